Background: an optimization exercise with open tools, aiming at small area. Do not read the settings as production practice. RTL that was checked went through simulation tests only; none was proved equivalent to the original. Runs are listed by start time; runs that overlapped did not see each other's results, and the first one shown may already differ from the original design. The series may have gaps, and a smaller design here may also do less where the tests do not look. Function not checked in runs 3 and 4: the RTL went through the layout flow alone. Power is estimated from default activity; no workload was simulated.

## run.sh

```bash
#!/bin/bash
# synth_recipe.tcl (not shown) runs the flow's synth.tcl, then flattens the netlist and writes it again
# the make line also repeats each setting of config.mk as NAME=value (left out here)
make -C /OpenROAD-flow-scripts/flow DESIGN_CONFIG=/design/flow/config.mk WORK_HOME=/design/flow/orfs CLKGATE_MAP_FILE= SYNTH_SCRIPT=/design/flow/synth_recipe.tcl finish
```

## config.mk

```make
export PLATFORM = sky130hd
export DESIGN_NAME = dtc_sim_top
export DESIGN_NICKNAME = dtc_sim_top
export VERILOG_FILES = /design/flow/design.v
export SDC_FILE = /design/flow/constraint.sdc
export NUM_CORES = 4
export LEC_CHECK = 0
export CAP_MARGIN = 20
export CORE_MARGIN = 2
export CORE_UTILIZATION = 40
export PLACE_DENSITY = 0.6
export SLEW_MARGIN = 20
```

## constraint.sdc

```tcl
create_clock -name core_clock -period 7.0 [get_ports {serdes_clk}]
set_input_delay 1.4000 -clock core_clock [delete_from_list [all_inputs] [get_ports {serdes_clk}]]
set_output_delay 1.4000 -clock core_clock [all_outputs]
set_load 0.01 [all_outputs]
```

## design.v

```verilog
package dtc_link_pkg;
   typedef struct packed {
      logic [1:0]  k;       
      logic [15:0] data;
   } link_word_t;
   localparam logic [1:0] K_IDLE = 2'b11;    
   localparam logic [1:0] K_CMD  = 2'b10;    
   localparam logic [1:0] K_DATA = 2'b00;    
   localparam logic [15:0] COMMA = 16'hBC3C;    
   localparam int PKT_WORDS     = 10;
   localparam int PAYLOAD_WORDS = 8;
   localparam logic [15:0] CRC_POLY = 16'h1021;
   localparam logic [15:0] CRC_INIT = 16'hFFFF;
endpackage
package dtc_req_pkg;
   typedef enum logic [3:0] {
      DCS_REQ   = 4'd0,
      HEARTBEAT = 4'd1,
      DATA_REQ  = 4'd2
   } pkt_kind_t;
   localparam int OP_W = 6;
   typedef logic [OP_W-1:0] op_t;
   localparam op_t OP_SINGLE_RD = 6'd0;
   localparam op_t OP_SINGLE_WR = 6'd1;
   localparam int TAG_W = 48;
   typedef logic [TAG_W-1:0] tag_t;
   localparam logic [7:0]  HDR_K_BASE = 8'h1C;     
   localparam logic [15:0] DMA_COUNT  = 16'h0010;  
   localparam logic [7:0]  VALID_BIT  = 8'h80;     
   typedef logic [2:0] ring_cnt_t;    
endpackage
`timescale 1ns/1ps
module dtc_crc16 (
   input  logic        serdes_clk,
   input  logic        serdes_resetn,
   input  logic        clear,     
   input  logic        enable,    
   input  logic [15:0] data,
   output logic [15:0] crc
);
   logic [15:0] crc_next;
   always_comb
   begin
      crc_next = crc;
      for (int i = 15; i >= 0; i--)
      begin
         if (crc_next[15] ^ data[i])
            crc_next = {crc_next[14:0], 1'b0} ^ dtc_link_pkg::CRC_POLY;
         else
            crc_next = {crc_next[14:0], 1'b0};
      end
   end
   always_ff @(posedge serdes_clk or negedge serdes_resetn)
   begin
      if (!serdes_resetn)
         crc <= dtc_link_pkg::CRC_INIT;
      else if (clear)
         crc <= dtc_link_pkg::CRC_INIT;
      else if (enable)
         crc <= crc_next;
   end
endmodule
`timescale 1ns/1ps
module dtc_request_capture (
   input  logic              serdes_clk,
   input  logic              serdes_resetn,
   input  logic              start,
   input  logic              cfo_emul_en,            
   input  logic [3:0]        packet_type,
   input  dtc_req_pkg::op_t  op_code,
   input  logic [15:0]       addr,
   input  logic [15:0]       wdata,
   input  dtc_req_pkg::tag_t event_window_tag,
   input  dtc_req_pkg::tag_t event_window_offset,    
   input  logic [31:0]       event_mode,
   input  logic [7:0]        rf_marker,
   input  logic              on_spill,
   input  logic              datareq_last_word,      
   output logic                   req_start,
   output dtc_req_pkg::pkt_kind_t req_kind,
   output dtc_req_pkg::op_t       req_op_code,
   output logic [15:0]            req_addr,
   output logic [15:0]            req_wdata,
   output dtc_req_pkg::tag_t      req_window_tag,
   output logic [31:0]            req_event_mode,
   output logic [7:0]             req_rf_marker,
   output logic                   req_on_spill,
   output dtc_req_pkg::tag_t      req_event_tag
);
   logic              last_d1, last_d2;    
   logic              last_rise;
   logic              first_start;         
   dtc_req_pkg::tag_t evt_tag;
   dtc_req_pkg::tag_t evt_tag_next;
   assign last_rise = last_d1 & ~last_d2;
   always_comb
   begin
      evt_tag_next = evt_tag;
      if (last_rise)
         evt_tag_next = evt_tag + 1'b1;    
      if (start)
      begin
         if (!cfo_emul_en)
            evt_tag_next = event_window_tag;
         else if (first_start)
            evt_tag_next = event_window_offset + 1'b1;
      end
   end
   always_ff @(posedge serdes_clk or negedge serdes_resetn)
   begin
      if (!serdes_resetn)
      begin
         req_start <= 1'b0;
         last_d1       <= 1'b0;
         last_d2       <= 1'b0;
         first_start   <= 1'b1;
         evt_tag       <= '0;
      end
      else
      begin
         req_start <= start;    
         last_d1       <= datareq_last_word;
         last_d2       <= last_d1;
         evt_tag       <= evt_tag_next;
         if (start && cfo_emul_en)
            first_start <= 1'b0;
      end
   end
   always_ff @(posedge serdes_clk)
   begin
      if (start)
      begin
         req_kind       <= dtc_req_pkg::pkt_kind_t'(packet_type);
         req_op_code    <= op_code;
         req_addr       <= addr;
         req_wdata      <= wdata;
         req_window_tag <= event_window_tag;
         req_event_mode <= event_mode;
         req_rf_marker  <= rf_marker;
         req_on_spill   <= on_spill;
         req_event_tag  <= evt_tag_next;    
      end
   end
endmodule
`timescale 1ns/1ps
module dtc_packet_builder (
   input  logic                    serdes_clk,
   input  logic                    serdes_resetn,
   input  logic                    req_start,
   input  dtc_req_pkg::pkt_kind_t  req_kind,
   input  dtc_req_pkg::op_t        req_op_code,
   input  logic [15:0]             req_addr,
   input  logic [15:0]             req_wdata,
   input  dtc_req_pkg::tag_t       req_window_tag,
   input  logic [31:0]             req_event_mode,
   input  logic [7:0]              req_rf_marker,
   input  logic                    req_on_spill,
   input  dtc_req_pkg::tag_t       req_event_tag,
   input  logic                    room,       
   output logic                    wr_en,      
   output dtc_link_pkg::link_word_t wr_word
);
   localparam int IW = $clog2(dtc_link_pkg::PAYLOAD_WORDS);
   typedef enum logic [1:0] {
      ST_IDLE,    
      ST_PAY,     
      ST_CRC,     
      ST_GAP      
   } state_t;
   state_t                 state;
   logic [IW-1:0]          idx;         
   dtc_req_pkg::ring_cnt_t ring_cnt;
   logic [15:0]            pay_word;    
   logic [15:0]            crc;
   logic                   crc_clr, crc_en;
   assign crc_clr = (state == ST_IDLE);    
   assign crc_en  = (state == ST_PAY);     
   always_comb
   begin
      pay_word = 16'h0000;    
      if (idx == 0)
         pay_word = dtc_req_pkg::DMA_COUNT;
      else if (idx == 1)
         pay_word = {dtc_req_pkg::VALID_BIT, req_kind, 4'h0};   
      else
      begin
         case (req_kind)
            dtc_req_pkg::DCS_REQ:
               case (idx)
                  2: pay_word = {10'b0, req_op_code};
                  3: pay_word = req_addr;
                  4: if (req_op_code == dtc_req_pkg::OP_SINGLE_WR)
                        pay_word = req_wdata;    
                  default: pay_word = 16'h0000;
               endcase
            dtc_req_pkg::HEARTBEAT:
               case (idx)
                  2: pay_word = req_window_tag[15:0];
                  3: pay_word = req_window_tag[31:16];
                  4: pay_word = req_window_tag[47:32];
                  5: pay_word = req_event_mode[15:0];
                  6: pay_word = req_event_mode[31:16];
                  default: pay_word = {req_rf_marker, 7'b0, req_on_spill};
               endcase
            dtc_req_pkg::DATA_REQ:
               case (idx)
                  2: pay_word = req_event_tag[15:0];
                  3: pay_word = req_event_tag[31:16];
                  4: pay_word = req_event_tag[47:32];
                  default: pay_word = 16'h0000;    
               endcase
            default: pay_word = 16'h0000;
         endcase
      end
   end
   always_ff @(posedge serdes_clk or negedge serdes_resetn)
   begin
      if (!serdes_resetn)
      begin
         state    <= ST_IDLE;
         idx      <= '0;
         ring_cnt <= '0;
         wr_en    <= 1'b0;
      end
      else
      begin
         wr_en <= 1'b0;
         case (state)
            ST_IDLE:
               if (req_start && room)    
               begin
                  wr_en    <= 1'b1;
                  ring_cnt <= ring_cnt + 1'b1;    
                  idx      <= '0;
                  state    <= ST_PAY;
               end
            ST_PAY:
            begin
               wr_en <= 1'b1;
               idx   <= idx + 1'b1;
               if (idx == IW'(dtc_link_pkg::PAYLOAD_WORDS - 1))
                  state <= ST_CRC;
            end
            ST_CRC:
            begin
               wr_en <= 1'b1;    
               state <= ST_GAP;
            end
            default:
               state <= ST_IDLE;
         endcase
      end
   end
   always_ff @(posedge serdes_clk)
   begin
      case (state)
         ST_IDLE: wr_word <= {dtc_link_pkg::K_CMD, dtc_req_pkg::HDR_K_BASE,
                              ring_cnt, 1'b0, req_kind};
         ST_PAY:  wr_word <= {dtc_link_pkg::K_DATA, pay_word};
         ST_CRC:  wr_word <= {dtc_link_pkg::K_DATA, crc};
         default: wr_word <= wr_word;
      endcase
   end
   dtc_crc16 u_crc (
      .serdes_clk    (serdes_clk),
      .serdes_resetn (serdes_resetn),
      .clear         (crc_clr),
      .enable        (crc_en),
      .data          (pay_word),
      .crc           (crc)
   );
endmodule
`timescale 1ns/1ps
module dtc_tx_sender #(
   parameter int FIFO_DEPTH = 32
) (
   input  logic                     serdes_clk,
   input  logic                     serdes_resetn,
   input  logic                     wr_en,
   input  dtc_link_pkg::link_word_t wr_word,
   input  logic                     marker_on,    
   output logic                     room,         
   output logic [15:0]              tx_data,
   output logic [1:0]               tx_k
);
   localparam int AW = $clog2(FIFO_DEPTH);
   localparam int CW = $clog2(FIFO_DEPTH + 1);
   localparam int BW = $clog2(dtc_link_pkg::PKT_WORDS);
   logic [17:0]   mem [0:FIFO_DEPTH-1];    
   logic [AW-1:0] wr_ptr, rd_ptr;
   logic [CW-1:0] fill;         
   logic          burst;        
   logic [BW-1:0] burst_cnt;    
   logic          rd_en;
   dtc_link_pkg::link_word_t rd_word;    
   assign room  = (fill <= CW'(FIFO_DEPTH - dtc_link_pkg::PKT_WORDS));
   assign rd_en = burst & ~marker_on;    
   assign rd_word = mem[rd_ptr];
   always_ff @(posedge serdes_clk)
   begin
      if (wr_en)
         mem[wr_ptr] <= wr_word;
   end
   always_ff @(posedge serdes_clk or negedge serdes_resetn)
   begin
      if (!serdes_resetn)
      begin
         wr_ptr    <= '0;
         rd_ptr    <= '0;
         fill      <= '0;
         burst     <= 1'b0;
         burst_cnt <= '0;
      end
      else
      begin
         if (wr_en)
            wr_ptr <= (wr_ptr == AW'(FIFO_DEPTH - 1)) ? '0 : wr_ptr + 1'b1;
         if (rd_en)
            rd_ptr <= (rd_ptr == AW'(FIFO_DEPTH - 1)) ? '0 : rd_ptr + 1'b1;
         fill <= fill + CW'(wr_en) - CW'(rd_en);
         if (!burst && fill >= CW'(dtc_link_pkg::PKT_WORDS))
            burst <= 1'b1;    
         else if (rd_en)
         begin
            burst_cnt <= burst_cnt + 1'b1;
            if (burst_cnt == BW'(dtc_link_pkg::PKT_WORDS - 1))
            begin
               burst     <= 1'b0;    
               burst_cnt <= '0;
            end
         end
      end
   end
   always_ff @(posedge serdes_clk or negedge serdes_resetn)
   begin
      if (!serdes_resetn)
      begin
         tx_data <= dtc_link_pkg::COMMA;
         tx_k    <= dtc_link_pkg::K_IDLE;
      end
      else if (rd_en)
      begin
         tx_data <= rd_word.data;
         tx_k    <= rd_word.k;
      end
      else
      begin
         tx_data <= dtc_link_pkg::COMMA;
         tx_k    <= dtc_link_pkg::K_IDLE;
      end
   end
endmodule
`timescale 1ns/1ps
module dtc_sim_top #(
   parameter int FIFO_DEPTH = 32    
) (
   input  logic                       serdes_clk,
   input  logic                       serdes_resetn,
   input  logic                       marker_on,
   input  logic                       start,
   input  logic                       cfo_emul_en,
   input  logic [3:0]                 packet_type,    
   input  logic [5:0]                 op_code,        
   input  logic [15:0]                addr,
   input  logic [15:0]                wdata,
   input  logic [dtc_req_pkg::TAG_W-1:0] event_window_tag,
   input  logic [dtc_req_pkg::TAG_W-1:0] event_window_offset,
   input  logic [31:0]                event_mode,
   input  logic [7:0]                 rf_marker,
   input  logic                       on_spill,
   input  logic                       datareq_last_word,
   output logic [15:0]                tx_data,
   output logic [1:0]                 tx_k
);
   logic                     req_start;
   dtc_req_pkg::pkt_kind_t   req_kind;
   dtc_req_pkg::op_t         req_op_code;
   logic [15:0]              req_addr;
   logic [15:0]              req_wdata;
   dtc_req_pkg::tag_t        req_window_tag;
   logic [31:0]              req_event_mode;
   logic [7:0]               req_rf_marker;
   logic                     req_on_spill;
   dtc_req_pkg::tag_t        req_event_tag;
   logic                     wr_en;
   dtc_link_pkg::link_word_t wr_word;
   logic                     room;
   dtc_request_capture u_capture (
      .serdes_clk          (serdes_clk),
      .serdes_resetn       (serdes_resetn),
      .start               (start),
      .cfo_emul_en         (cfo_emul_en),
      .packet_type         (packet_type),
      .op_code             (op_code),
      .addr                (addr),
      .wdata               (wdata),
      .event_window_tag    (event_window_tag),
      .event_window_offset (event_window_offset),
      .event_mode          (event_mode),
      .rf_marker           (rf_marker),
      .on_spill            (on_spill),
      .datareq_last_word   (datareq_last_word),
      .req_start           (req_start),
      .req_kind            (req_kind),
      .req_op_code         (req_op_code),
      .req_addr            (req_addr),
      .req_wdata           (req_wdata),
      .req_window_tag      (req_window_tag),
      .req_event_mode      (req_event_mode),
      .req_rf_marker       (req_rf_marker),
      .req_on_spill        (req_on_spill),
      .req_event_tag       (req_event_tag)
   );
   dtc_packet_builder u_builder (
      .serdes_clk     (serdes_clk),
      .serdes_resetn  (serdes_resetn),
      .req_start      (req_start),
      .req_kind       (req_kind),
      .req_op_code    (req_op_code),
      .req_addr       (req_addr),
      .req_wdata      (req_wdata),
      .req_window_tag (req_window_tag),
      .req_event_mode (req_event_mode),
      .req_rf_marker  (req_rf_marker),
      .req_on_spill   (req_on_spill),
      .req_event_tag  (req_event_tag),
      .room           (room),
      .wr_en          (wr_en),
      .wr_word        (wr_word)
   );
   dtc_tx_sender #(
      .FIFO_DEPTH (FIFO_DEPTH)
   ) u_sender (
      .serdes_clk    (serdes_clk),
      .serdes_resetn (serdes_resetn),
      .wr_en         (wr_en),
      .wr_word       (wr_word),
      .marker_on     (marker_on),
      .room          (room),
      .tx_data       (tx_data),
      .tx_k          (tx_k)
   );
endmodule
```

==> impl_metrics.tcl, run 1 <==
set metrics [dict create \
    worst-setup-path-type "reg2reg" \
    pwr_density_cell_nw_per_um2 387 \
    timing_max_transition_violations_final 0 \
    yosys_warnings 4 \
    tightestPinTransition_ns 1.04 \
    peakVddDrop_mv 0.207 \
    grt_start_max_net_pins 90 \
    critical_path.n_buffers_inverters 3 \
    grt_pass1_vias 20900 \
    route.detailed.wl_per_inst_um 25.6 \
    worstPathArrival_ns 5.29 \
    worst_path_max_delay_cell "o21ai_1" \
    setup_viol_count_final 0 \
    rsz0062_at_grt "false" \
    tns_ns 0 \
    synth.net_count 2345 \
    count_of_unique_library_cells_instantiated_by_yosys 79 \
    worst_ep_required_time_ns 7.56 \
    vias_per_cell 5.68 \
    yosys_register_bits 856 \
    dieHeight_um 304 \
    design.final.nets 2581 \
    gp_congestion 0.912 \
    drt-pass1-iter-count 7 \
    crit_path_max_incr_delay_ns 0.69 \
    worstPathCellList "buf_4 > inv_1 > ha_2 > buf_4 > a21o_1 > o21ai_1 > a221oi_1 > a211oi_2 > xnor3_1 > xor2_1 > xnor3_1 > xnor3_1 > a21oi_1 > or2_1" \
    synth.cell_area_um2 36000 \
    global_route.usage.total_pct 19.8 \
    rows 110 \
    fin_crit_sh_pct 67.5 \
    place.detailed.hpwl_mm 61.3 \
    synth.largest_area_cell "edfxtp_1" \
    synth_top_flop_cell "edfxtp_1" \
    initial_detailed_routing_violation_count 2239 \
    max_slew_margin_pct 30.3 \
    core_area_um2 89600 \
    post_drt_antenna_nets 0 \
    holdBufCountCts 0 \
    port_buffers 202 \
    number_of_buffers_added_for_setup_after_cts 0 \
    h-tree-depth 3 \
    worst_path_dominant_cell_family "compound AO/OA/AOI/OAI gates" \
    yosysMostFrequentCell "edfxtp_1" \
    number_of_cts_inserted_buffers 91 \
    clk_pin_slew_worst_paths_ns 0.06 \
    hold_violations 0 \
    synthTopCellsByCount "740 x edfxtp_1, 170 x mux4_2, 151 x nand2_1" \
    holdCritPathClass "reg2reg" \
    syn_inst 2129 \
    grt_first_pass_wirelength_mm 137 \
    tritoncts "done" \
    clk_latency_ns 0.67 \
    horizontal_extent_of_the_die_um 304 \
    post_synth.cell_area_avg_um2 16.9 \
    number_of_sinks_driven_by_the_clock_tree 856 \
    die-area_um2 92400 \
    post_cts_resize_count 0 \
    status "no timing/DRC/antenna violations" \
    ys_async_sr_fraction_pct 13.6 \
    total_leakage_power_nw 14.0 \
    cts.root.buffer_cell "clkbuf_16" \
    layout_min_cycle_time_ns 4.72 \
    post_synth_top_area_share_pct 61.7 \
    worstPathMaxFanout 34 \
    ios 203 \
    clock_skew_ns 0.0370 \
    fmax_ghz 0.212 \
    synth_area_leaders "edfxtp_1 62%, mux4_2 11%, dfrtp_1 6.1%, dfstp_2 2.0%, xnor2_1 2.0%" \
    antenna_cells_inserted 0 \
    critical_path.most_common_cell "xnor3_1" \
    wl_mm 92.4 \
    finalCoreUtilization_pct 47.5 \
    crit_path_start_kind "register" \
    synth_edf_count 740 \
    initial_core_util_pct 40.2 \
    share_of_final_layout_standard_cells_stronger_than_drive_strength_1_pct 18.1 \
    max-cap-violations 0 \
    seq_area_frac_synth_pct 69.9 \
    antenna_found_initial 0 \
    grt.overflow.total 0 \
    residual_drc 0 \
    route.vias.total 20500 \
    area_growth_syn_to_layout_pct 18.1 \
    cp_capture_type "register" \
    cts_buffer_depth 3 \
]
-- cell usage in the layout, fill, tap and decap left out, drive strengths merged, types with 12 or more instances in the layout --
cell,Yosys,routed
a21oi,68,68
a222oi,31,31
a22o,15,15
a31oi,12,12
and3,15,15
buf,38,58
clkbuf,77,136
clkdlybuf4s50,0,199
clkinv,1,23
dfrtp,88,88
dfstp,28,28
edfxtp,740,740
ha,30,30
inv,33,34
mux2i,19,19
mux4,170,170
nand2,151,151
nand3,49,49
nand4,17,17
nor2,103,103
nor3,27,27
o211ai,26,26
o21ai,36,36
o22ai,75,75
or2,17,17
xnor2,88,88
xor2,51,51
-- flip-flops by register name, indices dropped and copies added, names as in the netlist, 17 cells and up --
register / flops
u_capture.req_window_tag: 48
u_capture.req_event_tag: 48
u_capture.req_event_mode: 32
u_builder.wr_word: 17
u_capture.evt_tag: 48
u_sender.mem: 544
-- area by class of cell --
cell class	count	area [um2]
clock buffer	135	2570
clock inverter	30	455
fill	7520	47100
inverter	34	128
multi-input combinational	1124	10300
sequential	856	25200
tap	1176	1470
timing repair buffer	258	2460
-- per-layer routing --
layer | vias to the layer above | global-route usage (%) | part of all wire (%)
li1 | 8933 | - | -
met2 | 928 | 32.7 | 49
met4 | 0 | 5.75 | 2.6
met3 | 140 | 3.01 | 6.8
met5 | - | 0 | 0
met1 | 10500 | 27.4 | 42
-- cells by family (layout without fill, tap and decap cells) --
kind of cell | after synthesis | count (layout) | share of synthesized area [%]
DFF | 856 | 856 | 69.9
buffers and inverters | 149 | 457 | 1.84
AOI/OAI and AO/OA | 325 | 325 | 6.28
and+or+nand+nor | 431 | 431 | 5.68
xor gates and xnor gates | 146 | 146 | 4.01
adders and majority gates | 31 | 31 | 1.10
muxes | 191 | 191 | 11.2
-- report_power, final --
part	total [W]	leakage (nW)	internal (W)	switching, W
sequential	0.00742	8.20	0.00665	0.000770
clock	0.00477	1.45	0.00276	0.00201
combinational	0.00428	4.38	0.00203	0.00225
total	0.0165	14.0	0.0114	0.00503
-- final timing paths --
check	start	end	slack, ns	cells after the start
setup / recovery	u_builder.idx[2]	u_builder.u_crc.crc[12]	2.28	14
hold / removal	u_capture.last_d1	u_capture.last_d2	0.38	0
setup reg to reg	u_builder.idx[2]	u_builder.u_crc.crc[12]	2.28	14
hold reg to reg	u_capture.last_d1	u_capture.last_d2	0.38	0
max in group asynchronous	serdes_resetn	u_builder.ring_cnt[2]	4.94	2
min in group asynchronous	serdes_resetn	u_capture.evt_tag[35]	0.79	1
-- metrics by stage --
stage | setup slack (ns) | total power, W | instances | area [um2] | hold slack (ns)
3_3_place_gp | 2.42 | 0.0117 | 3445 | 39400 | 0.353
2_1_floorplan | 3.31 | 0.0103 | 2129 | 36000 | 0.347
3_5_place_dp | 2.34 | 0.0118 | 3445 | 39500 | 0.371
6_report | 2.28 | 0.0165 | 3613 | 42500 | 0.378
5_1_grt | 2.03 | 0.0172 | 3613 | 42500 | 0.399
4_1_cts | 2.35 | 0.0166 | 3610 | 42500 | 0.379
==> run 2, diff against run 1 <==
==> design.v (replaced) <==
package dtc_link_pkg;
   typedef struct packed {
      logic [1:0]  k;       
      logic [15:0] data;
   } link_word_t;
   localparam logic [1:0] K_IDLE = 2'b11;    
   localparam logic [1:0] K_CMD  = 2'b10;    
   localparam logic [1:0] K_DATA = 2'b00;    
   localparam logic [15:0] COMMA = 16'hBC3C;    
   localparam int PKT_WORDS     = 10;
   localparam int PAYLOAD_WORDS = 8;
   localparam logic [15:0] CRC_POLY = 16'h1021;
   localparam logic [15:0] CRC_INIT = 16'hFFFF;
endpackage
package dtc_req_pkg;
   typedef enum logic [3:0] {
      DCS_REQ   = 4'd0,
      HEARTBEAT = 4'd1,
      DATA_REQ  = 4'd2
   } pkt_kind_t;
   localparam int OP_W = 6;
   typedef logic [OP_W-1:0] op_t;
   localparam op_t OP_SINGLE_RD = 6'd0;
   localparam op_t OP_SINGLE_WR = 6'd1;
   localparam int TAG_W = 48;
   typedef logic [TAG_W-1:0] tag_t;
   localparam logic [7:0]  HDR_K_BASE = 8'h1C;     
   localparam logic [15:0] DMA_COUNT  = 16'h0010;  
   localparam logic [7:0]  VALID_BIT  = 8'h80;     
   typedef logic [2:0] ring_cnt_t;    
endpackage
`timescale 1ns/1ps
module dtc_crc16 (
   input  logic [15:0] crc_in,
   input  logic [15:0] data,
   output logic [15:0] crc_out
);
   always_comb
   begin
      crc_out = crc_in;
      for (int i = 15; i >= 0; i--)
      begin
         if (crc_out[15] ^ data[i])
            crc_out = {crc_out[14:0], 1'b0} ^ dtc_link_pkg::CRC_POLY;
         else
            crc_out = {crc_out[14:0], 1'b0};
      end
   end
endmodule
`timescale 1ns/1ps
module dtc_sim_top (
   input  logic        serdes_clk,
   input  logic        serdes_resetn,
   input  logic        marker_on,
   input  logic        start,
   input  logic        cfo_emul_en,
   input  logic [3:0]  packet_type,    
   input  logic [5:0]  op_code,        
   input  logic [15:0] addr,
   input  logic [15:0] wdata,
   input  logic [47:0] event_window_tag,
   input  logic [47:0] event_window_offset,
   input  logic [31:0] event_mode,
   input  logic [7:0]  rf_marker,
   input  logic        on_spill,
   input  logic        datareq_last_word,
   output logic [15:0] tx_data,
   output logic [1:0]  tx_k
);
   localparam int NSLOT = 3;
   logic        last_d1, last_d2, first_start;
   logic [47:0] evt_tag, evt_next, tag_base, tag_sum;
   logic        ld_off;
   assign ld_off   = start & cfo_emul_en & first_start;
   assign tag_base = ld_off ? event_window_offset : evt_tag;
   assign tag_sum  = tag_base + 48'(ld_off | (last_d1 & ~last_d2));
   assign evt_next = (start & ~cfo_emul_en) ? event_window_tag : tag_sum;
   always_ff @(posedge serdes_clk or negedge serdes_resetn)
   begin
      if (!serdes_resetn)
      begin
         last_d1     <= 1'b0;
         last_d2     <= 1'b0;
         first_start <= 1'b1;
         evt_tag     <= '0;
      end
      else
      begin
         last_d1 <= datareq_last_word;
         last_d2 <= last_d1;
         evt_tag <= evt_next;
         if (start & cfo_emul_en)
            first_start <= 1'b0;
      end
   end
   logic [3:0] wcnt;         
   logic [5:0] fill, fill_next;
   logic       burst;
   logic [3:0] bcnt;
   logic       wr_en, rd_en, accept;
   assign wr_en     = (wcnt != 4'd0) && (wcnt != 4'd11);
   assign rd_en     = burst & ~marker_on;
   assign fill_next = fill + 6'(wr_en) - 6'(rd_en);
   assign accept    = start && (fill_next <= 6'd22);
   always_ff @(posedge serdes_clk or negedge serdes_resetn)
   begin
      if (!serdes_resetn)
      begin
         wcnt  <= '0;
         fill  <= '0;
         burst <= 1'b0;
         bcnt  <= '0;
      end
      else
      begin
         if (accept)
            wcnt <= 4'd11;
         else if (wcnt != 4'd0)
            wcnt <= wcnt - 1'b1;
         fill <= fill_next;
         if (!burst && fill >= 6'd10)
            burst <= 1'b1;
         else if (rd_en)
         begin
            bcnt <= bcnt + 1'b1;
            if (bcnt == 4'd9)
            begin
               burst <= 1'b0;
               bcnt  <= '0;
            end
         end
      end
   end
   logic        s_hb [NSLOT];
   logic [79:0] s_w  [NSLOT];
   logic [8:0]  s_p7 [NSLOT];
   logic [1:0]  wslot, rslot;
   logic [2:0]  ring;
   logic [8:0]  tail;           
   logic        in_hb;
   logic [79:0] in_w;
   assign in_hb = (packet_type == 4'd1);
   always_comb
   begin
      in_w = '0;
      case (packet_type)
         4'd0: in_w[47:0] = {((op_code == 6'd1) ? wdata : 16'h0000), addr, 10'b0, op_code};
         4'd1: in_w[47:0] = event_window_tag;
         4'd2: in_w[47:0] = evt_next;
         default: ;
      endcase
      in_w[79:48] = event_mode;
      if (!in_hb)
         in_w[51:48] = packet_type;
   end
   always_ff @(posedge serdes_clk)
   begin
      for (int i = 0; i < NSLOT; i++)
         if (accept && wslot == 2'(i))
         begin
            s_hb[i] <= in_hb;
            s_w[i]  <= in_w;
            s_p7[i] <= {rf_marker, on_spill};
         end
   end
   logic        r_hb;
   logic [79:0] r_w;
   logic [8:0]  r_p7;
   logic [3:0]  r_kind;
   logic [15:0] rd_data, crc, crc_step;
   logic [1:0]  rd_k;
   always_comb
   begin
      r_hb = s_hb[0];
      r_w  = s_w[0];
      r_p7 = s_p7[0];
      for (int i = 1; i < NSLOT; i++)
         if (rslot == 2'(i))
         begin
            r_hb = s_hb[i];
            r_w  = s_w[i];
            r_p7 = s_p7[i];
         end
   end
   assign r_kind = r_hb ? 4'd1 : r_w[51:48];
   always_comb
   begin
      rd_k    = dtc_link_pkg::K_DATA;
      rd_data = 16'h0000;
      case (bcnt)
         4'd0:
         begin
            rd_k    = dtc_link_pkg::K_CMD;
            rd_data = {dtc_req_pkg::HDR_K_BASE, ring, 1'b0, r_kind};
         end
         4'd1: rd_data = dtc_req_pkg::DMA_COUNT;
         4'd2: rd_data = {dtc_req_pkg::VALID_BIT, r_kind, 4'h0};
         4'd3: rd_data = r_w[15:0];
         4'd4: rd_data = r_w[31:16];
         4'd5: rd_data = r_w[47:32];
         4'd6: rd_data = r_hb ? r_w[63:48] : 16'h0000;
         4'd7: rd_data = r_hb ? r_w[79:64] : 16'h0000;
         4'd8: rd_data = {tail[8:1], 7'b0, tail[0]};
         default: rd_data = crc;
      endcase
   end
   dtc_crc16 u_crc (
      .crc_in  (crc),
      .data    (rd_data),
      .crc_out (crc_step)
   );
   always_ff @(posedge serdes_clk)
   begin
      if (rd_en)
      begin
         if (bcnt == 4'd0)
            crc <= 16'h0F3E;    
         else if (bcnt != 4'd1 && bcnt != 4'd9)
            crc <= crc_step;
         if (bcnt == 4'd7)
            tail <= r_hb ? r_p7 : 9'h000;
      end
   end
   always_ff @(posedge serdes_clk or negedge serdes_resetn)
   begin
      if (!serdes_resetn)
      begin
         wslot   <= '0;
         rslot   <= '0;
         ring    <= '0;
         tx_data <= dtc_link_pkg::COMMA;
         tx_k    <= dtc_link_pkg::K_IDLE;
      end
      else
      begin
         if (accept)
            wslot <= (wslot == 2'(NSLOT - 1)) ? '0 : wslot + 1'b1;
         if (rd_en && bcnt == 4'd9)
         begin
            rslot <= (rslot == 2'(NSLOT - 1)) ? '0 : rslot + 1'b1;
            ring  <= ring + 1'b1;
         end
         if (rd_en)
         begin
            tx_data <= rd_data;
            tx_k    <= rd_k;
         end
         else
         begin
            tx_data <= dtc_link_pkg::COMMA;
            tx_k    <= dtc_link_pkg::K_IDLE;
         end
      end
   end
endmodule
==> run 2 against run 1 <==
Setup slack worse by 0.54 ns. Critical path type is now in2reg. Die area is 47% lower. Sequential share of layout area is 10 points lower.
==> impl_metrics.tcl, run 2 <==
set metrics [dict create \
    pre_cts_slack_ns 1.22 \
    route.vias.total 13500 \
    cp_capture_type "register" \
    holdPathStages 0 \
    port_buffers 202 \
    cp.depth 11 \
    combinational_cell_fraction_of_total_power_pct 44.5 \
    fin_hold_ws_ns 0.372 \
    r2r-start "rslot[1]" \
    worst-setup-path-type "in2reg" \
    post_synth_top_area_share_pct 47.2 \
    clk_pin_slew_worst_paths_ns 0.06 \
    regMostFlops "s_w" \
    holdBufCountCts 0 \
    ios 203 \
    yosysMostFrequentCell "edfxtp_1" \
    initial_core_util_pct 40.4 \
    residual_drc 0 \
    yosys_register_bits 386 \
    holdCritPathClass "reg2reg" \
    wl_mm 54.5 \
    post-place-cells 2319 \
    crit_path_start_kind "primary input" \
    vias_per_cell 5.62 \
    placement.cell_area_um2 21500 \
    dieHeight_um 221 \
    horizontal_extent_of_the_die_um 221 \
    rows 79 \
    number_of_sinks_driven_by_the_clock_tree 386 \
    layout_commonest_cell "edfxtp_1" \
    design.final.nets 1957 \
    pwr_density_cell_nw_per_um2 482 \
    timing_max_transition_violations_final 0 \
    post_cts_resize_count 0 \
    initial_detailed_routing_violation_count 1324 \
    synth_edf_count 295 \
    post-route-cell-area_um2 22900 \
    final_cells 2399 \
    global_route.usage.total_pct 22.5 \
    grt_start_max_net_pins 81 \
    switching_power_w 0.00414 \
    largest_register_ffs 240 \
    h-tree-depth 2 \
    layout_min_cycle_time_ns 5.26 \
    number_of_cts_inserted_buffers 43 \
    tritoncts "done" \
    max_slew_margin_pct 29.0 \
    timing.reg2reg.setup_slack_ns 2.02 \
    yosys_warnings 5 \
    peakVddDrop_mv 0.460 \
    total_leakage_power_nw 8.22 \
    crit_path_max_incr_delay_ns 0.65 \
    setup_viol_count_final 0 \
    synth.cell_area_um2 18800 \
    worst_ep_required_time_ns 7.26 \
    cts.root.buffer_cell "clkbuf_16" \
    cell_internal_pwr_w 0.00688 \
    hold_start "last_d1" \
    worstPathCellList "clkdlybuf4s50_1 > and3_2 > buf_4 > mux2i_1 > or3_4 > or4_1 > nor2b_1 > nand2_1 > xnor2_1 > a222oi_1 > o31ai_1" \
    worst_path_max_delay_cell "clkdlybuf4s50_1" \
    rr_worst_depth 12 \
    core_area_um2 46500 \
    synth_area_leaders "edfxtp_1 47%, dfrtp_1 11%, mux2i_1 7.2%, nand2_1 3.7%, nor2_1 2.2%" \
    clk_latency_ns 0.57 \
    count_of_unique_library_cells_instantiated_by_yosys 87 \
    clock_skew_ns 0.0220 \
    critical_path.n_buffers_inverters 2 \
    synth_top_flop_cell "edfxtp_1" \
    mostFrequentLayoutCells "295 x edfxtp_1, 201 x clkdlybuf4s50_1, 183 x nand2_1" \
    status "no timing/DRC/antenna violations" \
    worstPathArrival_ns 5.53 \
    die-area_um2 48700 \
    grt_pass1_vias 13300 \
    grt_first_pass_wirelength_mm 81.9 \
    hold_violations 0 \
    post_drt_antenna_nets 0 \
    share_of_final_layout_standard_cells_stronger_than_drive_strength_1_pct 8.76 \
    grt.overflow.total 0 \
    place.detailed.hpwl_mm 38.5 \
    cts_buffer_depth 3 \
    fin_crit_sh_pct 75.2 \
    worstPathMaxFanout 42 \
    post_synth.cell_area_avg_um2 11.9 \
    power.total_w 0.0110 \
    max-cap-violations 0 \
    power.share.switching_pct 37.6 \
    seq_area_frac_synth_pct 59.4 \
    synth.net_count 1772 \
    fmax_ghz 0.190 \
    hold_path_end "last_d2" \
    regToRegEndpoint "crc[12]" \
    largestRegisters "s_w: 240 flops, evt_tag: 48 flops, s_p7: 27 flops" \
    syn_inst 1572 \
    drt-pass1-iter-count 7 \
    number_of_buffers_added_for_setup_after_cts 0 \
    final.setup.worst_slack_ns 1.74 \
    synthTopCellsByCount "295 x edfxtp_1, 183 x nand2_1, 136 x mux2i_1" \
    rsz0062_at_grt "false" \
    seqPwrFrac_pct 35.1 \
    tightestPinTransition_ns 1.07 \
    antenna_found_initial 0 \
    route.detailed.wl_per_inst_um 22.7 \
    ys_async_sr_fraction_pct 23.6 \
    gp_congestion 0.902 \
    antenna_cells_inserted 0 \
    area_growth_syn_to_layout_pct 21.8 \
    layout.filler_cells 4126 \
    synth.largest_area_cell "edfxtp_1" \
    pwr-share-clk_pct 20.4 \
    worst_path_dominant_cell_family "simple AND/OR/NAND/NOR gates" \
]
[run 2: layer usage]
metal / part of all wire [%] / GRT usage (%) / vias to the layer above / routed length, um
met5: 0 / 0 / - / 0
met4: 2.5 / 6.49 / 0 / 1350
met3: 7.1 / 3.68 / 85 / 3900
met2: 47 / 36.4 / 569 / 25600
met1: 43 / 31.3 / 6609 / 23700
li1: - / - / 6224 / -
[run 2: final cells by class]
type	instances	area, um2	share of cell area (%)
flip-flops and latches	386	11200	48.8
well taps	607	759	3.32
clock inverters	21	224	0.979
clock buffers	59	1190	5.19
repair buffers	233	2290	10.0
inverters	29	109	0.476
multi-input cells	1064	7140	31.2
[run 2: power by group through the flow]
stage | clock network [W] | registers (W) | logic, W
final | 0.00225 | 0.00387 | 0.00491
after floorplan | 0 | 0.00386 | 0.00349
after global placement | 0 | 0.00388 | 0.00484
after CTS | 0.00230 | 0.00386 | 0.00492
after detailed placement | 0 | 0.00390 | 0.00488
after global routing | 0.00239 | 0.00393 | 0.00537
[run 2: cells by family (layout without fill, tap and decap cells)]
logic type / Yosys count / count (layout) / synth area share, %
AOI/OAI and AO/OA: 363 / 363 / 12.9
xor gates and xnor gates: 88 / 88 / 4.51
adders and majority gates: 15 / 15 / 1.04
buffers and inverters: 122 / 342 / 2.92
DFF: 386 / 386 / 59.4
muxes: 149 / 149 / 8.04
and+or+nand+nor: 449 / 449 / 11.2
[run 2: per-stage QoR]
step           utilization [%]  TNS (ns)
5_1_grt                   49.2         0
2_1_floorplan                -   -163.94
4_1_cts                   49.2         0
3_5_place_dp              46.2         0
3_3_place_gp              46.2         0
6_report                  49.2         0
[run 2: worst max path at each step]
| stage | from | endpoint |
|---|---|---|
| 2_1_floorplan | marker_on | s_hb[2] |
| 3_3_place_gp | start | s_w[0][40] |
| 3_5_place_dp | start | s_w[2][40] |
| 4_1_cts | start | s_w[0][40] |
| 5_1_grt | start | s_w[0][40] |
| 6_report | start | s_w[1][40] |
==> run 3, diff against run 2 <==
--- a/design.v
+++ b/design.v
@@ -163,46 +163,49 @@
             s_p7[i] <= {rf_marker, on_spill};
          end
    end
-   logic        r_hb;
-   logic [79:0] r_w;
-   logic [8:0]  r_p7;
-   logic [3:0]  r_kind;
-   logic [15:0] rd_data, crc, crc_step;
-   logic [1:0]  rd_k;
-   always_comb
-   begin
-      r_hb = s_hb[0];
-      r_w  = s_w[0];
-      r_p7 = s_p7[0];
-      for (int i = 1; i < NSLOT; i++)
-         if (rslot == 2'(i))
-         begin
-            r_hb = s_hb[i];
-            r_w  = s_w[i];
-            r_p7 = s_p7[i];
-         end
-   end
-   assign r_kind = r_hb ? 4'd1 : r_w[51:48];
-   always_comb
-   begin
-      rd_k    = dtc_link_pkg::K_DATA;
-      rd_data = 16'h0000;
-      case (bcnt)
-         4'd0:
-         begin
-            rd_k    = dtc_link_pkg::K_CMD;
-            rd_data = {dtc_req_pkg::HDR_K_BASE, ring, 1'b0, r_kind};
-         end
-         4'd1: rd_data = dtc_req_pkg::DMA_COUNT;
-         4'd2: rd_data = {dtc_req_pkg::VALID_BIT, r_kind, 4'h0};
-         4'd3: rd_data = r_w[15:0];
-         4'd4: rd_data = r_w[31:16];
-         4'd5: rd_data = r_w[47:32];
-         4'd6: rd_data = r_hb ? r_w[63:48] : 16'h0000;
-         4'd7: rd_data = r_hb ? r_w[79:64] : 16'h0000;
-         4'd8: rd_data = {tail[8:1], 7'b0, tail[0]};
-         default: rd_data = crc;
-      endcase
+   logic [NSLOT-1:0] rs;         
+   logic [9:0]       pos;        
+   logic [3:0]       r_kind;
+   logic             r_hb;
+   logic [8:0]       r_p7;
+   logic [15:0]      rd_data, crc, crc_step;
+   logic [1:0]       rd_k;
+   always_comb
+   begin
+      for (int j = 0; j < 10; j++)
+         pos[j] = (bcnt == 4'(j));
+      for (int i = 0; i < NSLOT; i++)
+         rs[i] = (rslot == 2'(i));
+   end
+   always_comb
+   begin
+      r_kind = '0;
+      r_hb   = 1'b0;
+      r_p7   = '0;
+      for (int i = 0; i < NSLOT; i++)
+      begin
+         r_kind = r_kind | ({4{rs[i]}} & (s_hb[i] ? 4'd1 : s_w[i][51:48]));
+         r_hb   = r_hb | (rs[i] & s_hb[i]);
+         r_p7   = r_p7 | ({9{rs[i] & s_hb[i]}} & s_p7[i]);
+      end
+   end
+   always_comb
+   begin
+      rd_k    = pos[0] ? dtc_link_pkg::K_CMD : dtc_link_pkg::K_DATA;
+      rd_data = ({16{pos[0]}} & {dtc_req_pkg::HDR_K_BASE, ring, 1'b0, r_kind})
+              | ({16{pos[1]}} & dtc_req_pkg::DMA_COUNT)
+              | ({16{pos[2]}} & {dtc_req_pkg::VALID_BIT, r_kind, 4'h0})
+              | ({16{pos[8]}} & {tail[8:1], 7'b0, tail[0]})
+              | ({16{pos[9]}} & crc);
+      for (int i = 0; i < NSLOT; i++)
+      begin
+         rd_data = rd_data
+                 | ({16{rs[i] & pos[3]}} & s_w[i][15:0])
+                 | ({16{rs[i] & pos[4]}} & s_w[i][31:16])
+                 | ({16{rs[i] & pos[5]}} & s_w[i][47:32])
+                 | ({16{rs[i] & pos[6] & s_hb[i]}} & s_w[i][63:48])
+                 | ({16{rs[i] & pos[7] & s_hb[i]}} & s_w[i][79:64]);
+      end
    end
    dtc_crc16 u_crc (
       .crc_in  (crc),
@@ -218,7 +221,7 @@
          else if (bcnt != 4'd1 && bcnt != 4'd9)
             crc <= crc_step;
          if (bcnt == 4'd7)
-            tail <= r_hb ? r_p7 : 9'h000;
+            tail <= r_p7;
       end
    end
    always_ff @(posedge serdes_clk or negedge serdes_resetn)
--- a/config.mk
+++ b/config.mk
@@ -8,5 +8,8 @@
 export CAP_MARGIN = 20
 export CORE_MARGIN = 2
 export CORE_UTILIZATION = 40
+export CTS_BUF_LIST = sky130_fd_sc_hd__clkbuf_16
+export CTS_CLUSTER_DIAMETER = 100
+export CTS_CLUSTER_SIZE = 30
 export PLACE_DENSITY = 0.6
 export SLEW_MARGIN = 20
==> run 3 against run 2 <==
Still clean on timing, DRC and antenna. Non-clock buffer count shrank 1. Fmax rose by 3.2%. Utilization decreased by 1.6 points. Design area down 6.0%. Worst hold slack better by 0.026 ns. Synthesized cell count is 8.1% lower. Global-route usage increased by 1.5 points. Critical path type unchanged. Critical endpoint unchanged. Largest power group unchanged.
==> impl_metrics.tcl, run 3 <==
set metrics [dict create \
    place.detailed.hpwl_mm 41.3 \
    initial_core_util_pct 40.3 \
    final_cells 2232 \
    worstPathArrival_ns 5.32 \
    combinational_cell_fraction_of_total_power_pct 46.9 \
    status "no timing/DRC/antenna violations" \
    hold_start "last_d1" \
    core_area_um2 45200 \
    synth_top_flop_cell "edfxtp_1" \
    clock_skew_ns 0.0295 \
    rr_worst_depth 10 \
    grt_pass1_vias 12800 \
    tritoncts "done" \
    yosysMostFrequentCell "edfxtp_1" \
    max_slew_margin_pct 29.5 \
    dieHeight_um 217 \
    fin_crit_sh_pct 72.9 \
    post_cts_resize_count 0 \
    holdBufCountCts 0 \
    gp_congestion 0.908 \
    power.share.switching_pct 37.6 \
    number_of_buffers_added_for_setup_after_cts 0 \
    synth.cell_area_um2 18200 \
    layout_commonest_cell "edfxtp_1" \
    post_drt_antenna_nets 0 \
    worst-setup-path-type "in2reg" \
    global_route.usage.total_pct 24.0 \
    synth_area_leaders "edfxtp_1 49%, dfrtp_1 11%, nand2_1 3.6%, mux2i_1 3.4%, a22oi_1 3.3%" \
    initial_detailed_routing_violation_count 1554 \
    multi_input_area_um2 6630 \
    die-area_um2 47200 \
    pwr_density_cell_nw_per_um2 467 \
    holdCritPathClass "reg2reg" \
    seqPwrFrac_pct 40.3 \
    antenna_found_initial 1 \
    regToRegEndpoint "crc[5]" \
    synthTopCellsByCount "295 x edfxtp_1, 176 x nand2_1, 80 x a22oi_1" \
    cts.root.buffer_cell "clkbuf_16" \
    seq_area_frac_synth_pct 61.3 \
    switching_power_w 0.00377 \
    port_buffers 202 \
    tightestPinTransition_ns 1.05 \
    peakVddDrop_mv 0.749 \
    syn_inst 1445 \
    clk_latency_ns 0.55 \
    worst_ep_required_time_ns 7.22 \
    number_of_sinks_driven_by_the_clock_tree 386 \
    rows 78 \
    h-tree-depth 1 \
    post_synth_top_area_share_pct 48.7 \
    max-cap-violations 0 \
    worstPathMaxFanout 25 \
    fmax_ghz 0.196 \
    pwr-share-clk_pct 12.8 \
    rsz0062_at_grt "false" \
    synth_edf_count 295 \
    hold_violations 0 \
    timing_max_transition_violations_final 0 \
    residual_drc 0 \
    setup_viol_count_final 0 \
    regMostFlops "s_w" \
    fin_hold_ws_ns 0.398 \
    grt_first_pass_wirelength_mm 84.2 \
    vias_per_cell 5.78 \
    layout.filler_cells 3947 \
    clk_pin_slew_worst_paths_ns 0.11 \
    mostFrequentLayoutCells "295 x edfxtp_1, 201 x clkdlybuf4s50_1, 176 x nand2_1" \
    yosys_register_bits 386 \
    post-place-cells 2198 \
    route.vias.total 12900 \
    largest_register_ffs 240 \
    wl_mm 57.1 \
    horizontal_extent_of_the_die_um 217 \
    timing.reg2reg.setup_slack_ns 2.06 \
    sequential_cell_area_um2 11200 \
    ios 203 \
    total_leakage_power_nw 7.72 \
    yosys_warnings 5 \
    cts_buffer_depth 3 \
    design.final.nets 1819 \
    area_growth_syn_to_layout_pct 18.1 \
    critPathLaunch "start" \
    cp-endpoint "s_w[1][40]" \
    synth.largest_area_cell "edfxtp_1" \
    route.detailed.wl_per_inst_um 25.6 \
    grt.overflow.total 0 \
    cp_capture_type "register" \
    ys_async_sr_fraction_pct 23.6 \
    cell_internal_pwr_w 0.00626 \
    layout_min_cycle_time_ns 5.10 \
    r2r-start "bcnt[1]" \
    synth.net_count 1645 \
    share_of_final_layout_standard_cells_stronger_than_drive_strength_1_pct 7.17 \
    crit_path_start_kind "primary input" \
    drt-pass1-iter-count 7 \
    number_of_cts_inserted_buffers 18 \
    largestRegisters "s_w: 240 flops, evt_tag: 48 flops, s_p7: 27 flops" \
    grt_start_max_net_pins 92 \
    post_synth.cell_area_avg_um2 12.6 \
    count_of_unique_library_cells_instantiated_by_yosys 84 \
]
run 3: power by group through the flow:
stage                     Clock [W]  Sequential [W]  Combinational, W
after CTS                   0.00131         0.00403           0.00467
after global placement            0         0.00406           0.00457
final                       0.00128         0.00404           0.00471
after global routing        0.00137         0.00410           0.00509
after detailed placement          0         0.00407           0.00466
after floorplan                   0         0.00398           0.00345
run 3: cells by family (layout without fill, tap and decap cells):
family,count (synthesis),in the layout,synth area share [%]
adder cells (fa/ha/maj),15,15,1.07
AND/OR/NAND/NOR,449,449,12.7
flip-flops,386,386,61.3
other,0,1,0
XOR/XNOR,112,112,6.40
buffers and inverters,103,289,2.65
multiplexers,68,68,3.78
AO/OA/AOI/OAI,312,312,12.2
run 3: final cells by class:
| type | count | area share (%) |
|---|---|---|
| diodes | 1 | 0.0116 |
| well taps | 600 | 3.49 |
| flip-flops and latches | 386 | 51.9 |
| clock buffers | 19 | 2.21 |
| multi-input cells | 956 | 30.8 |
| repair buffers | 232 | 10.7 |
| inverters | 25 | 0.437 |
| clock inverters | 13 | 0.477 |
run 3: layer usage:
layer | up-vias | global-route usage (%) | wire length [um]
li1 | 5775 | - | -
met1 | 6402 | 33.8 | 24300
met2 | 660 | 39.6 | 26900
met3 | 64 | 3.44 | 4750
met4 | 0 | 5.23 | 1150
met5 | - | 0 | 0
run 3: critical path, cell delays in order:
cell             delay, ns
clkdlybuf4s50_1       0.71
nand3_2               0.56
o21ai_0               0.25
ha_1                  0.24
ha_1                  0.27
o21ai_0               0.22
nor3_1                0.19
buf_4                 0.19
and3_1                0.24
nor2b_1               0.42
nand2_1               0.13
xnor2_1               0.14
mux2i_1               0.19
o21ai_0               0.17
run 3: worst min path at each step:
| stage | to | slack [ns] | cells past startpoint |
|---|---|---|---|
| final | last_d2 | 0.40 | 0 |
| after global routing | last_d2 | 0.41 | 0 |
| after CTS | last_d2 | 0.40 | 0 |
| after detailed placement | last_d2 | 0.37 | 0 |
| after global placement | last_d2 | 0.36 | 0 |
| after floorplan | last_d2 | 0.35 | 0 |
run 3: metrics by stage:
step | instance area (um2) | TNS (ns) | util [%] | setup slack [ns] | power, W
6_report | 21500 | 0 | 47.6 | 1.90 | 0.0100
3_5_place_dp | 20900 | 0 | 46.3 | 1.37 | 0.00873
4_1_cts | 21500 | 0 | 47.5 | 1.92 | 0.0100
2_1_floorplan | 18200 | -107.47 | - | -0.611 | 0.00743
3_3_place_gp | 20900 | 0 | 46.3 | 1.53 | 0.00863
5_1_grt | 21500 | 0 | 47.6 | 1.46 | 0.0106
==> run 4, diff against run 3 <==
--- a/design.v
+++ b/design.v
@@ -72,8 +72,22 @@
    logic [47:0] evt_tag, evt_next, tag_base, tag_sum;
    logic        ld_off;
    assign ld_off   = start & cfo_emul_en & first_start;
+   logic [47:0] tag_c;    
+   logic [5:0]  tag_bc;   
    assign tag_base = ld_off ? event_window_offset : evt_tag;
-   assign tag_sum  = tag_base + 48'(ld_off | (last_d1 & ~last_d2));
+   always_comb
+   begin
+      tag_bc[0] = ld_off | (last_d1 & ~last_d2);
+      for (int k = 1; k < 6; k++)
+         tag_bc[k] = tag_bc[k-1] & (&tag_base[8*k-8 +: 8]);
+      for (int k = 0; k < 6; k++)
+      begin
+         tag_c[8*k] = tag_bc[k];
+         for (int j = 1; j < 8; j++)
+            tag_c[8*k+j] = tag_c[8*k+j-1] & tag_base[8*k+j-1];
+      end
+   end
+   assign tag_sum  = tag_base ^ tag_c;
    assign evt_next = (start & ~cfo_emul_en) ? event_window_tag : tag_sum;
    always_ff @(posedge serdes_clk or negedge serdes_resetn)
    begin
@@ -101,7 +115,9 @@
    assign wr_en     = (wcnt != 4'd0) && (wcnt != 4'd11);
    assign rd_en     = burst & ~marker_on;
    assign fill_next = fill + 6'(wr_en) - 6'(rd_en);
-   assign accept    = start && (fill_next <= 6'd22);
+   assign accept    = start && ((fill <= 6'd21)
+                             || (fill == 6'd22 && !(wr_en && !rd_en))
+                             || (fill == 6'd23 && !wr_en && rd_en));
    always_ff @(posedge serdes_clk or negedge serdes_resetn)
    begin
       if (!serdes_resetn)
==> flow/run.sh (new file) <==
#!/bin/bash
set -uo pipefail
W=$(pwd)
rm -rf "$W/orfs_scripts"
cp -r "$FLOW_HOME/scripts" "$W/orfs_scripts"
cp "$W/flow/abc_map.script" "$W/orfs_scripts/abc_speed.script"
export BUFFER_PORTS_ARGS="-buffer_cell sky130_fd_sc_hd__buf_1"
SCRIPTS_DIR="$W/orfs_scripts" bash "$W/standard.sh" synth > "$W/flow_synth.log" 2>&1 || { tail -50 "$W/flow_synth.log"; exit 1; }
bash "$W/standard.sh" > "$W/flow_layout.log" 2>&1 || { tail -50 "$W/flow_layout.log"; exit 1; }
==> flow/abc_map.script (new file) <==
strash
dch
amap
topo
stime -c
buffer -c
upsize -c
dnsize -c
==> standard.sh (new file) <==
#!/bin/bash
# synth_recipe.tcl (not shown) runs the flow's synth.tcl, then flattens the netlist and writes it again
# the make line also repeats each setting of config.mk as NAME=value (left out here)
make -C /OpenROAD-flow-scripts/flow DESIGN_CONFIG=/design/flow/config.mk WORK_HOME=/design/flow/orfs CLKGATE_MAP_FILE= SYNTH_SCRIPT=/design/flow/synth_recipe.tcl "${@:-finish}"
--- a/config.mk
+++ b/config.mk
@@ -10,6 +10,6 @@
 export CORE_UTILIZATION = 40
 export CTS_BUF_LIST = sky130_fd_sc_hd__clkbuf_16
 export CTS_CLUSTER_DIAMETER = 100
-export CTS_CLUSTER_SIZE = 30
+export CTS_CLUSTER_SIZE = 25
 export PLACE_DENSITY = 0.6
 export SLEW_MARGIN = 20
removed: run.sh
==> run 4 against run 3 <==
Die area decreased by 8.1%. Routed wire length decreased by 7.4%. Synthesized cell count decreased by 13%. Highest routed layer is now met5.
==> impl_metrics.tcl, run 4 <==
set metrics [dict create \
    core_area_um2 41000 \
    regMostFlops "s_w" \
    gp_congestion 0.941 \
    post_synth_top_area_share_pct 53.0 \
    number_of_cts_inserted_buffers 19 \
    tightestPinTransition_ns 1.04 \
    placement.cell_area_um2 18300 \
    max-cap-violations 0 \
    route.vias.total 12000 \
    critical_path.most_common_cell "nand2_1" \
    seq_area_frac_synth_pct 66.8 \
    grt_first_pass_wirelength_mm 77.1 \
    ys_async_sr_fraction_pct 23.6 \
    layout.filler_cells 3760 \
    worst-setup-path-type "reg2reg" \
    clk_pin_slew_worst_paths_ns 0.11 \
    post-route-cell-area_um2 18900 \
    cts.root.buffer_cell "clkbuf_16" \
    post_cts_resize_count 0 \
    drt-pass1-iter-count 11 \
    worst_path_max_delay_cell "a222oi_1" \
    crit_path_start_kind "register" \
    ios 203 \
    largest_register_ffs 240 \
    count_of_unique_library_cells_instantiated_by_yosys 60 \
    worstPathMaxFanout 11 \
    share_of_final_layout_standard_cells_stronger_than_drive_strength_1_pct 7.54 \
    grt_start_max_net_pins 91 \
    area_growth_syn_to_layout_pct 13.0 \
    multi_input_area_um2 4870 \
    crit_path_max_incr_delay_ns 0.63 \
    place.detailed.hpwl_mm 37.8 \
    h-tree-depth 1 \
    layout_commonest_cell "edfxtp_1" \
    mostFrequentLayoutCells "295 x edfxtp_1, 201 x buf_1, 146 x inv_1" \
    holdBufCountCts 0 \
    status "no timing/DRC/antenna violations" \
    number_of_sinks_driven_by_the_clock_tree 386 \
    yosys_warnings 5 \
    antenna_cells_inserted 0 \
    grt.overflow.total 0 \
    global_route.usage.total_pct 23.9 \
    final_cells 2004 \
    die-area_um2 43400 \
    sequential_cell_area_um2 11200 \
    worst_ep_required_time_ns 7.38 \
    port_buffers 202 \
    yosys_register_bits 386 \
    rows 74 \
    horizontal_extent_of_the_die_um 208 \
    synth.largest_area_cell "edfxtp_1" \
    total_leakage_power_nw 7.22 \
    rsz0062_at_grt "false" \
    synth_top_flop_cell "edfxtp_1" \
    antenna_found_initial 4 \
    post_drt_antenna_nets 0 \
    pwr_density_cell_nw_per_um2 379 \
    syn_inst 1258 \
    tritoncts "done" \
    power.total_w 0.00715 \
    largestRegisters "s_w: 240 flops, evt_tag: 48 flops, s_p7: 27 flops" \
    residual_drc 0 \
    post-place-cells 1970 \
    initial_detailed_routing_violation_count 1651 \
    cp_capture_type "register" \
    clock_skew_ns 0.0288 \
    worstPathArrival_ns 6.25 \
    setup_viol_count_final 0 \
    max_slew_margin_pct 29.9 \
    synth_edf_count 295 \
    yosysMostFrequentCell "edfxtp_1" \
    synth_area_leaders "edfxtp_1 53%, dfrtp_1 12%, a222oi_1 4.5%, ha_1 4.2%, o22a_1 3.0%" \
    dieHeight_um 208 \
    hold_violations 0 \
    wl_mm 52.8 \
    synth.cell_area_um2 16700 \
    cts_buffer_depth 3 \
    vias_per_cell 5.99 \
    number_of_buffers_added_for_setup_after_cts 0 \
    layout_min_cycle_time_ns 5.86 \
    fin_hold_ws_ns 0.393 \
    clk_latency_ns 0.55 \
    fmax_ghz 0.171 \
    design.final.nets 1701 \
    synthTopCellsByCount "295 x edfxtp_1, 134 x inv_1, 99 x nand2_1" \
    peakVddDrop_mv 0.184 \
    synth.net_count 1500 \
    route.detailed.wl_per_inst_um 26.4 \
    timing_max_transition_violations_final 0 \
    fin_crit_sh_pct 83.8 \
    holdCritPathClass "reg2reg" \
    post_synth.cell_area_avg_um2 13.3 \
    initial_core_util_pct 40.7 \
    grt_pass1_vias 11900 \
]
-- run 4: cell types whose count changed after synthesis, moves of 32 or more --
cell | previous run | this run
a222oi_1 | 14 | 75
a22oi_1 | 80 | 15
ha_1 | 14 | 56
inv_1 | 25 | 134
mux2i_1 | 62 | 0
nand2_1 | 176 | 99
nand3_1 | 50 | 14
o21ai_0 | 76 | 17
o22a_1 | 0 | 58
o22ai_1 | 1 | 37
xnor2_1 | 62 | 3
xor2_1 | 35 | 3
-- run 4: critical path, delay by kind of cell, from the launching register on --
kind	cells	cell delay, ns
and+or+nand+nor	13	1.40
buffers and inverters	4	0.61
AOI/OAI and AO/OA	11	3.13
DFF	1	0.53
-- run 4: cell type report --
type,instances,area share [%]
flip-flops and latches,386,59.1
multi-input cells,671,25.8
repair buffers,239,5.71
well taps,532,3.53
inverters,142,2.84
clock buffers,19,2.52
clock inverters,15,0.504
-- run 4: cells by family after synthesis --
group	share of synthesized area [%]
simple gates	6.98
buf+inv	4.61
fa+ha+maj	4.32
flops	66.8
xor+xnor	0.412
compound gates	16.9
-- run 4: worst paths after layout --
path | start | to | slack [ns] | cells after the start
max | bcnt[1] | crc[13] | 1.14 | 28
min | last_d1 | last_d2 | 0.39 | 0
max reg2reg | bcnt[1] | crc[13] | 1.14 | 28
min reg2reg | last_d1 | last_d2 | 0.39 | 0
max in group asynchronous | serdes_resetn | tx_data[7] | 4.86 | 2
min in group asynchronous | serdes_resetn | evt_tag[24] | 0.90 | 1
-- run 4: report_power, final --
| group | switching (W) | internal (W) |
|---|---|---|
| sequential | 0.000227 | 0.00306 |
| combinational | 0.00169 | 0.000896 |
| clock | 0.000730 | 0.000543 |
| total | 0.00265 | 0.00450 |
-- run 4: through the flow --
step / TNS [ns] / setup slack (ns) / utilization, %
floorplan: -45.14 / -0.251 / -
global placement: 0 / 0.999 / 44.6
detailed placement: 0 / 0.920 / 44.6
CTS: 0 / 1.29 / 46.0
global route: 0 / 0.778 / 46.0
finish: 0 / 1.14 / 46.0
-- run 4: per-layer routing --
metal | GRT usage [%] | wire length, um
met5 | 0 | 38
met4 | 6.45 | 1300
met3 | 4.06 | 5410
met2 | 37.8 | 24000
met1 | 34.2 | 22100
==> run 5, diff against run 4 <==
--- a/design.v
+++ b/design.v
@@ -70,14 +70,12 @@
    localparam int NSLOT = 3;
    logic        last_d1, last_d2, first_start;
    logic [47:0] evt_tag, evt_next, tag_base, tag_sum;
-   logic        ld_off;
-   assign ld_off   = start & cfo_emul_en & first_start;
    logic [47:0] tag_c;    
    logic [5:0]  tag_bc;   
-   assign tag_base = ld_off ? event_window_offset : evt_tag;
-   always_comb
-   begin
-      tag_bc[0] = ld_off | (last_d1 & ~last_d2);
+   assign tag_base = first_start ? event_window_offset : evt_tag;
+   always_comb
+   begin
+      tag_bc[0] = first_start | (last_d1 & ~last_d2);
       for (int k = 1; k < 6; k++)
          tag_bc[k] = tag_bc[k-1] & (&tag_base[8*k-8 +: 8]);
       for (int k = 0; k < 6; k++)
@@ -94,18 +92,19 @@
       if (!serdes_resetn)
       begin
          last_d1     <= 1'b0;
-         last_d2     <= 1'b0;
          first_start <= 1'b1;
-         evt_tag     <= '0;
       end
       else
       begin
          last_d1 <= datareq_last_word;
-         last_d2 <= last_d1;
-         evt_tag <= evt_next;
          if (start & cfo_emul_en)
             first_start <= 1'b0;
       end
+   end
+   always_ff @(posedge serdes_clk)
+   begin
+      last_d2 <= last_d1;
+      evt_tag <= evt_next;
    end
    logic [3:0] wcnt;         
    logic [5:0] fill, fill_next;
==> run 5 against run 4 <==
Synthesized area shrank 1.1%. Non-clock buffer count shrank 6. Sequential power about the same. Via count decreased by 0.96%. Utilization down 0.39 points. Clock skew rose by 0.0070 ns. Count of clock-buffer cells in the layout unchanged. Routed wire length fell by 3.2%. Sequential share of layout area fell by 0.54 points. Power up 2.0%. Fmax is 2.3% higher. Synthesized cell count is 0.72% lower.
==> impl_metrics.tcl, run 5 <==
set metrics [dict create \
    tightestPinTransition_ns 1.08 \
    cp_capture_type "register" \
    rsz0062_at_grt "false" \
    finalCoreUtilization_pct 45.6 \
    pwr-share-clk_pct 16.9 \
    global_route.usage.total_pct 23.4 \
    holdBufCountCts 0 \
    syn_inst 1249 \
    ys_async_sr_fraction_pct 10.9 \
    grt_first_pass_wirelength_mm 75.9 \
    vias_per_cell 5.97 \
    tns_ns 0 \
    synth.net_count 1491 \
    design.final.nets 1690 \
    status "no timing/DRC/antenna violations" \
    drt-pass1-iter-count 9 \
    horizontal_extent_of_the_die_um 207 \
    clock_skew_ns 0.0358 \
    residual_drc 0 \
    fin_hold_ws_ns 0.379 \
    synth_area_leaders "edfxtp_1 54%, dfxtp_1 5.9%, dfrtp_1 4.5%, ha_1 4.2%, a222oi_1 3.3%" \
    final.setup.worst_slack_ns 1.27 \
    antenna_found_initial 0 \
    pwr_density_cell_nw_per_um2 391 \
    largestRegisters "s_w: 240 flops, evt_tag: 48 flops, s_p7: 27 flops" \
    timing_max_transition_violations_final 0 \
    cts.root.buffer_cell "clkbuf_16" \
    count_of_unique_library_cells_instantiated_by_yosys 59 \
    combinational_cell_fraction_of_total_power_pct 37.7 \
    initial_core_util_pct 40.5 \
    rows 74 \
    sequential_cell_area_um2 10900 \
    grt_start_max_net_pins 91 \
    max-cap-violations 0 \
    regMostFlops "s_w" \
    multi_input_area_um2 4980 \
    synth.cell_area_um2 16500 \
    total_leakage_power_nw 7.04 \
    share_of_final_layout_standard_cells_stronger_than_drive_strength_1_pct 8.28 \
    post_cts_resize_count 0 \
    power.share.switching_pct 37.5 \
    place.detailed.hpwl_mm 36.4 \
    worstPathArrival_ns 5.95 \
    core_area_um2 40800 \
    largest_register_ffs 240 \
    fmax_ghz 0.174 \
    tritoncts "done" \
    number_of_sinks_driven_by_the_clock_tree 386 \
    mostFrequentLayoutCells "295 x edfxtp_1, 201 x buf_1, 123 x inv_1" \
    r2r-start "first_start" \
    number_of_buffers_added_for_setup_after_cts 0 \
    worst_ep_required_time_ns 7.22 \
    hold_violations 0 \
    seqPwrFrac_pct 45.4 \
    layout.filler_cells 3708 \
    die-area_um2 42900 \
    antenna_cells_inserted 0 \
    synth_edf_count 295 \
    fin_crit_sh_pct 81.9 \
    number_of_cts_inserted_buffers 19 \
    post_drt_antenna_nets 0 \
    holdCritPathClass "reg2reg" \
    cell_internal_pwr_w 0.00456 \
    ios 203 \
    power.total_w 0.00729 \
    dieHeight_um 207 \
    yosysMostFrequentCell "edfxtp_1" \
    h-tree-depth 1 \
    port_buffers 202 \
    setup_viol_count_final 0 \
    area_growth_syn_to_layout_pct 12.7 \
    max_slew_margin_pct 27.8 \
    clk_pin_slew_worst_paths_ns 0.10 \
    seq_area_frac_synth_pct 66.0 \
    layout_commonest_cell "edfxtp_1" \
    route.detailed.wl_per_inst_um 25.7 \
    clk_latency_ns 0.55 \
    synthTopCellsByCount "295 x edfxtp_1, 111 x inv_1, 102 x nand2_1" \
    cts_buffer_depth 3 \
    grt_pass1_vias 11800 \
    post_synth.cell_area_avg_um2 13.2 \
    grt.overflow.total 0 \
    synth.largest_area_cell "edfxtp_1" \
    crit_path_start_kind "register" \
    layout_min_cycle_time_ns 5.73 \
    pre_cts_slack_ns 1.17 \
    wl_mm 51.1 \
    critPathLaunch "first_start" \
    route.vias.total 11900 \
    peakVddDrop_mv 0.230 \
    worstPathMaxFanout 29 \
    post_synth_top_area_share_pct 53.6 \
    switching_power_w 0.00273 \
    yosys_warnings 5 \
    synth_top_flop_cell "edfxtp_1" \
    hold_start "last_d1" \
    yosys_register_bits 386 \
    gp_congestion 0.874 \
    worst-setup-path-type "reg2reg" \
    initial_detailed_routing_violation_count 1684 \
]
run 5: cell types whose count changed after synthesis, sizes merged, moves of 6 or more:
cell / delta
a221oi: +13
nor2: -6
o21ai: +21
a221o: +6
dfxtp: +49
dfrtp: -49
nor4: -6
a22o: +24
a222oi: -20
a22oi: +9
o22a: -8
a21oi: -6
o22ai: -15
inv: -12
run 5: metal layers:
layer  part of all wire [%]  wire length [um]  GRT usage [%]  vias up
met5                      0                 0              0        -
met4                    3.6              1860           7.71        0
met3                    8.8              4500           3.34       88
met2                     47             23800           37.9      658
met1                     41             21000           32.4     5868
li1                       -                 -              -     5281
run 5: final timing paths:
kind                              endpoint  slack [ns]  cells past startpoint
min in group asynchronous          wcnt[3]        0.97                      2
worst max-delay path            s_w[0][46]        1.27                     20
worst min-delay path               last_d2        0.38                      0
worst min register to register     last_d2        0.38                      0
worst max register to register  s_w[0][46]        1.27                     20
max in group asynchronous          bcnt[0]        5.56                      2
run 5: power groups by stage:
stage	logic (W)	clock network, W	registers, W
3_5_place_dp	0.00274	0	0.00335
2_1_floorplan	0.00197	0	0.00330
6_report	0.00275	0.00123	0.00331
3_3_place_gp	0.00270	0	0.00335
4_1_cts	0.00274	0.00126	0.00331
5_1_grt	0.00309	0.00133	0.00335
run 5: critical path: stages (launching register included):
cell	delay, ns
dfstp_2	0.38
inv_1	0.56
buf_4	0.45
o22ai_1	0.22
nor3_1	0.26
nand4_1	0.11
nor3_1	0.47
nand2_1	0.25
nor3_1	0.42
nand2_1	0.19
nor3_1	0.23
ha_1	0.20
ha_1	0.14
ha_1	0.15
ha_1	0.15
ha_1	0.14
ha_1	0.16
ha_1	0.23
o22a_1	0.22
a22oi_1	0.22
o21ai_0	0.21
run 5: final cells by class:
type,count,share of cell area (%)
Clock buffer,19,2.55
Clock inverter,15,0.403
Inverter,129,2.61
Multi-Input combinational cell,679,26.8
Sequential cell,386,58.6
Tap cell,532,3.57
Timing Repair Buffer,233,5.53
run 5: kinds of logic (layout without fill, tap and decap cells):
logic type / Yosys count / in the layout / synth area share [%]
flops: 386 / 386 / 66.0
compound gates: 370 / 370 / 18.3
simple gates: 246 / 246 / 6.67
buf+inv: 184 / 396 / 4.31
fa+ha+maj: 57 / 57 / 4.36
xor+xnor: 6 / 6 / 0.364
run 5: stage by stage:
stage | area, um2 | std cells
after global placement | 18100 | 1959
final | 18600 | 1993
after global routing | 18600 | 1993
after floorplan | 16500 | 1249
after detailed placement | 18100 | 1959
after CTS | 18600 | 1993
==> run 6, diff against run 5 <==
==> flow/abc_map.script (replaced) <==
strash
dch
amap -F 4 -A 4
topo
stime -c
buffer -c
upsize -c
dnsize -c
--- a/config.mk
+++ b/config.mk
@@ -7,9 +7,9 @@
 export LEC_CHECK = 0
 export CAP_MARGIN = 20
 export CORE_MARGIN = 2
-export CORE_UTILIZATION = 40
+export CORE_UTILIZATION = 55
 export CTS_BUF_LIST = sky130_fd_sc_hd__clkbuf_16
 export CTS_CLUSTER_DIAMETER = 100
-export CTS_CLUSTER_SIZE = 25
-export PLACE_DENSITY = 0.6
+export CTS_CLUSTER_SIZE = 28
+export PLACE_DENSITY = 0.7
 export SLEW_MARGIN = 20
==> run 6 against run 5 <==
Power down 6.0%. Utilization up 16 points. Highest routed layer is now met5. Still clean on timing, DRC and antenna. Worst hold slack better by 0.062 ns. Count of clock-buffer cells in the layout down 2. Fmax up 9.2%. Final cell count down 8.0%. Routed wire length down 6.9%. Setup slack better by 0.49 ns. Global-route usage up 7.1 points. Clock power down 8%. Synthesized cell count down 1.1%. Sequential share of layout area up 1.3 points.
==> impl_metrics.tcl, run 6 <==
set metrics [dict create \
    multi_input_area_um2 4880 \
    mostFrequentLayoutCells "295 x edfxtp_1, 201 x buf_1, 113 x inv_1" \
    rsz0062_at_grt "false" \
    share_of_final_layout_standard_cells_stronger_than_drive_strength_1_pct 6.87 \
    tightestPinTransition_ns 0.887 \
    port_buffers 202 \
    sequential_cell_area_um2 10900 \
    seq_area_frac_synth_pct 66.6 \
    yosysMostFrequentCell "edfxtp_1" \
    holdPathStages 0 \
    regToRegEndpoint "s_w[1][46]" \
    peakVddDrop_mv 0.258 \
    largestRegisters "s_w: 240 flops, evt_tag: 48 flops, s_p7: 27 flops" \
    post_synth_top_area_share_pct 54.1 \
    syn_inst 1235 \
    clk_latency_ns 0.53 \
    gp_congestion 0.903 \
    pwr_density_cell_nw_per_um2 376 \
    worst_ep_required_time_ns 7.26 \
    hold_path_end "last_d2" \
    r2r-start "first_start" \
    crit_path_max_incr_delay_ns 0.54 \
    count_of_unique_library_cells_instantiated_by_yosys 60 \
    rr_worst_depth 19 \
    route.detailed.wl_per_inst_um 26.0 \
    vias_per_cell 6.45 \
    core_area_um2 29500 \
    synth.largest_area_cell "edfxtp_1" \
    total_leakage_power_nw 6.98 \
    number_of_buffers_added_for_setup_after_cts 0 \
    hold_violations 0 \
    dieHeight_um 176 \
    hold_start "last_d1" \
    fmax_ghz 0.191 \
    grt.overflow.total 0 \
    worst_path_dominant_cell_family "simple AND/OR/NAND/NOR gates" \
    tritoncts "done" \
    cts_buffer_depth 3 \
    grt_start_max_net_pins 91 \
    rows 63 \
    drt-pass1-iter-count 9 \
    post_cts_resize_count 0 \
    horizontal_extent_of_the_die_um 176 \
    timing_max_transition_violations_final 0 \
    yosys_warnings 5 \
    wl_mm 47.6 \
    tns_ns 0 \
    timing.reg2reg.setup_slack_ns 1.75 \
    grt_first_pass_wirelength_mm 69.6 \
    design.final.nets 1673 \
    route.vias.total 11800 \
    residual_drc 0 \
    yosys_register_bits 386 \
    synth_top_flop_cell "edfxtp_1" \
    cp_capture_type "register" \
    critical_path.n_buffers_inverters 2 \
    area_growth_syn_to_layout_pct 11.4 \
    worstPathArrival_ns 5.50 \
    ys_async_sr_fraction_pct 10.9 \
    synth.cell_area_um2 16400 \
    holdCritPathClass "reg2reg" \
    die-area_um2 31100 \
    crit_path_start_kind "register" \
    antenna_found_initial 4 \
    clk_pin_slew_worst_paths_ns 0.12 \
    worst_path_max_delay_cell "dfstp_2" \
    clock_skew_ns 0.0246 \
    synth_area_leaders "edfxtp_1 54%, dfxtp_1 6.0%, a222oi_1 4.8%, dfrtp_1 4.6%, ha_1 4.3%" \
    critical_path.most_common_cell "ha_1" \
    grt_pass1_vias 11500 \
    cts.root.buffer_cell "clkbuf_16" \
    h-tree-depth 1 \
    worst-setup-path-type "reg2reg" \
    worstPathMaxFanout 48 \
    post_synth.cell_area_avg_um2 13.2 \
    layout_commonest_cell "edfxtp_1" \
    max-cap-violations 0 \
    synth.net_count 1477 \
    layout_min_cycle_time_ns 5.25 \
    initial_core_util_pct 55.5 \
    fin_crit_sh_pct 75.0 \
    place.detailed.hpwl_mm 33.4 \
    setup_viol_count_final 0 \
    number_of_sinks_driven_by_the_clock_tree 386 \
    regMostFlops "s_w" \
    worstPathCellList "buf_4 > o22ai_1 > nor4_1 > nand4_1 > nor3_1 > nor3b_1 > nand2_1 > nor3_1 > nor4b_1 > ha_1 > ha_1 > ha_1 > ha_1 > ha_1 > ha_1 > ha_1 > o22a_1 > a222oi_1 > inv_1" \
    status "no timing/DRC/antenna violations" \
    initial_detailed_routing_violation_count 1901 \
    largest_register_ffs 240 \
    synth_edf_count 295 \
    layout.filler_cells 2368 \
    max_slew_margin_pct 40.7 \
    synthTopCellsByCount "295 x edfxtp_1, 109 x nand2_1, 103 x inv_1" \
    post_drt_antenna_nets 0 \
    number_of_cts_inserted_buffers 17 \
    power.total_w 0.00686 \
    holdBufCountCts 0 \
    global_route.usage.total_pct 30.5 \
    ios 203 \
]
-- run 6: cell count changes in the layout (fill, tap and decap cells not counted), moves of 6 or more --
cell      previous run  this run
a21oi_1             32        50
inv_1              123       113
a22oi_1             24        17
nand2_1            102       109
a221o_1             30        15
inv_2               14         5
o21ai_0             28        22
a222oi_1            55        78
-- run 6: where the power goes --
group | internal (W) | leakage [nW] | total (W) | switching, W
combinational | 0.000850 | 3.07 | 0.00244 | 0.00159
clock | 0.000451 | 0.272 | 0.00113 | 0.000675
sequential | 0.00307 | 3.63 | 0.00329 | 0.000226
total | 0.00437 | 6.98 | 0.00686 | 0.00249
-- run 6: through the flow --
step	cell area [um2]	util (%)	hold slack (ns)	cells	setup WS, ns
floorplan	16400	-	0.347	1235	-0.151
global placement	17700	60.1	0.389	1801	1.72
detailed placement	17700	60.1	0.393	1801	1.42
CTS	18200	61.7	0.432	1830	1.55
global route	18200	61.8	0.447	1832	1.23
finish	18200	61.8	0.440	1833	1.75
-- run 6: how the worst max path moves through the flow --
stage                                       from    endpoint  slack [ns]  cells past startpoint
after global placement    event_window_offset[5]  s_w[0][46]        1.72                     19
after global routing                     bcnt[2]     crc[12]        1.23                     30
after CTS                            first_start  s_w[1][46]        1.55                     19
final                                first_start  s_w[1][46]        1.75                     19
after detailed placement  event_window_offset[6]  s_w[0][46]        1.42                     19
after floorplan                        marker_on     s_hb[0]       -0.15                     11
-- run 6: cells by family (layout without fill, tap and decap cells) --
family,after synthesis,in the layout,share of synthesized area (%)
AND/OR/NAND/NOR,260,260,7.03
buffers and inverters,168,374,3.93
AO/OA/AOI/OAI,358,358,17.6
flip-flops,386,386,66.6
other,0,2,0
XOR/XNOR,6,6,0.367
adder cells (fa/ha/maj),57,57,4.40
-- run 6: area by class of cell --
class	instances	share of cell area (%)
flip-flops and latches	386	59.8
multi-input cells	681	26.8
repair buffers	233	5.75
well taps	390	2.68
clock buffers	17	2.33
inverters	112	2.31
clock inverters	12	0.275
diodes	2	0.0275
-- run 6: layer usage --
layer | vias up | share of wire [%] | track usage (%)
li1 | 5242 | - | -
met1 | 5758 | 38 | 40.8
met2 | 709 | 46 | 48.8
met3 | 104 | 11 | 6.05
met4 | 2 | 4.5 | 13.1
met5 | - | 0.027 | 0
==> run 7, diff against run 6 <==
--- a/config.mk
+++ b/config.mk
@@ -7,9 +7,9 @@
 export LEC_CHECK = 0
 export CAP_MARGIN = 20
 export CORE_MARGIN = 2
-export CORE_UTILIZATION = 55
+export CORE_UTILIZATION = 40
 export CTS_BUF_LIST = sky130_fd_sc_hd__clkbuf_16
 export CTS_CLUSTER_DIAMETER = 100
-export CTS_CLUSTER_SIZE = 28
-export PLACE_DENSITY = 0.7
+export CTS_CLUSTER_SIZE = 25
+export PLACE_DENSITY = 0.6
 export SLEW_MARGIN = 20
==> run 7 against run 6 <==
Still clean on timing, DRC and antenna. Combinational power about the same. Count of clock-buffer cells in the layout increased by 2. Synthesized area unchanged. Non-clock buffer count increased by 1. Sequential power about the same. Largest power group unchanged. Highest routed layer is now met4.
==> impl_metrics.tcl, run 7 <==
set metrics [dict create \
    hold_violations 0 \
    worst_ep_required_time_ns 7.29 \
    horizontal_extent_of_the_die_um 206 \
    grt_first_pass_wirelength_mm 74.0 \
    layout.filler_cells 3735 \
    yosys_warnings 5 \
    route.vias.total 11600 \
    area_growth_syn_to_layout_pct 12.5 \
    cp_capture_type "register" \
    fin_hold_ws_ns 0.381 \
    cp.depth 27 \
    synthTopCellsByCount "295 x edfxtp_1, 109 x nand2_1, 103 x inv_1" \
    post_synth.cell_area_avg_um2 13.2 \
    rr_worst_depth 27 \
    critical_path.most_common_cell "a221o_1" \
    setup_viol_count_final 0 \
    yosysMostFrequentCell "edfxtp_1" \
    max-cap-violations 0 \
    worstPathMaxFanout 14 \
    place.detailed.hpwl_mm 35.6 \
    synth_top_flop_cell "edfxtp_1" \
    timing_max_transition_violations_final 0 \
    crit_path_max_incr_delay_ns 0.49 \
    largest_register_ffs 240 \
    wl_mm 50.6 \
    holdPathStages 0 \
    max_slew_margin_pct 40.0 \
    antenna_found_initial 3 \
    tightestPinTransition_ns 0.897 \
    synth.cell_area_um2 16400 \
    final_cells 1978 \
    cell_internal_pwr_w 0.00442 \
    total_leakage_power_nw 7.00 \
    crit_path_start_kind "register" \
    peakVddDrop_mv 0.196 \
    count_of_unique_library_cells_instantiated_by_yosys 60 \
    seqPwrFrac_pct 47.4 \
    cts.root.buffer_cell "clkbuf_16" \
    synth_edf_count 295 \
    status "no timing/DRC/antenna violations" \
    post_synth_top_area_share_pct 54.1 \
    clk_latency_ns 0.54 \
    largestRegisters "s_w: 240 flops, evt_tag: 48 flops, s_p7: 27 flops" \
    fmax_ghz 0.188 \
    tritoncts "done" \
    worst-setup-path-type "reg2reg" \
    layout_commonest_cell "edfxtp_1" \
    fin_crit_sh_pct 75.8 \
    seq_area_frac_synth_pct 66.6 \
    rows 74 \
    number_of_cts_inserted_buffers 19 \
    placement.cell_area_um2 17900 \
    worst_path_dominant_cell_family "compound AO/OA/AOI/OAI gates" \
    global_route.usage.total_pct 23.8 \
    vias_per_cell 5.89 \
    gp_congestion 0.900 \
    grt_pass1_vias 11700 \
    share_of_final_layout_standard_cells_stronger_than_drive_strength_1_pct 6.78 \
    core_area_um2 40600 \
    layout_min_cycle_time_ns 5.31 \
    synth.net_count 1477 \
    initial_core_util_pct 40.3 \
    clk_pin_slew_worst_paths_ns 0.11 \
    antenna_cells_inserted 0 \
    h-tree-depth 1 \
    power.total_w 0.00696 \
    number_of_sinks_driven_by_the_clock_tree 386 \
    ys_async_sr_fraction_pct 10.9 \
    synth_area_leaders "edfxtp_1 54%, dfxtp_1 6.0%, a222oi_1 4.8%, dfrtp_1 4.6%, ha_1 4.3%" \
    post-place-cells 1945 \
    cts_buffer_depth 3 \
    mostFrequentLayoutCells "295 x edfxtp_1, 201 x buf_1, 115 x inv_1" \
    number_of_buffers_added_for_setup_after_cts 0 \
    synth.largest_area_cell "edfxtp_1" \
    critical_path.n_buffers_inverters 3 \
    grt_start_max_net_pins 67 \
    combinational_cell_fraction_of_total_power_pct 35.1 \
    port_buffers 202 \
    post_cts_resize_count 0 \
    regMostFlops "s_w" \
    power.share.switching_pct 36.5 \
    die-area_um2 42500 \
    ios 203 \
    residual_drc 0 \
    initial_detailed_routing_violation_count 1696 \
    switching_power_w 0.00254 \
    rsz0062_at_grt "false" \
    pwr-share-clk_pct 17.5 \
    holdBufCountCts 0 \
    grt.overflow.total 0 \
    clock_skew_ns 0.0185 \
    pwr_density_cell_nw_per_um2 378 \
    drt-pass1-iter-count 8 \
    dieHeight_um 206 \
    post-route-cell-area_um2 18400 \
    holdCritPathClass "reg2reg" \
    design.final.nets 1676 \
    yosys_register_bits 386 \
    worstPathArrival_ns 5.60 \
    route.detailed.wl_per_inst_um 25.6 \
    worst_path_max_delay_cell "dfrtp_1" \
    post_drt_antenna_nets 0 \
    syn_inst 1235 \
]
==> run 7: cell count changes in the layout (fill, tap and decap cells not counted), sizes merged <==
| cell | delta |
|---|---|
| inv | +3 |
| buf | +2 |
| clkinv | -2 |
| diode | -2 |
| clkbuf | +1 |
| clkinvlp | +1 |
==> run 7: routing by layer <==
layer	track usage, %	up-vias	part of all wire (%)
li1	-	5244	-
met1	31.9	5717	40
met2	38.6	603	47
met3	4.60	80	9.9
met4	8.49	0	3.6
met5	0	-	0
==> run 7: path summary, 6_finish.rpt <==
kind	to	from	slack [ns]
min in group asynchronous	fill[4]	serdes_resetn	0.95
max in group asynchronous	last_d1	serdes_resetn	5.60
min	last_d2	last_d1	0.38
min reg2reg	last_d2	last_d1	0.38
max reg2reg	crc[15]	bcnt[0]	1.69
max	crc[15]	bcnt[0]	1.69
==> run 7: cells by family after synthesis <==
logic type                 synth area share, %
AOI/OAI and AO/OA                         17.6
buffers and inverters                     3.93
xor gates and xnor gates                 0.367
adders and majority gates                 4.40
DFF                                       66.6
and+or+nand+nor                           7.03
==> run 7: final cells by class <==
class	count	area [um2]	share of cell area (%)
clock inverter	14	63.8	0.347
timing repair buffer	234	1010	5.50
inverter	112	422	2.29
tap	532	666	3.61
clock buffer	19	475	2.58
multi-input combinational	681	4870	26.4
sequential	386	10900	59.2
==> run 7: power groups by stage <==
stage	Combinational [W]	Clock (W)	Sequential, W
floorplan	0.00170	0	0.00330
CTS	0.00244	0.00124	0.00329
finish	0.00244	0.00122	0.00330
global route	0.00275	0.00131	0.00333
detailed placement	0.00242	0	0.00334
global placement	0.00237	0	0.00334
==> run 7: per-stage QoR <==
stage | TNS, ns | util, % | worst slack (ns)
6_report | 0 | 45.3 | 1.69
5_1_grt | 0 | 45.3 | 1.12
4_1_cts | 0 | 45.3 | 1.74
3_5_place_dp | 0 | 44.0 | 1.45
3_3_place_gp | 0 | 44.0 | 1.53
2_1_floorplan | -27.12 | - | -0.151
==> run 8, diff against run 7 <==
--- a/design.v
+++ b/design.v
@@ -67,7 +67,6 @@
    output logic [15:0] tx_data,
    output logic [1:0]  tx_k
 );
-   localparam int NSLOT = 3;
    logic        last_d1, last_d2, first_start;
    logic [47:0] evt_tag, evt_next, tag_base, tag_sum;
    logic [47:0] tag_c;    
@@ -146,10 +145,11 @@
          end
       end
    end
-   logic        s_hb [NSLOT];
-   logic [79:0] s_w  [NSLOT];
-   logic [8:0]  s_p7 [NSLOT];
-   logic [1:0]  wslot, rslot;
+   logic        s_hb [3];
+   logic [79:0] s_w  [3];
+   logic [8:0]  s_p7 [3];
+   logic [2:0]  s_v;            
+   logic        vac0, mv01, mv12;
    logic [2:0]  ring;
    logic [8:0]  tail;           
    logic        in_hb;
@@ -168,59 +168,55 @@
       if (!in_hb)
          in_w[51:48] = packet_type;
    end
+   assign vac0 = rd_en && (bcnt == 4'd7);
+   assign mv01 = s_v[1] && (!s_v[0] || vac0);
+   assign mv12 = s_v[2] && (!s_v[1] || mv01);
    always_ff @(posedge serdes_clk)
    begin
-      for (int i = 0; i < NSLOT; i++)
-         if (accept && wslot == 2'(i))
-         begin
-            s_hb[i] <= in_hb;
-            s_w[i]  <= in_w;
-            s_p7[i] <= {rf_marker, on_spill};
-         end
-   end
-   logic [NSLOT-1:0] rs;         
+      if (mv01)
+      begin
+         s_hb[0] <= s_hb[1];
+         s_w[0]  <= s_w[1];
+         s_p7[0] <= s_p7[1];
+      end
+      if (mv12)
+      begin
+         s_hb[1] <= s_hb[2];
+         s_w[1]  <= s_w[2];
+         s_p7[1] <= s_p7[2];
+      end
+      if (accept)
+      begin
+         s_hb[2] <= in_hb;
+         s_w[2]  <= in_w;
+         s_p7[2] <= {rf_marker, on_spill};
+      end
+   end
    logic [9:0]       pos;        
    logic [3:0]       r_kind;
    logic             r_hb;
-   logic [8:0]       r_p7;
    logic [15:0]      rd_data, crc, crc_step;
    logic [1:0]       rd_k;
    always_comb
    begin
       for (int j = 0; j < 10; j++)
          pos[j] = (bcnt == 4'(j));
-      for (int i = 0; i < NSLOT; i++)
-         rs[i] = (rslot == 2'(i));
-   end
-   always_comb
-   begin
-      r_kind = '0;
-      r_hb   = 1'b0;
-      r_p7   = '0;
-      for (int i = 0; i < NSLOT; i++)
-      begin
-         r_kind = r_kind | ({4{rs[i]}} & (s_hb[i] ? 4'd1 : s_w[i][51:48]));
-         r_hb   = r_hb | (rs[i] & s_hb[i]);
-         r_p7   = r_p7 | ({9{rs[i] & s_hb[i]}} & s_p7[i]);
-      end
-   end
+   end
+   assign r_hb   = s_hb[0];
+   assign r_kind = r_hb ? 4'd1 : s_w[0][51:48];
    always_comb
    begin
       rd_k    = pos[0] ? dtc_link_pkg::K_CMD : dtc_link_pkg::K_DATA;
       rd_data = ({16{pos[0]}} & {dtc_req_pkg::HDR_K_BASE, ring, 1'b0, r_kind})
               | ({16{pos[1]}} & dtc_req_pkg::DMA_COUNT)
               | ({16{pos[2]}} & {dtc_req_pkg::VALID_BIT, r_kind, 4'h0})
+              | ({16{pos[3]}} & s_w[0][15:0])
+              | ({16{pos[4]}} & s_w[0][31:16])
+              | ({16{pos[5]}} & s_w[0][47:32])
+              | ({16{pos[6] & r_hb}} & s_w[0][63:48])
+              | ({16{pos[7] & r_hb}} & s_w[0][79:64])
               | ({16{pos[8]}} & {tail[8:1], 7'b0, tail[0]})
               | ({16{pos[9]}} & crc);
-      for (int i = 0; i < NSLOT; i++)
-      begin
-         rd_data = rd_data
-                 | ({16{rs[i] & pos[3]}} & s_w[i][15:0])
-                 | ({16{rs[i] & pos[4]}} & s_w[i][31:16])
-                 | ({16{rs[i] & pos[5]}} & s_w[i][47:32])
-                 | ({16{rs[i] & pos[6] & s_hb[i]}} & s_w[i][63:48])
-                 | ({16{rs[i] & pos[7] & s_hb[i]}} & s_w[i][79:64]);
-      end
    end
    dtc_crc16 u_crc (
       .crc_in  (crc),
@@ -236,28 +232,25 @@
          else if (bcnt != 4'd1 && bcnt != 4'd9)
             crc <= crc_step;
          if (bcnt == 4'd7)
-            tail <= r_p7;
+            tail <= r_hb ? s_p7[0] : 9'h000;
       end
    end
    always_ff @(posedge serdes_clk or negedge serdes_resetn)
    begin
       if (!serdes_resetn)
       begin
-         wslot   <= '0;
-         rslot   <= '0;
+         s_v     <= '0;
          ring    <= '0;
          tx_data <= dtc_link_pkg::COMMA;
          tx_k    <= dtc_link_pkg::K_IDLE;
       end
       else
       begin
-         if (accept)
-            wslot <= (wslot == 2'(NSLOT - 1)) ? '0 : wslot + 1'b1;
+         s_v[0] <= (s_v[0] && !vac0) || mv01;
+         s_v[1] <= (s_v[1] && !mv01) || mv12;
+         s_v[2] <= (s_v[2] && !mv12) || accept;
          if (rd_en && bcnt == 4'd9)
-         begin
-            rslot <= (rslot == 2'(NSLOT - 1)) ? '0 : rslot + 1'b1;
-            ring  <= ring + 1'b1;
-         end
+            ring <= ring + 1'b1;
          if (rd_en)
          begin
             tx_data <= rd_data;
==> run 8 against run 7 <==
Worst hold slack improved by 0.0095 ns. Via count decreased by 19%. Combinational power fell by 19%. Die area decreased by 6.2%. Count of clock-buffer cells in the layout unchanged. Power fell by 7.1%. Register-to-register slack improved by 0.44 ns. Critical path type unchanged. Flip-flop and latch count shrank 1. Sequential power about the same. Sequential share of layout area grew 3.8 points. Global-route usage fell by 5.7 points. Largest power group unchanged. Synthesized area shrank 6.3%.
==> impl_metrics.tcl, run 8 <==
set metrics [dict create \
    status "no timing/DRC/antenna violations" \
    layout_min_cycle_time_ns 4.86 \
    grt.overflow.total 0 \
    yosys_warnings 5 \
    grt_start_max_net_pins 75 \
    synth_top_flop_cell "edfxtp_1" \
    synth-xor-area-share_pct 0.335 \
    clk_pin_slew_worst_paths_ns 0.10 \
    seq_area_frac_synth_pct 71.0 \
    wl_mm 36.0 \
    yosysMostFrequentCell "edfxtp_1" \
    cts_buffer_depth 3 \
    yosys_register_bits 385 \
    share_of_final_layout_standard_cells_stronger_than_drive_strength_1_pct 8.03 \
    timing_max_transition_violations_final 0 \
    design.final.nets 1476 \
    number_of_sinks_driven_by_the_clock_tree 385 \
    crit_path_max_incr_delay_ns 0.54 \
    total_leakage_power_nw 6.47 \
    combinational_family_with_the_most_area_after_synthesis "compound AO/OA/AOI/OAI gates" \
    area_growth_syn_to_layout_pct 12.7 \
    critical_path.most_common_cell "ha_1" \
    tightestPinTransition_ns 0.889 \
    synth-adder-area-share_pct 4.70 \
    route.vias.total 9425 \
    pre_cts_slack_ns 1.80 \
    antenna_cells_inserted 0 \
    worstPathArrival_ns 5.14 \
    ys_async_sr_fraction_pct 10.6 \
    timing.reg2reg.setup_slack_ns 2.14 \
    post_drt_antenna_nets 0 \
    synthTopCellsByCount "295 x edfxtp_1, 98 x inv_1, 59 x a222oi_1" \
    setup_viol_count_final 0 \
    rsz0062_at_grt "false" \
    critPathLaunch "first_start" \
    largestRegisters "s_w: 240 flops, evt_tag: 48 flops, s_p7: 27 flops" \
    largest_register_ffs 240 \
    port_buffers 202 \
    drt-pass1-iter-count 7 \
    clock_skew_ns 0.0334 \
    worst_path_max_delay_cell "dfstp_2" \
    peakVddDrop_mv 0.196 \
    place.detailed.hpwl_mm 26.2 \
    die-area_um2 39900 \
    route.detailed.wl_per_inst_um 20.5 \
    synth_edf_count 295 \
    synth-compound-area-share_pct 14.7 \
    number_of_cts_inserted_buffers 19 \
    dieHeight_um 200 \
    synth.largest_area_cell "edfxtp_1" \
    crit_path_start_kind "register" \
    critical_path.n_buffers_inverters 2 \
    post_synth.cell_area_avg_um2 14.7 \
    grt_pass1_vias 9396 \
    horizontal_extent_of_the_die_um 200 \
    antenna_found_initial 0 \
    rows 71 \
    synth-simple-area-share_pct 5.50 \
    hold_start "last_d1" \
    h-tree-depth 1 \
    synth.net_count 1282 \
    worstPathCellList "buf_4 > o22ai_1 > nor4_1 > nand4_1 > nor3_1 > nand2_1 > nor4_1 > nand2_1 > nor4_1 > ha_1 > ha_1 > ha_1 > ha_1 > ha_1 > ha_1 > ha_1 > o22a_1 > a222oi_1 > inv_1" \
    worst-setup-path-type "reg2reg" \
    syn_inst 1040 \
    tns_ns 0 \
    regMostFlops "s_w" \
    layout.filler_cells 3432 \
    post_synth_mux_area_share_pct 0 \
    layout_commonest_cell "edfxtp_1" \
    synth.cell_area_um2 15300 \
    r2r-start "first_start" \
    residual_drc 0 \
    vias_per_cell 5.36 \
    ios 203 \
    gp_congestion 0.876 \
    post_cts_resize_count 0 \
    fin_crit_sh_pct 69.4 \
    number_of_buffers_added_for_setup_after_cts 0 \
    fmax_ghz 0.206 \
    worst_path_dominant_cell_family "simple AND/OR/NAND/NOR gates" \
    clk_latency_ns 0.54 \
    post_synth_top_area_share_pct 57.8 \
    count_of_unique_library_cells_instantiated_by_yosys 57 \
    tritoncts "done" \
    max-cap-violations 0 \
    initial_core_util_pct 40.7 \
    core_area_um2 37700 \
    hold_violations 0 \
    power.total_w 0.00646 \
    final.setup.worst_slack_ns 2.14 \
    fin_hold_ws_ns 0.390 \
    worst_ep_required_time_ns 7.27 \
    grt_first_pass_wirelength_mm 54.7 \
    global_route.usage.total_pct 18.1 \
    max_slew_margin_pct 40.3 \
    pwr_density_cell_nw_per_um2 374 \
    mostFrequentLayoutCells "295 x edfxtp_1, 201 x buf_1, 109 x inv_1" \
    holdCritPathClass "reg2reg" \
    synth_area_leaders "edfxtp_1 58%, dfxtp_1 6.4%, dfrtp_1 4.7%, ha_1 4.6%, a222oi_1 3.9%" \
    initial_detailed_routing_violation_count 1015 \
    worstPathMaxFanout 48 \
    cp_capture_type "register" \
    cts.root.buffer_cell "clkbuf_16" \
    holdBufCountCts 0 \
]
## run 8: cell types whose count changed after synthesis, sizes merged, moves of 6 or more
| cell | before | now |
|---|---|---|
| nor2b | 4 | 15 |
| o21ai | 31 | 19 |
| a221o | 15 | 0 |
| a21oi | 53 | 46 |
| a222oi | 78 | 59 |
| a221oi | 22 | 8 |
| clkbuf | 48 | 35 |
| a22o | 49 | 43 |
| nand2 | 110 | 32 |
| nor2 | 80 | 61 |
| nand4 | 23 | 7 |
## run 8: per-stage QoR
step           cell area [um2]  instances  util, %
2_1_floorplan            15300       1040        -
3_3_place_gp             16700       1724     44.4
3_5_place_dp             16700       1724     44.4
4_1_cts                  17300       1757     45.9
5_1_grt                  17300       1757     45.9
6_report                 17300       1757     45.9
## run 8: worst reg2reg max path: stages, from the launching register on
cell	delay, ns
dfstp_2	0.54
buf_4	0.45
o22ai_1	0.22
nor4_1	0.35
nand4_1	0.14
nor3_1	0.24
nand2_1	0.11
nor4_1	0.35
nand2_1	0.23
nor4_1	0.24
ha_1	0.20
ha_1	0.14
ha_1	0.14
ha_1	0.14
ha_1	0.15
ha_1	0.15
ha_1	0.23
o22a_1	0.23
a222oi_1	0.33
inv_1	0.06
## run 8: layout make-up
class                      count  area (um2)  area share (%)
sequential                   385       10900            63.0
multi-input combinational    503        3900            22.6
timing repair buffer         219         912            5.28
tap                          511         639            3.70
clock buffer                  19         475            2.75
inverter                     106         404            2.34
clock inverter                14        62.6           0.362
## run 8: cells by family (layout without fill, tap and decap cells)
logic type,after synthesis,count (layout)
flops,385,385
compound gates,278,278
simple gates,163,163
buf+inv,152,358
fa+ha+maj,57,57
xor+xnor,5,5
## run 8: where the power goes
part,switching (W),total (W),internal (W)
logic,0.00129,0.00197,0.000684
clock network,0.000680,0.00118,0.000504
registers,0.000214,0.00331,0.00309
## run 8: worst paths after layout
kind	end	cells after the start
min in group asynchronous	fill[1]	2
max in group asynchronous	first_start	2
max reg2reg	s_w[2][46]	19
min reg2reg	last_d2	0
min	last_d2	0
max	s_w[2][46]	19
## run 8: per-layer routing
metal | part of all wire (%) | up-vias | track usage, %
met5 | 0 | - | 0
met4 | 1.4 | 0 | 3.65
met3 | 7.7 | 34 | 3.39
met2 | 47 | 394 | 29.5
met1 | 44 | 4577 | 25.5
li1 | - | 4420 | -
==> run 9, diff against run 8 <==
--- a/config.mk
+++ b/config.mk
@@ -8,8 +8,8 @@
 export CAP_MARGIN = 20
 export CORE_MARGIN = 2
 export CORE_UTILIZATION = 40
-export CTS_BUF_LIST = sky130_fd_sc_hd__clkbuf_16
-export CTS_CLUSTER_DIAMETER = 100
-export CTS_CLUSTER_SIZE = 25
+export CTS_BUF_LIST = sky130_fd_sc_hd__clkbuf_8
+export CTS_CLUSTER_DIAMETER = 60
+export CTS_CLUSTER_SIZE = 14
 export PLACE_DENSITY = 0.6
 export SLEW_MARGIN = 20
==> run 9 against run 8 <==
Critical path type unchanged. Critical path depth is the same. Combinational power hardly changed. Synthesized cell count unchanged. Sequential share of layout area decreased by 0.51 points. Final cell count rose by 1.7%. Count of clock-buffer cells in the layout is 18 higher. Fmax is 1.1% lower. First-iteration DRC count down 0.99%. Routed wire length is 1.3% higher. Register-to-register slack worse by 0.05 ns. Clock power grew 11%. Via count rose by 1.3%.
==> impl_metrics.tcl, run 9 <==
set metrics [dict create \
    status "no timing/DRC/antenna violations" \
    wl_mm 36.4 \
    number_of_buffers_added_for_setup_after_cts 0 \
    route.detailed.wl_per_inst_um 20.4 \
    ios 203 \
    hold_violations 0 \
    crit_path_start_kind "register" \
    synth.cell_area_um2 15300 \
    dieHeight_um 200 \
    power.total_w 0.00658 \
    mostFrequentLayoutCells "295 x edfxtp_1, 201 x buf_1, 108 x inv_1" \
    cts.root.buffer_cell "clkbuf_8" \
    horizontal_extent_of_the_die_um 200 \
    total_leakage_power_nw 6.53 \
    initial_core_util_pct 40.7 \
    global_route.usage.total_pct 18.4 \
    number_of_cts_inserted_buffers 37 \
    vias_per_cell 5.34 \
    synth_top_flop_cell "edfxtp_1" \
    post_cts_resize_count 0 \
    pre_cts_slack_ns 1.80 \
    cp_capture_type "register" \
    synth.net_count 1282 \
    clk_pin_slew_worst_paths_ns 0.09 \
    timing.reg2reg.setup_slack_ns 2.08 \
    yosys_warnings 5 \
    worst_path_max_delay_cell "dfstp_2" \
    final.setup.worst_slack_ns 2.08 \
    layout_min_cycle_time_ns 4.92 \
    gp_congestion 0.876 \
    regMostFlops "s_w" \
    post_drt_antenna_nets 0 \
    rows 71 \
    port_buffers 202 \
    crit_path_max_incr_delay_ns 0.54 \
    seq_area_frac_synth_pct 71.0 \
    worstPathCellList "buf_4 > o22ai_1 > nor4_1 > nand4_1 > nor3_1 > nand2_1 > nor4_1 > nand2_1 > nor4_1 > ha_1 > ha_1 > ha_1 > ha_1 > ha_1 > ha_1 > ha_1 > o22a_1 > a222oi_1 > inv_1" \
    tritoncts "done" \
    yosys_register_bits 385 \
    layout_commonest_cell "edfxtp_1" \
    timing_max_transition_violations_final 0 \
    antenna_cells_inserted 0 \
    max_slew_margin_pct 39.4 \
    clock_skew_ns 0.0290 \
    synthTopCellsByCount "295 x edfxtp_1, 98 x inv_1, 59 x a222oi_1" \
    share_of_final_layout_standard_cells_stronger_than_drive_strength_1_pct 10.2 \
    largestRegisters "s_w: 240 flops, evt_tag: 48 flops, s_p7: 27 flops" \
    yosysMostFrequentCell "edfxtp_1" \
    residual_drc 0 \
    tns_ns 0 \
    route.vias.total 9547 \
    synth_edf_count 295 \
    area_growth_syn_to_layout_pct 13.6 \
    ys_async_sr_fraction_pct 10.6 \
    holdBufCountCts 0 \
    number_of_sinks_driven_by_the_clock_tree 385 \
    worstPathMaxFanout 48 \
    pwr_density_cell_nw_per_um2 378 \
    grt.overflow.total 0 \
    tightestPinTransition_ns 0.902 \
    holdCritPathClass "reg2reg" \
    antenna_found_initial 0 \
    synth.largest_area_cell "edfxtp_1" \
    initial_detailed_routing_violation_count 1005 \
    fin_hold_ws_ns 0.391 \
    die-area_um2 39900 \
    setup_viol_count_final 0 \
    rsz0062_at_grt "false" \
    worst_ep_required_time_ns 7.31 \
    syn_inst 1040 \
    grt_first_pass_wirelength_mm 55.1 \
    cts_buffer_depth 3 \
    synth_area_leaders "edfxtp_1 58%, dfxtp_1 6.4%, dfrtp_1 4.7%, ha_1 4.6%, a222oi_1 3.9%" \
    core_area_um2 37700 \
    largest_register_ffs 240 \
    fin_crit_sh_pct 70.2 \
    critical_path.most_common_cell "ha_1" \
    max-cap-violations 0 \
    design.final.nets 1494 \
    worst-setup-path-type "reg2reg" \
    grt_start_max_net_pins 75 \
    peakVddDrop_mv 0.189 \
    worstPathArrival_ns 5.22 \
    fmax_ghz 0.203 \
    grt_pass1_vias 9618 \
    h-tree-depth 2 \
    layout.filler_cells 3403 \
    post_synth_top_area_share_pct 57.8 \
    post_synth.cell_area_avg_um2 14.7 \
    drt-pass1-iter-count 8 \
    clk_latency_ns 0.56 \
    place.detailed.hpwl_mm 26.2 \
    count_of_unique_library_cells_instantiated_by_yosys 57 \
]
run 9: cell counts after synthesis:
Identical to the previous run, type by type.
run 9: stage by stage:
stage               std cells  util [%]  cell area [um2]
CTS                      1787      46.2            17400
global route             1787      46.2            17400
finish                   1787      46.2            17400
detailed placement       1724      44.4            16700
global placement         1724      44.4            16700
floorplan                1040         -            15300
run 9: power breakdown:
| group | switching (W) | total, W | internal, W |
|---|---|---|---|
| logic | 0.00128 | 0.00197 | 0.000685 |
| clock network | 0.000758 | 0.00131 | 0.000547 |
| registers | 0.000213 | 0.00331 | 0.00309 |
run 9: worst paths after layout:
kind / cells past startpoint / to / from
worst max-delay path: 19 / s_w[2][46] / first_start
worst min-delay path: 0 / last_d2 / last_d1
worst max register to register: 19 / s_w[2][46] / first_start
worst min register to register: 0 / last_d2 / last_d1
max in group asynchronous: 2 / tx_data[4] / serdes_resetn
min in group asynchronous: 2 / fill[2] / serdes_resetn
run 9: layout make-up:
class | instances | area (um2) | share of cell area, %
inverter | 106 | 404 | 2.32
sequential | 385 | 10900 | 62.5
clock inverter | 26 | 170 | 0.977
timing repair buffer | 219 | 912 | 5.24
clock buffer | 37 | 509 | 2.92
tap | 511 | 639 | 3.67
multi-input combinational | 503 | 3900 | 22.4
run 9: routing by layer:
| layer | up-vias | wire (um) | track usage [%] |
|---|---|---|---|
| li1 | 4471 | - | - |
| met1 | 4608 | 15800 | 25.4 |
| met2 | 422 | 16900 | 29.3 |
| met3 | 46 | 3040 | 4.30 |
| met4 | 0 | 672 | 4.91 |
| met5 | - | 0 | 0 |
run 9: critical path: cells and delay by family, from the launching register on:
kind | cells | cell delay [ns]
and+or+nand+nor | 7 | 1.67
buffers and inverters | 2 | 0.52
AOI/OAI and AO/OA | 3 | 0.78
DFF | 1 | 0.54
adders and majority gates | 7 | 1.14
run 9: cell families (layout without fill, tap and decap cells):
logic type	Yosys count	count (layout)	share of synthesized area (%)
AND/OR/NAND/NOR	163	163	5.50
adder cells (fa/ha/maj)	57	57	4.70
flip-flops	385	385	71.0
AO/OA/AOI/OAI	278	278	14.7
buffers and inverters	152	388	3.82
XOR/XNOR	5	5	0.335
==> run 10, diff against run 9 <==
--- a/design.v
+++ b/design.v
@@ -68,13 +68,17 @@
    output logic [1:0]  tx_k
 );
    logic        last_d1, last_d2, first_start;
-   logic [47:0] evt_tag, evt_next, tag_base, tag_sum;
+   logic [47:0] evt_tag, evt_next, tag_base;
+   logic        sel_off, sel_win, tag_inc;
    logic [47:0] tag_c;    
    logic [5:0]  tag_bc;   
-   assign tag_base = first_start ? event_window_offset : evt_tag;
-   always_comb
-   begin
-      tag_bc[0] = first_start | (last_d1 & ~last_d2);
+   assign sel_off  = first_start & cfo_emul_en;
+   assign sel_win  = ~sel_off & (first_start | (start & ~cfo_emul_en));
+   assign tag_inc  = sel_off | (~sel_win & last_d1 & ~last_d2);
+   assign tag_base = sel_off ? event_window_offset : (sel_win ? event_window_tag : evt_tag);
+   always_comb
+   begin
+      tag_bc[0] = tag_inc;
       for (int k = 1; k < 6; k++)
          tag_bc[k] = tag_bc[k-1] & (&tag_base[8*k-8 +: 8]);
       for (int k = 0; k < 6; k++)
@@ -84,8 +88,7 @@
             tag_c[8*k+j] = tag_c[8*k+j-1] & tag_base[8*k+j-1];
       end
    end
-   assign tag_sum  = tag_base ^ tag_c;
-   assign evt_next = (start & ~cfo_emul_en) ? event_window_tag : tag_sum;
+   assign evt_next = tag_base ^ tag_c;
    always_ff @(posedge serdes_clk or negedge serdes_resetn)
    begin
       if (!serdes_resetn)
@@ -188,7 +191,7 @@
       if (accept)
       begin
          s_hb[2] <= in_hb;
-         s_w[2]  <= in_w;
+         s_w[2]  <= {in_w[79:48], ~in_w[47:0]};    
          s_p7[2] <= {rf_marker, on_spill};
       end
    end
@@ -210,9 +213,9 @@
       rd_data = ({16{pos[0]}} & {dtc_req_pkg::HDR_K_BASE, ring, 1'b0, r_kind})
               | ({16{pos[1]}} & dtc_req_pkg::DMA_COUNT)
               | ({16{pos[2]}} & {dtc_req_pkg::VALID_BIT, r_kind, 4'h0})
-              | ({16{pos[3]}} & s_w[0][15:0])
-              | ({16{pos[4]}} & s_w[0][31:16])
-              | ({16{pos[5]}} & s_w[0][47:32])
+              | ({16{pos[3]}} & ~s_w[0][15:0])
+              | ({16{pos[4]}} & ~s_w[0][31:16])
+              | ({16{pos[5]}} & ~s_w[0][47:32])
               | ({16{pos[6] & r_hb}} & s_w[0][63:48])
               | ({16{pos[7] & r_hb}} & s_w[0][79:64])
               | ({16{pos[8]}} & {tail[8:1], 7'b0, tail[0]})
--- a/config.mk
+++ b/config.mk
@@ -8,8 +8,8 @@
 export CAP_MARGIN = 20
 export CORE_MARGIN = 2
 export CORE_UTILIZATION = 40
-export CTS_BUF_LIST = sky130_fd_sc_hd__clkbuf_8
-export CTS_CLUSTER_DIAMETER = 60
-export CTS_CLUSTER_SIZE = 14
+export CTS_BUF_LIST = sky130_fd_sc_hd__clkbuf_16
+export CTS_CLUSTER_DIAMETER = 100
+export CTS_CLUSTER_SIZE = 25
 export PLACE_DENSITY = 0.6
 export SLEW_MARGIN = 20
==> run 10 against run 9 <==
Die area decreased by 1.5%. Highest routed layer unchanged. Synthesized cell count grew 0.96%. Sequential power decreased by 2%. Register-to-register slack worse by 0.21 ns. Global-route usage decreased by 0.84 points. Via count is 1.0% lower. Worst hold slack lost 0.0039 ns. Routed wire length fell by 5.4%. Synthesized area fell by 1.6%. Non-clock buffer count grew 1. Power is 3.1% lower. Sequential share of layout area is 1.3 points higher.
==> impl_metrics.tcl, run 10 <==
set metrics [dict create \
    status "no timing/DRC/antenna violations" \
    rr_worst_depth 20 \
    max_slew_margin_pct 33.4 \
    synth_area_leaders "edfxtp_1 59%, dfxtp_1 6.5%, dfrtp_1 4.8%, ha_1 4.6%, a222oi_1 3.0%" \
    post_drt_antenna_nets 0 \
    crit_path_start_kind "primary input" \
    place.detailed.hpwl_mm 24.7 \
    clk_latency_ns 0.52 \
    rsz0062_at_grt "false" \
    horizontal_extent_of_the_die_um 198 \
    worstPathArrival_ns 6.17 \
    number_of_sinks_driven_by_the_clock_tree 385 \
    h-tree-depth 1 \
    drt-pass1-iter-count 8 \
    pwr_density_cell_nw_per_um2 374 \
    area_growth_syn_to_layout_pct 13.1 \
    route.detailed.wl_per_inst_um 19.5 \
    hold_start "last_d1" \
    design.final.nets 1486 \
    yosys_warnings 5 \
    synth_edf_count 295 \
    final_cells 1768 \
    number_of_buffers_added_for_setup_after_cts 0 \
    layout_min_cycle_time_ns 5.85 \
    grt_start_max_net_pins 89 \
    mostFrequentLayoutCells "295 x edfxtp_1, 201 x buf_1, 92 x nor2_1" \
    yosysMostFrequentCell "edfxtp_1" \
    wl_met1_mm 15.3 \
    timing_max_transition_violations_final 0 \
    multi_input_area_um2 3780 \
    syn_inst 1050 \
    dieHeight_um 198 \
    top_layer_used "met4" \
    post-place-cells 1735 \
    core_area_um2 37400 \
    initial_detailed_routing_violation_count 939 \
    clk_pin_slew_worst_paths_ns 0.10 \
    regMostFlops "s_w" \
    gp_congestion 0.876 \
    synth_top_flop_cell "edfxtp_1" \
    cts_buffer_depth 3 \
    post_cts_resize_count 0 \
    route.vias.total 9450 \
    antenna_found_initial 0 \
    antenna_cells_inserted 0 \
    holdBufCountCts 0 \
    tritoncts "done" \
    regToRegEndpoint "s_w[2][47]" \
    count_of_unique_library_cells_instantiated_by_yosys 59 \
    ys_async_sr_fraction_pct 10.6 \
    wl_mm 34.5 \
    yosys_register_bits 385 \
    cp_capture_type "register" \
    grt_pass1_vias 9168 \
    grt_first_pass_wirelength_mm 52.7 \
    die-area_um2 39300 \
    synthTopCellsByCount "295 x edfxtp_1, 95 x nor2_1, 69 x o22ai_1" \
    largest_register_ffs 240 \
    wl_met2_mm 16.2 \
    initial_core_util_pct 40.3 \
    synth.largest_area_cell "edfxtp_1" \
    synth.net_count 1291 \
    largestRegisters "s_w: 240 flops, evt_tag: 48 flops, s_p7: 27 flops" \
    layout_commonest_cell "edfxtp_1" \
    fmax_ghz 0.171 \
    power.total_w 0.00638 \
    max-cap-violations 0 \
    ios 203 \
    peakVddDrop_mv 0.195 \
    tns_ns 0 \
    rows 71 \
    share_of_final_layout_standard_cells_stronger_than_drive_strength_1_pct 7.88 \
    number_of_cts_inserted_buffers 19 \
    critPathLaunch "start" \
    port_buffers 202 \
    timing.reg2reg.setup_slack_ns 1.87 \
    tightestPinTransition_ns 0.986 \
    sequential_cell_area_um2 10900 \
    seq_area_frac_synth_pct 72.1 \
    worstPathMaxFanout 34 \
    synth.cell_area_um2 15100 \
    worst-setup-path-type "in2reg" \
    layout.filler_cells 3385 \
    r2r-start "first_start" \
    holdCritPathClass "reg2reg" \
    setup_viol_count_final 0 \
    post_synth_top_area_share_pct 58.7 \
    fin_crit_sh_pct 83.6 \
    finalCoreUtilization_pct 45.6 \
    global_route.usage.total_pct 17.5 \
    residual_drc 0 \
    cp-endpoint "s_w[2][47]" \
    worst_ep_required_time_ns 7.32 \
    grt.overflow.total 0 \
    vias_per_cell 5.35 \
    clock_skew_ns 0.0149 \
    post_synth.cell_area_avg_um2 14.4 \
    route.met3.wl_mm 2.28 \
    cts.root.buffer_cell "clkbuf_16" \
    total_leakage_power_nw 5.98 \
    hold_violations 0 \
]
[run 10: changes by cell type after synthesis, sizes merged, moves of 8 or more]
| cell | previous run | this run |
|---|---|---|
| o21ai | 19 | 29 |
| o22ai | 19 | 69 |
| buf | 11 | 19 |
| clkbuf | 35 | 27 |
| nor2 | 61 | 97 |
| nand3 | 16 | 8 |
| a222oi | 59 | 45 |
| a21oi | 46 | 72 |
| a22o | 43 | 20 |
| inv | 106 | 75 |
| o22a | 51 | 1 |
| nand2 | 32 | 40 |
[run 10: where the power goes]
group,internal [W],switching (W),total (W)
clock,0.000540,0.000678,0.00122
combinational,0.000644,0.00126,0.00190
sequential,0.00307,0.000185,0.00325
total,0.00425,0.00212,0.00638
[run 10: kinds of logic (layout without fill, tap and decap cells)]
group | count (synthesis) | count (layout) | synth area share (%)
flops | 385 | 385 | 72.1
xor+xnor | 4 | 4 | 0.232
simple gates | 191 | 191 | 5.85
buf+inv | 121 | 328 | 3.14
compound gates | 293 | 293 | 14.0
fa+ha+maj | 56 | 56 | 4.69
[run 10: area by class of cell]
cell class	instances	share of cell area [%]
clock inverters	14	0.506
repair buffers	220	5.41
flip-flops and latches	385	63.7
well taps	511	3.75
multi-input cells	544	22.2
inverters	75	1.66
clock buffers	19	2.79
[run 10: critical path, stage by stage]
cell	delay, ns
buf_1	0.32
nor2_1	0.13
nor2_4	0.33
buf_4	0.44
o22ai_1	0.13
a21oi_1	0.24
nand4_1	0.12
nor4_1	0.27
nor3b_1	0.43
nand3_1	0.22
nor3_1	0.32
nor3b_1	0.31
ha_1	0.20
ha_1	0.13
ha_1	0.14
ha_1	0.15
ha_1	0.15
ha_1	0.16
ha_1	0.17
o21ai_0	0.13
a222oi_1	0.25
[run 10: worst min-delay path by stage]
stage | to | depth (start not counted)
2_1_floorplan | last_d2 | 0
3_3_place_gp | last_d2 | 0
3_5_place_dp | last_d2 | 0
4_1_cts | last_d2 | 0
5_1_grt | last_d2 | 0
6_report | last_d2 | 0
[run 10: stage by stage]
step	hold slack (ns)	area (um2)	setup slack, ns
after detailed placement	0.363	16500	0.635
after global placement	0.373	16500	0.712
after global routing	0.401	17100	0.809
after floorplan	0.347	15100	0.0155
final	0.387	17100	1.15
after CTS	0.387	17100	1.16
[run 10: per-layer routing]
metal	track usage [%]	vias to the layer above
met2	28.3	354
met5	0	-
met4	3.90	0
met3	2.23	41
li1	-	4472
met1	25.5	4583
==> run 11, diff against run 10 <==
--- a/design.v
+++ b/design.v
@@ -109,22 +109,21 @@
       evt_tag <= evt_next;
    end
    logic [3:0] wcnt;         
-   logic [5:0] fill, fill_next;
+   logic [2:0] s_v;          
    logic       burst;
    logic [3:0] bcnt;
-   logic       wr_en, rd_en, accept;
-   assign wr_en     = (wcnt != 4'd0) && (wcnt != 4'd11);
-   assign rd_en     = burst & ~marker_on;
-   assign fill_next = fill + 6'(wr_en) - 6'(rd_en);
-   assign accept    = start && ((fill <= 6'd21)
-                             || (fill == 6'd22 && !(wr_en && !rd_en))
-                             || (fill == 6'd23 && !wr_en && rd_en));
+   logic       rd_en, accept, room, full;
+   assign rd_en  = burst & ~marker_on;
+   assign room   = !(s_v[0] && s_v[1] && s_v[2]) || (bcnt == 4'd7 && rd_en);
+   assign accept = start && room;
+   assign full   = s_v[0] && (wcnt == 4'd0 || s_v[1])
+                || s_v[1] && (wcnt == 4'd0 || s_v[2])
+                || s_v[2] && (wcnt == 4'd0 || s_v[0]);
    always_ff @(posedge serdes_clk or negedge serdes_resetn)
    begin
       if (!serdes_resetn)
       begin
          wcnt  <= '0;
-         fill  <= '0;
          burst <= 1'b0;
          bcnt  <= '0;
       end
@@ -134,8 +133,7 @@
             wcnt <= 4'd11;
          else if (wcnt != 4'd0)
             wcnt <= wcnt - 1'b1;
-         fill <= fill_next;
-         if (!burst && fill >= 6'd10)
+         if (!burst && full)
             burst <= 1'b1;
          else if (rd_en)
          begin
@@ -151,7 +149,6 @@
    logic        s_hb [3];
    logic [79:0] s_w  [3];
    logic [8:0]  s_p7 [3];
-   logic [2:0]  s_v;            
    logic        vac0, mv01, mv12;
    logic [2:0]  ring;
    logic [8:0]  tail;           
==> flow/abc_map.script (replaced) <==
strash
ifraig
scorr
dc2
resub -K 8
dc2
dch -f
amap -F 4 -A 4
strash
dch -f
amap -F 4 -A 4
topo
stime -c
buffer -c
upsize -c
dnsize -c
==> run 11 against run 10 <==
Global-route usage down 0.13 points. Flip-flop and latch count is 6 lower. Sequential power down 6%. Critical path type unchanged. Register-to-register slack improved by 0.09 ns. Still clean on timing, DRC and antenna.
==> impl_metrics.tcl, run 11 <==
set metrics [dict create \
    layout_min_cycle_time_ns 5.55 \
    fmax_ghz 0.180 \
    hold_violations 0 \
    fin_crit_sh_pct 79.2 \
    ios 203 \
    number_of_sinks_driven_by_the_clock_tree 379 \
    regMostFlops "s_w" \
    tns_ns 0 \
    yosys_warnings 5 \
    yosys_register_bits 379 \
    peakVddDrop_mv 0.259 \
    initial_detailed_routing_violation_count 1052 \
    h-tree-depth 1 \
    worst_ep_required_time_ns 7.33 \
    seq_area_frac_synth_pct 74.2 \
    number_of_buffers_added_for_setup_after_cts 0 \
    holdBufCountCts 0 \
    clk_latency_ns 0.55 \
    critical_path.most_common_cell "ha_1" \
    cp_capture_type "register" \
    horizontal_extent_of_the_die_um 194 \
    tightestPinTransition_ns 0.984 \
    hold_path_end "last_d2" \
    crit_path_start_kind "primary input" \
    route.vias.total 8907 \
    gp_congestion 0.869 \
    initial_core_util_pct 40.7 \
    rr_worst_depth 21 \
    timing.reg2reg.setup_slack_ns 1.96 \
    multi_input_area_um2 3320 \
    cts.root.buffer_cell "clkbuf_16" \
    vias_per_cell 5.49 \
    worstPathArrival_ns 5.88 \
    mostFrequentLayoutCells "295 x edfxtp_1, 201 x buf_1, 92 x a222oi_1" \
    synth.net_count 1177 \
    antenna_found_initial 0 \
    synthTopCellsByCount "295 x edfxtp_1, 92 x a222oi_1, 68 x inv_1" \
    layout.filler_cells 3203 \
    clk_pin_slew_worst_paths_ns 0.09 \
    ys_async_sr_fraction_pct 9.23 \
    synth.cell_area_um2 14500 \
    grt_start_max_net_pins 64 \
    worstPathMaxFanout 49 \
    rsz0062_at_grt "false" \
    design.final.nets 1379 \
    finalCoreUtilization_pct 46.2 \
    post_cts_resize_count 0 \
    route.detailed.wl_per_inst_um 20.8 \
    drt-pass1-iter-count 9 \
    core_area_um2 35600 \
    pwr_density_cell_nw_per_um2 365 \
    wl_mm 33.7 \
    port_buffers 202 \
    worst-setup-path-type "in2reg" \
    syn_inst 947 \
    setup_viol_count_final 0 \
    grt.overflow.total 0 \
    worstPathCellList "buf_1 > inv_1 > nor2b_4 > buf_4 > a222oi_1 > inv_1 > nand4_1 > or3_1 > nor4_1 > and3_1 > nor4b_1 > nand2_1 > nor4_1 > ha_1 > ha_1 > ha_1 > ha_1 > ha_1 > ha_1 > ha_1 > o21ai_0 > a222oi_1" \
    regToRegEndpoint "s_w[2][47]" \
    holdCritPathClass "reg2reg" \
    count_of_unique_library_cells_instantiated_by_yosys 53 \
    post_synth.cell_area_avg_um2 15.3 \
    post_synth_top_area_share_pct 61.3 \
    grt_first_pass_wirelength_mm 51.2 \
    place.detailed.hpwl_mm 24.3 \
    status "no timing/DRC/antenna violations" \
    tritoncts "done" \
    dieHeight_um 194 \
    die-area_um2 37700 \
    sequential_cell_area_um2 10700 \
    r2r-start "first_start" \
    number_of_cts_inserted_buffers 19 \
    synth_area_leaders "edfxtp_1 61%, dfxtp_1 6.8%, a222oi_1 6.4%, dfrtp_1 4.0%, ha_1 3.9%" \
    timing_max_transition_violations_final 0 \
    antenna_cells_inserted 0 \
    max-cap-violations 0 \
    grt_pass1_vias 8792 \
    post_drt_antenna_nets 0 \
    largest_register_ffs 240 \
    total_leakage_power_nw 5.75 \
    crit_path_max_incr_delay_ns 0.48 \
    share_of_final_layout_standard_cells_stronger_than_drive_strength_1_pct 9.04 \
    max_slew_margin_pct 34.4 \
    global_route.usage.total_pct 17.4 \
    worst_path_max_delay_cell "buf_4" \
    synth_top_flop_cell "edfxtp_1" \
    hold_start "last_d1" \
    synth_edf_count 295 \
    cts_buffer_depth 3 \
    residual_drc 0 \
    yosysMostFrequentCell "edfxtp_1" \
    rows 69 \
    largestRegisters "s_w: 240 flops, evt_tag: 48 flops, s_p7: 27 flops" \
    holdPathStages 0 \
    synth.largest_area_cell "edfxtp_1" \
    clock_skew_ns 0.0330 \
    area_growth_syn_to_layout_pct 13.6 \
    layout_commonest_cell "edfxtp_1" \
]
run 11: cell count changes after synthesis, sizes merged, moves of 6 or more:
cell,previous run,this run
a21oi,72,43
a222oi,45,92
a22o,20,2
buf,19,12
dfrtp,29,23
ha,55,45
inv,75,84
nor2,97,67
o22ai,69,20
run 11: cell type report:
class	count	area share, %
inverters	84	1.94
flip-flops and latches	379	65.3
well taps	461	3.51
repair buffers	220	5.60
multi-input cells	445	20.2
clock buffers	19	2.90
clock inverters	15	0.495
run 11: routing by layer:
layer	share of wire (%)	GRT usage, %	vias to the layer above
met5	0	0	-
met4	2.2	4.57	0
met3	7.9	3.04	40
met2	45	26.8	400
met1	44	25.6	4309
li1	-	-	4158
run 11: logic make-up after synthesis:
family / share of synthesized area, %
xor+xnor: 0.0606
simple gates: 5.22
buf+inv: 3.30
compound gates: 13.3
flops: 74.2
fa+ha+maj: 3.89
run 11: worst max path at each step:
stage           startpoint         end
6_report       cfo_emul_en  s_w[2][47]
2_1_floorplan    marker_on     s_hb[1]
3_3_place_gp   cfo_emul_en  s_w[2][47]
4_1_cts        cfo_emul_en  s_w[2][47]
5_1_grt        cfo_emul_en  s_w[2][47]
3_5_place_dp   cfo_emul_en  s_w[2][47]
run 11: where the power goes:
group          leakage, nW  internal, W  switching (W)
sequential            3.45      0.00291       0.000139
clock                0.316     0.000510       0.000705
combinational         1.99     0.000575        0.00116
run 11: stage by stage:
step / cell area [um2] / setup slack (ns) / hold WS, ns / instances / total power (W)
2_1_floorplan: 14500 / 1.21 / 0.347 / 947 / 0.00432
5_1_grt: 16400 / 0.914 / 0.409 / 1623 / 0.00634
6_report: 16400 / 1.45 / 0.395 / 1623 / 0.00599
3_3_place_gp: 15800 / 1.10 / 0.376 / 1588 / 0.00480
3_5_place_dp: 15800 / 0.877 / 0.374 / 1588 / 0.00482
4_1_cts: 16400 / 1.42 / 0.395 / 1622 / 0.00602
run 11: critical path, delay by kind of cell:
kind	cells	cell delay (ns)
AND/OR/NAND/NOR	8	1.94
adder cells (fa/ha/maj)	7	1.07
buffers and inverters	4	0.83
AO/OA/AOI/OAI	3	0.60
==> run 12, diff against run 11 <==
--- a/config.mk
+++ b/config.mk
@@ -9,7 +9,7 @@
 export CORE_MARGIN = 2
 export CORE_UTILIZATION = 40
 export CTS_BUF_LIST = sky130_fd_sc_hd__clkbuf_16
-export CTS_CLUSTER_DIAMETER = 100
-export CTS_CLUSTER_SIZE = 25
+export CTS_CLUSTER_DIAMETER = 80
+export CTS_CLUSTER_SIZE = 30
 export PLACE_DENSITY = 0.6
 export SLEW_MARGIN = 20
==> run 12 against run 11 <==
Final cell count is 0.18% lower. Power is 0.67% higher. Sequential share of layout area about the same. Worst hold slack improved by 0.0092 ns. Count of clock-buffer cells in the layout unchanged. Utilization about the same. Via count about the same. Sequential power about the same. Largest cell class unchanged. Highest routed layer unchanged.
==> impl_metrics.tcl, run 12 <==
set metrics [dict create \
    status "no timing/DRC/antenna violations" \
    rows 69 \
    number_of_buffers_added_for_setup_after_cts 0 \
    worst-setup-path-type "in2reg" \
    timing_max_transition_violations_final 0 \
    clk_latency_ns 0.54 \
    design.final.nets 1377 \
    fmax_ghz 0.180 \
    setup_viol_count_final 0 \
    placement.cell_area_um2 15800 \
    layout_commonest_cell "edfxtp_1" \
    yosys_warnings 5 \
    total_leakage_power_nw 5.73 \
    layout_min_cycle_time_ns 5.57 \
    r2r-start "first_start" \
    global_route.usage.met1_pct 25.3 \
    largestRegisters "s_w: 240 flops, evt_tag: 48 flops, s_p7: 27 flops" \
    synth_area_leaders "edfxtp_1 61%, dfxtp_1 6.8%, a222oi_1 6.4%, dfrtp_1 4.0%, ha_1 3.9%" \
    cts.root.buffer_cell "clkbuf_16" \
    synth.largest_area_cell "edfxtp_1" \
    crit_path_start_kind "primary input" \
    largest_register_ffs 240 \
    timing.reg2reg.setup_slack_ns 1.93 \
    clk_pin_slew_worst_paths_ns 0.12 \
    hold_start "last_d1" \
    gp_congestion 0.869 \
    regMostFlops "s_w" \
    post-route-cell-area_um2 16400 \
    wl_mm 33.7 \
    hold_violations 0 \
    post_cts_resize_count 0 \
    clock_skew_ns 0.0280 \
    antenna_found_initial 0 \
    max_slew_margin_pct 33.6 \
    synth_top_flop_cell "edfxtp_1" \
    peakVddDrop_mv 0.198 \
    syn_inst 947 \
    tightestPinTransition_ns 0.982 \
    pwr_density_cell_nw_per_um2 367 \
    hold_path_end "last_d2" \
    post_synth.cell_area_avg_um2 15.3 \
    ios 203 \
    number_of_sinks_driven_by_the_clock_tree 379 \
    global_route.usage.total_pct 17.4 \
    rsz0062_at_grt "false" \
    synth.net_count 1177 \
    h-tree-depth 1 \
    grt.overflow.total 0 \
    dieHeight_um 194 \
    number_of_cts_inserted_buffers 18 \
    worstPathMaxFanout 49 \
    layout.filler_cells 3196 \
    post_drt_antenna_nets 0 \
    holdCritPathClass "reg2reg" \
    tritoncts "done" \
    synthTopCellsByCount "295 x edfxtp_1, 92 x a222oi_1, 68 x inv_1" \
    count_of_unique_library_cells_instantiated_by_yosys 53 \
    area_growth_syn_to_layout_pct 13.6 \
    place.detailed.hpwl_mm 24.3 \
    max-cap-violations 0 \
    mostFrequentLayoutCells "295 x edfxtp_1, 201 x buf_1, 92 x a222oi_1" \
    grt_busiest_layer "met2" \
    seq_area_frac_synth_pct 74.2 \
    synth_edf_count 295 \
    cts_buffer_depth 3 \
    ys_async_sr_fraction_pct 9.23 \
    holdBufCountCts 0 \
    use_met2_pct 27.0 \
    tns_ns 0 \
    yosys_register_bits 379 \
    port_buffers 202 \
    route.vias.total 8899 \
    critPathLaunch "cfo_emul_en" \
    drt-pass1-iter-count 11 \
    horizontal_extent_of_the_die_um 194 \
    residual_drc 0 \
    post_synth_top_area_share_pct 61.3 \
    route.detailed.wl_per_inst_um 20.8 \
    worst_ep_required_time_ns 7.33 \
    core_area_um2 35600 \
    worstPathArrival_ns 5.90 \
    initial_core_util_pct 40.7 \
    antenna_cells_inserted 0 \
    rr_worst_depth 21 \
    initial_detailed_routing_violation_count 1086 \
    share_of_final_layout_standard_cells_stronger_than_drive_strength_1_pct 9.32 \
    vias_per_cell 5.49 \
    die-area_um2 37700 \
    grt_first_pass_wirelength_mm 51.0 \
    cp_capture_type "register" \
    synth.cell_area_um2 14500 \
    regToRegEndpoint "s_w[2][47]" \
    grt_start_max_net_pins 64 \
    grtUsageMet3_pct 3.04 \
    yosysMostFrequentCell "edfxtp_1" \
    holdPathStages 0 \
    fin_crit_sh_pct 79.5 \
    grt_pass1_vias 8803 \
]
-- run 12: cell counts after synthesis --
No cell type changed its count.
-- run 12: cell type report --
class                           instances  area, um2  share of cell area [%]
Clock buffer                           19        475                    2.89
Timing Repair Buffer                  219        900                    5.48
Clock inverter                         13        108                   0.655
Sequential cell                       379      10700                    65.3
Tap cell                              461        577                    3.51
Multi-Input combinational cell        445       3320                    20.2
Inverter                               84        319                    1.94
-- run 12: cells by family after synthesis --
logic type                 Yosys count  share of synthesized area (%)
xor gates and xnor gates             1                         0.0606
adders and majority gates           45                           3.89
DFF                                379                           74.2
buffers and inverters              123                           3.30
AOI/OAI and AO/OA                  237                           13.3
and+or+nand+nor                    162                           5.22
-- run 12: routing by layer --
layer	vias up	share of wire [%]	wire, um
met5	-	0	0
met4	0	2.3	782
met3	48	7.8	2620
met2	404	46	15500
met1	4287	44	14800
li1	4160	-	-
-- run 12: worst max-delay path, cell delays in order --
cell and delay [ns]:
buf_1 0.14, inv_1 0.10, nor2b_4 0.15, buf_4 0.47
a222oi_1 0.13, inv_1 0.11, nand4_1 0.09, or3_1 0.30
nor4_1 0.26, and3_1 0.32, nor4b_1 0.37, nand2_1 0.18
nor4_1 0.25, ha_1 0.21, ha_1 0.14, ha_1 0.14
ha_1 0.14, ha_1 0.15, ha_1 0.14, ha_1 0.15
o21ai_0 0.14, a222oi_1 0.37
-- run 12: report_power, final --
part | leakage (nW) | internal, W | total, W | switching [W]
registers | 3.45 | 0.00291 | 0.00305 | 0.000140
logic | 1.98 | 0.000574 | 0.00174 | 0.00117
clock network | 0.308 | 0.000525 | 0.00124 | 0.000718
-- run 12: worst max path at each step --
stage	to	slack [ns]	cells past startpoint
floorplan	s_hb[1]	1.21	7
global placement	s_w[2][47]	1.10	22
detailed placement	s_w[2][47]	0.88	22
CTS	s_w[2][47]	1.43	22
global route	s_w[2][47]	0.92	22
finish	s_w[2][47]	1.43	22
-- run 12: per-stage QoR --
stage               total power [W]  util [%]  worst slack (ns)  cells  hold slack, ns
CTS                         0.00607      46.2              1.43   1620           0.401
finish                      0.00603      46.2              1.43   1620           0.404
global placement            0.00480      44.5              1.10   1588           0.376
floorplan                   0.00432         -              1.21    947           0.347
global route                0.00638      46.2             0.923   1620           0.417
detailed placement          0.00482      44.5             0.877   1588           0.374
==> run 13, diff against run 12 <==
--- a/config.mk
+++ b/config.mk
@@ -7,9 +7,9 @@
 export LEC_CHECK = 0
 export CAP_MARGIN = 20
 export CORE_MARGIN = 2
-export CORE_UTILIZATION = 40
+export CORE_UTILIZATION = 55
 export CTS_BUF_LIST = sky130_fd_sc_hd__clkbuf_16
-export CTS_CLUSTER_DIAMETER = 80
-export CTS_CLUSTER_SIZE = 30
-export PLACE_DENSITY = 0.6
+export CTS_CLUSTER_DIAMETER = 100
+export CTS_CLUSTER_SIZE = 25
+export PLACE_DENSITY = 0.7
 export SLEW_MARGIN = 20
==> run 13 against run 12 <==
Still clean. Flip-flop and latch count did not move. Synthesized cell count did not move. Die area fell by 27%. Highest routed layer unchanged.
==> impl_metrics.tcl, run 13 <==
set metrics [dict create \
    synth_edf_count 295 \
    count_of_unique_library_cells_instantiated_by_yosys 53 \
    rsz0062_at_grt "false" \
    post_synth_top_area_share_pct 61.3 \
    die-area_um2 27600 \
    pwr-share-clk_pct 19.7 \
    synth.cell_area_um2 14500 \
    initial_core_util_pct 55.8 \
    fmax_ghz 0.175 \
    seq_area_frac_synth_pct 74.2 \
    route.detailed.wl_per_inst_um 21.5 \
    crit_path_start_kind "primary input" \
    fin_crit_sh_pct 81.8 \
    number_of_sinks_driven_by_the_clock_tree 379 \
    layout_commonest_cell "edfxtp_1" \
    synth.net_count 1177 \
    hold_path_end "last_d2" \
    cell_internal_pwr_w 0.00399 \
    grt.overflow.total 0 \
    post_drt_antenna_nets 0 \
    synth_area_leaders "edfxtp_1 61%, dfxtp_1 6.8%, a222oi_1 6.4%, dfrtp_1 4.0%, ha_1 3.9%" \
    design.final.nets 1378 \
    grt_first_pass_wirelength_mm 49.4 \
    layout.filler_cells 1922 \
    drt-pass1-iter-count 10 \
    antenna_found_initial 1 \
    worst_path_max_delay_cell "nor2_2" \
    holdBufCountCts 0 \
    worstPathMaxFanout 19 \
    multi_input_area_um2 3310 \
    max-cap-violations 0 \
    tritoncts "done" \
    number_of_cts_inserted_buffers 19 \
    vias_per_cell 5.95 \
    dieHeight_um 166 \
    regToRegEndpoint "s_w[2][47]" \
    share_of_final_layout_standard_cells_stronger_than_drive_strength_1_pct 8.79 \
    layout_min_cycle_time_ns 5.73 \
    number_of_buffers_added_for_setup_after_cts 0 \
    peakVddDrop_mv 0.218 \
    route.vias.total 8904 \
    combinational_cell_fraction_of_total_power_pct 28.9 \
    cts_buffer_depth 3 \
    cp_capture_type "register" \
    ios 203 \
    mostFrequentLayoutCells "295 x edfxtp_1, 201 x buf_1, 92 x a222oi_1" \
    tns_ns 0 \
    grt_start_max_net_pins 64 \
    rr_worst_depth 21 \
    rows 59 \
    wl_mm 32.1 \
    residual_drc 0 \
    total_leakage_power_nw 5.74 \
    cts.root.buffer_cell "clkbuf_16" \
    clock_skew_ns 0.0323 \
    timing.reg2reg.setup_slack_ns 1.89 \
    initial_detailed_routing_violation_count 1229 \
    holdPathStages 0 \
    setup_viol_count_final 0 \
    switching_power_w 0.00195 \
    h-tree-depth 1 \
    critical_path.most_common_cell "ha_1" \
    core_area_um2 25900 \
    sequential_cell_area_um2 10700 \
    pwr_density_cell_nw_per_um2 366 \
    worst_ep_required_time_ns 7.32 \
    post_cts_resize_count 0 \
    gp_congestion 0.899 \
    finalCoreUtilization_pct 62.7 \
    ys_async_sr_fraction_pct 9.23 \
    post_synth.cell_area_avg_um2 15.3 \
    synth.largest_area_cell "edfxtp_1" \
    power.share.switching_pct 32.8 \
    crit_path_max_incr_delay_ns 0.54 \
    max_slew_margin_pct 30.0 \
    clk_latency_ns 0.52 \
    yosysMostFrequentCell "edfxtp_1" \
    synth_top_flop_cell "edfxtp_1" \
    clk_pin_slew_worst_paths_ns 0.10 \
    yosys_register_bits 379 \
    port_buffers 202 \
    area_growth_syn_to_layout_pct 12.3 \
    yosys_warnings 5 \
    timing_max_transition_violations_final 0 \
    largestRegisters "s_w: 240 flops, evt_tag: 48 flops, s_p7: 27 flops" \
    worstPathArrival_ns 6.05 \
    horizontal_extent_of_the_die_um 166 \
    largest_register_ffs 240 \
    worstPathCellList "buf_1 > nor2_1 > nor2_4 > nor2_2 > a222oi_1 > inv_1 > nand4_1 > or3_1 > nor4_1 > and3_1 > nor4b_1 > nand2_1 > nor4_1 > ha_1 > ha_1 > ha_1 > ha_1 > ha_1 > ha_1 > ha_1 > o21ai_0 > a222oi_1" \
    seqPwrFrac_pct 51.3 \
    r2r-start "first_start" \
    syn_inst 947 \
    hold_violations 0 \
    place.detailed.hpwl_mm 23.1 \
    tightestPinTransition_ns 1.05 \
    global_route.usage.total_pct 23.1 \
    status "no timing/DRC/antenna violations" \
    regMostFlops "s_w" \
    grt_pass1_vias 8800 \
    holdCritPathClass "reg2reg" \
    worst-setup-path-type "in2reg" \
    synthTopCellsByCount "295 x edfxtp_1, 92 x a222oi_1, 68 x inv_1" \
    hold_start "last_d1" \
]
run 13: cell families after synthesis:
family | synth area share (%)
flip-flops | 74.2
AO/OA/AOI/OAI | 13.3
AND/OR/NAND/NOR | 5.22
buffers and inverters | 3.30
adder cells (fa/ha/maj) | 3.89
XOR/XNOR | 0.0606
run 13: power by group through the flow:
stage | Sequential [W] | Clock, W | Combinational (W)
after floorplan | 0.00308 | 0 | 0.00124
after global placement | 0.00309 | 0 | 0.00168
after detailed placement | 0.00310 | 0 | 0.00172
after CTS | 0.00305 | 0.00120 | 0.00173
after global routing | 0.00308 | 0.00128 | 0.00192
final | 0.00305 | 0.00117 | 0.00172
run 13: through the flow:
step,total power [W],worst slack [ns],hold slack (ns),cell area [um2],cells
6_report,0.00594,1.27,0.352,16200,1496
5_1_grt,0.00629,0.903,0.358,16200,1495
4_1_cts,0.00598,1.31,0.353,16200,1495
3_5_place_dp,0.00482,0.769,0.365,15700,1462
3_3_place_gp,0.00477,0.875,0.362,15700,1462
2_1_floorplan,0.00432,1.21,0.347,14500,947
run 13: routing by layer:
layer  share of wire (%)  GRT usage [%]  vias up
met1                  43           34.1     4286
met5                   0              0        -
met4                 2.2           5.60        0
li1                    -              -     4166
met2                  47           36.6      406
met3                 7.7           3.74       46
run 13: critical path, delay by kind of cell:
kind,cells,cell delay (ns)
compound gates,3,0.68
fa+ha+maj,7,1.07
buf+inv,2,0.20
simple gates,10,2.68
run 13: how the worst max path moves through the flow:
stage                 end      start
2_1_floorplan     s_hb[1]  marker_on
3_3_place_gp   s_w[2][47]      start
3_5_place_dp   s_w[2][47]      start
4_1_cts        s_w[2][47]      start
5_1_grt        s_w[2][47]      start
6_report       s_w[2][47]      start
run 13: final cells by class:
type,count,share of cell area [%]
Antenna cell,1,0.0154
Clock buffer,19,2.93
Clock inverter,14,0.424
Inverter,84,1.96
Multi-Input combinational cell,445,20.4
Sequential cell,379,66.1
Tap cell,335,2.58
Timing Repair Buffer,219,5.62
==> run 14, diff against run 13 <==
--- a/design.v
+++ b/design.v
@@ -196,7 +196,6 @@
    logic [3:0]       r_kind;
    logic             r_hb;
    logic [15:0]      rd_data, crc, crc_step;
-   logic [1:0]       rd_k;
    always_comb
    begin
       for (int j = 0; j < 10; j++)
@@ -206,7 +205,6 @@
    assign r_kind = r_hb ? 4'd1 : s_w[0][51:48];
    always_comb
    begin
-      rd_k    = pos[0] ? dtc_link_pkg::K_CMD : dtc_link_pkg::K_DATA;
       rd_data = ({16{pos[0]}} & {dtc_req_pkg::HDR_K_BASE, ring, 1'b0, r_kind})
               | ({16{pos[1]}} & dtc_req_pkg::DMA_COUNT)
               | ({16{pos[2]}} & {dtc_req_pkg::VALID_BIT, r_kind, 4'h0})
@@ -235,14 +233,23 @@
             tail <= r_hb ? s_p7[0] : 9'h000;
       end
    end
+   logic        tx_valid;    
+   logic        tx_hdr;      
+   logic [15:0] tx_word;
+   assign tx_data = tx_valid ? tx_word : dtc_link_pkg::COMMA;
+   assign tx_k    = tx_valid ? {tx_hdr, 1'b0} : dtc_link_pkg::K_IDLE;
+   always_ff @(posedge serdes_clk)
+   begin
+      tx_word <= rd_data;
+      tx_hdr  <= pos[0];
+   end
    always_ff @(posedge serdes_clk or negedge serdes_resetn)
    begin
       if (!serdes_resetn)
       begin
-         s_v     <= '0;
-         ring    <= '0;
-         tx_data <= dtc_link_pkg::COMMA;
-         tx_k    <= dtc_link_pkg::K_IDLE;
+         s_v      <= '0;
+         ring     <= '0;
+         tx_valid <= 1'b0;
       end
       else
       begin
@@ -251,16 +258,7 @@
          s_v[2] <= (s_v[2] && !mv12) || accept;
          if (rd_en && bcnt == 4'd9)
             ring <= ring + 1'b1;
-         if (rd_en)
-         begin
-            tx_data <= rd_data;
-            tx_k    <= rd_k;
-         end
-         else
-         begin
-            tx_data <= dtc_link_pkg::COMMA;
-            tx_k    <= dtc_link_pkg::K_IDLE;
-         end
+         tx_valid <= rd_en;
       end
    end
 endmodule
--- a/config.mk
+++ b/config.mk
@@ -7,9 +7,9 @@
 export LEC_CHECK = 0
 export CAP_MARGIN = 20
 export CORE_MARGIN = 2
-export CORE_UTILIZATION = 55
+export CORE_UTILIZATION = 40
 export CTS_BUF_LIST = sky130_fd_sc_hd__clkbuf_16
 export CTS_CLUSTER_DIAMETER = 100
 export CTS_CLUSTER_SIZE = 25
-export PLACE_DENSITY = 0.7
+export PLACE_DENSITY = 0.6
 export SLEW_MARGIN = 20
==> run 14 against run 13 <==
Critical path depth is 1 lower. Worst hold slack better by 0.035 ns. Flip-flop and latch count unchanged. Routed wire length increased by 4.7%. Via count down 0.79%. Critical endpoint unchanged. Still clean on timing, DRC and antenna.
==> impl_metrics.tcl, run 14 <==
set metrics [dict create \
    yosysMostFrequentCell "edfxtp_1" \
    route.detailed.wl_per_inst_um 20.7 \
    max-cap-violations 0 \
    post_synth.cell_area_avg_um2 15.2 \
    fin_crit_sh_pct 79.9 \
    h-tree-depth 1 \
    seq_area_frac_synth_pct 73.5 \
    cp_capture_type "register" \
    mostFrequentLayoutCells "295 x edfxtp_1, 202 x buf_1, 89 x a222oi_1" \
    die-area_um2 37700 \
    crit_path_start_kind "primary input" \
    ios 203 \
    largest_register_ffs 240 \
    number_of_sinks_driven_by_the_clock_tree 379 \
    number_of_buffers_added_for_setup_after_cts 0 \
    holdBufCountCts 0 \
    regMostFlops "s_w" \
    post_cts_resize_count 0 \
    clock_skew_ns 0.0428 \
    synth_top_flop_cell "edfxtp_1" \
    pwr_density_cell_nw_per_um2 363 \
    post_drt_antenna_nets 0 \
    design.final.nets 1377 \
    tns_ns 0 \
    largestRegisters "s_w: 240 flops, evt_tag: 48 flops, s_p7: 27 flops" \
    grt.overflow.total 0 \
    rows 69 \
    yosys_warnings 5 \
    layout_commonest_cell "edfxtp_1" \
    drt-pass1-iter-count 7 \
    yosys_register_bits 379 \
    worst-setup-path-type "in2reg" \
    grt_first_pass_wirelength_mm 50.8 \
    synthTopCellsByCount "295 x edfxtp_1, 89 x a222oi_1, 70 x inv_1" \
    residual_drc 0 \
    timing_max_transition_violations_final 0 \
    tightestPinTransition_ns 1.06 \
    initial_detailed_routing_violation_count 1127 \
    hold_violations 0 \
    max_slew_margin_pct 29.1 \
    status "no timing/DRC/antenna violations" \
    cts_buffer_depth 3 \
    grt_start_max_net_pins 70 \
    share_of_final_layout_standard_cells_stronger_than_drive_strength_1_pct 8.71 \
    route.vias.total 8834 \
    place.detailed.hpwl_mm 24.0 \
    gp_congestion 0.851 \
    total_leakage_power_nw 5.65 \
    layout_min_cycle_time_ns 5.59 \
    synth_area_leaders "edfxtp_1 61%, dfxtp_1 9.1%, a222oi_1 6.2%, ha_1 3.9%, dfrtp_1 2.9%" \
    wl_mm 33.6 \
    cts.root.buffer_cell "clkbuf_16" \
    core_area_um2 35600 \
    post_synth_top_area_share_pct 61.2 \
    number_of_cts_inserted_buffers 19 \
    tritoncts "done" \
    synth.largest_area_cell "edfxtp_1" \
    count_of_unique_library_cells_instantiated_by_yosys 58 \
    worstPathArrival_ns 5.90 \
    ys_async_sr_fraction_pct 4.75 \
    rsz0062_at_grt "false" \
    worst_ep_required_time_ns 7.31 \
    global_route.usage.total_pct 17.3 \
    syn_inst 951 \
    grt_pass1_vias 8763 \
    port_buffers 202 \
    vias_per_cell 5.45 \
    clk_pin_slew_worst_paths_ns 0.09 \
    initial_core_util_pct 40.7 \
    peakVddDrop_mv 0.167 \
    clk_latency_ns 0.55 \
    synth.cell_area_um2 14500 \
    synth_edf_count 295 \
    area_growth_syn_to_layout_pct 13.2 \
    worstPathMaxFanout 40 \
    dieHeight_um 194 \
    finalCoreUtilization_pct 46.1 \
    horizontal_extent_of_the_die_um 194 \
    holdCritPathClass "reg2reg" \
    fmax_ghz 0.179 \
    antenna_found_initial 1 \
    setup_viol_count_final 0 \
    synth.net_count 1181 \
]
[run 14: per-stage QoR]
stage | setup WS, ns | instances | hold slack [ns] | total power, W | area (um2)
floorplan | 0.0450 | 951 | 0.347 | 0.00432 | 14500
global route | 0.923 | 1621 | 0.405 | 0.00630 | 16400
detailed placement | 0.837 | 1587 | 0.366 | 0.00481 | 15800
CTS | 1.41 | 1621 | 0.387 | 0.00600 | 16400
global placement | 1.16 | 1587 | 0.365 | 0.00478 | 15800
finish | 1.41 | 1622 | 0.388 | 0.00595 | 16400
[run 14: worst max-delay path, cell delays in order]
cell and delay (ns):
buf_1 0.16, inv_1 0.11, nor2b_4 0.30, buf_4 0.46, a222oi_1 0.14, inv_1 0.11, nand4_1 0.09, nor4_1 0.34
nand3_1 0.20, nor4_1 0.50, nand4_1 0.20, nor4_1 0.26, ha_1 0.22, ha_1 0.14, ha_1 0.14, ha_1 0.14
ha_1 0.14, ha_1 0.14, ha_1 0.15, o21ai_0 0.13, a222oi_1 0.40
[run 14: worst paths after layout]
path | start | to | slack [ns] | depth (start not counted)
setup / recovery | cfo_emul_en | s_w[2][47] | 1.41 | 21
hold / removal | last_d1 | last_d2 | 0.39 | 0
setup reg to reg | first_start | s_w[2][47] | 2.01 | 19
hold reg to reg | last_d1 | last_d2 | 0.39 | 0
max in group asynchronous | serdes_resetn | first_start | 5.86 | 2
min in group asynchronous | serdes_resetn | ring[2] | 0.81 | 2
[run 14: kinds of logic (layout without fill, tap and decap cells)]
| kind of cell | Yosys count | count (layout) | synth area share, % |
|---|---|---|---|
| xor gates and xnor gates | 1 | 1 | 0.0605 |
| DFF | 379 | 379 | 73.5 |
| buffers and inverters | 119 | 328 | 3.26 |
| adders and majority gates | 45 | 45 | 3.89 |
| other | 0 | 1 | 0 |
| AOI/OAI and AO/OA | 241 | 241 | 13.5 |
| and+or+nand+nor | 166 | 166 | 5.85 |
[run 14: layout make-up]
| class | count | area, um2 |
|---|---|---|
| antenna | 1 | 2.50 |
| clock buffer | 19 | 475 |
| clock inverter | 15 | 76.3 |
| fill | 3192 | 19200 |
| inverter | 81 | 314 |
| multi-input combinational | 453 | 3430 |
| sequential | 379 | 10600 |
| tap | 461 | 577 |
| timing repair buffer | 213 | 878 |
[run 14: layer usage]
layer / GRT usage [%] / up-vias / routed length, um
met3: 2.87 / 34 / 2460
met5: 0 / - / 17
met1: 25.1 / 4268 / 14900
met2: 27.4 / 375 / 15600
li1: - / 4155 / -
met4: 3.76 / 2 / 586
[run 14: where the power goes]
part	total (W)	internal, W	switching, W
registers	0.00305	0.00290	0.000147
logic	0.00171	0.000568	0.00114
clock network	0.00119	0.000509	0.000684
total	0.00595	0.00398	0.00197
==> run 15, diff against run 14 <==
==> flow/abc_map.script (replaced) <==
strash
ifraig
scorr
dc2
dch -f
amap -F 4 -A 4
strash
dch -f
amap -F 4 -A 4
topo
stime -c
buffer -c
upsize -c
dnsize -c
==> run 15 against run 14 <==
Design area down 0.31%. Die area shrank 0.46%. Sequential power rose by 1%. Largest cell class unchanged. Largest power group unchanged. Highest routed layer is now met4.
==> impl_metrics.tcl, run 15 <==
set metrics [dict create \
    status "no timing/DRC/antenna violations" \
    fin_crit_sh_pct 79.9 \
    grt.overflow.total 0 \
    hold_violations 0 \
    layout_min_cycle_time_ns 5.59 \
    power.total_w 0.00594 \
    worst_path_max_delay_cell "nor4_1" \
    r2r-start "first_start" \
    cts.root.buffer_cell "clkbuf_16" \
    core_area_um2 35500 \
    grt_start_max_net_pins 63 \
    place.detailed.hpwl_mm 23.8 \
    design.final.nets 1373 \
    rows 69 \
    antenna_found_initial 0 \
    yosys_register_bits 379 \
    area_growth_syn_to_layout_pct 13.4 \
    clock_skew_ns 0.0176 \
    pre_cts_slack_ns 0.836 \
    global_route.usage.total_pct 17.5 \
    vias_per_cell 5.45 \
    crit_path_start_kind "primary input" \
    dieHeight_um 194 \
    layout.filler_cells 3149 \
    initial_core_util_pct 40.6 \
    route.detailed.wl_per_inst_um 20.6 \
    total_leakage_power_nw 5.71 \
    synthTopCellsByCount "295 x edfxtp_1, 95 x a222oi_1, 76 x inv_1" \
    share_of_final_layout_standard_cells_stronger_than_drive_strength_1_pct 8.31 \
    cp.depth 21 \
    cp_capture_type "register" \
    tightestPinTransition_ns 1.06 \
    worstPathArrival_ns 5.89 \
    clk_latency_ns 0.52 \
    synth.net_count 1174 \
    worst_ep_required_time_ns 7.30 \
    number_of_sinks_driven_by_the_clock_tree 379 \
    post_synth_top_area_share_pct 61.5 \
    holdBufCountCts 0 \
    count_of_unique_library_cells_instantiated_by_yosys 50 \
    timing_max_transition_violations_final 0 \
    rsz0062_at_grt "false" \
    post_synth.cell_area_avg_um2 15.3 \
    worst-setup-path-type "in2reg" \
    drt-pass1-iter-count 9 \
    wl_mm 33.3 \
    setup_viol_count_final 0 \
    seq_area_frac_synth_pct 73.8 \
    syn_inst 944 \
    critical_path.most_common_cell "ha_1" \
    holdPathStages 0 \
    worst_path_dominant_cell_family "simple AND/OR/NAND/NOR gates" \
    pwr_density_cell_nw_per_um2 364 \
    synth_edf_count 295 \
    ys_async_sr_fraction_pct 4.75 \
    initial_detailed_routing_violation_count 1155 \
    placement.cell_area_um2 15800 \
    yosysMostFrequentCell "edfxtp_1" \
    clk_pin_slew_worst_paths_ns 0.09 \
    ios 203 \
    rr_worst_depth 19 \
    mostFrequentLayoutCells "295 x edfxtp_1, 202 x buf_1, 95 x a222oi_1" \
    synth_top_flop_cell "edfxtp_1" \
    synth_area_leaders "edfxtp_1 62%, dfxtp_1 9.2%, a222oi_1 6.6%, ha_1 3.9%, dfrtp_1 3.0%" \
    holdCritPathClass "reg2reg" \
    peakVddDrop_mv 0.159 \
    route.vias.total 8807 \
    largestRegisters "s_w: 240 flops, evt_tag: 48 flops, s_p7: 27 flops" \
    worstPathMaxFanout 36 \
    post_cts_resize_count 0 \
    hold_start "last_d1" \
    final.setup.worst_slack_ns 1.41 \
    tns_ns 0 \
    h-tree-depth 1 \
    regMostFlops "s_w" \
    max-cap-violations 0 \
    cts_buffer_depth 3 \
    critical_path.n_buffers_inverters 4 \
    max_slew_margin_pct 29.3 \
    crit_path_max_incr_delay_ns 0.46 \
    post_drt_antenna_nets 0 \
    synth.largest_area_cell "edfxtp_1" \
    residual_drc 0 \
    grt_pass1_vias 8651 \
    grt_first_pass_wirelength_mm 51.2 \
    synth.cell_area_um2 14400 \
    tritoncts "done" \
    yosys_warnings 5 \
    critPathLaunch "cfo_emul_en" \
    die-area_um2 37500 \
    antenna_cells_inserted 0 \
    layout_commonest_cell "edfxtp_1" \
    number_of_cts_inserted_buffers 19 \
    number_of_buffers_added_for_setup_after_cts 0 \
    gp_congestion 0.847 \
    fmax_ghz 0.179 \
    largest_register_ffs 240 \
    worstPathCellList "buf_1 > inv_1 > nor2b_4 > buf_4 > a222oi_1 > inv_1 > nand3_1 > nor4_1 > nand4_1 > nor4_1 > nand4_1 > nor4_1 > ha_1 > ha_1 > ha_1 > ha_1 > ha_1 > ha_1 > ha_1 > o21ai_0 > a222oi_1" \
    post-route-cell-area_um2 16300 \
    port_buffers 202 \
    horizontal_extent_of_the_die_um 194 \
]
==> run 15: changes by cell type after synthesis, sizes merged, moves of 5 or more <==
cell	before	now
nand2	54	35
nand3	8	3
o21ai	43	38
o2111ai	9	4
a222oi	89	95
a21oi	36	48
nor2	50	56
==> run 15: cell type report <==
cell class                 instances  area, um2  share of cell area, %
clock buffer                      19        475                   2.91
clock inverter                    14       67.6                  0.414
inverter                          84        317                   1.94
multi-input combinational        441       3330                   20.4
sequential                       379      10600                   65.1
tap                              461        577                   3.53
timing repair buffer             218        936                   5.73
==> run 15: logic make-up (layout without fill, tap and decap cells) <==
group / Yosys count / after routing / share of synthesized area, %
buf+inv: 124 / 335 / 3.41
compound gates: 247 / 247 / 13.8
flops: 379 / 379 / 73.8
fa+ha+maj: 45 / 45 / 3.91
simple gates: 149 / 149 / 5.02
==> run 15: report_power, final <==
group | leakage [nW] | switching (W) | internal (W)
combinational | 2.02 | 0.00110 | 0.000562
sequential | 3.38 | 0.000157 | 0.00294
clock | 0.306 | 0.000674 | 0.000506
==> run 15: routing by layer <==
layer	vias up	wire length (um)	track usage, %
met4	0	391	3.19
met1	4254	14900	26.2
li1	4150	-	-
met3	29	2480	2.77
met2	374	15500	27.3
met5	-	0	0
==> run 15: stage by stage <==
step / hold WS [ns] / instances / util [%]
after detailed placement: 0.359 / 1582 / 44.4
after global routing: 0.389 / 1616 / 46.0
after floorplan: 0.348 / 944 / -
after global placement: 0.364 / 1582 / 44.4
final: 0.379 / 1616 / 46.0
after CTS: 0.381 / 1615 / 45.9
==> run 15: path summary, 6_finish.rpt <==
path	endpoint	slack [ns]
setup / recovery	s_w[2][47]	1.41
hold / removal	last_d2	0.38
setup reg to reg	s_w[2][47]	1.97
hold reg to reg	last_d2	0.38
max in group asynchronous	first_start	5.89
min in group asynchronous	last_d1	0.84
==> run 16, diff against run 15 <==
--- a/config.mk
+++ b/config.mk
@@ -7,9 +7,9 @@
 export LEC_CHECK = 0
 export CAP_MARGIN = 20
 export CORE_MARGIN = 2
-export CORE_UTILIZATION = 40
+export CORE_UTILIZATION = 55
 export CTS_BUF_LIST = sky130_fd_sc_hd__clkbuf_16
 export CTS_CLUSTER_DIAMETER = 100
 export CTS_CLUSTER_SIZE = 25
-export PLACE_DENSITY = 0.6
+export PLACE_DENSITY = 0.7
 export SLEW_MARGIN = 20
==> run 16 against run 15 <==
Still clean. Sequential power hardly changed. Utilization is 16 points higher. Count of clock-buffer cells in the layout stayed put. Setup slack worse by 0.081 ns. Global-route usage is 5.6 points higher. Synthesized cell count stayed put. Fmax is 1.4% lower. Clock skew is 0.0054 ns higher. Power is 0.51% lower. Critical path depth stayed put.
==> impl_metrics.tcl, run 16 <==
set metrics [dict create \
    horizontal_extent_of_the_die_um 166 \
    fin_hold_ws_ns 0.399 \
    syn_inst 944 \
    initial_detailed_routing_violation_count 1339 \
    crit_path_start_kind "primary input" \
    grt_first_pass_wirelength_mm 49.5 \
    design.final.nets 1374 \
    fin_crit_sh_pct 81.0 \
    hold_violations 0 \
    rows 59 \
    rr_worst_depth 20 \
    post_synth.cell_area_avg_um2 15.3 \
    largest_register_ffs 240 \
    tns_ns 0 \
    antenna_cells_inserted 0 \
    synth.largest_area_cell "edfxtp_1" \
    gp_congestion 0.921 \
    grtUsageMet3_pct 2.74 \
    ys_async_sr_fraction_pct 4.75 \
    mostFrequentLayoutCells "295 x edfxtp_1, 202 x buf_1, 95 x a222oi_1" \
    yosysMostFrequentCell "edfxtp_1" \
    total_leakage_power_nw 5.71 \
    dieHeight_um 166 \
    max_slew_margin_pct 28.6 \
    power.total_w 0.00591 \
    seq_area_frac_synth_pct 73.8 \
    regToRegEndpoint "s_w[2][47]" \
    worst-setup-path-type "in2reg" \
    synthTopCellsByCount "295 x edfxtp_1, 95 x a222oi_1, 76 x inv_1" \
    synth_area_leaders "edfxtp_1 62%, dfxtp_1 9.2%, a222oi_1 6.6%, ha_1 3.9%, dfrtp_1 3.0%" \
    grt.overflow.total 0 \
    timing_max_transition_violations_final 0 \
    cp_capture_type "register" \
    cts.root.buffer_cell "clkbuf_16" \
    route.detailed.wl_per_inst_um 21.3 \
    synth.cell_area_um2 14400 \
    layout_min_cycle_time_ns 5.67 \
    largestRegisters "s_w: 240 flops, evt_tag: 48 flops, s_p7: 27 flops" \
    r2r-start "first_start" \
    holdBufCountCts 0 \
    holdPathStages 0 \
    pwr_density_cell_nw_per_um2 366 \
    post_synth_top_area_share_pct 61.5 \
    max-cap-violations 0 \
    holdCritPathClass "reg2reg" \
    core_area_um2 25900 \
    area_growth_syn_to_layout_pct 12.1 \
    residual_drc 0 \
    yosys_warnings 5 \
    grt_start_max_net_pins 62 \
    number_of_sinks_driven_by_the_clock_tree 379 \
    grt_pass1_vias 8689 \
    fmax_ghz 0.176 \
    worstPathMaxFanout 36 \
    vias_per_cell 5.93 \
    regMostFlops "s_w" \
    peakVddDrop_mv 0.218 \
    clk_latency_ns 0.53 \
    synth_top_flop_cell "edfxtp_1" \
    global_route.usage.met1_pct 35.1 \
    number_of_cts_inserted_buffers 19 \
    yosys_register_bits 379 \
    status "no timing/DRC/antenna violations" \
    synth.net_count 1174 \
    clock_skew_ns 0.0229 \
    timing.reg2reg.setup_slack_ns 1.88 \
    hold_path_end "last_d2" \
    initial_core_util_pct 55.6 \
    tightestPinTransition_ns 1.07 \
    post_drt_antenna_nets 0 \
    worstPathArrival_ns 5.99 \
    route.vias.total 8855 \
    die-area_um2 27500 \
    clk_pin_slew_worst_paths_ns 0.09 \
    port_buffers 202 \
    h-tree-depth 1 \
    count_of_unique_library_cells_instantiated_by_yosys 50 \
    synth_edf_count 295 \
    number_of_buffers_added_for_setup_after_cts 0 \
    place.detailed.hpwl_mm 22.7 \
    share_of_final_layout_standard_cells_stronger_than_drive_strength_1_pct 8.38 \
    wl_mm 31.8 \
    layout_commonest_cell "edfxtp_1" \
    post_cts_resize_count 0 \
    grt_busiest_layer "met2" \
    worst_ep_required_time_ns 7.31 \
    cts_buffer_depth 3 \
    hold_start "last_d1" \
    ios 203 \
    antenna_found_initial 0 \
    post-route-cell-area_um2 16100 \
    global_route.usage.total_pct 23.1 \
    rsz0062_at_grt "false" \
    drt-pass1-iter-count 12 \
    placement.cell_area_um2 15600 \
    setup_viol_count_final 0 \
    tritoncts "done" \
    use_met2_pct 35.7 \
]
## run 16: cell counts after synthesis
No cell type changed its count.
## run 16: worst max-delay path: stages
cell and delay (ns):
buf_1 0.15, inv_1 0.11, nor2b_4 0.37, buf_4 0.43, a222oi_1 0.19, nor4_1 0.28
nand3_1 0.14, nor4_1 0.31, nand4_1 0.22, nor4_1 0.39, nand4_1 0.20, nor4_1 0.23
ha_1 0.21, ha_1 0.15, ha_1 0.14, ha_1 0.15, ha_1 0.14, ha_1 0.14
ha_1 0.15, o21ai_0 0.11, a222oi_1 0.36
## run 16: cells by family (layout without fill, tap and decap cells)
logic type	count (synthesis)	after routing	synth area share, %
compound gates	247	247	13.8
flops	379	379	73.8
buf+inv	124	337	3.41
simple gates	149	149	5.02
fa+ha+maj	45	45	3.91
## run 16: worst max path at each step
| stage | start | end | slack (ns) | depth (start not counted) |
|---|---|---|---|---|
| after floorplan | marker_on | s_hb[1] | 1.31 | 9 |
| after global placement | cfo_emul_en | s_w[2][47] | 0.91 | 21 |
| after global routing | cfo_emul_en | s_w[2][47] | 0.78 | 21 |
| final | cfo_emul_en | s_w[2][47] | 1.33 | 21 |
| after CTS | cfo_emul_en | s_w[2][47] | 1.33 | 21 |
| after detailed placement | cfo_emul_en | s_w[2][47] | 0.75 | 21 |
## run 16: cell type report
class / instances / area (um2)
Tap cell: 335 / 419
Multi-Input combinational cell: 441 / 3330
Sequential cell: 379 / 10600
Fill cell: 1953 / 9770
Clock buffer: 19 / 475
Clock inverter: 15 / 76.3
Inverter: 84 / 317
Timing Repair Buffer: 219 / 898
## run 16: metal layers
layer / part of all wire, % / vias to the layer above / routed length (um)
met2: 46 / 496 / 14500
met1: 43 / 4164 / 13700
met4: 2.6 / 0 / 823
li1: - / 4152 / -
met3: 8.4 / 43 / 2670
met5: 0 / - / 0
## run 16: power by group
group          internal [W]  switching, W  total, W  leakage [nW]
combinational      0.000554       0.00108   0.00164          2.02
sequential          0.00294      0.000158   0.00309          3.38
clock              0.000508      0.000669   0.00118         0.314
## run 16: per-stage QoR
stage               cells  utilization, %  setup slack [ns]
floorplan             944               -              1.31
global placement     1458            60.2             0.913
detailed placement   1458            60.2             0.746
CTS                  1492            62.3              1.33
global route         1492            62.3             0.785
finish               1492            62.3              1.33

## separate check: timing with driven ports
No port has a modelled driver above. Below, the same layouts with a new extraction and two added sets of constraints.
Step 1: set_driving_cell puts a clkbuf_16 on serdes_clk and a buf_2 on each other input, an assumption about the parent block.
Step 2 moves the port delays by t, midway between the first and last clock arrival at a register: inputs arrive t later, outputs are due t later. That takes back most of the time a late clock gives input paths.
Slacks: ideal / step 1 / step 2; pairs: ideal / step 1.
| run | t, ns | slack for setup (ns) | hold slack, ns | worst register clock-pin slew, ns | worst slew at a driven data input, ns |
|---|---|---|---|---|---|
| run 1 | 0.718 | 2.277 / 2.277 / 2.277 | 0.378 / 0.378 / 0.378 | 0.06 / 0.06 | 0.05 |
| run 2 | 0.608 | 1.736 / 1.765 / 1.157 | 0.372 / 0.372 / 0.372 | 0.06 / 0.06 | 0.05 |
| run 3 | 0.591 | 1.899 / 1.928 / 1.338 | 0.398 / 0.398 / 0.398 | 0.12 / 0.12 | 0.06 |
| run 4 | 0.598 | 1.135 / 1.135 / 0.851 | 0.393 / 0.393 / 0.393 | 0.11 / 0.11 | 0.08 |
| run 5 | 0.587 | 1.268 / 1.268 / 1.173 | 0.379 / 0.379 / 0.379 | 0.11 / 0.11 | 0.10 |
| run 6 | 0.565 | 1.753 / 1.753 / 1.322 | 0.440 / 0.440 / 0.440 | 0.12 / 0.12 | 0.08 |
| run 7 | 0.581 | 1.694 / 1.694 / 1.420 | 0.381 / 0.381 / 0.381 | 0.11 / 0.11 | 0.09 |
| run 8 | 0.567 | 2.139 / 2.139 / 1.760 | 0.390 / 0.390 / 0.390 | 0.11 / 0.11 | 0.06 |
| run 9 | 0.593 | 2.084 / 2.084 / 1.736 | 0.391 / 0.391 / 0.391 | 0.09 / 0.09 | 0.06 |
| run 10 | 0.567 | 1.151 / 1.180 / 0.614 | 0.387 / 0.387 / 0.387 | 0.10 / 0.10 | 0.05 |
| run 11 | 0.589 | 1.453 / 1.462 / 0.873 | 0.395 / 0.395 / 0.395 | 0.12 / 0.12 | 0.06 |
| run 12 | 0.583 | 1.432 / 1.443 / 0.860 | 0.404 / 0.404 / 0.404 | 0.12 / 0.12 | 0.06 |
| run 13 | 0.554 | 1.274 / 1.291 / 0.737 | 0.352 / 0.352 / 0.352 | 0.11 / 0.11 | 0.08 |
| run 14 | 0.569 | 1.405 / 1.414 / 0.845 | 0.388 / 0.388 / 0.388 | 0.11 / 0.11 | 0.05 |
| run 15 | 0.558 | 1.409 / 1.417 / 0.859 | 0.379 / 0.379 / 0.379 | 0.10 / 0.10 | 0.06 |
| run 16 | 0.568 | 1.328 / 1.353 / 0.785 | 0.399 / 0.399 / 0.399 | 0.11 / 0.11 | 0.04 |
After both steps setup and hold are still met in every run listed. For run 11, which loses most, drivers alone change the setup slack by +0.009 ns; drivers and shift together by -0.580 ns.
